This design comes from an exercise in tuning for small area and a short achievable clock period on the open sky130 flow, not from production work.
Where RTL was checked, it was by simulation tests only, not by an equivalence proof against the original.
The runs stand in the order in which they began. Some may have run side by side, so a run need not build on the results above it, and the first need not be the original design.
Some runs may be left out. An edit can pass the tests and still lose a function that they never use.
Function not checked in runs 4, 5, 7, 8, 13, 14 and 27: the RTL went through the layout flow alone.

===== flow/design.v =====
`timescale 1ns/100ps
module spiSdCard (
   input  logic sclk,
   input  logic rstn,
   input  logic ncs,
   input  logic mosi,
   output logic miso
);
   localparam int N = 256;
   localparam logic [3:0] sHunt    = 4'd0,
                          sDir     = 4'd1,
                          sFrame   = 4'd2,
                          sStart   = 4'd3,     
                          sResp    = 4'd4,     
                          sData    = 4'd5,
                          sCrc     = 4'd6,
                          sTokHunt = 4'd7,
                          sWrData  = 4'd8,
                          sWrCrc   = 4'd9,
                          sStartW  = 4'd10,    
                          sDrBusy  = 4'd11;    
   logic [3:0]             state;
   logic [10:0]            cnt;         
   logic [5:0]             idx;
   logic [8-1:0]   adr;         
   logic                   a8;          
   logic                   fA;          
   logic                   fB;          
   logic                   appCmd;
   logic                   wasApp;      
   logic                   initDone;
   logic [7:0]             lenm1;       
   logic                   misoReg;
   logic [6:0]             shReg;
   logic                   act;
   logic [2:0]             bitc;
   logic [7:0]             byteIx;
   logic [2:0]             sIx;
   assign act    = !ncs;
   assign bitc   = cnt[2:0];
   assign byteIx = cnt[10:3];
   assign sIx    = cnt[5:3];
   assign miso   = misoReg | ncs;
   logic       hi;           
   logic       badLen;
   logic       outOfRange;
   logic       vhsOk;
   logic [8:0] endSum;
   assign hi         = fA | fB;
   assign badLen     = hi | (a8 == (adr != '0));
   assign endSum     = {1'b0, adr} + {1'b0, lenm1};
   assign outOfRange = hi | a8 | endSum[8];
   assign vhsOk      = !fB && a8;
   logic [7:0] r1Live;
   logic       ill, pe, ae;
   logic       kR7, kR3, kRd, wrOk;
   always_comb begin
      ill = 1'b0;
      pe  = 1'b0;
      ae  = 1'b0;
      if (wasApp)
         ill = (idx != 6'd41);
      else
         case (idx)
            6'd0, 6'd8, 6'd55, 6'd58: ;
            6'd16, 6'd17, 6'd24: begin
               if (!initDone)            ill = 1'b1;
               else if (idx == 6'd16)    pe  = badLen;
               else                      ae  = outOfRange;
            end
            default: ill = 1'b1;
         endcase
   end
   assign r1Live = {1'b0, pe, ae, 2'b00, ill, 1'b0, !initDone};
   assign kR7    = !wasApp && idx == 6'd8;
   assign kR3    = !wasApp && idx == 6'd58;
   assign kRd    = !wasApp && idx == 6'd17 && initDone && !outOfRange;
   assign wrOk   = !wasApp && idx == 6'd24 && initDone && !outOfRange;
   logic [2:0]     ph;
   logic [2:0]     k;           
   logic [8*N-1:0] ring;
   logic [7:0]     buf8;        
   logic           wOn;         
   logic           tap;
   logic           nb;          
   logic [7:0]     rdByte;
   logic           wrLoad;
   logic           rdNext;
   assign k   = ~ph;
   assign tap = ring[8*adr + 7];
   assign nb  = wOn ? buf8[k] : tap;
   always_ff @(posedge sclk)
      ph <= ph + 3'd1;
   for (genvar r = 0; r < N; r++) begin : gRow
      always_ff @(posedge sclk)
         ring[8*r +: 8] <= {ring[8*r +: 7],
                            (wOn && adr == 8'(r)) ? buf8[k] : ring[8*r + 7]};
   end
   always_comb
      for (int j = 0; j < 8; j++)
         rdByte[j] = (k == 3'(j)) ? nb : buf8[j];
   assign wrLoad = rstn && act && state == sWrData && bitc == 3'd7;
   assign rdNext = rstn && act && state == sData && bitc == 3'd0;
   always_ff @(posedge sclk) begin
      buf8 <= wrLoad ? {shReg, mosi} : rdByte;
      if (wrLoad)
         wOn <= 1'b1;
      else if (act && state == sDir)
         wOn <= 1'b0;
   end
   logic [7:0] curByte;
   always_comb begin
      curByte = 8'hFF;
      case (state)
         sResp:
            case (sIx)
               3'd1: curByte = r1Live;
               3'd2: curByte = kR3 ? 8'h80 : kR7 ? 8'h00 : 8'hFF;
               3'd3: curByte = kR3 ? 8'hFF : kR7 ? 8'h00 : 8'hFE;
               3'd4: curByte = kR3 ? 8'h80 : kR7 ? {7'b0, vhsOk} : 8'hFF;
               3'd5: curByte = kR3 ? 8'h00 : kR7 ? adr : 8'hFF;
               default: ;
            endcase
         sData:   curByte = rdByte;
         sCrc:    if (sIx[1] == 1'b0) curByte = 8'hAA;
         sDrBusy: if (sIx == 3'd0) curByte = 8'h05;
                  else if (sIx != 3'd5) curByte = 8'h00;
         default: ;
      endcase
   end
   logic decode;
   logic txOn;
   assign txOn   = state == sResp || state == sData || state == sCrc || state == sDrBusy;
   assign decode = act && state == sFrame && cnt[5:0] == 6'd46;
   always_ff @(posedge sclk) begin
      misoReg <= !rstn || !txOn || ((bitc == 3'd0) ? curByte[7] : shReg[6]);
      if (act)
         shReg <= (bitc == 3'd0 && state != sWrData) ? curByte[6:0] : {shReg[5:0], mosi};
   end
   always_ff @(posedge sclk) begin
      if (act)
         cnt <= cnt + 11'd1;
      if (act && state == sFrame) begin
         if (cnt < 11'd6)
            idx <= {idx[4:0], mosi};
         if (cnt < 11'd38)
            {a8, adr} <= {adr, mosi};
         if (cnt >= 11'd6 && cnt < 11'd26)
            fA <= fA | mosi;
         if (cnt >= 11'd26 && cnt < 11'd29)
            fB <= fB | mosi;
      end
      if ((wrLoad && wOn) || rdNext)
         adr <= adr + 1'b1;
      if (!rstn) begin
         state    <= sHunt;
         appCmd   <= 1'b0;
         initDone <= 1'b0;
         lenm1    <= 8'd255;
      end else begin
         case (state)
            sHunt:   if (act && !mosi) state <= sDir;
            sDir:    if (act && mosi) begin
                        state <= sFrame;
                        cnt   <= '0;
                        fA    <= 1'b0;
                        fB    <= 1'b0;
                     end
            sFrame:  if (decode) begin
                        state  <= sStart;
                        appCmd <= !appCmd && idx == 6'd55;
                        wasApp <= appCmd;
                        if (appCmd && idx == 6'd41)
                           initDone <= 1'b1;
                        if (!appCmd && idx == 6'd0)
                           initDone <= 1'b0;
                        if (!appCmd && idx == 6'd16 && initDone && !badLen)
                           lenm1 <= adr - 8'd1;
                     end
            sStart:  begin
                        state <= sResp;
                        cnt   <= '0;
                     end
            sResp:   if (act) begin
                        if (kRd) begin
                           if (sIx == 3'd3 && bitc == 3'd7) begin
                              state <= sData;
                              cnt   <= '0;
                           end
                        end else if (bitc == 3'd0 && sIx == ((kR7 || kR3) ? 3'd6 : 3'd2))
                           state <= wrOk ? sTokHunt : sHunt;
                     end
            sData:   if (act && bitc == 3'd7 && byteIx == lenm1) begin
                        state <= sCrc;
                        cnt   <= '0;
                     end
            sCrc:    if (act && bitc == 3'd0 && sIx == 3'd2)
                        state <= sHunt;
            sTokHunt: if (act && !mosi) begin
                        state <= sWrData;
                        cnt   <= '0;
                     end
            sWrData: if (act && bitc == 3'd7 && byteIx == lenm1) begin
                        state <= sWrCrc;
                        cnt   <= '0;
                     end
            sWrCrc:  if (act && cnt[3:0] == 4'd15)
                        state <= sStartW;
            sStartW: begin
                        state <= sDrBusy;
                        cnt   <= '0;
                     end
            sDrBusy: if (act && bitc == 3'd0 && sIx == 3'd5)
                        state <= sHunt;
            default: state <= sHunt;
         endcase
      end
   end
endmodule

===== flow/run.sh =====
#!/bin/bash
# synth_recipe.tcl (not shown) runs the flow's synth.tcl, then flattens the netlist and writes it again
# the make line also repeats each setting of config.mk as NAME=value (left out here)
make -C /OpenROAD-flow-scripts/flow DESIGN_CONFIG=/design/flow/config.mk WORK_HOME=/design/flow/orfs CLKGATE_MAP_FILE= SYNTH_SCRIPT=/design/flow/synth_recipe.tcl finish

===== flow/config.mk =====
export PLATFORM = sky130hd
export DESIGN_NAME = spiSdCard
export DESIGN_NICKNAME = spiSdCard
export VERILOG_FILES = /design/flow/design.v
export SDC_FILE = /design/flow/constraint.sdc
export NUM_CORES = 4
export LEC_CHECK = 0
export CAP_MARGIN = 20
export CORE_MARGIN = 2
export CORE_UTILIZATION = 40
export SLEW_MARGIN = 20

===== flow/constraint.sdc =====
create_clock -name core_clock -period 4.0 [get_ports {sclk}]
set_input_delay 0.8000 -clock core_clock [delete_from_list [all_inputs] [get_ports {sclk}]]
set_output_delay 0.8000 -clock core_clock [all_outputs]
set_load 0.01 [all_outputs]

==> out/metrics.yaml, run 1 <==
final_common_cell: "dfxtp_1"
synth_ff_type: "dfxtp_1"
io_pins: 5
drive_above_1_share_pct: 13.0
rsz0062_at_grt: "no"
cts_buffers: 186
setup_viol: 0
cts_hold_buf: 0
fmax_mhz: 296
synthCells: 3409
arrival_ns: 3.89
cts_num_sinks: 2111
cp_slowest_cell: "mux4_1"
vias: 24500
grtUsageMet3_pct: 2.82
cp_data_required_time_ns: 4.51
regArea_um2: 42500
multi_input_area_um2: 7940
dieArea_um2: 131000
h-tree-depth: 4
r2r_start: "adr[1]$_DFFE_PP_"
worstRegToRegCells: 9
path_max_fanout: 42
first_global_vias: 23600
finClkSkew_ns: 0.0305
grt.overflow.total: 0
start_util_pct: 40.2
antenna_found_initial: 2
drv_cap: 0
tns_ns: 0
area_growth_pct: 16.8
synthesis.nets: 3435
detail-route-antenna-nets: 0
synth_warnings: 1
critical_path.max_stage_delay_ns: 0.62
startpoint: "adr[1]$_DFFE_PP_"
clkLatencyLatePin_ns: 0.78
r2r_slack_ns: 0.62
grt_max_degree: 74
placement.io_buffers: 4
antenna_cells: 0
ys_async_sr_fraction_pct: 0
path_cells: "buf_12 -> mux4_1 -> mux2i_1 -> o211ai_1 -> a21oi_1 -> o311ai_2 -> nand3_2 -> a21boi_4 -> o41ai_2"
cts_setup_buffers: 0
worstSetupPathType: "flip-flop to flip-flop"
clk_pin_slew_ns: 0.06
slew_headroom_pct: 36.1
post_drt_wl_per_cell_um: 18.3
hold_viol_final: 0
initialDrtViolationCount: 1663
core_um2: 127000
busiest_layer: "met2"
place_congestion: 0.857
drc: 0
cts_buffer_depth: 3
die_w_um: 361
met1_usage_pct: 20.7
syn_area_um2: 51100
first_pass_iters: 5
seq_area_frac_synth_pct: 83.1
die_h_um: 361
final_max_slew_viol_count: 0
synth.ff_latch_count: 2111
cts_root_buf: "clkbuf_16"
synth_area_per_cell_um2: 15.0
final.period_utilization_pct: 84.6
synth.distinct_cells: 80
grt_usage_pct: 14.8
routed_wl_um: 97000
via_per_inst: 4.63
fillCellCount: 11000
nets: 3518
dpl.hpwl_um: 60300
cp-endpoint: "shReg[2]$_DFFE_PN_"
r2r-end: "shReg[2]$_DFFE_PN_"
rows: 131
cts_tree: "done"
min_path_type: "flip-flop to flip-flop"
worst_setup_path_start_kind: "flip-flop"
period_needed_ns: 3.38
use_met2_pct: 22.3
final_cell_mix: "dfxtp_1, a21oi_1, a31oi_1"
synth_edf_count: 23
cts_resized: 0
worst_pin_slew_ns: 0.950
status: "finished clean"
grt_pass1_wl_um: 146000
endpoint_kind: "flip-flop"
[routing by layer]
layer,up-vias,share of wire (%)
met5,-,0
met4,0,3.2
met3,166,4.1
met2,537,44
met1,11900,49
li1,11900,-
[kinds of logic (layout without fill, tap and decap cells)]
group	Yosys count	after routing	synth area share (%)
muxes	83	83	3.39
AOI/OAI and AO/OA	695	695	8.08
and+or+nand+nor	275	275	2.70
DFF	2111	2111	83.1
buffers and inverters	196	425	1.70
xor gates and xnor gates	27	27	0.463
adders and majority gates	22	22	0.539
[cells in the mapped netlist, drive strengths merged, types with 3 or more instances]
library cell	count	share of area, %
dfxtp	2088	82
a21oi	301	2.9
a31oi	265	3.2
clkbuf	146	1.1
nand2	77	0.57
nor2	72	0.53
mux4	66	3.1
o21ai	45	0.44
buf	34	0.51
nor3	24	0.24
edfxtp	23	1.4
ha	22	0.54
mux2i	17	0.33
a22oi	16	0.24
nand3	16	0.17
xor2	16	0.27
inv	14	0.10
nand2b	14	0.17
nor2b	13	0.16
o31ai	11	0.16
xnor2	11	0.19
nand4	10	0.12
and3	8	0.098
and2	7	0.086
nor4	7	0.098
o211ai	7	0.10
o22ai	6	0.073
a21o	5	0.073
nor3b	5	0.093
o311ai	5	0.10
o41ai	5	0.13
a211oi	4	0.059
or2	4	0.049
a2111oi	3	0.076
nand3b	3	0.044
nor4b	3	0.076
or3	3	0.037
[area by class of cell]
class	instances	share of cell area [%]
Multi-Input combinational cell	1102	13.3
Tap cell	1662	3.48
Inverter	16	0.101
Sequential cell	2111	71.2
Clock buffer	264	9.09
Clock inverter	70	1.63
Timing Repair Buffer	75	1.21
[state kept, by name, indices dropped and copies added (netlist names), 3 cells and up]
register and flops:
adr 8, buf8 8, cnt 11, idx 6, lenm1 8, ph 3
ring 2048, shReg 7, state 4
[critical path: cells and delay by family, from the launching register on]
kind                   cells  cell delay (ns)
and+or+nand+nor            1             0.18
muxes                      2             1.18
buffers and inverters      1             0.33
DFF                        1             0.40
AOI/OAI and AO/OA          5             1.00
[worst min-delay path by stage]
stage	from	to	cells past startpoint
finish	ring[818]$_DFF_P_	ring[819]$_DFF_P_	0
floorplan	ring[1000]$_DFF_P_	ring[1001]$_DFF_P_	0
global placement	ring[1401]$_DFF_P_	ring[1402]$_DFF_P_	0
CTS	ring[506]$_DFF_P_	ring[507]$_DFF_P_	0
global route	ring[506]$_DFF_P_	ring[507]$_DFF_P_	0
detailed placement	ring[1014]$_DFF_P_	ring[1015]$_DFF_P_	0
[per-stage QoR]
step | utilization (%) | cells | instance area, um2 | hold WS (ns) | setup slack [ns]
floorplan | - | 3409 | 51100 | 0.310 | 1.38
global placement | 41.9 | 4966 | 53300 | 0.310 | 0.714
detailed placement | 41.9 | 4966 | 53300 | 0.312 | 0.655
CTS | 46.9 | 5300 | 59700 | 0.306 | 0.632
global route | 46.9 | 5300 | 59700 | 0.305 | 0.504
finish | 46.9 | 5300 | 59700 | 0.305 | 0.617
Power of run 1 is not shown: the default activity estimate is doubtful for this run.
==> inputs of run 2 (changes only) <==
--- a/flow/config.mk
+++ b/flow/config.mk
@@ -8,4 +8,5 @@
 export CAP_MARGIN = 20
 export CORE_MARGIN = 2
 export CORE_UTILIZATION = 40
+export SETUP_SLACK_MARGIN = 1.5
 export SLEW_MARGIN = 20
==> run 2 against run 1 <==
Compared with the run above: flip-flop and latch count did not move; critical path depth rose by 3; worst hold slack got worse by 0.0030 ns; sequential share of layout area fell by 1.4 points; core utilization rose by 0.92 points; maximum frequency rose by 11%; final cell count rose by 1.3%; critical path type unchanged; largest cell class unchanged; highest routed layer unchanged.
==> out/metrics.yaml, run 2 <==
cts_root_buf: "clkbuf_16"
path_max_fanout: 5
synth_top_area_cell: "dfxtp_1"
synth.ff_latch_count: 2111
synthesis.nets: 3435
post_drt_wl_per_cell_um: 18.0
first_pass_iters: 7
period_needed_ns: 3.05
synth_ff_type: "dfxtp_1"
syn_area_um2: 51100
final.period_utilization_pct: 76.2
muxShareOfSynthArea_pct: 3.39
final_common_cell: "dfxtp_1"
seq_area_frac_synth_pct: 83.1
critical_path.max_stage_delay_ns: 0.45
r2r_slack_ns: 0.95
fillCellCount: 10700
clk_pin_slew_ns: 0.07
clkLatencyLatePin_ns: 0.79
crit_family: "compound AO/OA/AOI/OAI gates"
routed_wl_um: 96500
antenna_cells: 0
grt_usage_pct: 14.4
setup_viol: 0
multi_input_area_um2: 8370
finish.utilization_pct: 47.9
first_global_vias: 23500
ys_async_sr_fraction_pct: 0
r2r-end: "shReg[2]$_DFFE_PN_"
die_h_um: 361
min_path_type: "flip-flop to flip-flop"
grt_pass1_wl_um: 143000
r2r_start: "adr[0]$_DFFE_PP_"
largest-register: "ring"
largest_reg_flops: 2048
h-tree-depth: 4
yosys-top-cells-count: "dfxtp_1, a21oi_1, a31oi_1"
drive_above_1_share_pct: 16.3
via_per_inst: 4.61
min_from: "ring[1152]$_DFF_P_"
whs_ns: 0.302
cp_data_required_time_ns: 4.51
drv_cap: 0
regArea_um2: 42500
worst_pin_slew_ns: 0.800
fmax_mhz: 328
slew_headroom_pct: 46.5
start_util_pct: 40.2
die_w_um: 361
cts_num_sinks: 2111
synthAdderAreaFrac_pct: 0.539
worst-path-buf-inv: 4
synth.distinct_cells: 80
cts_tree: "done"
dpl.hpwl_um: 55000
grt_max_degree: 99
arrival_ns: 3.55
vias: 24700
hold_end: "ring[1153]$_DFF_P_"
place_congestion: 0.846
nets: 3585
tns_ns: 0
cts_buffers: 183
grt.overflow.total: 0
finClkSkew_ns: 0.0344
hold_viol_final: 0
endpoint_kind: "flip-flop"
synthCells: 3409
initialDrtViolationCount: 1902
io_pins: 5
worstHoldPathCells: 0
final_area_um2: 60900
drc: 0
worstSetupPathType: "flip-flop to flip-flop"
ys_top_cells_by_area: "dfxtp_1, a31oi_1, a21oi_1, mux4_2, edfxtp_1"
status: "finished clean"
reg.largest.list: "ring (2048), cnt (11)"
antenna_found_initial: 0
synth_edf_count: 23
detail-route-antenna-nets: 0
final_max_slew_viol_count: 0
yosys.area_share.simple_pct: 2.70
rows: 131
synth_warnings: 1
synth_area_per_cell_um2: 15.0
worstRegToRegCells: 12
path_cells: "buf_6 -> buf_12 -> buf_6 -> buf_12 -> mux4_2 -> a22oi_2 -> nand3b_1 -> a22oi_2 -> o311ai_4 -> nand3_4 -> a21boi_4 -> o41ai_2"
cts_buffer_depth: 3
worst_setup_path_start_kind: "flip-flop"
rsz0062_at_grt: "yes"
core_um2: 127000
synth.most_common_cell: "dfxtp_1"
synth-xor-area-share_pct: 0.463
synth_comb_area_leader: "compound AO/OA/AOI/OAI gates"
synth_top_area_share_pct: 81.8
cp_slowest_cell: "mux4_2"
synth_compound_area_share_pct: 8.08
placed_area_um2: 53200
cts_hold_buf: 0
dieArea_um2: 131000
area_growth_pct: 19.1
final_cell_mix: "dfxtp_1, a21oi_1, a31oi_1"
placement.io_buffers: 4
==> run 2: layer usage <==
metal	vias up	share of wire, %	track usage, %
li1	12000	-	-
met2	590	42	20.8
met1	11900	50	20.8
met4	0	2.9	6.09
met3	172	4.7	2.94
met5	-	0	0
==> run 2: worst max-delay path by stage <==
stage	cells past startpoint	slack [ns]	to	start
2_1_floorplan	8	1.52	state[1]$_SDFFE_PN0P_	ncs
3_3_place_gp	10	0.45	shReg[1]$_DFFE_PN_	adr[1]$_DFFE_PP_
3_5_place_dp	10	0.31	shReg[1]$_DFFE_PN_	adr[1]$_DFFE_PP_
4_1_cts	11	0.99	misoReg$_DFF_P_	adr[0]$_DFFE_PP_
5_1_grt	12	0.91	shReg[2]$_DFFE_PN_	adr[0]$_DFFE_PP_
6_report	12	0.95	shReg[2]$_DFFE_PN_	adr[0]$_DFFE_PP_
==> run 2: cell type report <==
cell class	count	area share [%]
inverters	16	0.142
repair buffers	142	2.66
clock buffers	267	8.88
flip-flops and latches	2111	69.8
well taps	1662	3.42
multi-input cells	1105	13.7
clock inverters	66	1.33
==> run 2: through the flow <==
step                worst slack (ns)  instances
CTS                            0.995       5332
finish                         0.953       5369
global route                   0.905       5369
global placement               0.448       4964
detailed placement             0.311       4964
floorplan                       1.52       3409
==> run 2: logic make-up after synthesis <==
kind of cell / Yosys count
DFF: 2111
AOI/OAI and AO/OA: 695
and+or+nand+nor: 275
buffers and inverters: 196
muxes: 83
xor gates and xnor gates: 27
adders and majority gates: 22
==> run 2: repair_timing <==
item / 4_1_cts / 5_1_grt
resized for setup: 50 / 123
pin swaps: 22 / 33
cloned: 4 / 7
setup buffers: 31 / 30
setup endpoints to repair: 212 / 179
Power of run 2 is not shown: the default activity estimate is doubtful for this run.
==> inputs of run 3 (changes only) <==
--- a/flow/design.v
+++ b/flow/design.v
@@ -22,7 +22,9 @@
    logic [3:0]             state;
    logic [10:0]            cnt;         
    logic [5:0]             idx;
-   logic [8-1:0]   adr;         
+   logic [6:0]             row1;        
+   logic                   par;         
+   logic [6:0]             row0;        
    logic                   a8;          
    logic                   fA;          
    logic                   fB;          
@@ -46,11 +48,15 @@
    logic       outOfRange;
    logic       vhsOk;
    logic [8:0] endSum;
+   logic [7:0] argLo;
+   assign argLo      = {row1, par};
    assign hi         = fA | fB;
-   assign badLen     = hi | (a8 == (adr != '0));
-   assign endSum     = {1'b0, adr} + {1'b0, lenm1};
-   assign outOfRange = hi | a8 | endSum[8];
+   assign endSum     = {1'b0, argLo} + {1'b0, lenm1};
    assign vhsOk      = !fB && a8;
+   always_ff @(posedge sclk) begin
+      badLen     <= hi | (a8 == (argLo != '0));
+      outOfRange <= hi | a8 | endSum[8];
+   end
    logic [7:0] r1Live;
    logic       ill, pe, ae;
    logic       kR7, kR3, kRd, wrOk;
@@ -78,35 +84,62 @@
    assign wrOk   = !wasApp && idx == 6'd24 && initDone && !outOfRange;
    logic [2:0]     ph;
    logic [2:0]     k;           
+   logic [2:0]     k2;          
+   logic [2:0]     kn;          
    logic [8*N-1:0] ring;
-   logic [7:0]     buf8;        
-   logic           wOn;         
-   logic           tap;
-   logic           nb;          
-   logic [7:0]     rdByte;
+   logic [7:0]     g0, g1;
+   logic [7:0]     g0d, g1d;
+   logic           wOn0, wOn1;  
+   logic [7:0]     mid0, mid1;
+   logic           tq0, tq1;
+   logic           wq0, wq1;    
    logic           wrLoad;
    logic           rdNext;
-   assign k   = ~ph;
-   assign tap = ring[8*adr + 7];
-   assign nb  = wOn ? buf8[k] : tap;
+   logic [7:0]     wrByte;
+   assign k  = ~ph;
+   assign k2 = ~(ph - 3'd2);
+   assign kn = ~(ph + 3'd1);
    always_ff @(posedge sclk)
       ph <= ph + 3'd1;
-   for (genvar r = 0; r < N; r++) begin : gRow
-      always_ff @(posedge sclk)
-         ring[8*r +: 8] <= {ring[8*r +: 7],
-                            (wOn && adr == 8'(r)) ? buf8[k] : ring[8*r + 7]};
-   end
-   always_comb
-      for (int j = 0; j < 8; j++)
-         rdByte[j] = (k == 3'(j)) ? nb : buf8[j];
+   for (genvar q = 0; q < N/2; q++) begin : gRow
+      always_ff @(posedge sclk) begin
+         ring[16*q +: 8]     <= {ring[16*q +: 7],
+                                 (wOn0 && row0 == 7'(q)) ? wq0 : ring[16*q + 7]};
+         ring[16*q + 8 +: 8] <= {ring[16*q + 8 +: 7],
+                                 (wOn1 && row1 == 7'(q)) ? wq1 : ring[16*q + 15]};
+      end
+   end
+   for (genvar g = 0; g < 8; g++) begin : gMid
+      always_ff @(posedge sclk) begin
+         mid0[g] <= ring[16*{g[2:0], row0[3:0]} + 7];
+         mid1[g] <= ring[16*{g[2:0], row1[3:0]} + 15];
+      end
+   end
+   assign wrByte = {shReg, mosi};
    assign wrLoad = rstn && act && state == sWrData && bitc == 3'd7;
    assign rdNext = rstn && act && state == sData && bitc == 3'd0;
-   always_ff @(posedge sclk) begin
-      buf8 <= wrLoad ? {shReg, mosi} : rdByte;
-      if (wrLoad)
-         wOn <= 1'b1;
-      else if (act && state == sDir)
-         wOn <= 1'b0;
+   always_comb begin
+      g0d = g0;
+      g1d = g1;
+      if (!wOn0) g0d[k2] = tq0;
+      if (!wOn1) g1d[k2] = tq1;
+      if (wrLoad && !par) g0d = wrByte;
+      if (wrLoad &&  par) g1d = wrByte;
+   end
+   always_ff @(posedge sclk) begin
+      tq0 <= mid0[row0[6:4]];
+      tq1 <= mid1[row1[6:4]];
+      g0  <= g0d;
+      g1  <= g1d;
+      wq0 <= g0d[kn];
+      wq1 <= g1d[kn];
+      if (wrLoad) begin
+         if (!par) wOn0 <= 1'b1;
+         if (par)  wOn1 <= 1'b1;
+      end else if (act && state == sDir) begin
+         wOn0 <= 1'b0;
+         wOn1 <= 1'b0;
+      end
    end
    logic [7:0] curByte;
    always_comb begin
@@ -118,10 +151,10 @@
                3'd2: curByte = kR3 ? 8'h80 : kR7 ? 8'h00 : 8'hFF;
                3'd3: curByte = kR3 ? 8'hFF : kR7 ? 8'h00 : 8'hFE;
                3'd4: curByte = kR3 ? 8'h80 : kR7 ? {7'b0, vhsOk} : 8'hFF;
-               3'd5: curByte = kR3 ? 8'h00 : kR7 ? adr : 8'hFF;
+               3'd5: curByte = kR3 ? 8'h00 : kR7 ? argLo : 8'hFF;
                default: ;
             endcase
-         sData:   curByte = rdByte;
+         sData:   curByte = par ? g1 : g0;
          sCrc:    if (sIx[1] == 1'b0) curByte = 8'hAA;
          sDrBusy: if (sIx == 3'd0) curByte = 8'h05;
                   else if (sIx != 3'd5) curByte = 8'h00;
@@ -144,14 +177,19 @@
          if (cnt < 11'd6)
             idx <= {idx[4:0], mosi};
          if (cnt < 11'd38)
-            {a8, adr} <= {adr, mosi};
+            {a8, row1, par} <= {row1, par, mosi};
          if (cnt >= 11'd6 && cnt < 11'd26)
             fA <= fA | mosi;
          if (cnt >= 11'd26 && cnt < 11'd29)
             fB <= fB | mosi;
       end
-      if ((wrLoad && wOn) || rdNext)
-         adr <= adr + 1'b1;
+      if (rdNext || wrLoad) begin
+         par <= !par;
+         if (!par && (rdNext || wOn0)) row0 <= row0 + 7'd1;
+         if ( par && (rdNext || wOn1)) row1 <= row1 + 7'd1;
+      end
+      if (state == sStart)
+         row0 <= row1 + 7'(par);
       if (!rstn) begin
          state    <= sHunt;
          appCmd   <= 1'b0;
@@ -175,7 +213,7 @@
                         if (!appCmd && idx == 6'd0)
                            initDone <= 1'b0;
                         if (!appCmd && idx == 6'd16 && initDone && !badLen)
-                           lenm1 <= adr - 8'd1;
+                           lenm1 <= argLo - 8'd1;
                      end
             sStart:  begin
                         state <= sResp;
--- a/flow/config.mk
+++ b/flow/config.mk
@@ -8,5 +8,5 @@
 export CAP_MARGIN = 20
 export CORE_MARGIN = 2
 export CORE_UTILIZATION = 40
-export SETUP_SLACK_MARGIN = 1.5
+export SETUP_SLACK_MARGIN = 1.6
 export SLEW_MARGIN = 20
==> run 3 against run 2 <==
Compared with the run above: first-iteration DRC count decreased by 23%; critical path type unchanged; worst setup slack improved by 0.54 ns; still clean; highest routed layer unchanged; synthesized cell count increased by 2.2%.
==> out/metrics.yaml, run 3 <==
tns_ns: 0
min_path_type: "flip-flop to flip-flop"
clk_pin_slew_ns: 0.07
drc: 0
cp_slowest_cell: "or4b_4"
status: "finished clean"
cts_num_sinks: 2149
dpl.hpwl_um: 52800
die_h_um: 369
endpoint_kind: "flip-flop"
largest_reg_flops: 2048
drive_above_1_share_pct: 21.9
min_from: "ring[690]$_DFF_P_"
slew_headroom_pct: 30.6
finClkSkew_ns: 0.0272
detail-route-antenna-nets: 0
grt_pass1_wl_um: 139000
via_per_inst: 4.36
worst_setup_path_start_kind: "flip-flop"
largest-register: "ring"
final_cell_mix: "dfxtp_1, nor2_1, mux2_2"
post_drt_wl_per_cell_um: 16.1
placement.io_buffers: 4
r2r_slack_ns: 1.49
area_growth_pct: 16.7
cp_data_required_time_ns: 4.67
first_pass_iters: 5
antenna_found_initial: 0
worstRegToRegCells: 6
synth_top_area_share_pct: 79.7
synth_warnings: 1
final_max_slew_viol_count: 0
final.period_utilization_pct: 62.7
synth.distinct_cells: 72
drv_cap: 0
yosys-top-cells-count: "dfxtp_1, nor2_1, mux2_2"
cts_root_buf: "clkbuf_16"
clkLatencyLatePin_ns: 0.78
syn_area_um2: 53300
rsz0062_at_grt: "yes"
dieArea_um2: 136000
ys_top_cells_by_area: "dfxtp_1, mux2_2, mux4_2, nor2_1, edfxtp_1"
ys_async_sr_fraction_pct: 0
synth_area_per_cell_um2: 15.3
routed_wl_um: 89200
vias: 24100
fmax_mhz: 399
cts_hold_buf: 0
r2r_start: "idx[0]$_DFFE_PP_"
core_um2: 132000
cts_buffers: 181
grt.overflow.total: 0
antenna_cells: 0
seq_area_frac_synth_pct: 81.1
arrival_ns: 3.18
cts_buffer_depth: 3
io_pins: 5
r2r-end: "state[0]$_SDFFE_PN0P_"
worst_pin_slew_ns: 1.04
path_max_fanout: 3
fillCellCount: 11400
initialDrtViolationCount: 1463
rows: 133
critical_path.max_stage_delay_ns: 0.59
worstSetupPathType: "flip-flop to flip-flop"
grt_max_degree: 95
cts_tree: "done"
synth_edf_count: 25
die_w_um: 369
h-tree-depth: 4
period_needed_ns: 2.51
synth.ff_latch_count: 2149
synthesis.nets: 3516
synth_ff_type: "dfxtp_1"
grt_usage_pct: 13.2
first_global_vias: 23700
synthCells: 3483
path_cells: "or4b_4 -> a21oi_4 -> mux2_4 -> a311o_1 -> or4_1 -> o211a_1"
start_util_pct: 40.4
worstHoldPathCells: 0
hold_end: "ring[691]$_DFF_P_"
place_congestion: 0.859
synth_top_area_cell: "dfxtp_1"
final_common_cell: "dfxtp_1"
synth.most_common_cell: "dfxtp_1"
hold_viol_final: 0
reg.largest.list: "ring (2048), cnt (11)"
nets: 3656
setup_viol: 0
-- run 3: cell types whose count changed in the layout (fill, tap and decap cells not counted), sizes merged, moves of 28 or more --
cell   change
dfxtp     +36
nor2     +211
nand2     +51
mux2     +268
nand3     +28
a21oi    -259
buf       -56
a31oi    -248
-- run 3: logic make-up after synthesis --
| group | Yosys count | synth area share [%] |
|---|---|---|
| XOR/XNOR | 39 | 0.640 |
| adder cells (fa/ha/maj) | 29 | 0.680 |
| AO/OA/AOI/OAI | 164 | 1.98 |
| multiplexers | 368 | 9.56 |
| buffers and inverters | 149 | 1.09 |
| AND/OR/NAND/NOR | 585 | 4.93 |
| flip-flops | 2149 | 81.1 |
-- run 3: cell type report --
class / instances / area [um2] / area share (%)
clock buffer: 253 / 5280 / 8.48
clock inverter: 79 / 943 / 1.52
inverter: 23 / 86.3 / 0.139
multi-input combinational: 1185 / 9790 / 15.7
sequential: 2149 / 43300 / 69.6
tap: 1755 / 2200 / 3.53
timing repair buffer: 83 / 651 / 1.05
-- run 3: how the worst max path moves through the flow --
stage	from	to	slack, ns	cells past startpoint
6_report	idx[0]$_DFFE_PP_	state[0]$_SDFFE_PN0P_	1.49	6
5_1_grt	idx[0]$_DFFE_PP_	state[0]$_SDFFE_PN0P_	1.44	6
4_1_cts	cnt[0]$_DFF_P_	state[0]$_SDFFE_PN0P_	1.46	8
3_5_place_dp	ncs	lenm1[2]$_SDFFE_PN1P_	0.58	8
3_3_place_gp	ncs	wq0$_DFF_P_	0.55	7
2_1_floorplan	idx[2]$_DFFE_PP_	state[0]$_SDFFE_PN0P_	1.41	7
-- run 3: repair_timing --
action / CTS / global route
setup endpoints to repair: 182 / 158
setup buffers: 29 / 15
resized for setup: 65 / 30
pin swaps: 5 / 10
cloned: 0 / 0
-- run 3: routing by layer --
metal	wire length [um]	vias to the layer above	global-route usage [%]
met2	38800	432	19.9
met5	0	-	0
met4	2520	0	5.16
met1	44200	11600	18.6
met3	3680	174	2.89
li1	-	11900	-
-- run 3: worst max-delay path: cells and delay by family, from the launching register on --
| family | cells | cell delay [ns] |
|---|---|---|
| compound gates | 3 | 0.67 |
| simple gates | 2 | 1.02 |
| flops | 1 | 0.40 |
| mux | 1 | 0.31 |
-- run 3: stage by stage --
| stage | hold WS [ns] | util, % | setup slack [ns] | instance area [um2] | std cells |
|---|---|---|---|---|---|
| 2_1_floorplan | 0.310 | - | 1.41 | 53400 | 3483 |
| 3_3_place_gp | 0.310 | 42.0 | 0.554 | 55400 | 5151 |
| 3_5_place_dp | 0.312 | 42.0 | 0.578 | 55400 | 5151 |
| 4_1_cts | 0.300 | 47.0 | 1.46 | 62000 | 5512 |
| 5_1_grt | 0.305 | 47.2 | 1.44 | 62300 | 5527 |
| 6_report | 0.303 | 47.2 | 1.49 | 62300 | 5527 |
Power of run 3 is not shown: the default activity estimate is doubtful for this run.
==> inputs of run 4 (changes only) <==
--- a/flow/design.v
+++ b/flow/design.v
@@ -77,11 +77,17 @@
             default: ill = 1'b1;
          endcase
    end
-   assign r1Live = {1'b0, pe, ae, 2'b00, ill, 1'b0, !initDone};
-   assign kR7    = !wasApp && idx == 6'd8;
-   assign kR3    = !wasApp && idx == 6'd58;
-   assign kRd    = !wasApp && idx == 6'd17 && initDone && !outOfRange;
-   assign wrOk   = !wasApp && idx == 6'd24 && initDone && !outOfRange;
+   logic       rLong;        
+   logic       lastQ;        
+   always_ff @(posedge sclk) begin
+      r1Live <= {1'b0, pe, ae, 2'b00, ill, 1'b0, !initDone};
+      kR7    <= !wasApp && idx == 6'd8;
+      kR3    <= !wasApp && idx == 6'd58;
+      rLong  <= !wasApp && (idx == 6'd8 || idx == 6'd58);
+      kRd    <= !wasApp && idx == 6'd17 && initDone && !outOfRange;
+      wrOk   <= !wasApp && idx == 6'd24 && initDone && !outOfRange;
+      lastQ  <= byteIx == lenm1;
+   end
    logic [2:0]     ph;
    logic [2:0]     k;           
    logic [2:0]     k2;          
@@ -90,6 +96,8 @@
    logic [7:0]     g0, g1;
    logic [7:0]     g0d, g1d;
    logic           wOn0, wOn1;  
+   logic           wOnI0, wOnI1;  
+   logic           incW0, incW1;  
    logic [7:0]     mid0, mid1;
    logic           tq0, tq1;
    logic           wq0, wq1;    
@@ -104,9 +112,9 @@
    for (genvar q = 0; q < N/2; q++) begin : gRow
       always_ff @(posedge sclk) begin
          ring[16*q +: 8]     <= {ring[16*q +: 7],
-                                 (wOn0 && row0 == 7'(q)) ? wq0 : ring[16*q + 7]};
+                                 (wOnI0 && row0 == 7'(q)) ? wq0 : ring[16*q + 7]};
          ring[16*q + 8 +: 8] <= {ring[16*q + 8 +: 7],
-                                 (wOn1 && row1 == 7'(q)) ? wq1 : ring[16*q + 15]};
+                                 (wOnI1 && row1 == 7'(q)) ? wq1 : ring[16*q + 15]};
       end
    end
    for (genvar g = 0; g < 8; g++) begin : gMid
@@ -131,8 +139,12 @@
       tq1 <= mid1[row1[6:4]];
       g0  <= g0d;
       g1  <= g1d;
-      wq0 <= g0d[kn];
-      wq1 <= g1d[kn];
+      wq0   <= g0[kn];
+      wq1   <= g1[kn];
+      wOnI0 <= wOn0;
+      wOnI1 <= wOn1;
+      incW0 <= wrLoad && !par && wOn0;
+      incW1 <= wrLoad &&  par && wOn1;
       if (wrLoad) begin
          if (!par) wOn0 <= 1'b1;
          if (par)  wOn1 <= 1'b1;
@@ -185,9 +197,9 @@
       end
       if (rdNext || wrLoad) begin
          par <= !par;
-         if (!par && (rdNext || wOn0)) row0 <= row0 + 7'd1;
-         if ( par && (rdNext || wOn1)) row1 <= row1 + 7'd1;
-      end
+      end
+      if ((rdNext && !par) || incW0) row0 <= row0 + 7'd1;
+      if ((rdNext &&  par) || incW1) row1 <= row1 + 7'd1;
       if (state == sStart)
          row0 <= row1 + 7'(par);
       if (!rstn) begin
@@ -225,10 +237,10 @@
                               state <= sData;
                               cnt   <= '0;
                            end
-                        end else if (bitc == 3'd0 && sIx == ((kR7 || kR3) ? 3'd6 : 3'd2))
+                        end else if (bitc == 3'd0 && sIx == (rLong ? 3'd6 : 3'd2))
                            state <= wrOk ? sTokHunt : sHunt;
                      end
-            sData:   if (act && bitc == 3'd7 && byteIx == lenm1) begin
+            sData:   if (act && bitc == 3'd7 && lastQ) begin
                         state <= sCrc;
                         cnt   <= '0;
                      end
@@ -238,7 +250,7 @@
                         state <= sWrData;
                         cnt   <= '0;
                      end
-            sWrData: if (act && bitc == 3'd7 && byteIx == lenm1) begin
+            sWrData: if (act && bitc == 3'd7 && lastQ) begin
                         state <= sWrCrc;
                         cnt   <= '0;
                      end
--- a/flow/config.mk
+++ b/flow/config.mk
@@ -7,6 +7,9 @@
 export LEC_CHECK = 0
 export CAP_MARGIN = 20
 export CORE_MARGIN = 2
-export CORE_UTILIZATION = 40
+export CORE_UTILIZATION = 60
+export CTS_BUF_LIST = sky130_fd_sc_hd__clkbuf_4 sky130_fd_sc_hd__clkbuf_8
+export CTS_CLUSTER_DIAMETER = 80
+export CTS_CLUSTER_SIZE = 16
 export SETUP_SLACK_MARGIN = 1.6
 export SLEW_MARGIN = 20
==> run 4 against run 3 <==
Compared with the run above: worst setup slack got worse by 0.014 ns; largest cell class unchanged; core utilization rose by 18 points; via count fell by 2.4%.
==> out/metrics.yaml, run 4 <==
h-tree-depth: 4
rows: 109
fillCellCount: 6370
regArea_um2: 43800
final_common_cell: "dfxtp_1"
synth.distinct_cells: 76
synth_warnings: 1
post_drt_wl_per_cell_um: 18.6
worst_setup_path_start_kind: "flip-flop"
grt_max_degree: 88
endpoint_kind: "flip-flop"
cts_buffer_depth: 3
nets: 3567
rsz0062_at_grt: "yes"
vias: 23500
ys_top_cells_by_area: "dfxtp_1, mux2_2, mux4_2, edfxtp_1, nor2_1"
start_util_pct: 60.7
seq_area_frac_synth_pct: 81.4
detail-route-antenna-nets: 0
startpoint: "row1[1]$_DFFE_PP_"
synth.most_common_cell: "dfxtp_1"
multi_input_area_um2: 9560
largest_reg_flops: 2048
grt_usage_pct: 19.6
synth_top_area_cell: "dfxtp_1"
synth_edf_count: 48
grt.overflow.total: 0
hold_viol_final: 0
die_w_um: 303
finClkSkew_ns: 0.0470
synth_area_per_cell_um2: 15.6
core_um2: 88600
fmax_mhz: 396
dieArea_um2: 92100
busiest_layer: "met1"
drv_cap: 0
routed_wl_um: 87900
clk_pin_slew_ns: 0.10
min_from: "ring[1382]$_DFF_P_"
placement.io_buffers: 4
initialDrtViolationCount: 1345
antenna_found_initial: 4
final.period_utilization_pct: 63.1
largest-register: "ring"
slew_headroom_pct: 33.2
synth_ff_type: "dfxtp_1"
yosys-top-cells-count: "dfxtp_1, mux2_2, nor2_1"
first_pass_iters: 5
drc: 0
worst_pin_slew_ns: 1.00
place_congestion: 0.819
via_per_inst: 4.98
cts_tree: "done"
synth_top_area_share_pct: 78.7
die_h_um: 303
syn_area_um2: 53800
arrival_ns: 3.23
cts_root_buf: "clkbuf_8"
synthCells: 3446
status: "finished clean"
r2r_start: "row1[1]$_DFFE_PP_"
first_global_vias: 24000
min_path_type: "flip-flop to flip-flop"
dpl.hpwl_um: 52500
use_met2_pct: 28.5
drive_above_1_share_pct: 18.4
setup_viol: 0
tns_ns: 0
io_pins: 5
synthesis.nets: 3481
met1_usage_pct: 29.5
path_max_fanout: 19
period_needed_ns: 2.52
clkLatencyLatePin_ns: 0.84
area_growth_pct: 7.33
grtUsageMet3_pct: 3.60
worstSetupPathType: "flip-flop to flip-flop"
synth.ff_latch_count: 2163
final_cell_mix: "dfxtp_1, mux2_2, nor2_1"
reg.largest.list: "ring (2048), cnt (11)"
cts_buffers: 153
final_max_slew_viol_count: 0
ys_async_sr_fraction_pct: 0
cts_num_sinks: 2163
cp_data_required_time_ns: 4.71
grt_pass1_wl_um: 137000
-- run 4: cell types whose count changed in the layout (fill, tap and decap cells not counted), moves of 23 or more --
cell	before	now
clkbuf_16	186	0
edfxtp_1	25	48
clkinv_2	39	1
nor2_1	281	245
clkbuf_1	30	0
clkbuf_8	37	156
buf_4	74	42
-- run 4: final timing paths --
path | to | slack (ns) | cells after the start
worst min-delay path | ring[1383]$_DFF_P_ | 0.29 | 0
worst max-delay path | ring[1512]$_DFF_P_ | 1.48 | 5
worst max register to register | ring[1512]$_DFF_P_ | 1.48 | 5
worst min register to register | ring[1383]$_DFF_P_ | 0.29 | 0
-- run 4: logic make-up after synthesis --
logic type | count (synthesis) | share of synthesized area (%)
XOR/XNOR | 40 | 0.651
multiplexers | 365 | 9.44
AND/OR/NAND/NOR | 552 | 4.80
flip-flops | 2163 | 81.4
AO/OA/AOI/OAI | 148 | 1.90
adder cells (fa/ha/maj) | 31 | 0.721
buffers and inverters | 147 | 1.11
-- run 4: cell type report --
cell class	count	area share, %
multi-input combinational	1136	16.6
timing repair buffer	57	0.951
clock buffer	163	3.80
inverter	21	0.139
antenna	3	0.0130
clock inverter	11	0.158
sequential	2163	75.9
tap	1165	2.52
-- run 4: critical path: stages (launching register included) --
cell and delay [ns]:
edfxtp_1 0.40, buf_6 0.30, ha_1 0.41, nand3_1 0.62
nor2_1 0.29, mux2_2 0.35
-- run 4: metal layers --
metal | vias up | part of all wire, %
met5 | - | 0
met4 | 0 | 2.4
met3 | 154 | 3.6
met2 | 389 | 42
met1 | 11500 | 52
li1 | 11500 | -
-- run 4: stage by stage --
| step | instance area [um2] | hold WS, ns | setup slack, ns | cells | util, % |
|---|---|---|---|---|---|
| after global placement | 55100 | 0.310 | 0.621 | 4526 | 62.1 |
| after global routing | 57700 | 0.306 | 1.36 | 4717 | 65.1 |
| after detailed placement | 55100 | 0.312 | 0.539 | 4526 | 62.1 |
| after CTS | 57500 | 0.280 | 1.38 | 4708 | 64.9 |
| after floorplan | 53800 | 0.310 | 1.63 | 3446 | - |
| final | 57700 | 0.287 | 1.48 | 4719 | 65.1 |
-- run 4: timing repair --
item / 4_1_cts / 5_1_grt
pin swaps: 0 / 1
hold endpoints to repair: 0 / 0
endpoints found under the setup margin: 196 / 163
gates cloned: 0 / 0
setup buffers: 8 / 8
resized for setup: 27 / 35
hold buffers: 0 / 0
Power of run 4 is not shown: the default activity estimate is doubtful for this run.
==> inputs of run 5 (changes only) <==
--- a/flow/config.mk
+++ b/flow/config.mk
@@ -7,9 +7,9 @@
 export LEC_CHECK = 0
 export CAP_MARGIN = 20
 export CORE_MARGIN = 2
-export CORE_UTILIZATION = 60
+export CORE_UTILIZATION = 75
 export CTS_BUF_LIST = sky130_fd_sc_hd__clkbuf_4 sky130_fd_sc_hd__clkbuf_8
-export CTS_CLUSTER_DIAMETER = 80
-export CTS_CLUSTER_SIZE = 16
-export SETUP_SLACK_MARGIN = 1.6
+export CTS_CLUSTER_DIAMETER = 60
+export CTS_CLUSTER_SIZE = 18
+export SETUP_SLACK_MARGIN = 1.7
 export SLEW_MARGIN = 20
==> run 5 against run 4 <==
Compared with the run above: still clean; worst hold slack better by 0.018 ns; register-to-register slack better by 0.28 ns; core utilization up 16 points; synthesized area unchanged; via count up 3.4%; critical path type is now flip-flop to primary output; largest cell class unchanged.
==> out/metrics.yaml, run 5 <==
status: "finished clean"
first_pass_iters: 6
synth_ff_type: "dfxtp_1"
hold_viol_final: 0
grt.overflow.total: 0
synth_top_area_cell: "dfxtp_1"
worst_setup_path_start_kind: "flip-flop"
synth_area_per_cell_um2: 15.6
synth.ff_latch_count: 2163
clkLatencyLatePin_ns: 0.84
area_growth_pct: 7.41
largest-register: "ring"
io_pins: 5
synth_top_area_share_pct: 78.7
setup_viol: 0
first_global_vias: 25900
r2r_slack_ns: 1.76
worstSetupPathType: "flip-flop to primary output"
start_util_pct: 75.5
antenna_found_initial: 3
rsz0062_at_grt: "yes"
synth_warnings: 1
arrival_ns: 1.46
cts_buffers: 141
cts_tree: "done"
drc: 0
fmax_mhz: 442
synthesis.nets: 3481
min_path_type: "flip-flop to flip-flop"
cts_num_sinks: 2163
place_congestion: 0.908
slew_headroom_pct: 28.1
endpoint_kind: "primary output"
die_w_um: 272
tns_ns: 0
clk_pin_slew_ns: 0.11
finish.utilization_pct: 81.1
dieArea_um2: 73900
detail-route-antenna-nets: 0
post_drt_wl_per_cell_um: 21.6
grt_max_degree: 106
ys_async_sr_fraction_pct: 0
cts_root_buf: "clkbuf_8"
grt_usage_pct: 27.1
final.period_utilization_pct: 56.6
dpl.hpwl_um: 57100
finClkSkew_ns: 0.0425
cts_hold_buf: 0
period_needed_ns: 2.26
final_cell_mix: "dfxtp_1, mux2_2, nor2_1"
cts_buffer_depth: 3
initialDrtViolationCount: 1557
routed_wl_um: 97900
die_h_um: 272
worst_pin_slew_ns: 1.08
h-tree-depth: 4
via_per_inst: 5.37
yosys-top-cells-count: "dfxtp_1, mux2_2, nor2_1"
drv_cap: 0
final_max_slew_viol_count: 0
synth_edf_count: 48
placement.io_buffers: 4
core_um2: 71200
synth.most_common_cell: "dfxtp_1"
drive_above_1_share_pct: 19.3
grt_pass1_wl_um: 151000
vias: 24300
largest_reg_flops: 2048
cp_data_required_time_ns: 3.20
synth.distinct_cells: 76
nets: 3577
syn_area_um2: 53800
final_common_cell: "dfxtp_1"
path_max_fanout: 1
ys_top_cells_by_area: "dfxtp_1, mux2_2, mux4_2, edfxtp_1, nor2_1"
synthCells: 3446
seq_area_frac_synth_pct: 81.4
reg.largest.list: "ring (2048), cnt (11)"
rows: 98
-- run 5: cell counts after synthesis --
Identical to the previous run, type by type.
-- run 5: cells by family after synthesis --
logic type / share of synthesized area, %
XOR/XNOR: 0.651
AND/OR/NAND/NOR: 4.80
AO/OA/AOI/OAI: 1.90
adder cells (fa/ha/maj): 0.721
buffers and inverters: 1.11
flip-flops: 81.4
multiplexers: 9.44
-- run 5: timing repair --
| action | 4_1_cts | 5_1_grt |
|---|---|---|
| setup buffers | 30 | 10 |
| resized for setup | 41 | 47 |
| cloned | 0 | 0 |
| setup endpoints to repair | 257 | 142 |
| pin swaps | 1 | 3 |
-- run 5: area by class of cell --
class	count	area [um2]
antenna	5	12.5
timing repair buffer	79	679
clock inverter	21	275
tap	950	1190
multi-input combinational	1136	9690
inverter	21	90.1
clock buffer	152	2040
fill	3416	13500
sequential	2163	43800
-- run 5: final timing paths --
| check | end | from | cells past startpoint |
|---|---|---|---|
| setup / recovery | miso | misoReg$_DFF_P_ | 2 |
| setup reg to reg | ring[352]$_DFF_P_ | row0[3]$_DFFE_PP_ | 5 |
| hold / removal | ring[1214]$_DFF_P_ | ring[1213]$_DFF_P_ | 0 |
| hold reg to reg | ring[1214]$_DFF_P_ | ring[1213]$_DFF_P_ | 0 |
-- run 5: routing by layer --
| metal | global-route usage, % | vias up | share of wire [%] |
|---|---|---|---|
| met5 | 0 | - | 0.0082 |
| met4 | 11.8 | 2 | 4.1 |
| met1 | 36.3 | 12000 | 44 |
| li1 | - | 11500 | - |
| met3 | 4.06 | 238 | 3.9 |
| met2 | 44.6 | 560 | 48 |
-- run 5: through the flow --
step / hold slack [ns] / area [um2] / instances / worst slack [ns]
floorplan: 0.310 / 53800 / 3446 / 1.66
global placement: 0.309 / 54800 / 4308 / 0.719
detailed placement: 0.312 / 54800 / 4308 / 0.640
CTS: 0.299 / 57500 / 4511 / 1.51
global route: 0.304 / 57800 / 4527 / 1.64
finish: 0.305 / 57800 / 4527 / 1.74
-- run 5: critical path: stages (launching register included) --
cell     delay, ns
dfxtp_1       0.31
or2_4         0.22
buf_6         0.12
Power of run 5 is not shown: the default activity estimate is doubtful for this run.
==> inputs of run 6 (changes only) <==
==> flow/design.v: back to that of run 3 <==
--- a/flow/config.mk
+++ b/flow/config.mk
@@ -7,9 +7,9 @@
 export LEC_CHECK = 0
 export CAP_MARGIN = 20
 export CORE_MARGIN = 2
-export CORE_UTILIZATION = 75
+export CORE_UTILIZATION = 60
 export CTS_BUF_LIST = sky130_fd_sc_hd__clkbuf_4 sky130_fd_sc_hd__clkbuf_8
-export CTS_CLUSTER_DIAMETER = 60
-export CTS_CLUSTER_SIZE = 18
-export SETUP_SLACK_MARGIN = 1.7
+export CTS_CLUSTER_DIAMETER = 80
+export CTS_CLUSTER_SIZE = 16
+export SETUP_SLACK_MARGIN = 1.6
 export SLEW_MARGIN = 20
==> run 6 against run 5 <==
Compared with the run above: critical path depth increased by 4; register-to-register slack worse by 0.27 ns; largest cell class unchanged; critical path type is now flip-flop to flip-flop; maximum frequency down 9.7%; final area hardly changed; first-iteration DRC count shrank 15%.
==> out/metrics.yaml, run 6 <==
status: "finished clean"
synth_edf_count: 25
period_needed_ns: 2.51
grt_usage_pct: 20.4
via_per_inst: 4.98
final_area_um2: 57800
cp_data_required_time_ns: 4.75
cts_buffer_depth: 3
synth_ff_type: "dfxtp_1"
clkLatencyLatePin_ns: 0.86
synth_compound_area_share_pct: 1.98
dpl.hpwl_um: 56100
dieArea_um2: 91300
initialDrtViolationCount: 1328
placement.io_buffers: 4
setup_viol: 0
seq_area_frac_synth_pct: 81.1
h-tree-depth: 4
final_cells: 4805
place_congestion: 0.827
worst_pin_slew_ns: 0.832
worstSetupPathType: "flip-flop to flip-flop"
post_drt_wl_per_cell_um: 19.2
cts_hold_buf: 0
antenna_found_initial: 3
largest_reg_flops: 2048
io_pins: 5
place_inst: 4568
yosys-top-cells-count: "dfxtp_1, nor2_1, mux2_2"
rows: 109
grt_pass1_wl_um: 141000
synth_area_per_cell_um2: 15.3
synth_warnings: 1
hold_end: "ring[1844]$_DFF_P_"
min_from: "ring[1843]$_DFF_P_"
core_um2: 88200
hold_viol_final: 0
nets: 3649
ys_top_cells_by_area: "dfxtp_1, mux2_2, mux4_2, nor2_1, edfxtp_1"
crit_family: "simple AND/OR/NAND/NOR gates"
rsz0062_at_grt: "yes"
r2r_start: "idx[0]$_DFFE_PP_"
synth.most_common_cell: "dfxtp_1"
start_util_pct: 60.5
cts_num_sinks: 2149
ys_async_sr_fraction_pct: 0
clk_pin_slew_ns: 0.10
reg.largest.list: "ring (2048), cnt (11)"
whs_ns: 0.311
final_common_cell: "dfxtp_1"
tns_ns: 0
multi_input_area_um2: 9770
worstRegToRegCells: 6
arrival_ns: 3.26
synthAdderAreaFrac_pct: 0.680
synth.ff_latch_count: 2149
drv_cap: 0
worst_setup_path_start_kind: "flip-flop"
regArea_um2: 43300
synth_top_area_share_pct: 79.7
final_max_slew_viol_count: 0
worst-path-buf-inv: 0
cts_buffers: 153
vias: 23900
final.period_utilization_pct: 62.7
yosys.area_share.simple_pct: 4.93
synth-xor-area-share_pct: 0.640
synth_top_area_cell: "dfxtp_1"
fmax_mhz: 399
die_w_um: 302
slew_headroom_pct: 44.6
critical_path.max_stage_delay_ns: 0.57
synthCells: 3483
first_global_vias: 24400
routed_wl_um: 92000
final_cell_mix: "dfxtp_1, nor2_1, mux2_2"
grt.overflow.total: 0
muxShareOfSynthArea_pct: 9.56
r2r-end: "state[0]$_SDFFE_PN0P_"
cts_root_buf: "clkbuf_8"
cts_tree: "done"
area_growth_pct: 8.40
synth_comb_area_leader: "multiplexers"
placed_area_um2: 54700
grt_max_degree: 66
path_cells: "or4b_4 -> a21oi_4 -> mux2_4 -> a311o_1 -> or4_1 -> o211a_1"
syn_area_um2: 53300
path_max_fanout: 3
min_path_type: "flip-flop to flip-flop"
endpoint_kind: "flip-flop"
r2r_slack_ns: 1.49
synthesis.nets: 3516
largest-register: "ring"
cp_slowest_cell: "or4b_4"
fillCellCount: 6236
drc: 0
detail-route-antenna-nets: 0
synth.distinct_cells: 72
finClkSkew_ns: 0.0390
first_pass_iters: 6
die_h_um: 302
drive_above_1_share_pct: 19.6
worstHoldPathCells: 0
run 6: cell families (layout without fill, tap and decap cells):
kind of cell / count (synthesis) / after routing
AOI/OAI and AO/OA: 164 / 164
DFF: 2149 / 2149
muxes: 368 / 368
other: 0 / 1
and+or+nand+nor: 585 / 586
buffers and inverters: 149 / 304
adders and majority gates: 29 / 29
xor gates and xnor gates: 39 / 39
run 6: area by class of cell:
type,count,share of cell area (%)
clock buffers,162,3.78
inverters,23,0.149
clock inverters,16,0.279
multi-input cells,1186,16.9
diodes,1,0.00433
repair buffers,103,1.44
well taps,1165,2.52
flip-flops and latches,2149,74.9
run 6: worst max-delay path by stage:
stage / from / endpoint / depth (start not counted)
global route: ph[0]$_DFF_P_ / wq1$_DFF_P_ / 8
floorplan: idx[2]$_DFFE_PP_ / state[0]$_SDFFE_PN0P_ / 7
CTS: ncs / miso / 4
finish: idx[0]$_DFFE_PP_ / state[0]$_SDFFE_PN0P_ / 6
detailed placement: rstn / wq0$_DFF_P_ / 7
global placement: rstn / wq0$_DFF_P_ / 7
run 6: through the flow:
| step | util (%) | worst slack, ns |
|---|---|---|
| 3_5_place_dp | 62.0 | 0.659 |
| 3_3_place_gp | 62.0 | 0.650 |
| 4_1_cts | 65.1 | 1.31 |
| 5_1_grt | 65.5 | 1.44 |
| 2_1_floorplan | - | 1.41 |
| 6_report | 65.5 | 1.49 |
run 6: layer usage:
| layer | GRT usage, % | wire length (um) |
|---|---|---|
| met4 | 9.10 | 3180 |
| met1 | 27.3 | 43000 |
| met3 | 3.71 | 3590 |
| met5 | 0 | 13 |
| met2 | 32.5 | 42300 |
run 6: timing repair:
action,4_1_cts,5_1_grt
setup buffers,31,26
cloned,0,1
gates resized for setup,54,37
pin swaps,7,7
endpoints found under the setup margin,274,96
Power of run 6 is not shown: the default activity estimate is doubtful for this run.
==> inputs of run 7 (changes only) <==
--- a/flow/design.v
+++ b/flow/design.v
@@ -77,11 +77,17 @@
             default: ill = 1'b1;
          endcase
    end
-   assign r1Live = {1'b0, pe, ae, 2'b00, ill, 1'b0, !initDone};
-   assign kR7    = !wasApp && idx == 6'd8;
-   assign kR3    = !wasApp && idx == 6'd58;
-   assign kRd    = !wasApp && idx == 6'd17 && initDone && !outOfRange;
-   assign wrOk   = !wasApp && idx == 6'd24 && initDone && !outOfRange;
+   logic       rLong;        
+   logic       lastQ;        
+   always_ff @(posedge sclk) begin
+      r1Live <= {1'b0, pe, ae, 2'b00, ill, 1'b0, !initDone};
+      kR7    <= !wasApp && idx == 6'd8;
+      kR3    <= !wasApp && idx == 6'd58;
+      rLong  <= !wasApp && (idx == 6'd8 || idx == 6'd58);
+      kRd    <= !wasApp && idx == 6'd17 && initDone && !outOfRange;
+      wrOk   <= !wasApp && idx == 6'd24 && initDone && !outOfRange;
+      lastQ  <= byteIx == lenm1;
+   end
    logic [2:0]     ph;
    logic [2:0]     k;           
    logic [2:0]     k2;          
@@ -90,6 +96,8 @@
    logic [7:0]     g0, g1;
    logic [7:0]     g0d, g1d;
    logic           wOn0, wOn1;  
+   logic           wOnI0, wOnI1;  
+   logic           incW0, incW1;  
    logic [7:0]     mid0, mid1;
    logic           tq0, tq1;
    logic           wq0, wq1;    
@@ -101,12 +109,24 @@
    assign kn = ~(ph + 3'd1);
    always_ff @(posedge sclk)
       ph <= ph + 3'd1;
+   logic [7:0]  hi0, hi1;
+   logic [15:0] lo0, lo1;
+   always_comb
+      for (int i = 0; i < 16; i++) begin
+         lo0[i] = row0[3:0] == 4'(i);
+         lo1[i] = row1[3:0] == 4'(i);
+         if (i < 8) begin
+            hi0[i] = wOnI0 && row0[6:4] == 3'(i);
+            hi1[i] = wOnI1 && row1[6:4] == 3'(i);
+         end
+      end
    for (genvar q = 0; q < N/2; q++) begin : gRow
+      logic s0, s1;
+      assign s0 = hi0[q/16] & lo0[q%16];
+      assign s1 = hi1[q/16] & lo1[q%16];
       always_ff @(posedge sclk) begin
-         ring[16*q +: 8]     <= {ring[16*q +: 7],
-                                 (wOn0 && row0 == 7'(q)) ? wq0 : ring[16*q + 7]};
-         ring[16*q + 8 +: 8] <= {ring[16*q + 8 +: 7],
-                                 (wOn1 && row1 == 7'(q)) ? wq1 : ring[16*q + 15]};
+         ring[16*q +: 8]     <= {ring[16*q +: 7],     (s0 & wq0) | (!s0 & ring[16*q + 7])};
+         ring[16*q + 8 +: 8] <= {ring[16*q + 8 +: 7], (s1 & wq1) | (!s1 & ring[16*q + 15])};
       end
    end
    for (genvar g = 0; g < 8; g++) begin : gMid
@@ -131,8 +151,12 @@
       tq1 <= mid1[row1[6:4]];
       g0  <= g0d;
       g1  <= g1d;
-      wq0 <= g0d[kn];
-      wq1 <= g1d[kn];
+      wq0   <= g0[kn];
+      wq1   <= g1[kn];
+      wOnI0 <= wOn0;
+      wOnI1 <= wOn1;
+      incW0 <= wrLoad && !par && wOn0;
+      incW1 <= wrLoad &&  par && wOn1;
       if (wrLoad) begin
          if (!par) wOn0 <= 1'b1;
          if (par)  wOn1 <= 1'b1;
@@ -185,9 +209,9 @@
       end
       if (rdNext || wrLoad) begin
          par <= !par;
-         if (!par && (rdNext || wOn0)) row0 <= row0 + 7'd1;
-         if ( par && (rdNext || wOn1)) row1 <= row1 + 7'd1;
-      end
+      end
+      if ((rdNext && !par) || incW0) row0 <= row0 + 7'd1;
+      if ((rdNext &&  par) || incW1) row1 <= row1 + 7'd1;
       if (state == sStart)
          row0 <= row1 + 7'(par);
       if (!rstn) begin
@@ -225,10 +249,10 @@
                               state <= sData;
                               cnt   <= '0;
                            end
-                        end else if (bitc == 3'd0 && sIx == ((kR7 || kR3) ? 3'd6 : 3'd2))
+                        end else if (bitc == 3'd0 && sIx == (rLong ? 3'd6 : 3'd2))
                            state <= wrOk ? sTokHunt : sHunt;
                      end
-            sData:   if (act && bitc == 3'd7 && byteIx == lenm1) begin
+            sData:   if (act && bitc == 3'd7 && lastQ) begin
                         state <= sCrc;
                         cnt   <= '0;
                      end
@@ -238,7 +262,7 @@
                         state <= sWrData;
                         cnt   <= '0;
                      end
-            sWrData: if (act && bitc == 3'd7 && byteIx == lenm1) begin
+            sWrData: if (act && bitc == 3'd7 && lastQ) begin
                         state <= sWrCrc;
                         cnt   <= '0;
                      end
==> run 7 against run 6 <==
Compared with the run above: first-iteration DRC count rose by 7.7%; worst setup slack improved by 0.027 ns; maximum frequency rose by 1.1%; critical endpoint is now ring[952]$_DFF_P_; global-route usage fell by 0.66 points; wire length fell by 3.7%; critical path depth fell by 1; via count fell by 2.0%; core utilization fell by 0.45 points.
==> out/metrics.yaml, run 7 <==
status: "finished clean"
reg.largest.list: "ring (2048), cnt (11)"
cts_num_sinks: 2163
routed_wl_um: 88700
synth.ff_latch_count: 2163
fmax_mhz: 403
tns_ns: 0
critical_path.max_stage_delay_ns: 0.62
core_um2: 88400
nets: 3556
endpoint_kind: "flip-flop"
placed_area_um2: 54800
ys_async_sr_fraction_pct: 0
detail-route-antenna-nets: 0
placement.io_buffers: 4
clkLatencyLatePin_ns: 0.85
final_cell_mix: "dfxtp_1, nor2_1, mux2_2"
start_util_pct: 60.6
via_per_inst: 4.97
area_growth_pct: 7.40
ys_top_cells_by_area: "dfxtp_1, mux2_2, mux4_2, edfxtp_1, nor2_1"
dpl.hpwl_um: 53100
crit_family: "simple AND/OR/NAND/NOR gates"
final_max_slew_viol_count: 0
synth-xor-area-share_pct: 0.671
rows: 109
synth_compound_area_share_pct: 1.78
io_pins: 5
syn_area_um2: 53500
path_cells: "buf_4 -> nor2b_1 -> nand2_1 -> nor2_1 -> mux2_2"
synthesis.nets: 3456
setup_viol: 0
path_max_fanout: 10
initialDrtViolationCount: 1430
grt_pass1_wl_um: 138000
cp_data_required_time_ns: 4.71
die_h_um: 303
worst-path-buf-inv: 1
synth_area_per_cell_um2: 15.6
seq_area_frac_synth_pct: 81.8
first_pass_iters: 5
period_needed_ns: 2.48
whs_ns: 0.305
slew_headroom_pct: 41.0
yosys-top-cells-count: "dfxtp_1, nor2_1, mux2_2"
grt_max_degree: 67
drc: 0
synth_ff_type: "dfxtp_1"
synth_top_area_cell: "dfxtp_1"
grt_usage_pct: 19.7
synth_top_area_share_pct: 79.1
synthCells: 3423
largest_reg_flops: 2048
worst_setup_path_start_kind: "flip-flop"
cts_tree: "done"
min_path_type: "flip-flop to flip-flop"
clk_pin_slew_ns: 0.10
cts_root_buf: "clkbuf_8"
synth_comb_area_leader: "multiplexers"
place_congestion: 0.851
antenna_found_initial: 1
synth_edf_count: 48
hold_viol_final: 0
finish.utilization_pct: 65.1
largest-register: "ring"
synth.most_common_cell: "dfxtp_1"
worstSetupPathType: "flip-flop to flip-flop"
synthAdderAreaFrac_pct: 0.678
final.period_utilization_pct: 62.0
dieArea_um2: 91700
final_common_cell: "dfxtp_1"
cts_buffers: 153
rsz0062_at_grt: "yes"
h-tree-depth: 4
vias: 23400
yosys.area_share.simple_pct: 4.59
drive_above_1_share_pct: 18.1
grt.overflow.total: 0
synth_warnings: 1
cp_slowest_cell: "nand2_1"
synth.distinct_cells: 65
worst_pin_slew_ns: 0.883
arrival_ns: 3.19
final_area_um2: 57500
first_global_vias: 24100
finClkSkew_ns: 0.0408
cts_buffer_depth: 3
muxShareOfSynthArea_pct: 9.53
die_w_um: 303
fillCellCount: 6333
drv_cap: 0
post_drt_wl_per_cell_um: 18.8
==> run 7: worst paths after layout <==
path	end	slack, ns	from	depth (start not counted)
worst max-delay path	ring[952]$_DFF_P_	1.52	row1[3]$_DFFE_PP_	5
worst min-delay path	ring[505]$_DFF_P_	0.30	ring[504]$_DFF_P_	0
worst max register to register	ring[952]$_DFF_P_	1.52	row1[3]$_DFFE_PP_	5
worst min register to register	ring[505]$_DFF_P_	0.30	ring[504]$_DFF_P_	0
==> run 7: cell type report <==
cell class                      instances  area (um2)  share of cell area, %
Clock buffer                          163        2190                   3.81
Antenna cell                            3        7.51                 0.0131
Inverter                               19        71.3                  0.124
Sequential cell                      2163       43800                   76.2
Tap cell                             1165        1460                   2.53
Multi-Input combinational cell       1130        9350                   16.3
Timing Repair Buffer                   56         463                  0.805
Clock inverter                         15         161                  0.281
==> run 7: cells by family (layout without fill, tap and decap cells) <==
kind of cell               Yosys count  after routing
AOI/OAI and AO/OA                  139            139
xor gates and xnor gates            41             41
adders and majority gates           29             29
buffers and inverters              131            253
DFF                               2163           2163
muxes                              367            367
other                                0              3
and+or+nand+nor                    553            554
==> run 7: repair_timing <==
item                                    4_1_cts  5_1_grt
pin swaps                                     2        1
gates resized for setup                      22       27
hold buffers                                  0        0
cloned                                        1        0
endpoints found under the setup margin      234      190
setup buffers                                16       12
==> run 7: metrics by stage <==
step                      cells  worst slack, ns
after floorplan            3423             1.49
after global placement     4504            0.830
after detailed placement   4504            0.734
after CTS                  4699             1.36
after global routing       4713             1.48
final                      4714             1.52
==> run 7: metal layers <==
metal,global-route usage [%],vias up,share of wire (%)
met1,27.0,11400,47
met4,7.69,0,3.1
met2,31.3,434,46
met5,0,-,0
met3,3.64,200,3.8
li1,-,11400,-
==> run 7: worst reg2reg max path, cell delays in order (launching register included) <==
cell and delay, ns:
edfxtp_1 0.45, buf_4 0.27, nor2b_1 0.35, nand2_1 0.62, nor2_1 0.31, mux2_2 0.36
Power of run 7 is not shown: the default activity estimate is doubtful for this run.
==> inputs of run 8 (changes only) <==
--- a/flow/config.mk
+++ b/flow/config.mk
@@ -7,9 +7,9 @@
 export LEC_CHECK = 0
 export CAP_MARGIN = 20
 export CORE_MARGIN = 2
-export CORE_UTILIZATION = 60
+export CORE_UTILIZATION = 75
 export CTS_BUF_LIST = sky130_fd_sc_hd__clkbuf_4 sky130_fd_sc_hd__clkbuf_8
-export CTS_CLUSTER_DIAMETER = 80
-export CTS_CLUSTER_SIZE = 16
-export SETUP_SLACK_MARGIN = 1.6
+export CTS_CLUSTER_DIAMETER = 60
+export CTS_CLUSTER_SIZE = 18
+export SETUP_SLACK_MARGIN = 1.8
 export SLEW_MARGIN = 20
==> run 8 against run 7 <==
Compared with the run above: still clean; maximum frequency up 7.0%; register-to-register slack gained 0.22 ns; first-iteration DRC count grew 7.3%; flip-flop and latch count did not move; clock skew grew 0.0080 ns; sequential share of layout area barely moved; critical path type is now input pin to primary output.
==> out/metrics.yaml, run 8 <==
dieArea_um2: 73500
critical_path.max_stage_delay_ns: 0.30
final_common_cell: "dfxtp_1"
initialDrtViolationCount: 1534
dpl.hpwl_um: 56800
tns_ns: 0
core_um2: 70400
h-tree-depth: 4
cts_buffer_depth: 3
synth_top_area_share_pct: 79.1
min_path_type: "flip-flop to flip-flop"
nets: 3566
syn_area_um2: 53500
synth_ff_type: "dfxtp_1"
path_cells: "clkdlybuf4s15_2 -> or2_4 -> buf_6"
yosys-top-cells-count: "dfxtp_1, nor2_1, mux2_2"
drc: 0
reg.largest.list: "ring (2048), cnt (11)"
synth_warnings: 1
synth_top_area_cell: "dfxtp_1"
synth_area_per_cell_um2: 15.6
routed_wl_um: 97300
die_h_um: 271
whs_ns: 0.309
worstSetupPathType: "input pin to primary output"
synth_edf_count: 48
first_global_vias: 26000
vias: 24100
endpoint_kind: "primary output"
via_per_inst: 5.36
crit_family: "buffers and inverters"
synth.most_common_cell: "dfxtp_1"
period_needed_ns: 2.32
cp_data_required_time_ns: 3.20
layout_setup_ws_ns: 1.68
drive_above_1_share_pct: 19.7
fmax_mhz: 431
cts_num_sinks: 2163
detail-route-antenna-nets: 0
antenna_found_initial: 1
pre_cts_slack_ns: 0.785
place_congestion: 0.822
rows: 97
largest-register: "ring"
setup_viol: 0
synth.ff_latch_count: 2163
cts_tree: "done"
finClkSkew_ns: 0.0488
rsz0062_at_grt: "yes"
cp_slowest_cell: "clkdlybuf4s15_2"
area_growth_pct: 7.47
worst_pin_slew_ns: 0.989
ys_async_sr_fraction_pct: 0
cts_buffers: 140
first_pass_iters: 5
seq_area_frac_synth_pct: 81.8
grt.overflow.total: 0
synth.distinct_cells: 65
synthCells: 3423
clk_pin_slew_ns: 0.12
post_drt_wl_per_cell_um: 21.6
grt_max_degree: 88
clkLatencyLatePin_ns: 0.84
r2r_slack_ns: 1.74
final_max_slew_viol_count: 0
final.period_utilization_pct: 57.9
cts_hold_buf: 0
ys_top_cells_by_area: "dfxtp_1, mux2_2, mux4_2, edfxtp_1, nor2_1"
slew_headroom_pct: 34.1
die_w_um: 271
hold_viol_final: 0
io_pins: 5
grt_usage_pct: 26.9
largest_reg_flops: 2048
worst-path-buf-inv: 2
fillCellCount: 3319
arrival_ns: 1.52
path_max_fanout: 10
synthesis.nets: 3456
placement.io_buffers: 4
status: "finished clean"
final_cell_mix: "dfxtp_1, nor2_1, mux2_2"
worst_setup_path_start_kind: "input pin"
drv_cap: 0
grt_pass1_wl_um: 150000
cts_root_buf: "clkbuf_8"
start_util_pct: 76.1
run 8: cell families (layout without fill, tap and decap cells):
kind of cell	after synthesis	in the layout	share of synthesized area, %
flops	2163	2163	81.8
simple gates	553	554	4.59
mux	367	367	9.53
compound gates	139	139	1.78
buf+inv	131	267	0.991
xor+xnor	41	41	0.671
fa+ha+maj	29	29	0.678
other cells	0	1	0
run 8: layout make-up:
class | count | area [um2] | share of cell area (%)
Antenna cell | 1 | 2.50 | 0.00435
Clock buffer | 152 | 2050 | 3.57
Clock inverter | 17 | 184 | 0.320
Inverter | 19 | 71.3 | 0.124
Multi-Input combinational cell | 1130 | 9600 | 16.7
Sequential cell | 2163 | 43800 | 76.1
Tap cell | 940 | 1180 | 2.04
Timing Repair Buffer | 79 | 652 | 1.13
run 8: path summary, 6_finish.rpt:
kind | cells past startpoint | end | from
setup / recovery | 3 | miso | ncs
hold / removal | 0 | ring[686]$_DFF_P_ | ring[685]$_DFF_P_
setup reg to reg | 5 | ring[1128]$_DFF_P_ | row1[0]$_DFFE_PP_
hold reg to reg | 0 | ring[686]$_DFF_P_ | ring[685]$_DFF_P_
run 8: worst register-to-register path, delay by kind of cell, from the launching register on:
kind	cells	cell delay, ns
DFF	1	0.46
muxes	1	0.39
and+or+nand+nor	2	0.62
adders and majority gates	1	0.36
buffers and inverters	1	0.31
run 8: timing repair:
action,in CTS,in global routing
gates cloned,1,0
setup buffers,35,17
endpoints found under the setup margin,371,259
pin swaps,13,4
gates resized for setup,79,46
run 8: through the flow:
| step | instance area, um2 | instances | utilization (%) |
|---|---|---|---|
| 2_1_floorplan | 53600 | 3423 | - |
| 3_3_place_gp | 54500 | 4278 | 77.5 |
| 3_5_place_dp | 54500 | 4278 | 77.5 |
| 4_1_cts | 57300 | 4483 | 81.4 |
| 5_1_grt | 57600 | 4501 | 81.8 |
| 6_report | 57600 | 4501 | 81.8 |
run 8: layer usage:
layer / GRT usage [%] / up-vias / part of all wire (%)
li1: - / 11400 / -
met1: 34.7 / 12000 / 43
met2: 45.8 / 531 / 50
met3: 4.27 / 226 / 3.9
met4: 11.2 / 0 / 3.9
met5: 0 / - / 0
Power of run 8 is not shown: the default activity estimate is doubtful for this run.
==> inputs of run 9 (changes only) <==
--- a/flow/design.v
+++ b/flow/design.v
@@ -22,9 +22,7 @@
    logic [3:0]             state;
    logic [10:0]            cnt;         
    logic [5:0]             idx;
-   logic [6:0]             row1;        
-   logic                   par;         
-   logic [6:0]             row0;        
+   logic [7:0]             adr;         
    logic                   a8;          
    logic                   fA;          
    logic                   fB;          
@@ -49,7 +47,7 @@
    logic       vhsOk;
    logic [8:0] endSum;
    logic [7:0] argLo;
-   assign argLo      = {row1, par};
+   assign argLo      = adr;
    assign hi         = fA | fB;
    assign endSum     = {1'b0, argLo} + {1'b0, lenm1};
    assign vhsOk      = !fB && a8;
@@ -88,81 +86,87 @@
       wrOk   <= !wasApp && idx == 6'd24 && initDone && !outOfRange;
       lastQ  <= byteIx == lenm1;
    end
-   logic [2:0]     ph;
+   logic [3:0]     ph;
+   logic           h;           
    logic [2:0]     k;           
-   logic [2:0]     k2;          
-   logic [2:0]     kn;          
-   logic [8*N-1:0] ring;
-   logic [7:0]     g0, g1;
-   logic [7:0]     g0d, g1d;
-   logic           wOn0, wOn1;  
-   logic           wOnI0, wOnI1;  
-   logic           incW0, incW1;  
-   logic [7:0]     mid0, mid1;
-   logic           tq0, tq1;
-   logic           wq0, wq1;    
+   logic           hn;          
+   logic [2:0]     kn;
+   logic           h2;          
+   logic [2:0]     k2;
+   logic [16*N/2-1:0] ring;
+   logic [7:0]     g  [0:3];
+   logic [7:0]     gd [0:3];
+   logic [5:0]     r  [0:3];    
+   logic [3:0]     wOn;         
+   logic [5:0]     rs  [0:1];   
+   logic           rInc;        
+   logic [1:0]     sB  [0:1];   
+   logic [3:0]     mid [0:1];
+   logic [1:0]     tq;
+   logic [1:0]     wq;          
+   logic [1:0]     wS;          
    logic           wrLoad;
    logic           rdNext;
    logic [7:0]     wrByte;
-   assign k  = ~ph;
-   assign k2 = ~(ph - 3'd2);
-   assign kn = ~(ph + 3'd1);
+   assign h  = ~ph[3];
+   assign k  = ~ph[2:0];
+   assign {hn, kn} = ~(ph + 4'd1);
+   assign {h2, k2} = ~(ph - 4'd2);
    always_ff @(posedge sclk)
-      ph <= ph + 3'd1;
-   logic [7:0]  hi0, hi1;
-   logic [15:0] lo0, lo1;
-   always_comb
-      for (int i = 0; i < 16; i++) begin
-         lo0[i] = row0[3:0] == 4'(i);
-         lo1[i] = row1[3:0] == 4'(i);
-         if (i < 8) begin
-            hi0[i] = wOnI0 && row0[6:4] == 3'(i);
-            hi1[i] = wOnI1 && row1[6:4] == 3'(i);
+      ph <= ph + 4'd1;
+   for (genvar c = 0; c < 2; c++) begin : gCls
+      always_ff @(posedge sclk) begin
+         rs[c] <= hn ? r[2*c+1] : r[2*c];
+         wS[c] <= hn ? wOn[2*c+1] : wOn[2*c];
+      end
+      logic [3:0]  hiS;
+      logic [15:0] loS;
+      always_comb
+         for (int i = 0; i < 16; i++) begin
+            loS[i] = rs[c][3:0] == 4'(i);
+            if (i < 4)
+               hiS[i] = wS[c] && rs[c][5:4] == 2'(i);
          end
-      end
-   for (genvar q = 0; q < N/2; q++) begin : gRow
-      logic s0, s1;
-      assign s0 = hi0[q/16] & lo0[q%16];
-      assign s1 = hi1[q/16] & lo1[q%16];
+      for (genvar qq = 0; qq < N/4; qq++) begin : gRow
+         localparam int Q = 2*qq + c;
+         logic s;
+         assign s = hiS[qq/16] & loS[qq%16];
+         always_ff @(posedge sclk)
+            ring[16*Q +: 16] <= {ring[16*Q +: 15], (s & wq[c]) | (!s & ring[16*Q + 15])};
+      end
+      for (genvar gg = 0; gg < 4; gg++) begin : gMid
+         always_ff @(posedge sclk)
+            mid[c][gg] <= ring[16*(2*{gg[1:0], rs[c][3:0]} + c) + 15];
+      end
       always_ff @(posedge sclk) begin
-         ring[16*q +: 8]     <= {ring[16*q +: 7],     (s0 & wq0) | (!s0 & ring[16*q + 7])};
-         ring[16*q + 8 +: 8] <= {ring[16*q + 8 +: 7], (s1 & wq1) | (!s1 & ring[16*q + 15])};
-      end
-   end
-   for (genvar g = 0; g < 8; g++) begin : gMid
-      always_ff @(posedge sclk) begin
-         mid0[g] <= ring[16*{g[2:0], row0[3:0]} + 7];
-         mid1[g] <= ring[16*{g[2:0], row1[3:0]} + 15];
+         sB[c] <= rs[c][5:4];
+         tq[c] <= mid[c][sB[c]];
+         wq[c] <= hn ? g[2*c+1][kn] : g[2*c][kn];
       end
    end
    assign wrByte = {shReg, mosi};
    assign wrLoad = rstn && act && state == sWrData && bitc == 3'd7;
    assign rdNext = rstn && act && state == sData && bitc == 3'd0;
-   always_comb begin
-      g0d = g0;
-      g1d = g1;
-      if (!wOn0) g0d[k2] = tq0;
-      if (!wOn1) g1d[k2] = tq1;
-      if (wrLoad && !par) g0d = wrByte;
-      if (wrLoad &&  par) g1d = wrByte;
-   end
-   always_ff @(posedge sclk) begin
-      tq0 <= mid0[row0[6:4]];
-      tq1 <= mid1[row1[6:4]];
-      g0  <= g0d;
-      g1  <= g1d;
-      wq0   <= g0[kn];
-      wq1   <= g1[kn];
-      wOnI0 <= wOn0;
-      wOnI1 <= wOn1;
-      incW0 <= wrLoad && !par && wOn0;
-      incW1 <= wrLoad &&  par && wOn1;
-      if (wrLoad) begin
-         if (!par) wOn0 <= 1'b1;
-         if (par)  wOn1 <= 1'b1;
-      end else if (act && state == sDir) begin
-         wOn0 <= 1'b0;
-         wOn1 <= 1'b0;
+   always_ff @(posedge sclk)
+      rInc <= state == sStart;
+   for (genvar j = 0; j < 4; j++) begin : gBuf
+      always_comb begin
+         gd[j] = g[j];
+         if (!wOn[j] && h2 == j[0])
+            gd[j][k2] = tq[j/2];
+         if (wrLoad && adr[1:0] == 2'(j))
+            gd[j] = wrByte;
+      end
+      always_ff @(posedge sclk) begin
+         g[j]    <= gd[j];
+         if (wrLoad && adr[1:0] == 2'(j))
+            wOn[j] <= 1'b1;
+         else if (act && state == sDir)
+            wOn[j] <= 1'b0;
+         if (state == sStart)
+            r[j] <= adr[7:2];
+         else if ((rInc && 2'(j) < adr[1:0]) || ((rdNext || (wrLoad && wOn[j])) && adr[1:0] == 2'(j)))
+            r[j] <= r[j] + 6'd1;
       end
    end
    logic [7:0] curByte;
@@ -178,7 +182,7 @@
                3'd5: curByte = kR3 ? 8'h00 : kR7 ? argLo : 8'hFF;
                default: ;
             endcase
-         sData:   curByte = par ? g1 : g0;
+         sData:   curByte = g[adr[1:0]];
          sCrc:    if (sIx[1] == 1'b0) curByte = 8'hAA;
          sDrBusy: if (sIx == 3'd0) curByte = 8'h05;
                   else if (sIx != 3'd5) curByte = 8'h00;
@@ -201,19 +205,14 @@
          if (cnt < 11'd6)
             idx <= {idx[4:0], mosi};
          if (cnt < 11'd38)
-            {a8, row1, par} <= {row1, par, mosi};
+            {a8, adr} <= {adr, mosi};
          if (cnt >= 11'd6 && cnt < 11'd26)
             fA <= fA | mosi;
          if (cnt >= 11'd26 && cnt < 11'd29)
             fB <= fB | mosi;
       end
-      if (rdNext || wrLoad) begin
-         par <= !par;
-      end
-      if ((rdNext && !par) || incW0) row0 <= row0 + 7'd1;
-      if ((rdNext &&  par) || incW1) row1 <= row1 + 7'd1;
-      if (state == sStart)
-         row0 <= row1 + 7'(par);
+      if (rdNext || wrLoad)
+         adr[1:0] <= adr[1:0] + 2'd1;
       if (!rstn) begin
          state    <= sHunt;
          appCmd   <= 1'b0;
--- a/flow/config.mk
+++ b/flow/config.mk
@@ -7,9 +7,9 @@
 export LEC_CHECK = 0
 export CAP_MARGIN = 20
 export CORE_MARGIN = 2
-export CORE_UTILIZATION = 75
+export CORE_UTILIZATION = 65
 export CTS_BUF_LIST = sky130_fd_sc_hd__clkbuf_4 sky130_fd_sc_hd__clkbuf_8
 export CTS_CLUSTER_DIAMETER = 60
-export CTS_CLUSTER_SIZE = 18
+export CTS_CLUSTER_SIZE = 16
 export SETUP_SLACK_MARGIN = 1.8
 export SLEW_MARGIN = 20
==> run 9 against run 8 <==
Compared with the run above: still clean; sequential share of layout area grew 3.1 points; count of clock-buffer cells in the layout grew 20; global-route usage shrank 7.4 points; final area shrank 1.4%; die area grew 13%; clock skew grew 0.0017 ns; critical path depth shrank 1; register-to-register slack gained 0.14 ns; critical path type is now flip-flop to primary output; largest cell class unchanged.
==> out/metrics.yaml, run 9 <==
die_h_um: 288
routed_wl_um: 79200
final_max_slew_viol_count: 0
fillCellCount: 5135
cts_hold_buf: 0
synth_area_per_cell_um2: 15.9
setup_viol: 0
post_drt_wl_per_cell_um: 17.5
drv_cap: 0
ys_async_sr_fraction_pct: 0
grt_usage_pct: 19.5
die_w_um: 288
via_per_inst: 4.98
synth_ff_type: "dfxtp_1"
ys_top_cells_by_area: "dfxtp_1, edfxtp_1, mux2_2, mux4_2, nand2_1"
seq_area_frac_synth_pct: 85.5
endpoint_kind: "primary output"
cts_root_buf: "clkbuf_8"
start_util_pct: 65.4
finClkSkew_ns: 0.0504
worst_setup_path_start_kind: "flip-flop"
h-tree-depth: 4
slew_headroom_pct: 25.3
dpl.hpwl_um: 50600
reg.largest.list: "ring (2048), g (32), r (24)"
vias: 22500
synth.ff_latch_count: 2206
tns_ns: 0
final_common_cell: "dfxtp_1"
final.period_utilization_pct: 56.8
cts_buffers: 160
min_path_type: "flip-flop to flip-flop"
placement.io_buffers: 4
drc: 0
clk_pin_slew_ns: 0.10
yosys-top-cells-count: "dfxtp_1, nand2_1, mux2_2"
clkLatencyLatePin_ns: 0.84
first_pass_iters: 5
largest-register: "ring"
synth_top_area_share_pct: 81.0
worstSetupPathType: "flip-flop to primary output"
path_max_fanout: 1
cp_data_required_time_ns: 3.20
whs_ns: 0.298
synth_edf_count: 79
place_congestion: 0.827
dieArea_um2: 83100
largest_reg_flops: 2048
status: "finished clean"
critical_path.max_stage_delay_ns: 0.31
hold_viol_final: 0
synthCells: 3295
path_cells: "or2_4 -> buf_6"
grt_max_degree: 65
initialDrtViolationCount: 1109
area_growth_pct: 8.01
core_um2: 80300
rows: 104
grt.overflow.total: 0
first_global_vias: 23100
synth_top_area_cell: "dfxtp_1"
nets: 3449
arrival_ns: 1.47
final_cell_mix: "dfxtp_1, nand2_1, clkbuf_8"
cp_slowest_cell: "dfxtp_1"
synth.most_common_cell: "dfxtp_1"
cts_tree: "done"
fmax_mhz: 440
worst_pin_slew_ns: 1.12
detail-route-antenna-nets: 0
syn_area_um2: 52500
io_pins: 5
antenna_found_initial: 1
rsz0062_at_grt: "yes"
cts_num_sinks: 2206
cts_buffer_depth: 3
synth.distinct_cells: 74
grt_pass1_wl_um: 125000
period_needed_ns: 2.27
synthesis.nets: 3326
synth_warnings: 7
drive_above_1_share_pct: 14.4
## run 9: kinds of logic (layout without fill, tap and decap cells)
kind of cell               count (synthesis)  after routing  share of synthesized area, %
other                                      0              8                             0
and+or+nand+nor                          488            489                          4.40
buffers and inverters                    101            254                         0.781
DFF                                     2206           2206                          85.5
adders and majority gates                 27             27                         0.643
AOI/OAI and AO/OA                        214            214                          2.47
xor gates and xnor gates                  47             47                         0.783
muxes                                    212            212                          5.38
## run 9: what timing repair did
item / CTS / global route
setup buffers: 9 / 1
resized for setup: 47 / 32
endpoints found under the setup margin: 211 / 94
gates cloned: 1 / 0
pin swaps: 4 / 2
## run 9: critical path, delay by kind of cell, from the launching register on
kind,cells,cell delay (ns)
buffers and inverters,1,0.12
DFF,1,0.31
and+or+nand+nor,1,0.22
## run 9: layout make-up
cell class | count | area (um2) | area share, %
inverter | 26 | 97.6 | 0.172
sequential | 2206 | 45000 | 79.3
timing repair buffer | 35 | 305 | 0.538
multi-input combinational | 989 | 7440 | 13.1
clock inverter | 21 | 260 | 0.459
tap | 1060 | 1330 | 2.34
antenna | 8 | 20.0 | 0.0353
clock buffer | 172 | 2320 | 4.09
## run 9: worst paths after layout
kind / from / end / slack (ns) / depth (start not counted)
worst min-delay path: ring[1342]$_DFF_P_ / ring[1343]$_DFF_P_ / 0.30 / 0
worst min register to register: ring[1342]$_DFF_P_ / ring[1343]$_DFF_P_ / 0.30 / 0
worst max register to register: wS[1]$_DFF_P_ / ring[1424]$_DFF_P_ / 1.88 / 4
worst max-delay path: misoReg$_DFF_P_ / miso / 1.73 / 2
## run 9: per-stage QoR
stage | util (%) | cells | worst slack, ns | cell area (um2)
final | 70.7 | 4517 | 1.73 | 56800
after global routing | 70.7 | 4514 | 1.64 | 56700
after CTS | 70.5 | 4508 | 1.59 | 56600
after detailed placement | 67.0 | 4305 | 0.662 | 53800
after global placement | 67.0 | 4305 | 0.680 | 53800
after floorplan | - | 3295 | 1.81 | 52600
## run 9: routing by layer
metal  up-vias  share of wire (%)  global-route usage, %
met5         -                  0                      0
met4         0                2.5                   7.06
met3       134                3.9                   3.78
met2       457                 45                   29.9
met1     10900                 49                   27.9
li1      11000                  -                      -
Power of run 9 is not shown: the default activity estimate is doubtful for this run.
==> inputs of run 10 (changes only) <==
--- a/flow/design.v
+++ b/flow/design.v
@@ -96,10 +96,9 @@
    logic [16*N/2-1:0] ring;
    logic [7:0]     g  [0:3];
    logic [7:0]     gd [0:3];
-   logic [5:0]     r  [0:3];    
+   logic [5:0]     adrInc;      
    logic [3:0]     wOn;         
    logic [5:0]     rs  [0:1];   
-   logic           rInc;        
    logic [1:0]     sB  [0:1];   
    logic [3:0]     mid [0:1];
    logic [1:0]     tq;
@@ -116,7 +115,7 @@
       ph <= ph + 4'd1;
    for (genvar c = 0; c < 2; c++) begin : gCls
       always_ff @(posedge sclk) begin
-         rs[c] <= hn ? r[2*c+1] : r[2*c];
+         rs[c] <= (2'({c[0], hn}) < adr[1:0]) ? adrInc : adr[7:2];
          wS[c] <= hn ? wOn[2*c+1] : wOn[2*c];
       end
       logic [3:0]  hiS;
@@ -147,8 +146,7 @@
    assign wrByte = {shReg, mosi};
    assign wrLoad = rstn && act && state == sWrData && bitc == 3'd7;
    assign rdNext = rstn && act && state == sData && bitc == 3'd0;
-   always_ff @(posedge sclk)
-      rInc <= state == sStart;
+   assign adrInc = adr[7:2] + 6'd1;
    for (genvar j = 0; j < 4; j++) begin : gBuf
       always_comb begin
          gd[j] = g[j];
@@ -163,10 +161,6 @@
             wOn[j] <= 1'b1;
          else if (act && state == sDir)
             wOn[j] <= 1'b0;
-         if (state == sStart)
-            r[j] <= adr[7:2];
-         else if ((rInc && 2'(j) < adr[1:0]) || ((rdNext || (wrLoad && wOn[j])) && adr[1:0] == 2'(j)))
-            r[j] <= r[j] + 6'd1;
       end
    end
    logic [7:0] curByte;
@@ -212,7 +206,9 @@
             fB <= fB | mosi;
       end
       if (rdNext || wrLoad)
-         adr[1:0] <= adr[1:0] + 2'd1;
+         adr <= adr + 8'd1;
+      if (state == sResp && act && !kRd && bitc == 3'd0 && sIx == 3'd2 && wrOk)
+         adr[7:2] <= adr[7:2] - 6'd1;
       if (!rstn) begin
          state    <= sHunt;
          appCmd   <= 1'b0;
--- a/flow/config.mk
+++ b/flow/config.mk
@@ -11,5 +11,5 @@
 export CTS_BUF_LIST = sky130_fd_sc_hd__clkbuf_4 sky130_fd_sc_hd__clkbuf_8
 export CTS_CLUSTER_DIAMETER = 60
 export CTS_CLUSTER_SIZE = 16
-export SETUP_SLACK_MARGIN = 1.8
+export SETUP_SLACK_MARGIN = 1.95
 export SLEW_MARGIN = 20
==> run 10 against run 9 <==
Compared with the run above: core utilization is 1.3 points higher; clock skew shrank 0.018 ns; count of clock-buffer cells in the layout is 10 lower; maximum frequency rose by 0.67%; worst setup slack better by 0.015 ns; synthesized area fell by 1.7%; synthesized cell count down 1.7%; wire length is 1.0% higher; die area down 1.7%.
==> out/metrics.yaml, run 10 <==
status: "finished clean"
final_area_um2: 56800
initialDrtViolationCount: 1042
antenna_found_initial: 3
clkLatencyLatePin_ns: 0.81
place_congestion: 0.850
final.period_utilization_pct: 56.4
first_pass_iters: 5
worst_pin_slew_ns: 0.920
grt_pass1_wl_um: 126000
dieArea_um2: 81700
fmax_mhz: 443
ys_async_sr_fraction_pct: 0
synth_compound_area_share_pct: 2.38
finish.utilization_pct: 72.0
die_h_um: 286
core_um2: 78900
synth_edf_count: 55
first_global_vias: 22600
worstSetupPathType: "flip-flop to primary output"
placement.io_buffers: 4
synth_top_area_share_pct: 82.4
synth_warnings: 6
seq_area_frac_synth_pct: 85.6
drv_cap: 0
routed_wl_um: 80100
cts_buffer_depth: 3
placed_area_um2: 52900
period_needed_ns: 2.26
nets: 3457
start_util_pct: 65.5
cts_buffers: 157
vias: 22200
post_drt_wl_per_cell_um: 17.8
fillCellCount: 4901
reg.largest.list: "ring (2048), g (32), rs (12)"
area_growth_pct: 9.95
final_cell_mix: "dfxtp_1, nand2_1, clkbuf_8"
dpl.hpwl_um: 49700
syn_area_um2: 51600
die_w_um: 286
largest-register: "ring"
h-tree-depth: 4
cts_root_buf: "clkbuf_8"
io_pins: 5
hold_viol_final: 0
cts_hold_buf: 0
final_max_slew_viol_count: 0
worst_setup_path_start_kind: "flip-flop"
synthAdderAreaFrac_pct: 0.581
final_common_cell: "dfxtp_1"
synth_comb_area_leader: "multiplexers"
largest_reg_flops: 2048
synth.distinct_cells: 79
synth-xor-area-share_pct: 0.695
synth_ff_type: "dfxtp_1"
synth_top_area_cell: "dfxtp_1"
arrival_ns: 1.46
drive_above_1_share_pct: 18.1
path_max_fanout: 1
ys_top_cells_by_area: "dfxtp_1, edfxtp_1, mux2_2, mux4_2, nand2_1"
detail-route-antenna-nets: 0
drc: 0
synthCells: 3238
cts_num_sinks: 2181
synth_area_per_cell_um2: 15.9
min_path_type: "flip-flop to flip-flop"
grt.overflow.total: 0
rows: 103
setup_viol: 0
synthesis.nets: 3266
endpoint_kind: "primary output"
regArea_um2: 44300
finClkSkew_ns: 0.0328
multi_input_area_um2: 7700
slew_headroom_pct: 38.1
yosys-top-cells-count: "dfxtp_1, nand2_1, nor2_1"
rsz0062_at_grt: "yes"
cts_tree: "done"
tns_ns: 0
clk_pin_slew_ns: 0.09
grt_usage_pct: 19.8
via_per_inst: 4.92
cp_data_required_time_ns: 3.20
synth.ff_latch_count: 2181
yosys.area_share.simple_pct: 4.45
synth.most_common_cell: "dfxtp_1"
muxShareOfSynthArea_pct: 5.46
grt_max_degree: 65
## run 10: changes by cell type after synthesis, moves of 5 or more
| cell | delta |
|---|---|
| a221oi_1 | +5 |
| a21oi_1 | -10 |
| xnor2_1 | -6 |
| a31oi_1 | -7 |
| mux2_2 | -15 |
| mux2i_1 | +7 |
| nor2_1 | +6 |
| edfxtp_1 | -24 |
| o21ai_0 | -13 |
| nand3_1 | -10 |
| o211ai_2 | +8 |
## run 10: final cells by class
type / instances / area share [%]
Tap cell: 1050 / 2.31
Inverter: 23 / 0.190
Clock buffer: 162 / 3.90
Clock inverter: 20 / 0.430
Timing Repair Buffer: 109 / 1.62
Antenna cell: 2 / 0.00881
Sequential cell: 2181 / 78.0
Multi-Input combinational cell: 957 / 13.6
## run 10: path summary, 6_finish.rpt
path                      from               endpoint  slack, ns  cells past startpoint
min reg2reg  ring[794]$_DFF_P_      ring[795]$_DFF_P_       0.30                      0
max            misoReg$_DFF_P_                   miso       1.74                      2
max reg2reg     cnt[1]$_DFF_P_  state[1]$_SDFFE_PN0P_       1.90                      8
min          ring[794]$_DFF_P_      ring[795]$_DFF_P_       0.30                      0
## run 10: repair_timing
item                       in CTS  in global routing
setup endpoints to repair     249                151
cloned                          1                  2
pin swaps                      13                 38
gates resized for setup        82                 98
setup buffers                  39                 52
## run 10: logic make-up after synthesis
family,count (synthesis)
and+or+nand+nor,489
xor gates and xnor gates,41
AOI/OAI and AO/OA,193
DFF,2181
adders and majority gates,24
buffers and inverters,102
muxes,208
## run 10: stage by stage
| step | std cells | worst slack [ns] | hold WS, ns |
|---|---|---|---|
| after global placement | 4226 | 0.680 | 0.310 |
| final | 4504 | 1.74 | 0.303 |
| after detailed placement | 4226 | 0.646 | 0.312 |
| after floorplan | 3238 | 1.62 | 0.310 |
| after global routing | 4503 | 1.68 | 0.306 |
| after CTS | 4448 | 1.64 | 0.295 |
## run 10: metal layers
metal	up-vias	routed length, um	track usage [%]
li1	10900	-	-
met1	10700	38100	28.0
met2	433	36800	31.4
met3	169	3130	3.39
met4	2	2070	6.91
met5	-	13	0
## run 10: worst max-delay path, cell delays in order (launching register included)
cell,delay (ns)
dfxtp_2,0.33
or2_4,0.22
buf_6,0.12
Power of run 10 is not shown: the default activity estimate is doubtful for this run.
==> inputs of run 11 (changes only) <==
--- a/flow/config.mk
+++ b/flow/config.mk
@@ -11,5 +11,5 @@
 export CTS_BUF_LIST = sky130_fd_sc_hd__clkbuf_4 sky130_fd_sc_hd__clkbuf_8
 export CTS_CLUSTER_DIAMETER = 60
 export CTS_CLUSTER_SIZE = 16
-export SETUP_SLACK_MARGIN = 1.95
+export SETUP_SLACK_MARGIN = 1.8
 export SLEW_MARGIN = 20
==> run 11 against run 10 <==
Compared with the run above: worst setup slack got worse by 0.018 ns; wire length is 0.95% lower; critical path type unchanged; register-to-register slack got worse by 0.10 ns; critical path depth unchanged; final cell count fell by 1.1%; final area down 1.4%.
==> out/metrics.yaml, run 11 <==
status: "finished clean"
reg.largest.list: "ring (2048), g (32), rs (12)"
antenna_found_initial: 1
first_pass_iters: 7
synth_area_per_cell_um2: 15.9
hold_viol_final: 0
cp-endpoint: "miso"
ys_top_cells_by_area: "dfxtp_1, edfxtp_1, mux2_2, mux4_2, nand2_1"
path_depth: 2
die_w_um: 286
grt_pass1_wl_um: 125000
seq_area_frac_synth_pct: 85.6
rsz0062_at_grt: "yes"
cts_buffers: 158
worst_pin_slew_ns: 0.868
worstSetupPathType: "flip-flop to primary output"
die_h_um: 286
post_drt_wl_per_cell_um: 17.8
finClkSkew_ns: 0.0451
synth.ff_latch_count: 2181
cp_data_required_time_ns: 3.20
endpoint_kind: "primary output"
area_growth_pct: 8.42
io_pins: 5
cts_root_buf: "clkbuf_8"
synthAdderAreaFrac_pct: 0.581
final_common_cell: "dfxtp_1"
ys_async_sr_fraction_pct: 0
clk_pin_slew_ns: 0.09
drv_cap: 0
dieArea_um2: 81700
dpl.hpwl_um: 49700
worst-path-buf-inv: 1
yosys.area_share.simple_pct: 4.45
synth_warnings: 6
synth.most_common_cell: "dfxtp_1"
min_from: "ring[349]$_DFF_P_"
core_um2: 78900
vias: 21900
routed_wl_um: 79300
final_max_slew_viol_count: 0
placement.io_buffers: 4
synth_ff_type: "dfxtp_1"
setup_viol: 0
startpoint: "misoReg$_DFF_P_"
syn_area_um2: 51600
grt.overflow.total: 0
grt_max_degree: 65
initialDrtViolationCount: 1078
synth_top_area_share_pct: 82.4
grt_usage_pct: 19.8
synth_edf_count: 55
synth_comb_area_leader: "multiplexers"
path_max_fanout: 1
fillCellCount: 4923
arrival_ns: 1.47
worstRegToRegCells: 7
cp_slowest_cell: "dfxtp_2"
min_path_type: "flip-flop to flip-flop"
rows: 103
final_cell_mix: "dfxtp_1, nand2_1, clkbuf_8"
r2r-end: "shReg[2]$_DFFE_PN_"
synth_top_area_cell: "dfxtp_1"
nets: 3406
via_per_inst: 4.91
crit_family: "flip-flops"
cts_num_sinks: 2181
largest_reg_flops: 2048
fmax_mhz: 440
yosys-top-cells-count: "dfxtp_1, nand2_1, nor2_1"
final.period_utilization_pct: 56.9
critical_path.max_stage_delay_ns: 0.32
worst_setup_path_start_kind: "flip-flop"
period_needed_ns: 2.27
r2r_slack_ns: 1.80
drc: 0
finish.utilization_pct: 71.0
tns_ns: 0
synthesis.nets: 3266
h-tree-depth: 4
muxShareOfSynthArea_pct: 5.46
synth-xor-area-share_pct: 0.695
path_cells: "or2_4 -> buf_6"
drive_above_1_share_pct: 15.1
clkLatencyLatePin_ns: 0.84
synthCells: 3238
detail-route-antenna-nets: 0
cts_buffer_depth: 3
synth_compound_area_share_pct: 2.38
start_util_pct: 65.5
slew_headroom_pct: 41.6
synth.distinct_cells: 79
cts_tree: "done"
r2r_start: "adr[0]$_DFFE_PP_"
place_congestion: 0.828
first_global_vias: 22600
largest-register: "ring"
run 11: cell counts after synthesis:
No cell type changed its count.
run 11: through the flow:
step	worst slack, ns	instances	hold WS, ns	instance area, um2
floorplan	1.62	3238	0.310	51800
detailed placement	0.683	4233	0.312	52900
global placement	0.736	4233	0.309	52900
CTS	1.59	4433	0.291	55700
global route	1.67	4453	0.306	56000
finish	1.73	4453	0.300	56000
run 11: how the worst min path moves through the flow:
stage	end	depth (start not counted)
after global routing	ring[350]$_DFF_P_	0
after detailed placement	ring[1547]$_DFF_P_	0
after CTS	ring[1646]$_DFF_P_	0
after floorplan	ring[1000]$_DFF_P_	0
after global placement	ring[456]$_DFF_P_	0
final	ring[350]$_DFF_P_	0
run 11: kinds of logic after synthesis:
logic type | count (synthesis)
muxes | 208
adders and majority gates | 24
and+or+nand+nor | 489
DFF | 2181
AOI/OAI and AO/OA | 193
xor gates and xnor gates | 41
buffers and inverters | 102
run 11: per-layer routing:
layer  wire length [um]  part of all wire [%]  global-route usage [%]  up-vias
li1                   -                     -                       -    10800
met3               3090                   3.9                    3.69      147
met4               2170                   2.7                    7.28        0
met1              38500                    49                    28.3    10500
met5                  0                     0                       0        -
met2              35500                    45                    30.5      416
run 11: worst reg2reg max path: stages (launching register included):
cell and delay [ns]:
edfxtp_1 0.43, buf_4 0.19, ha_4 0.20, buf_2 0.19, a222oi_1 0.33, o21ai_0 0.21, a221oi_1 0.34, nor2_1 0.08
run 11: timing repair:
action,CTS,global route
endpoints found under the setup margin,170,111
gates cloned,0,1
hold buffers,0,0
pin swaps,9,11
resized for setup,47,38
setup buffers,17,16
run 11: final cells by class:
| class | count | area, um2 | share of cell area, % |
|---|---|---|---|
| Tap cell | 1050 | 1310 | 2.35 |
| Sequential cell | 2181 | 44300 | 79.0 |
| Clock inverter | 24 | 307 | 0.547 |
| Timing Repair Buffer | 58 | 478 | 0.854 |
| Multi-Input combinational cell | 956 | 7350 | 13.1 |
| Clock buffer | 159 | 2180 | 3.90 |
| Antenna cell | 2 | 5.00 | 0.00894 |
| Inverter | 23 | 97.6 | 0.174 |
Power of run 11 is not shown: the default activity estimate is doubtful for this run.
==> inputs of run 12 (changes only) <==
--- a/flow/config.mk
+++ b/flow/config.mk
@@ -8,8 +8,8 @@
 export CAP_MARGIN = 20
 export CORE_MARGIN = 2
 export CORE_UTILIZATION = 65
-export CTS_BUF_LIST = sky130_fd_sc_hd__clkbuf_4 sky130_fd_sc_hd__clkbuf_8
-export CTS_CLUSTER_DIAMETER = 60
-export CTS_CLUSTER_SIZE = 16
+export CTS_BUF_LIST = sky130_fd_sc_hd__clkbuf_16
+export CTS_CLUSTER_DIAMETER = 80
+export CTS_CLUSTER_SIZE = 30
 export SETUP_SLACK_MARGIN = 1.8
 export SLEW_MARGIN = 20
==> run 12 against run 11 <==
Compared with the run above: first-iteration DRC count is 0.74% higher; critical endpoint is now shReg[2]$_DFFE_PN_; flip-flop and latch count stayed put; still clean; largest cell class unchanged; count of clock-buffer cells in the layout is 73 lower; core utilization is 0.097 points lower; maximum frequency is 2.5% higher; critical path type is now flip-flop to flip-flop; highest routed layer unchanged; via count is 1.1% lower; sequential share of layout area is 0.12 points higher.
==> out/metrics.yaml, run 12 <==
status: "finished clean"
regArea_um2: 44300
die_h_um: 286
detail-route-antenna-nets: 0
cp_data_required_time_ns: 4.40
multi_input_area_um2: 7340
synth_top_area_cell: "dfxtp_1"
final_cell_mix: "dfxtp_1, nand2_1, nor2_1"
final.period_utilization_pct: 55.5
rsz0062_at_grt: "yes"
worstRegToRegCells: 7
arrival_ns: 2.62
fillCellCount: 4921
cp_slowest_cell: "edfxtp_1"
worst_pin_slew_ns: 0.882
drv_cap: 0
final_common_cell: "dfxtp_1"
critical_path.max_stage_delay_ns: 0.45
finClkSkew_ns: 0.0299
synth.ff_latch_count: 2181
clk_pin_slew_ns: 0.10
tns_ns: 0
reg.largest.list: "ring (2048), g (32), rs (12)"
grt_max_degree: 65
first_global_vias: 22400
synthesis.nets: 3266
nets: 3336
seq_area_frac_synth_pct: 85.6
cts_num_sinks: 2181
grt.overflow.total: 0
worst_setup_path_start_kind: "flip-flop"
yosys-top-cells-count: "dfxtp_1, nand2_1, nor2_1"
syn_area_um2: 51600
drive_above_1_share_pct: 13.3
min_path_type: "flip-flop to flip-flop"
rows: 103
clkLatencyLatePin_ns: 0.67
area_growth_pct: 8.27
synth_ff_type: "dfxtp_1"
synth_warnings: 6
io_pins: 5
drc: 0
fmax_mhz: 451
use_met2_pct: 33.5
cts_buffers: 86
synth_area_per_cell_um2: 15.9
vias: 21600
largest_reg_flops: 2048
worstSetupPathType: "flip-flop to flip-flop"
grtUsageMet3_pct: 2.90
path_max_fanout: 6
final_max_slew_viol_count: 0
die_w_um: 286
met1_usage_pct: 29.2
slew_headroom_pct: 40.8
cts_root_buf: "clkbuf_16"
hold_viol_final: 0
setup_viol: 0
first_pass_iters: 5
post_drt_wl_per_cell_um: 18.9
via_per_inst: 4.95
grt_usage_pct: 20.5
r2r_slack_ns: 1.78
dpl.hpwl_um: 49700
largest-register: "ring"
period_needed_ns: 2.22
endpoint_kind: "flip-flop"
synth_top_area_share_pct: 82.4
ys_top_cells_by_area: "dfxtp_1, edfxtp_1, mux2_2, mux4_2, nand2_1"
h-tree-depth: 3
ys_async_sr_fraction_pct: 0
antenna_cells: 0
worstHoldPathCells: 0
synth_edf_count: 55
place_congestion: 0.828
core_um2: 78900
synthCells: 3238
path_cells: "buf_6 -> ha_4 -> buf_2 -> a222oi_1 -> o21ai_0 -> a221oi_1 -> nor2_1"
dieArea_um2: 81700
antenna_found_initial: 1
busiest_layer: "met2"
cts_buffer_depth: 3
grt_pass1_wl_um: 129000
synth.distinct_cells: 79
routed_wl_um: 82800
placement.io_buffers: 4
cts_tree: "done"
synth.most_common_cell: "dfxtp_1"
start_util_pct: 65.5
initialDrtViolationCount: 1086
-- run 12: cell type report --
| class | instances | area share [%] |
|---|---|---|
| repair buffers | 60 | 0.877 |
| well taps | 1050 | 2.35 |
| clock inverters | 14 | 0.463 |
| inverters | 23 | 0.175 |
| clock buffers | 86 | 3.85 |
| multi-input cells | 956 | 13.1 |
| flip-flops and latches | 2181 | 79.2 |
-- run 12: through the flow --
stage / cells / setup slack, ns / hold slack, ns / cell area, um2 / utilization (%)
after global routing: 4370 / 1.75 / 0.317 / 55900 / 70.9
after detailed placement: 4233 / 0.683 / 0.312 / 52900 / 67.1
after floorplan: 3238 / 1.62 / 0.310 / 51800 / -
after global placement: 4233 / 0.736 / 0.309 / 52900 / 67.1
after CTS: 4349 / 1.60 / 0.312 / 55600 / 70.5
final: 4370 / 1.78 / 0.314 / 55900 / 70.9
-- run 12: logic make-up (layout without fill, tap and decap cells) --
logic type | count (synthesis) | count (layout) | share of synthesized area, %
flip-flops | 2181 | 2181 | 85.6
AND/OR/NAND/NOR | 489 | 490 | 4.45
multiplexers | 208 | 208 | 5.46
AO/OA/AOI/OAI | 193 | 193 | 2.38
buffers and inverters | 102 | 183 | 0.821
XOR/XNOR | 41 | 41 | 0.695
adder cells (fa/ha/maj) | 24 | 24 | 0.581
-- run 12: critical path: cells and delay by family, from the launching register on --
kind / cells / cell delay [ns]
compound gates: 3 / 0.91
fa+ha+maj: 1 / 0.19
buf+inv: 2 / 0.35
flops: 1 / 0.45
simple gates: 1 / 0.08
-- run 12: layer usage --
metal	share of wire, %	up-vias
li1	-	10700
met1	48	10500
met2	47	320
met3	3.3	101
met4	1.8	0
met5	0	-
-- run 12: repair_timing --
item / in CTS / in global routing
hold buffers: 0 / 0
gates cloned: 0 / 1
resized for setup: 42 / 49
setup buffers: 16 / 19
pin swaps: 9 / 12
endpoints found under the setup margin: 168 / 119
endpoints found under the hold margin: 0 / 0
-- run 12: worst paths after layout --
kind	from	to
setup / recovery	adr[0]$_DFFE_PP_	shReg[2]$_DFFE_PN_
hold / removal	ring[510]$_DFF_P_	ring[511]$_DFF_P_
setup reg to reg	adr[0]$_DFFE_PP_	shReg[2]$_DFFE_PN_
hold reg to reg	ring[510]$_DFF_P_	ring[511]$_DFF_P_
Power of run 12 is not shown: the default activity estimate is doubtful for this run.
==> inputs of run 13 (changes only) <==
--- a/flow/design.v
+++ b/flow/design.v
@@ -30,7 +30,7 @@
    logic                   wasApp;      
    logic                   initDone;
    logic [7:0]             lenm1;       
-   logic                   misoReg;
+   logic                   misoN;       
    logic [6:0]             shReg;
    logic                   act;
    logic [2:0]             bitc;
@@ -40,7 +40,7 @@
    assign bitc   = cnt[2:0];
    assign byteIx = cnt[10:3];
    assign sIx    = cnt[5:3];
-   assign miso   = misoReg | ncs;
+   assign miso   = !misoN | ncs;
    logic       hi;           
    logic       badLen;
    logic       outOfRange;
@@ -188,7 +188,7 @@
    assign txOn   = state == sResp || state == sData || state == sCrc || state == sDrBusy;
    assign decode = act && state == sFrame && cnt[5:0] == 6'd46;
    always_ff @(posedge sclk) begin
-      misoReg <= !rstn || !txOn || ((bitc == 3'd0) ? curByte[7] : shReg[6]);
+      misoN <= rstn && txOn && !((bitc == 3'd0) ? curByte[7] : shReg[6]);
       if (act)
          shReg <= (bitc == 3'd0 && state != sWrData) ? curByte[6:0] : {shReg[5:0], mosi};
    end
--- a/flow/config.mk
+++ b/flow/config.mk
@@ -8,8 +8,8 @@
 export CAP_MARGIN = 20
 export CORE_MARGIN = 2
 export CORE_UTILIZATION = 65
-export CTS_BUF_LIST = sky130_fd_sc_hd__clkbuf_16
-export CTS_CLUSTER_DIAMETER = 80
-export CTS_CLUSTER_SIZE = 30
+export CTS_BUF_LIST = sky130_fd_sc_hd__clkbuf_4 sky130_fd_sc_hd__clkbuf_8
+export CTS_CLUSTER_DIAMETER = 60
+export CTS_CLUSTER_SIZE = 16
 export SETUP_SLACK_MARGIN = 1.8
 export SLEW_MARGIN = 20
==> run 13 against run 12 <==
Compared with the run above: still clean; register-to-register slack better by 0.06 ns; final area down 0.11%; clock skew up 0.0057 ns; flip-flop and latch count unchanged; synthesized cell count up 0.86%; critical path type is now flip-flop to primary output; critical endpoint is now miso.
==> out/metrics.yaml, run 13 <==
via_per_inst: 4.97
final_max_slew_viol_count: 0
final_common_cell: "dfxtp_1"
cts_buffer_depth: 3
cp_data_required_time_ns: 3.20
status: "finished clean"
routed_wl_um: 78000
vias: 22100
slew_headroom_pct: 34.4
synth_ff_type: "dfxtp_1"
first_pass_iters: 9
die_w_um: 286
seq_area_frac_synth_pct: 85.4
largest_reg_flops: 2048
synth_top_area_cell: "dfxtp_1"
synth_top_area_share_pct: 82.2
min_path_type: "flip-flop to flip-flop"
grt_usage_pct: 19.4
period_needed_ns: 2.19
worstSetupPathType: "flip-flop to primary output"
syn_area_um2: 51800
endpoint_kind: "primary output"
hold_viol_final: 0
area_growth_pct: 7.84
final.period_utilization_pct: 54.8
h-tree-depth: 4
drv_cap: 0
antenna_found_initial: 1
grt_pass1_wl_um: 123000
detail-route-antenna-nets: 0
synth.ff_latch_count: 2181
cts_hold_buf: 0
cts_root_buf: "clkbuf_8"
die_h_um: 286
nets: 3404
start_util_pct: 65.7
grt_max_degree: 65
initialDrtViolationCount: 1407
r2r_slack_ns: 1.84
clk_pin_slew_ns: 0.09
post_drt_wl_per_cell_um: 17.5
fmax_mhz: 457
arrival_ns: 1.39
min_from: "ring[137]$_DFF_P_"
worst_setup_path_start_kind: "flip-flop"
path_max_fanout: 1
rsz0062_at_grt: "yes"
grt.overflow.total: 0
synth_edf_count: 55
synthCells: 3266
tns_ns: 0
ys_async_sr_fraction_pct: 0
placed_area_um2: 53000
synth_warnings: 6
largest-register: "ring"
synth.most_common_cell: "dfxtp_1"
place_congestion: 0.868
drc: 0
r2r_start: "cnt[7]$_DFF_P_"
worstRegToRegCells: 4
synth.distinct_cells: 83
setup_viol: 0
synth_area_per_cell_um2: 15.9
clkLatencyLatePin_ns: 0.83
finish.utilization_pct: 70.8
worst_pin_slew_ns: 0.981
reg.largest.list: "ring (2048), g (32), rs (12)"
placement.io_buffers: 4
startpoint: "misoN$_DFF_P_"
synthesis.nets: 3294
cts_buffers: 157
dpl.hpwl_um: 49800
rows: 103
ys_top_cells_by_area: "dfxtp_1, edfxtp_1, mux2_2, mux4_2, nand2_1"
io_pins: 5
cts_tree: "done"
final_cell_mix: "dfxtp_1, nand2_1, clkbuf_8"
yosys-top-cells-count: "dfxtp_1, nand2_1, nor2_1"
core_um2: 78900
final_area_um2: 55800
drive_above_1_share_pct: 14.4
first_global_vias: 22700
dieArea_um2: 81900
cts_num_sinks: 2181
r2r-end: "adr[4]$_DFFE_PP_"
finClkSkew_ns: 0.0356
cp-endpoint: "miso"
[run 13: changes by cell type in the layout (fill, tap and decap cells not counted), moves of 7 or more]
cell	previous run	this run
buf_4	50	30
nand2_1	171	178
o211ai_2	8	0
xnor2_1	20	30
mux2i_1	33	24
nand2_2	14	2
nor2_1	142	133
a211oi_1	1	8
clkbuf_16	86	0
a21oi_1	90	78
xor2_1	19	11
clkbuf_8	0	157
o21ai_0	27	36
[run 13: cell type report]
cell class                 count  area [um2]
sequential                  2181       44300
fill                        5101       23000
multi-input combinational    974        7410
clock buffer                 162        2200
tap                         1050        1310
timing repair buffer          36         302
clock inverter                23         251
inverter                      26         106
antenna                        2        5.00
[run 13: routing by layer]
layer | track usage, % | share of wire [%] | vias up
li1 | - | - | 10900
met1 | 27.1 | 48 | 10600
met2 | 30.4 | 45 | 511
met3 | 3.84 | 4.3 | 158
met4 | 7.40 | 2.7 | 0
met5 | 0 | 0 | -
[run 13: worst min path at each step]
stage                                     to  slack, ns  cells past startpoint
final                      ring[138]$_DFF_P_       0.30                      0
after global routing       ring[349]$_DFF_P_       0.30                      0
after CTS                 ring[1597]$_DFF_P_       0.30                      0
after detailed placement   ring[132]$_DFF_P_       0.31                      0
after global placement     ring[955]$_DFF_P_       0.31                      0
after floorplan           ring[1000]$_DFF_P_       0.31                      0
[run 13: cells by family (layout without fill, tap and decap cells)]
family                   Yosys count  after routing  synth area share (%)
AO/OA/AOI/OAI                    209            209                  2.57
flip-flops                      2181           2181                  85.4
multiplexers                     199            199                  5.18
adder cells (fa/ha/maj)           24             24                 0.580
AND/OR/NAND/NOR                  499            499                  4.72
XOR/XNOR                          43             43                 0.727
buffers and inverters            111            247                 0.850
other                              0              2                     0
[run 13: worst max-delay path, stage by stage (launching register included)]
cell and delay, ns:
dfxtp_2 0.38, nand2_2 0.07, buf_6 0.12
[run 13: timing repair]
action,4_1_cts,5_1_grt
endpoints found under the setup margin,148,116
setup buffers,10,7
pin swaps,6,11
cloned,0,0
gates resized for setup,51,49
[run 13: per-stage QoR]
stage          worst slack, ns  instances  hold WS (ns)
4_1_cts                   1.67       4445         0.303
5_1_grt                   1.75       4454         0.302
3_3_place_gp             0.721       4249         0.310
3_5_place_dp             0.686       4250         0.312
6_report                  1.81       4454         0.303
2_1_floorplan             1.82       3266         0.310
Power of run 13 is not shown: the default activity estimate is doubtful for this run.
==> inputs of run 14 (changes only) <==
--- a/flow/design.v
+++ b/flow/design.v
@@ -30,7 +30,7 @@
    logic                   wasApp;      
    logic                   initDone;
    logic [7:0]             lenm1;       
-   logic                   misoN;       
+   logic                   misoReg;
    logic [6:0]             shReg;
    logic                   act;
    logic [2:0]             bitc;
@@ -40,7 +40,7 @@
    assign bitc   = cnt[2:0];
    assign byteIx = cnt[10:3];
    assign sIx    = cnt[5:3];
-   assign miso   = !misoN | ncs;
+   assign miso   = misoReg | ncs;
    logic       hi;           
    logic       badLen;
    logic       outOfRange;
@@ -91,16 +91,14 @@
    logic [2:0]     k;           
    logic           hn;          
    logic [2:0]     kn;
-   logic           h2;          
-   logic [2:0]     k2;
+   logic           h1;          
+   logic [2:0]     k1;
    logic [16*N/2-1:0] ring;
    logic [7:0]     g  [0:3];
    logic [7:0]     gd [0:3];
    logic [5:0]     adrInc;      
    logic [3:0]     wOn;         
    logic [5:0]     rs  [0:1];   
-   logic [1:0]     sB  [0:1];   
-   logic [3:0]     mid [0:1];
    logic [1:0]     tq;
    logic [1:0]     wq;          
    logic [1:0]     wS;          
@@ -110,7 +108,7 @@
    assign h  = ~ph[3];
    assign k  = ~ph[2:0];
    assign {hn, kn} = ~(ph + 4'd1);
-   assign {h2, k2} = ~(ph - 4'd2);
+   assign {h1, k1} = ~(ph - 4'd1);
    always_ff @(posedge sclk)
       ph <= ph + 4'd1;
    for (genvar c = 0; c < 2; c++) begin : gCls
@@ -133,13 +131,8 @@
          always_ff @(posedge sclk)
             ring[16*Q +: 16] <= {ring[16*Q +: 15], (s & wq[c]) | (!s & ring[16*Q + 15])};
       end
-      for (genvar gg = 0; gg < 4; gg++) begin : gMid
-         always_ff @(posedge sclk)
-            mid[c][gg] <= ring[16*(2*{gg[1:0], rs[c][3:0]} + c) + 15];
-      end
       always_ff @(posedge sclk) begin
-         sB[c] <= rs[c][5:4];
-         tq[c] <= mid[c][sB[c]];
+         tq[c] <= ring[16*(2*rs[c] + c) + 15];
          wq[c] <= hn ? g[2*c+1][kn] : g[2*c][kn];
       end
    end
@@ -150,8 +143,8 @@
    for (genvar j = 0; j < 4; j++) begin : gBuf
       always_comb begin
          gd[j] = g[j];
-         if (!wOn[j] && h2 == j[0])
-            gd[j][k2] = tq[j/2];
+         if (!wOn[j] && h1 == j[0])
+            gd[j][k1] = tq[j/2];
          if (wrLoad && adr[1:0] == 2'(j))
             gd[j] = wrByte;
       end
@@ -188,7 +181,7 @@
    assign txOn   = state == sResp || state == sData || state == sCrc || state == sDrBusy;
    assign decode = act && state == sFrame && cnt[5:0] == 6'd46;
    always_ff @(posedge sclk) begin
-      misoN <= rstn && txOn && !((bitc == 3'd0) ? curByte[7] : shReg[6]);
+      misoReg <= !rstn || !txOn || ((bitc == 3'd0) ? curByte[7] : shReg[6]);
       if (act)
          shReg <= (bitc == 3'd0 && state != sWrData) ? curByte[6:0] : {shReg[5:0], mosi};
    end
==> run 14 against run 13 <==
Compared with the run above: still clean; sequential share of layout area decreased by 0.40 points; global-route usage increased by 0.13 points; core utilization increased by 0.21 points; wire length increased by 0.66%.
==> out/metrics.yaml, run 14 <==
setup_viol: 0
wl_met1_um: 38100
path_max_fanout: 11
dieArea_um2: 81300
period_needed_ns: 2.31
worstSetupPathType: "input pin to primary output"
cts_hold_buf: 0
nets: 3412
io_pins: 5
die_w_um: 285
grt.overflow.total: 0
cts_root_buf: "clkbuf_8"
via_per_inst: 4.94
cp_slowest_cell: "or2_4"
synth_top_area_cell: "dfxtp_1"
whs_ns: 0.305
synthesis.nets: 3280
final_common_cell: "dfxtp_1"
largest_reg_flops: 2048
synthCells: 3251
synth_ff_type: "dfxtp_1"
hold_viol_final: 0
grt_max_degree: 65
worst_pin_slew_ns: 0.865
finClkSkew_ns: 0.0400
first_pass_iters: 7
cts_buffer_depth: 3
fmax_mhz: 432
dpl.hpwl_um: 49200
fillCellCount: 4983
drv_cap: 0
initialDrtViolationCount: 1080
cts_tree: "done"
path_cells: "clkbuf_4 -> buf_6 -> or2_4 -> buf_6"
post_drt_wl_per_cell_um: 17.6
worst_setup_path_start_kind: "input pin"
final_max_slew_viol_count: 0
start_util_pct: 65.4
ys_top_cells_by_area: "dfxtp_1, edfxtp_1, mux2_2, mux4_2, nand2_1"
synth_top_area_share_pct: 82.3
place_congestion: 0.831
endpoint_kind: "primary output"
detail-route-antenna-nets: 0
min_path_type: "flip-flop to flip-flop"
final_cell_mix: "dfxtp_1, nand2_1, clkbuf_8"
slew_headroom_pct: 41.8
synth_warnings: 4
area_growth_pct: 8.61
antenna_found_initial: 7
final.period_utilization_pct: 57.8
die_h_um: 285
syn_area_um2: 51400
dr_wl_met3_um: 3530
synth.ff_latch_count: 2169
largest-register: "ring"
clk_pin_slew_ns: 0.09
cp_data_required_time_ns: 3.20
synth.most_common_cell: "dfxtp_1"
core_um2: 78600
synth_area_per_cell_um2: 15.8
worst-path-buf-inv: 3
clkLatencyLatePin_ns: 0.82
tns_ns: 0
vias: 22100
grt_pass1_wl_um: 123000
drive_above_1_share_pct: 14.3
reg.largest.list: "ring (2048), g (32), rs (12)"
h-tree-depth: 4
rsz0062_at_grt: "yes"
rows: 103
wl_met2_um: 34400
ys_async_sr_fraction_pct: 0
crit_family: "buffers and inverters"
grt_usage_pct: 19.6
drc: 0
synth.distinct_cells: 75
routed_wl_um: 78500
first_global_vias: 22300
topRoutingLayerUsed: "met5"
placement.io_buffers: 4
critical_path.max_stage_delay_ns: 0.24
seq_area_frac_synth_pct: 85.5
arrival_ns: 1.51
yosys-top-cells-count: "dfxtp_1, nand2_1, nor2_1"
cts_num_sinks: 2169
status: "finished clean"
crit_top_cell: "buf_6"
synth_edf_count: 55
cts_buffers: 158
run 14: logic make-up after synthesis:
| family | share of synthesized area (%) |
|---|---|
| AOI/OAI and AO/OA | 2.78 |
| xor gates and xnor gates | 0.716 |
| adders and majority gates | 0.609 |
| buffers and inverters | 0.927 |
| DFF | 85.5 |
| muxes | 4.99 |
| and+or+nand+nor | 4.44 |
run 14: worst reg2reg max path, cell delays in order, from the launching register on:
cell     delay, ns
dfxtp_1       0.33
buf_4         0.26
nand3_1       0.16
xor2_2        0.20
buf_12        0.15
nor2_1        0.27
nand4_1       0.16
xnor2_1       0.50
run 14: layer usage:
| metal | vias to the layer above | GRT usage, % |
|---|---|---|
| met5 | - | 0 |
| met3 | 177 | 4.41 |
| met1 | 10600 | 28.0 |
| met4 | 4 | 7.97 |
| li1 | 10800 | - |
| met2 | 473 | 29.2 |
run 14: final timing paths:
kind,startpoint,to,slack [ns],cells past startpoint
worst max-delay path,ncs,miso,1.69,4
worst min-delay path,ring[1075]$_DFF_P_,ring[1076]$_DFF_P_,0.30,0
worst max register to register,ph[0]$_DFF_P_,rs[1][4]$_DFF_P_,1.80,7
worst min register to register,ring[1075]$_DFF_P_,ring[1076]$_DFF_P_,0.30,0
run 14: what timing repair did:
action                                  in CTS  in global routing
cloned                                       1                  1
endpoints found under the hold margin        0                  0
pin swaps                                    4                  9
setup buffers                               12                 17
gates resized for setup                     65                 41
endpoints found under the setup margin     119                101
run 14: cell type report:
type / instances / area, um2 / area share (%)
tap: 1050 / 1310 / 2.35
clock buffer: 167 / 2260 / 4.05
clock inverter: 24 / 309 / 0.554
timing repair buffer: 55 / 554 / 0.993
multi-input combinational: 972 / 7260 / 13.0
inverter: 27 / 109 / 0.195
sequential: 2169 / 44000 / 78.8
antenna: 1 / 2.50 / 0.00448
run 14: stage by stage:
stage	setup WS, ns	cells	area [um2]	util (%)
after global placement	0.630	4242	52600	66.9
after floorplan	1.67	3251	51500	-
after global routing	1.64	4465	55800	71.0
after detailed placement	0.571	4242	52600	66.9
after CTS	1.61	4446	55500	70.6
final	1.69	4465	55800	71.0
Power of run 14 is not shown: the default activity estimate is doubtful for this run.
==> inputs of run 15 (changes only) <==
--- a/flow/design.v
+++ b/flow/design.v
@@ -30,7 +30,7 @@
    logic                   wasApp;      
    logic                   initDone;
    logic [7:0]             lenm1;       
-   logic                   misoReg;
+   logic                   misoN;       
    logic [6:0]             shReg;
    logic                   act;
    logic [2:0]             bitc;
@@ -40,7 +40,7 @@
    assign bitc   = cnt[2:0];
    assign byteIx = cnt[10:3];
    assign sIx    = cnt[5:3];
-   assign miso   = misoReg | ncs;
+   assign miso   = !misoN | ncs;
    logic       hi;           
    logic       badLen;
    logic       outOfRange;
@@ -181,7 +181,7 @@
    assign txOn   = state == sResp || state == sData || state == sCrc || state == sDrBusy;
    assign decode = act && state == sFrame && cnt[5:0] == 6'd46;
    always_ff @(posedge sclk) begin
-      misoReg <= !rstn || !txOn || ((bitc == 3'd0) ? curByte[7] : shReg[6]);
+      misoN <= rstn && txOn && !((bitc == 3'd0) ? curByte[7] : shReg[6]);
       if (act)
          shReg <= (bitc == 3'd0 && state != sWrData) ? curByte[6:0] : {shReg[5:0], mosi};
    end
==> run 15 against run 14 <==
Compared with the run above: still clean on timing, DRC and antenna; register-to-register slack better by 0.04 ns; non-clock buffer count up 11; flip-flop and latch count unchanged; global-route usage grew 0.49 points; core utilization barely moved; final area is essentially flat; maximum frequency rose by 7.0%; final cell count increased by 0.11%; via count hardly changed.
==> out/metrics.yaml, run 15 <==
status: "finished clean"
fillCellCount: 4960
dr_wl_met3_um: 3690
grt.overflow.total: 0
placement.io_buffers: 4
synth_top_area_cell: "dfxtp_1"
initialDrtViolationCount: 1280
startpoint: "rs[1][0]$_DFF_P_"
r2r-end: "ring[1552]$_DFF_P_"
vias: 22100
min_from: "ring[1917]$_DFF_P_"
final_common_cell: "dfxtp_1"
r2r_start: "rs[1][0]$_DFF_P_"
multi_input_area_um2: 7260
detail-route-antenna-nets: 0
worstHoldPathCells: 0
antenna_found_initial: 4
final_max_slew_viol_count: 0
min_path_type: "flip-flop to flip-flop"
clk_pin_slew_ns: 0.09
path_max_fanout: 14
pre_cts_slack_ns: 0.605
slew_headroom_pct: 33.4
synth.ff_latch_count: 2169
via_per_inst: 4.94
topRoutingLayerUsed: "met4"
dpl.hpwl_um: 50900
layout_setup_ws_ns: 1.84
tns_ns: 0
setup_viol: 0
r2r_slack_ns: 1.84
synth_area_per_cell_um2: 15.8
place_congestion: 0.836
die_w_um: 285
post_drt_wl_per_cell_um: 17.9
hold_end: "ring[1918]$_DFF_P_"
seq_area_frac_synth_pct: 85.6
worstSetupPathType: "flip-flop to flip-flop"
drive_above_1_share_pct: 14.4
largest-register: "ring"
worstRegToRegCells: 5
finClkSkew_ns: 0.0447
cts_tree: "done"
worst_pin_slew_ns: 0.996
wl_met1_um: 38100
core_um2: 78600
synth_warnings: 4
rsz0062_at_grt: "yes"
first_pass_iters: 5
cts_buffers: 156
cts_buffer_depth: 3
wl_met2_um: 36400
first_global_vias: 22700
area_growth_pct: 8.63
synth.most_common_cell: "dfxtp_1"
dieArea_um2: 81300
drv_cap: 0
hold_viol_final: 0
synthCells: 3251
endpoint_kind: "flip-flop"
ys_async_sr_fraction_pct: 0
synth_top_area_share_pct: 82.4
grt_usage_pct: 20.1
reg.largest.list: "ring (2048), g (32), rs (12)"
rows: 103
largest_reg_flops: 2048
cts_num_sinks: 2169
cp_data_required_time_ns: 4.72
drc: 0
h-tree-depth: 4
synth_edf_count: 55
syn_area_um2: 51400
die_h_um: 285
fmax_mhz: 463
yosys-top-cells-count: "dfxtp_1, nand2_1, nor2_1"
synth.distinct_cells: 77
cts_root_buf: "clkbuf_8"
period_needed_ns: 2.16
io_pins: 5
regArea_um2: 44000
nets: 3421
clkLatencyLatePin_ns: 0.84
ys_top_cells_by_area: "dfxtp_1, edfxtp_1, mux2_2, mux4_2, nand2_1"
final.period_utilization_pct: 54.0
grt_max_degree: 65
final_cell_mix: "dfxtp_1, nand2_1, clkbuf_8"
worst_setup_path_start_kind: "flip-flop"
start_util_pct: 65.3
routed_wl_um: 80100
grt_pass1_wl_um: 126000
arrival_ns: 2.88
synth_ff_type: "dfxtp_1"
synthesis.nets: 3280
[run 15: cell count changes after synthesis, moves of 2 or more]
| cell | before | now |
|---|---|---|
| clkbuf_1 | 55 | 57 |
| buf_6 | 6 | 2 |
| o21ai_0 | 36 | 32 |
| o21ai_1 | 2 | 4 |
| nand2_2 | 4 | 1 |
| buf_1 | 9 | 11 |
| mux2i_1 | 29 | 31 |
| nand2_1 | 169 | 175 |
| mux2_2 | 132 | 129 |
| a221oi_1 | 9 | 11 |
| nor3_1 | 29 | 27 |
| a21oi_1 | 88 | 90 |
[run 15: area by class of cell]
cell class | count | area share, %
Multi-Input combinational cell | 972 | 13.0
Timing Repair Buffer | 66 | 1.09
Antenna cell | 2 | 0.00897
Clock buffer | 163 | 3.95
Sequential cell | 2169 | 78.9
Clock inverter | 21 | 0.464
Inverter | 27 | 0.200
Tap cell | 1050 | 2.35
[run 15: worst max-delay path, stage by stage (launching register included)]
cell     delay (ns)
dfxtp_4        0.40
buf_4          0.15
buf_8          0.15
nor4_1         0.76
nand2_1        0.20
mux2_2         0.37
[run 15: metal layers]
layer,vias up,global-route usage (%)
met1,10600,28.5
met2,479,31.1
li1,10900,-
met3,138,3.94
met4,0,7.12
met5,-,0
[run 15: how the worst max path moves through the flow]
stage	slack, ns	endpoint	depth (start not counted)
6_report	1.84	ring[1552]$_DFF_P_	5
3_5_place_dp	0.61	lenm1[4]$_SDFFE_PN1P_	6
5_1_grt	1.76	miso	2
3_3_place_gp	0.67	lenm1[0]$_SDFFE_PN1P_	6
4_1_cts	1.59	miso	2
2_1_floorplan	1.71	lenm1[0]$_SDFFE_PN1P_	6
[run 15: timing repair]
action | CTS | global route
resized for setup | 54 | 34
endpoints found under the setup margin | 180 | 92
setup buffers | 17 | 32
gates cloned | 1 | 0
pin swaps | 6 | 5
hold buffers | 0 | 0
[run 15: stage by stage]
step | hold WS (ns) | instances | instance area [um2] | util (%)
after detailed placement | 0.312 | 4234 | 52600 | 66.9
after global routing | 0.313 | 4470 | 55800 | 71.0
after CTS | 0.300 | 4436 | 55400 | 70.5
final | 0.306 | 4470 | 55800 | 71.0
after global placement | 0.309 | 4234 | 52600 | 66.9
after floorplan | 0.310 | 3251 | 51500 | -
[run 15: cell families after synthesis]
family	after synthesis	synth area share, %
AO/OA/AOI/OAI	223	2.77
XOR/XNOR	42	0.716
adder cells (fa/ha/maj)	25	0.609
buffers and inverters	110	0.870
flip-flops	2169	85.6
multiplexers	197	4.99
AND/OR/NAND/NOR	485	4.44
Power of run 15 is not shown: the default activity estimate is doubtful for this run.
==> inputs of run 16 (changes only) <==
--- a/flow/config.mk
+++ b/flow/config.mk
@@ -11,5 +11,5 @@
 export CTS_BUF_LIST = sky130_fd_sc_hd__clkbuf_4 sky130_fd_sc_hd__clkbuf_8
 export CTS_CLUSTER_DIAMETER = 60
 export CTS_CLUSTER_SIZE = 16
-export SETUP_SLACK_MARGIN = 1.8
+export SETUP_SLACK_MARGIN = 2.0
 export SLEW_MARGIN = 20
==> run 16 against run 15 <==
Compared with the run above: still clean; worst hold slack got worse by 0.060 ns; critical path depth did not move; synthesized cell count did not move; clock skew fell by 0.0038 ns; critical path type is now input pin to primary output; highest routed layer is now met5.
==> out/metrics.yaml, run 16 <==
status: "finished clean"
via_per_inst: 4.93
initialDrtViolationCount: 1074
ys_async_sr_fraction_pct: 0
tns_ns: 0
post_drt_wl_per_cell_um: 17.5
final_max_slew_viol_count: 0
clkLatencyLatePin_ns: 0.82
drv_cap: 0
detail-route-antenna-nets: 0
largest-register: "ring"
io_pins: 5
cts_tree: "done"
synth_ff_type: "dfxtp_1"
cts_root_buf: "clkbuf_8"
place_congestion: 0.820
yosys-top-cells-count: "dfxtp_1, nand2_1, nor2_1"
drc: 0
ys_top_cells_by_area: "dfxtp_1, edfxtp_1, mux2_2, mux4_2, nand2_1"
die_w_um: 285
rows: 103
reg.largest.list: "ring (2048), g (32), rs (12)"
clk_pin_slew_ns: 0.09
final_common_cell: "dfxtp_1"
antenna_found_initial: 3
worstSetupPathType: "input pin to primary output"
endpoint_kind: "primary output"
synth.ff_latch_count: 2169
seq_area_frac_synth_pct: 85.6
fmax_mhz: 473
pre_cts_slack_ns: 0.732
placement.io_buffers: 4
grt_usage_pct: 19.5
arrival_ns: 1.32
h-tree-depth: 4
final.period_utilization_pct: 52.9
hold_viol_final: 0
dieArea_um2: 81300
setup_viol: 0
cts_buffers: 156
die_h_um: 285
worst_pin_slew_ns: 0.682
first_global_vias: 22900
finClkSkew_ns: 0.0409
grt_max_degree: 65
grt.overflow.total: 0
slew_headroom_pct: 53.4
synthesis.nets: 3280
synth_warnings: 4
synth_area_per_cell_um2: 15.8
cp_data_required_time_ns: 3.20
cts_buffer_depth: 3
largest_reg_flops: 2048
first_pass_iters: 5
routed_wl_um: 79100
vias: 22400
path_max_fanout: 9
core_um2: 78600
final_cell_mix: "dfxtp_1, nand2_1, clkbuf_8"
min_path_type: "input pin to flip-flop"
synth_top_area_cell: "dfxtp_1"
synthCells: 3251
drive_above_1_share_pct: 17.8
cts_hold_buf: 0
rsz0062_at_grt: "yes"
grt_pass1_wl_um: 123000
layout_setup_ws_ns: 1.88
period_needed_ns: 2.12
dpl.hpwl_um: 48000
start_util_pct: 65.3
cts_num_sinks: 2169
syn_area_um2: 51400
synth_top_area_share_pct: 82.4
synth.most_common_cell: "dfxtp_1"
synth.distinct_cells: 77
synth_edf_count: 55
worst_setup_path_start_kind: "input pin"
area_growth_pct: 10.8
nets: 3489
-- run 16: cell count changes in the layout (fill, tap and decap cells not counted), sizes merged --
| cell | previous run | this run |
|---|---|---|
| bufbuf | 1 | 2 |
| diode | 2 | 1 |
| bufinv | 0 | 2 |
| clkbuf | 165 | 164 |
| inv | 39 | 34 |
| clkinvlp | 3 | 2 |
| buf | 61 | 127 |
| clkinv | 6 | 10 |
| clkdlybuf4s50 | 2 | 1 |
| dlygate4sd2 | 0 | 1 |
-- run 16: cells by family after synthesis --
family	share of synthesized area [%]
xor gates and xnor gates	0.716
and+or+nand+nor	4.44
muxes	4.99
AOI/OAI and AO/OA	2.77
buffers and inverters	0.870
DFF	85.6
adders and majority gates	0.609
-- run 16: repair_timing --
action	4_1_cts	5_1_grt
setup buffers	60	51
resized for setup	111	80
pin swaps	23	45
endpoints found under the setup margin	220	139
gates cloned	3	2
-- run 16: per-stage QoR --
step | hold slack, ns | instances | cell area [um2] | util (%)
2_1_floorplan | 0.310 | 3251 | 51600 | -
3_3_place_gp | 0.309 | 4236 | 52600 | 67.0
3_5_place_dp | 0.312 | 4236 | 52600 | 67.0
4_1_cts | 0.216 | 4481 | 56100 | 71.4
5_1_grt | 0.224 | 4535 | 56900 | 72.4
6_report | 0.246 | 4535 | 56900 | 72.4
-- run 16: final cells by class --
type                    instances  area (um2)
diodes                          1        2.50
clock buffers                 161        2190
clock inverters                21         307
fillers                      4952       21700
inverters                      27         134
multi-input cells             972        7630
flip-flops and latches       2169       44000
well taps                    1050        1310
repair buffers                134        1290
-- run 16: path summary, 6_finish.rpt --
path,from,to,slack (ns),depth (start not counted)
max,ncs,miso,1.88,5
min reg2reg,ring[333]$_DFF_P_,ring[334]$_DFF_P_,0.31,0
min,ncs,cnt[0]$_DFF_P_,0.25,3
max reg2reg,rs[0][0]$_DFF_P_,tq[0]$_DFF_P_,1.91,7
-- run 16: metal layers --
layer | routed length, um | vias to the layer above | track usage [%]
li1 | - | 11000 | -
met1 | 37700 | 10700 | 27.3
met2 | 35600 | 445 | 30.1
met3 | 3180 | 197 | 3.67
met4 | 2670 | 2 | 8.47
met5 | 8 | - | 0
-- run 16: critical path, stage by stage --
cell,delay (ns)
buf_6,0.11
buf_6,0.13
clkinv_8,0.08
nand2_2,0.09
buf_6,0.10
Power of run 16 is not shown: the default activity estimate is doubtful for this run.
==> inputs of run 17 (changes only) <==
--- a/flow/config.mk
+++ b/flow/config.mk
@@ -11,5 +11,5 @@
 export CTS_BUF_LIST = sky130_fd_sc_hd__clkbuf_4 sky130_fd_sc_hd__clkbuf_8
 export CTS_CLUSTER_DIAMETER = 60
 export CTS_CLUSTER_SIZE = 16
-export SETUP_SLACK_MARGIN = 2.0
+export SETUP_SLACK_MARGIN = 2.2
 export SLEW_MARGIN = 20
==> run 17 against run 16 <==
Compared with the run above: still clean; wire length rose by 5.3%; synthesized area did not move; first-iteration DRC count rose by 12%; synthesized cell count did not move; global-route usage rose by 1.1 points; die area did not move; worst setup slack got worse by 0.071 ns; critical endpoint unchanged; highest routed layer is now met4.
==> out/metrics.yaml, run 17 <==
endpoint_kind: "primary output"
first_global_vias: 23300
worstSetupPathType: "input pin to primary output"
crit_top_cell: "buf_6"
post_drt_wl_per_cell_um: 18.1
grt_max_degree: 65
ys_top_cells_by_area: "dfxtp_1, edfxtp_1, mux2_2, mux4_2, nand2_1"
synth_warnings: 4
fillCellCount: 4706
cts_root_buf: "clkbuf_8"
worst_setup_path_start_kind: "input pin"
path_max_fanout: 2
path_depth: 5
cp_slowest_cell: "dlygate4sd2_1"
h-tree-depth: 4
clk_pin_slew_ns: 0.10
synth.ff_latch_count: 2169
initialDrtViolationCount: 1201
r2r_start: "cnt[0]$_DFF_P_"
clkLatencyLatePin_ns: 0.85
finClkSkew_ns: 0.0596
cts_buffer_depth: 3
synthCells: 3251
reg.largest.list: "ring (2048), g (32), rs (12)"
detail-route-antenna-nets: 0
die_h_um: 285
synth_top_area_cell: "dfxtp_1"
final_common_cell: "dfxtp_1"
vias: 22800
cp_data_required_time_ns: 3.20
largest_reg_flops: 2048
grt.overflow.total: 0
antenna_found_initial: 2
synth.most_common_cell: "dfxtp_1"
crit_family: "buffers and inverters"
critical_path.max_stage_delay_ns: 0.25
synthesis.nets: 3280
first_pass_iters: 5
die_w_um: 285
fmax_mhz: 457
period_needed_ns: 2.19
placement.io_buffers: 4
synth_top_area_share_pct: 82.4
largest-register: "ring"
synth_ff_type: "dfxtp_1"
min_path_type: "flip-flop to flip-flop"
io_pins: 5
worst-path-buf-inv: 4
seq_area_frac_synth_pct: 85.6
cts_hold_buf: 0
worstHoldPathCells: 0
rsz0062_at_grt: "yes"
regArea_um2: 44100
startpoint: "ncs"
grt_pass1_wl_um: 129000
final_cell_mix: "dfxtp_1, nand2_1, clkbuf_8"
final.period_utilization_pct: 54.7
multi_input_area_um2: 8320
syn_area_um2: 51400
hold_viol_final: 0
routed_wl_um: 83300
status: "finished clean"
place_congestion: 0.820
nets: 3556
path_cells: "dlygate4sd2_1 -> buf_6 -> inv_12 -> nand2_4 -> buf_6"
grt_usage_pct: 20.6
final_max_slew_viol_count: 0
via_per_inst: 4.96
area_growth_pct: 13.6
slew_headroom_pct: 52.6
yosys-top-cells-count: "dfxtp_1, nand2_1, nor2_1"
ys_async_sr_fraction_pct: 0
worst_pin_slew_ns: 0.711
arrival_ns: 1.39
cts_num_sinks: 2169
synth_area_per_cell_um2: 15.8
min_from: "ring[1510]$_DFF_P_"
drv_cap: 0
drc: 0
synth.distinct_cells: 77
setup_viol: 0
drive_above_1_share_pct: 22.0
dpl.hpwl_um: 50200
rows: 103
worstRegToRegCells: 10
cts_tree: "done"
dieArea_um2: 81300
r2r_slack_ns: 1.89
tns_ns: 0
cts_buffers: 156
start_util_pct: 65.3
synth_edf_count: 55
core_um2: 78600
==> run 17: cell count changes in the layout (fill, tap and decap cells not counted), moves of 4 or more <==
cell	delta
buf_4	+16
nor2_1	-29
a21oi_1	-28
nor3_1	-6
buf_8	+5
buf_12	+4
nand2_8	+9
nor3_4	+4
nor2_4	+17
a21oi_2	+26
diode_2	+5
nor2_2	+12
buf_6	+36
==> run 17: final timing paths <==
path	to
setup / recovery	miso
hold / removal	ring[1511]$_DFF_P_
setup reg to reg	state[2]$_SDFFE_PN0P_
hold reg to reg	ring[1511]$_DFF_P_
==> run 17: worst reg2reg max path: cells and delay by family (launching register included) <==
kind	cells	cell delay [ns]
flops	1	0.38
compound gates	3	0.33
buf+inv	2	0.20
fa+ha+maj	2	0.28
simple gates	3	0.86
==> run 17: routing by layer <==
| metal | share of wire (%) | vias up | GRT usage (%) |
|---|---|---|---|
| li1 | - | 11200 | - |
| met1 | 47 | 11100 | 28.3 |
| met2 | 47 | 421 | 32.9 |
| met3 | 3.5 | 163 | 3.34 |
| met4 | 3.0 | 0 | 8.40 |
| met5 | 0 | - | 0 |
==> run 17: kinds of logic (layout without fill, tap and decap cells) <==
group | count (synthesis) | in the layout | share of synthesized area [%]
XOR/XNOR | 42 | 42 | 0.716
AND/OR/NAND/NOR | 485 | 489 | 4.44
buffers and inverters | 110 | 406 | 0.870
other | 0 | 6 | 0
AO/OA/AOI/OAI | 223 | 224 | 2.77
flip-flops | 2169 | 2169 | 85.6
adder cells (fa/ha/maj) | 25 | 25 | 0.609
multiplexers | 197 | 197 | 4.99
==> run 17: final cells by class <==
type / instances / share of cell area, %
Sequential cell: 2169 / 75.5
Clock buffer: 163 / 3.80
Timing Repair Buffer: 196 / 3.39
Clock inverter: 20 / 0.528
Inverter: 27 / 0.227
Tap cell: 1050 / 2.25
Antenna cell: 6 / 0.0257
Multi-Input combinational cell: 977 / 14.3
==> run 17: repair_timing <==
action                     in CTS  in global routing
cloned                         10                  0
setup endpoints to repair     276                165
pin swaps                      60                 54
setup buffers                 111                 59
resized for setup             219                131
==> run 17: per-stage QoR <==
stage	setup WS (ns)	instance area, um2	std cells	utilization (%)	hold slack, ns
2_1_floorplan	1.71	51800	3251	-	0.310
3_3_place_gp	0.735	52800	4239	67.1	0.309
3_5_place_dp	0.751	52800	4239	67.1	0.312
4_1_cts	1.72	57200	4543	72.8	0.261
5_1_grt	1.75	58300	4607	74.2	0.290
6_report	1.81	58300	4608	74.2	0.277
Power of run 17 is not shown: the default activity estimate is doubtful for this run.
==> inputs of run 18 (changes only) <==
--- a/flow/design.v
+++ b/flow/design.v
@@ -31,7 +31,6 @@
    logic                   initDone;
    logic [7:0]             lenm1;       
    logic                   misoN;       
-   logic [6:0]             shReg;
    logic                   act;
    logic [2:0]             bitc;
    logic [7:0]             byteIx;
@@ -104,7 +103,8 @@
    logic [1:0]     wS;          
    logic           wrLoad;
    logic           rdNext;
-   logic [7:0]     wrByte;
+   logic           wrShift;     
+   logic           gOn;         
    assign h  = ~ph[3];
    assign k  = ~ph[2:0];
    assign {hn, kn} = ~(ph + 4'd1);
@@ -114,7 +114,8 @@
    for (genvar c = 0; c < 2; c++) begin : gCls
       always_ff @(posedge sclk) begin
          rs[c] <= (2'({c[0], hn}) < adr[1:0]) ? adrInc : adr[7:2];
-         wS[c] <= hn ? wOn[2*c+1] : wOn[2*c];
+         wS[c] <= hn ? wOn[2*c+1] && !(state == sWrData && adr[1:0] == 2'(2*c+1))
+                     : wOn[2*c]   && !(state == sWrData && adr[1:0] == 2'(2*c));
       end
       logic [3:0]  hiS;
       logic [15:0] loS;
@@ -136,17 +137,18 @@
          wq[c] <= hn ? g[2*c+1][kn] : g[2*c][kn];
       end
    end
-   assign wrByte = {shReg, mosi};
    assign wrLoad = rstn && act && state == sWrData && bitc == 3'd7;
-   assign rdNext = rstn && act && state == sData && bitc == 3'd0;
+   assign rdNext = rstn && act && state == sData && bitc == 3'd7;
+   assign wrShift = act && state == sWrData;
+   assign gOn    = state == sStart || state == sResp || state == sData;
    assign adrInc = adr[7:2] + 6'd1;
    for (genvar j = 0; j < 4; j++) begin : gBuf
       always_comb begin
          gd[j] = g[j];
-         if (!wOn[j] && h1 == j[0])
+         if (gOn && h1 == j[0])
             gd[j][k1] = tq[j/2];
-         if (wrLoad && adr[1:0] == 2'(j))
-            gd[j] = wrByte;
+         if (wrShift && adr[1:0] == 2'(j))
+            gd[j] = {g[j][6:0], mosi};
       end
       always_ff @(posedge sclk) begin
          g[j]    <= gd[j];
@@ -181,9 +183,7 @@
    assign txOn   = state == sResp || state == sData || state == sCrc || state == sDrBusy;
    assign decode = act && state == sFrame && cnt[5:0] == 6'd46;
    always_ff @(posedge sclk) begin
-      misoN <= rstn && txOn && !((bitc == 3'd0) ? curByte[7] : shReg[6]);
-      if (act)
-         shReg <= (bitc == 3'd0 && state != sWrData) ? curByte[6:0] : {shReg[5:0], mosi};
+      misoN <= rstn && txOn && !curByte[~bitc];
    end
    always_ff @(posedge sclk) begin
       if (act)
--- a/flow/config.mk
+++ b/flow/config.mk
@@ -11,5 +11,5 @@
 export CTS_BUF_LIST = sky130_fd_sc_hd__clkbuf_4 sky130_fd_sc_hd__clkbuf_8
 export CTS_CLUSTER_DIAMETER = 60
 export CTS_CLUSTER_SIZE = 16
-export SETUP_SLACK_MARGIN = 2.2
+export SETUP_SLACK_MARGIN = 2.0
 export SLEW_MARGIN = 20
==> run 18 against run 17 <==
Compared with the run above: clock skew grew 0.0093 ns; core utilization shrank 1.4 points; worst setup slack lost 0.0030 ns; die area shrank 0.50%; sequential share of layout area grew 2.1 points; via count shrank 2.5%.
==> out/metrics.yaml, run 18 <==
routed_wl_um: 79600
seq_area_frac_synth_pct: 85.6
placed_area_um2: 52300
via_per_inst: 4.95
status: "finished clean"
worstSetupPathType: "flip-flop to flip-flop"
final_area_um2: 56500
period_needed_ns: 2.19
yosys-top-cells-count: "dfxtp_1, nand2_1, mux2_2"
rows: 102
synth_edf_count: 48
synth.distinct_cells: 72
cts_tree: "done"
finClkSkew_ns: 0.0688
drv_cap: 0
vias: 22300
endpoint_kind: "flip-flop"
ys_top_cells_by_area: "dfxtp_1, mux2_2, edfxtp_1, mux4_2, nand2_1"
synth_ff_type: "dfxtp_1"
fmax_mhz: 457
cts_root_buf: "clkbuf_8"
grt.overflow.total: 0
min_path_type: "flip-flop to flip-flop"
drive_above_1_share_pct: 18.6
dieArea_um2: 80900
synth.ff_latch_count: 2162
path_max_fanout: 6
critical_path.max_stage_delay_ns: 0.45
clk_pin_slew_ns: 0.10
cts_buffers: 155
first_global_vias: 22400
die_w_um: 284
syn_area_um2: 51100
largest_reg_flops: 2048
dpl.hpwl_um: 49000
final.period_utilization_pct: 54.8
core_um2: 77600
grt_usage_pct: 19.8
final_cell_mix: "dfxtp_1, nand2_1, clkbuf_8"
h-tree-depth: 4
cp_slowest_cell: "edfxtp_1"
first_pass_iters: 8
slew_headroom_pct: 42.1
rsz0062_at_grt: "yes"
start_util_pct: 65.9
synthesis.nets: 3249
cts_buffer_depth: 3
place_congestion: 0.853
cts_num_sinks: 2162
hold_viol_final: 0
arrival_ns: 2.96
grt_max_degree: 65
crit_top_cell: "a21oi_1"
worstHoldPathCells: 0
grt_pass1_wl_um: 124000
drc: 0
placement.io_buffers: 4
reg.largest.list: "ring (2048), g (32), rs (12)"
clkLatencyLatePin_ns: 0.85
synth_top_area_cell: "dfxtp_1"
initialDrtViolationCount: 1367
final_max_slew_viol_count: 0
synth.most_common_cell: "dfxtp_1"
largest-register: "ring"
area_growth_pct: 10.5
die_h_um: 284
worst_pin_slew_ns: 0.865
worstRegToRegCells: 8
detail-route-antenna-nets: 0
io_pins: 5
tns_ns: 0
nets: 3449
final_common_cell: "dfxtp_1"
synthCells: 3222
synth_warnings: 4
synth_top_area_share_pct: 82.8
antenna_found_initial: 2
path_cells: "buf_6 -> ha_4 -> a222oi_1 -> a21oi_1 -> a22oi_1 -> a21oi_1 -> a311oi_1 -> and4_1"
setup_viol: 0
ys_async_sr_fraction_pct: 0
synth_area_per_cell_um2: 15.9
cts_hold_buf: 0
post_drt_wl_per_cell_um: 17.7
cp_data_required_time_ns: 4.77
worst_setup_path_start_kind: "flip-flop"
## run 18: cell types whose count changed in the layout (fill, tap and decap cells not counted), moves of 8 or more
cell / change
nor2_1: +14
nor2_4: -20
a221oi_2: -9
buf_6: -34
nand2_8: -9
a211oi_1: -9
buf_4: -17
or2_2: +8
mux4_2: +11
a21oi_2: -25
a21oi_1: +29
mux2i_1: -16
nor2_2: -13
## run 18: area by class of cell
cell class | count | area [um2]
Sequential cell | 2162 | 43800
Antenna cell | 3 | 7.51
Clock inverter | 20 | 264
Clock buffer | 165 | 2210
Fill cell | 4809 | 21100
Inverter | 18 | 82.6
Tap cell | 1040 | 1300
Timing Repair Buffer | 135 | 1240
Multi-Input combinational cell | 950 | 7530
## run 18: repair_timing
item                       in CTS  in global routing
resized for setup             120                 78
hold endpoints to repair        0                  0
setup buffers                  70                 41
pin swaps                      21                 25
setup endpoints to repair     258                108
gates cloned                    3                  3
## run 18: cell families (layout without fill, tap and decap cells)
logic type / Yosys count / count (layout) / share of synthesized area [%]
simple gates: 487 / 488 / 4.55
buf+inv: 112 / 338 / 0.874
xor+xnor: 40 / 40 / 0.686
compound gates: 205 / 206 / 2.48
flops: 2162 / 2162 / 85.6
mux: 193 / 193 / 5.21
other cells: 0 / 3 / 0
fa+ha+maj: 23 / 23 / 0.563
## run 18: critical path: cells and delay by family, from the launching register on
kind | cells | cell delay (ns)
compound gates | 5 | 1.04
fa+ha+maj | 1 | 0.19
buf+inv | 1 | 0.15
flops | 1 | 0.45
simple gates | 1 | 0.28
## run 18: worst paths after layout
check / start / end / slack (ns)
setup reg to reg: adr[0]$_DFFE_PP_ / misoN$_DFF_P_ / 1.81
setup / recovery: adr[0]$_DFFE_PP_ / misoN$_DFF_P_ / 1.81
hold / removal: ring[1377]$_DFF_P_ / ring[1378]$_DFF_P_ / 0.29
hold reg to reg: ring[1377]$_DFF_P_ / ring[1378]$_DFF_P_ / 0.29
## run 18: metal layers
| metal | part of all wire, % | vias up | track usage (%) |
|---|---|---|---|
| li1 | - | 10900 | - |
| met1 | 48 | 10800 | 28.0 |
| met2 | 45 | 471 | 30.7 |
| met3 | 4.1 | 162 | 3.64 |
| met4 | 2.9 | 0 | 7.86 |
| met5 | 0 | - | 0 |
## run 18: stage by stage
stage	cells	util, %	worst slack, ns	hold slack [ns]
after floorplan	3222	-	1.43	0.310
after global placement	4188	67.4	0.777	0.309
after detailed placement	4188	67.4	0.718	0.312
after CTS	4446	71.9	1.78	0.289
after global routing	4491	72.8	1.77	0.296
final	4493	72.8	1.81	0.295
Power of run 18 is not shown: the default activity estimate is doubtful for this run.
==> inputs of run 19 (changes only) <==
--- a/flow/design.v
+++ b/flow/design.v
@@ -31,6 +31,7 @@
    logic                   initDone;
    logic [7:0]             lenm1;       
    logic                   misoN;       
+   logic [6:0]             shReg;
    logic                   act;
    logic [2:0]             bitc;
    logic [7:0]             byteIx;
@@ -103,8 +104,7 @@
    logic [1:0]     wS;          
    logic           wrLoad;
    logic           rdNext;
-   logic           wrShift;     
-   logic           gOn;         
+   logic [7:0]     wrByte;
    assign h  = ~ph[3];
    assign k  = ~ph[2:0];
    assign {hn, kn} = ~(ph + 4'd1);
@@ -114,8 +114,7 @@
    for (genvar c = 0; c < 2; c++) begin : gCls
       always_ff @(posedge sclk) begin
          rs[c] <= (2'({c[0], hn}) < adr[1:0]) ? adrInc : adr[7:2];
-         wS[c] <= hn ? wOn[2*c+1] && !(state == sWrData && adr[1:0] == 2'(2*c+1))
-                     : wOn[2*c]   && !(state == sWrData && adr[1:0] == 2'(2*c));
+         wS[c] <= hn ? wOn[2*c+1] : wOn[2*c];
       end
       logic [3:0]  hiS;
       logic [15:0] loS;
@@ -137,18 +136,17 @@
          wq[c] <= hn ? g[2*c+1][kn] : g[2*c][kn];
       end
    end
+   assign wrByte = {shReg, mosi};
    assign wrLoad = rstn && act && state == sWrData && bitc == 3'd7;
-   assign rdNext = rstn && act && state == sData && bitc == 3'd7;
-   assign wrShift = act && state == sWrData;
-   assign gOn    = state == sStart || state == sResp || state == sData;
+   assign rdNext = rstn && act && state == sData && bitc == 3'd0;
    assign adrInc = adr[7:2] + 6'd1;
    for (genvar j = 0; j < 4; j++) begin : gBuf
       always_comb begin
          gd[j] = g[j];
-         if (gOn && h1 == j[0])
+         if (!wOn[j] && h1 == j[0])
             gd[j][k1] = tq[j/2];
-         if (wrShift && adr[1:0] == 2'(j))
-            gd[j] = {g[j][6:0], mosi};
+         if (wrLoad && adr[1:0] == 2'(j))
+            gd[j] = wrByte;
       end
       always_ff @(posedge sclk) begin
          g[j]    <= gd[j];
@@ -183,7 +181,9 @@
    assign txOn   = state == sResp || state == sData || state == sCrc || state == sDrBusy;
    assign decode = act && state == sFrame && cnt[5:0] == 6'd46;
    always_ff @(posedge sclk) begin
-      misoN <= rstn && txOn && !curByte[~bitc];
+      misoN <= rstn && txOn && !((bitc == 3'd0) ? curByte[7] : shReg[6]);
+      if (act)
+         shReg <= (bitc == 3'd0 && state != sWrData) ? curByte[6:0] : {shReg[5:0], mosi};
    end
    always_ff @(posedge sclk) begin
       if (act)
--- a/flow/config.mk
+++ b/flow/config.mk
@@ -5,6 +5,7 @@
 export SDC_FILE = /design/flow/constraint.sdc
 export NUM_CORES = 4
 export LEC_CHECK = 0
+export ABC_AREA = 1
 export CAP_MARGIN = 20
 export CORE_MARGIN = 2
 export CORE_UTILIZATION = 65
==> run 19 against run 18 <==
Compared with the run above: still clean; final cell count increased by 11%; worst setup slack improved by 0.029 ns; count of clock-buffer cells in the layout decreased by 1; register-to-register slack improved by 0.18 ns; non-clock buffer count decreased by 91; global-route usage increased by 1.7 points; first-iteration DRC count increased by 25%; synthesized cell count increased by 18%; sequential share of layout area increased by 0.67 points.
==> out/metrics.yaml, run 19 <==
status: "finished clean"
largest_reg_flops: 2048
routed_wl_um: 87400
min_from: "ring[1507]$_DFF_P_"
worst_setup_path_start_kind: "flip-flop"
r2r_slack_ns: 1.99
cts_tree: "done"
synth.ff_latch_count: 2169
synth_ff_type: "dfxtp_1"
final.period_utilization_pct: 54.0
cp_data_required_time_ns: 3.20
ys_top_cells_by_area: "dfxtp_1, nand2_1, edfxtp_1, a31oi_1, a21oi_1"
largest-register: "ring"
rows: 103
hold_viol_final: 0
arrival_ns: 1.36
setup_viol: 0
fillCellCount: 4987
synth_edf_count: 55
critical_path.max_stage_delay_ns: 0.37
path_cells: "nand2_2 -> buf_6"
via_per_inst: 5.01
worst_pin_slew_ns: 0.965
final_common_cell: "dfxtp_1"
clkLatencyLatePin_ns: 0.84
vias: 25100
min_path_type: "flip-flop to flip-flop"
cp_slowest_cell: "dfxtp_2"
place_congestion: 0.913
grt.overflow.total: 0
detail-route-antenna-nets: 0
cp-endpoint: "miso"
cts_buffers: 158
startpoint: "misoN$_DFF_P_"
clk_pin_slew_ns: 0.09
synth_area_per_cell_um2: 13.7
ys_async_sr_fraction_pct: 0
drv_cap: 0
die_h_um: 286
synth_top_area_cell: "dfxtp_1"
path_max_fanout: 1
grt_pass1_wl_um: 137000
cts_num_sinks: 2169
grt_usage_pct: 21.6
grt_max_degree: 41
post_drt_wl_per_cell_um: 17.5
h-tree-depth: 4
drive_above_1_share_pct: 9.55
synthesis.nets: 3828
initialDrtViolationCount: 1708
final_cell_mix: "dfxtp_1, nand2_1, clkbuf_8"
synth_top_area_share_pct: 81.6
slew_headroom_pct: 35.6
yosys-top-cells-count: "dfxtp_1, nand2_1, nor2_1"
worst-path-buf-inv: 1
io_pins: 5
finish.utilization_pct: 71.1
path_depth: 2
antenna_found_initial: 1
start_util_pct: 65.6
dpl.hpwl_um: 55700
fmax_mhz: 463
rsz0062_at_grt: "yes"
r2r-end: "ring[608]$_DFF_P_"
cts_buffer_depth: 3
placement.io_buffers: 4
nets: 3949
first_global_vias: 25200
crit_family: "flip-flops"
seq_area_frac_synth_pct: 84.8
worstSetupPathType: "flip-flop to primary output"
r2r_start: "rs[0][4]$_DFF_P_"
reg.largest.list: "ring (2048), g (32), rs (12)"
first_pass_iters: 9
tns_ns: 0
drc: 0
core_um2: 79000
area_growth_pct: 8.36
synth.distinct_cells: 52
final_max_slew_viol_count: 0
finClkSkew_ns: 0.0515
synthCells: 3799
synth.most_common_cell: "dfxtp_1"
period_needed_ns: 2.16
syn_area_um2: 51900
endpoint_kind: "primary output"
dieArea_um2: 82100
die_w_um: 286
cts_root_buf: "clkbuf_8"
synth_warnings: 4
worstRegToRegCells: 4
==> run 19: cell count changes in the layout (fill, tap and decap cells not counted), moves of 31 or more <==
cell and delta:
a21oi_1 +73, a31oi_1 +127, buf_4 -66, inv_1 +116
mux2_2 -132, mux4_2 -45, nand2_1 +386, nand3_1 +61
nor2_4 +31, o21ai_0 +68
==> run 19: cells by family after synthesis <==
logic type	Yosys count	synth area share (%)
compound gates	457	5.00
xor+xnor	26	0.439
fa+ha+maj	25	0.603
buf+inv	237	1.90
flops	2169	84.8
simple gates	885	7.27
==> run 19: stage by stage <==
stage	instances	hold WS, ns	instance area [um2]	worst slack [ns]
after detailed placement	4782	0.312	53000	1.05
after floorplan	3799	0.310	51900	2.01
final	5000	0.286	56200	1.84
after CTS	4976	0.292	55800	1.74
after global routing	5000	0.289	56200	1.76
after global placement	4782	0.310	53000	1.09
==> run 19: how the worst min path moves through the flow <==
stage	slack, ns	depth (start not counted)	end
2_1_floorplan	0.31	0	ring[1000]$_DFF_P_
3_3_place_gp	0.31	0	ring[1958]$_DFF_P_
3_5_place_dp	0.31	0	ring[1540]$_DFF_P_
4_1_cts	0.29	0	ring[1604]$_DFF_P_
5_1_grt	0.29	0	ring[1437]$_DFF_P_
6_report	0.29	0	ring[1508]$_DFF_P_
==> run 19: cell type report <==
type                    count  area, um2  area share, %
clock buffers             164       2240           3.99
repair buffers             44        369          0.657
flip-flops and latches   2169      44000           78.3
inverters                 151        609           1.08
multi-input cells        1396       7310           13.0
diodes                      1       2.50        0.00445
well taps                1050       1310           2.34
clock inverters            25        350          0.623
==> run 19: repair_timing <==
| action | in CTS | in global routing |
|---|---|---|
| setup endpoints to repair | 176 | 136 |
| pin swaps | 3 | 6 |
| hold buffers | 0 | 0 |
| setup buffers | 5 | 20 |
| resized for setup | 60 | 72 |
| cloned | 0 | 3 |
==> run 19: worst register-to-register path: cells and delay by family (launching register included) <==
kind	cells	cell delay, ns
DFF	1	0.49
and+or+nand+nor	2	1.12
AOI/OAI and AO/OA	2	0.36
==> run 19: layer usage <==
metal  wire, um  global-route usage, %  up-vias
met5          0                      0        -
met4       2510                   7.75        0
met3       4220                   3.99      199
met2      40000                   34.2      722
met1      40700                   30.0    11800
li1           -                      -    12400
Power of run 19 is not shown: the default activity estimate is doubtful for this run.
==> inputs of run 20 (changes only) <==
--- a/flow/design.v
+++ b/flow/design.v
@@ -31,7 +31,6 @@
    logic                   initDone;
    logic [7:0]             lenm1;       
    logic                   misoN;       
-   logic [6:0]             shReg;
    logic                   act;
    logic [2:0]             bitc;
    logic [7:0]             byteIx;
@@ -104,7 +103,8 @@
    logic [1:0]     wS;          
    logic           wrLoad;
    logic           rdNext;
-   logic [7:0]     wrByte;
+   logic           wrShift;     
+   logic           gOn;         
    assign h  = ~ph[3];
    assign k  = ~ph[2:0];
    assign {hn, kn} = ~(ph + 4'd1);
@@ -114,7 +114,8 @@
    for (genvar c = 0; c < 2; c++) begin : gCls
       always_ff @(posedge sclk) begin
          rs[c] <= (2'({c[0], hn}) < adr[1:0]) ? adrInc : adr[7:2];
-         wS[c] <= hn ? wOn[2*c+1] : wOn[2*c];
+         wS[c] <= hn ? wOn[2*c+1] && !(state == sWrData && adr[1:0] == 2'(2*c+1))
+                     : wOn[2*c]   && !(state == sWrData && adr[1:0] == 2'(2*c));
       end
       logic [3:0]  hiS;
       logic [15:0] loS;
@@ -136,17 +137,18 @@
          wq[c] <= hn ? g[2*c+1][kn] : g[2*c][kn];
       end
    end
-   assign wrByte = {shReg, mosi};
    assign wrLoad = rstn && act && state == sWrData && bitc == 3'd7;
-   assign rdNext = rstn && act && state == sData && bitc == 3'd0;
+   assign rdNext = rstn && act && state == sData && bitc == 3'd7;
+   assign wrShift = act && state == sWrData;
+   assign gOn    = state == sStart || state == sResp || state == sData;
    assign adrInc = adr[7:2] + 6'd1;
    for (genvar j = 0; j < 4; j++) begin : gBuf
       always_comb begin
          gd[j] = g[j];
-         if (!wOn[j] && h1 == j[0])
+         if (gOn && h1 == j[0])
             gd[j][k1] = tq[j/2];
-         if (wrLoad && adr[1:0] == 2'(j))
-            gd[j] = wrByte;
+         if (wrShift && adr[1:0] == 2'(j))
+            gd[j] = {g[j][6:0], mosi};
       end
       always_ff @(posedge sclk) begin
          g[j]    <= gd[j];
@@ -181,9 +183,7 @@
    assign txOn   = state == sResp || state == sData || state == sCrc || state == sDrBusy;
    assign decode = act && state == sFrame && cnt[5:0] == 6'd46;
    always_ff @(posedge sclk) begin
-      misoN <= rstn && txOn && !((bitc == 3'd0) ? curByte[7] : shReg[6]);
-      if (act)
-         shReg <= (bitc == 3'd0 && state != sWrData) ? curByte[6:0] : {shReg[5:0], mosi};
+      misoN <= rstn && txOn && !curByte[~bitc];
    end
    always_ff @(posedge sclk) begin
       if (act)
--- a/flow/config.mk
+++ b/flow/config.mk
@@ -12,5 +12,5 @@
 export CTS_BUF_LIST = sky130_fd_sc_hd__clkbuf_4 sky130_fd_sc_hd__clkbuf_8
 export CTS_CLUSTER_DIAMETER = 60
 export CTS_CLUSTER_SIZE = 16
-export SETUP_SLACK_MARGIN = 2.0
+export SETUP_SLACK_MARGIN = 2.1
 export SLEW_MARGIN = 20
==> run 20 against run 19 <==
Compared with the run above: critical path depth unchanged; non-clock buffer count up 36; global-route usage down 1.2 points; largest cell class unchanged; synthesized area down 0.84%; via count down 2.0%; first-iteration DRC count up 7.4%; critical path type unchanged; wire length down 4.5%; die area down 0.83%; final cell count down 1.9%; sequential share of layout area down 0.20 points.
==> out/metrics.yaml, run 20 <==
status: "finished clean"
cts_root_buf: "clkbuf_8"
grt_max_degree: 35
grt.overflow.total: 0
ys_top_cells_by_area: "dfxtp_1, edfxtp_1, nand2_1, a21oi_1, a31oi_1"
vias: 24600
first_global_vias: 23700
io_pins: 5
reg.largest.list: "ring (2048), g (32), rs (12)"
post_drt_wl_per_cell_um: 17.0
setup_viol: 0
final_max_slew_viol_count: 0
cp_data_required_time_ns: 3.20
antenna_found_initial: 4
yosys-top-cells-count: "dfxtp_1, nand2_1, a21oi_1"
largest-register: "ring"
fillCellCount: 5129
multi_input_area_um2: 7080
synth.distinct_cells: 51
muxShareOfSynthArea_pct: 0
min_from: "ring[1475]$_DFF_P_"
synth_ff_type: "dfxtp_1"
tns_ns: 0
synth-xor-area-share_pct: 0.491
detail-route-antenna-nets: 0
hold_end: "ring[1476]$_DFF_P_"
placement.io_buffers: 4
worstRegToRegCells: 2
clkLatencyLatePin_ns: 0.83
routed_wl_um: 83400
worstSetupPathType: "flip-flop to primary output"
synth_comb_area_leader: "simple AND/OR/NAND/NOR gates"
regArea_um2: 43800
final_common_cell: "dfxtp_1"
synth_area_per_cell_um2: 14.1
synth_top_area_cell: "dfxtp_1"
final.period_utilization_pct: 53.2
synth_compound_area_share_pct: 5.63
path_max_fanout: 1
cts_tree: "done"
rows: 103
syn_area_um2: 51400
finClkSkew_ns: 0.0466
initialDrtViolationCount: 1835
first_pass_iters: 6
r2r_slack_ns: 2.09
yosys.area_share.simple_pct: 6.25
synth_edf_count: 48
arrival_ns: 1.33
start_util_pct: 65.4
synth_warnings: 4
drive_above_1_share_pct: 11.9
ys_async_sr_fraction_pct: 0
hold_viol_final: 0
endpoint_kind: "primary output"
grt_usage_pct: 20.4
die_h_um: 285
h-tree-depth: 4
place_congestion: 0.919
seq_area_frac_synth_pct: 85.1
drv_cap: 0
rsz0062_at_grt: "yes"
via_per_inst: 5.01
synth.most_common_cell: "dfxtp_1"
grt_pass1_wl_um: 128000
largest_reg_flops: 2048
min_path_type: "flip-flop to flip-flop"
clk_pin_slew_ns: 0.09
core_um2: 78600
dieArea_um2: 81400
worstHoldPathCells: 0
synthCells: 3659
worst_pin_slew_ns: 0.737
die_w_um: 285
drc: 0
cts_buffer_depth: 3
synth.ff_latch_count: 2162
cts_buffers: 159
area_growth_pct: 9.13
final_cell_mix: "dfxtp_1, nand2_1, clkbuf_8"
synthAdderAreaFrac_pct: 0.560
r2r_start: "wq[0]$_DFF_P_"
synth_top_area_share_pct: 82.3
synthesis.nets: 3686
worst_setup_path_start_kind: "flip-flop"
period_needed_ns: 2.13
nets: 3848
fmax_mhz: 470
cts_num_sinks: 2162
r2r-end: "ring[992]$_DFF_P_"
dpl.hpwl_um: 53800
slew_headroom_pct: 50.3
==> run 20: area by class of cell <==
class | count | area share, %
Clock inverter | 27 | 0.577
Antenna cell | 6 | 0.0268
Timing Repair Buffer | 80 | 1.23
Tap cell | 1050 | 2.34
Multi-Input combinational cell | 1259 | 12.6
Timing Repair inverter | 1 | 0.0134
Sequential cell | 2162 | 78.1
Inverter | 158 | 1.15
Clock buffer | 162 | 3.96
==> run 20: cells by family after synthesis <==
family | count (synthesis)
xor+xnor | 28
fa+ha+maj | 23
buf+inv | 238
flops | 2162
simple gates | 707
compound gates | 501
==> run 20: repair_timing <==
action / CTS / global route
cloned: 0 / 1
hold buffers: 0 / 0
setup buffers: 16 / 46
endpoints found under the setup margin: 248 / 135
resized for setup: 75 / 99
pin swaps: 6 / 33
==> run 20: stage by stage <==
step / worst slack [ns] / util [%] / area [um2] / hold WS [ns] / instances
6_report: 1.87 / 71.4 / 56100 / 0.308 / 4905
5_1_grt: 1.81 / 71.4 / 56100 / 0.306 / 4904
4_1_cts: 1.75 / 70.5 / 55400 / 0.297 / 4852
3_5_place_dp: 0.903 / 66.8 / 52500 / 0.312 / 4647
3_3_place_gp: 0.972 / 66.8 / 52500 / 0.310 / 4647
2_1_floorplan: 2.11 / - / 51400 / 0.310 / 3659
==> run 20: how the worst max path moves through the flow <==
stage,startpoint,to,cells after the start
final,misoN$_DFF_P_,miso,2
after detailed placement,mosi,cnt[10]$_DFF_P_,7
after global routing,misoN$_DFF_P_,miso,2
after floorplan,adr[0]$_DFFE_PP_,g[2][0]$_DFFE_PP_,8
after global placement,ncs,miso,5
after CTS,misoN$_DFF_P_,miso,2
==> run 20: worst max-delay path, cell delays in order, from the launching register on <==
cell     delay (ns)
dfxtp_2        0.35
nand2_2        0.06
buf_6          0.12
==> run 20: metal layers <==
layer  wire (um)  vias to the layer above  track usage, %
met5          13                        -               0
met4        2570                        2            8.17
met3        4050                      195            3.65
met2       35500                      697            29.5
met1       41300                    11600            30.6
li1            -                    12100               -
Power of run 20 is not shown: the default activity estimate is doubtful for this run.
==> inputs of run 21 (changes only) <==
--- a/flow/config.mk
+++ b/flow/config.mk
@@ -12,5 +12,5 @@
 export CTS_BUF_LIST = sky130_fd_sc_hd__clkbuf_4 sky130_fd_sc_hd__clkbuf_8
 export CTS_CLUSTER_DIAMETER = 60
 export CTS_CLUSTER_SIZE = 16
-export SETUP_SLACK_MARGIN = 2.1
+export SETUP_SLACK_MARGIN = 2.0
 export SLEW_MARGIN = 20
==> run 21 against run 20 <==
Compared with the run above: final cell count shrank 0.35%; register-to-register slack got worse by 0.04 ns; still clean; via count grew 0.22%; worst setup slack better by 0.034 ns.
==> out/metrics.yaml, run 21 <==
setup_viol: 0
rsz0062_at_grt: "yes"
syn_area_um2: 51400
synth-xor-area-share_pct: 0.491
final.period_utilization_pct: 52.4
worstSetupPathType: "input pin to primary output"
via_per_inst: 5.04
area_growth_pct: 8.68
drive_above_1_share_pct: 11.1
routed_wl_um: 87000
path_max_fanout: 2
synth_area_per_cell_um2: 14.1
tns_ns: 0
dpl.hpwl_um: 56300
cts_num_sinks: 2162
cp_data_required_time_ns: 3.20
hold_viol_final: 0
cp_slowest_cell: "dlygate4sd2_1"
yosys.area_share.simple_pct: 6.25
path_cells: "dlygate4sd2_1 -> inv_2 -> nand2_2 -> buf_6"
synth.most_common_cell: "dfxtp_1"
worst_pin_slew_ns: 0.847
final_common_cell: "dfxtp_1"
rows: 103
crit_family: "buffers and inverters"
drv_cap: 0
nets: 3832
synth_comb_area_leader: "simple AND/OR/NAND/NOR gates"
first_global_vias: 24600
vias: 24600
place_inst: 4647
start_util_pct: 65.4
endpoint_kind: "primary output"
dieArea_um2: 81400
cts_hold_buf: 0
grt_pass1_wl_um: 135000
critical_path.max_stage_delay_ns: 0.26
drc: 0
synthesis.nets: 3686
initialDrtViolationCount: 1665
first_pass_iters: 6
status: "finished clean"
cts_tree: "done"
arrival_ns: 1.29
post_drt_wl_per_cell_um: 17.8
yosys-top-cells-count: "dfxtp_1, nand2_1, a21oi_1"
synth.distinct_cells: 51
synthCells: 3659
synthAdderAreaFrac_pct: 0.560
worst_setup_path_start_kind: "input pin"
cts_root_buf: "clkbuf_8"
synth_top_area_cell: "dfxtp_1"
fmax_mhz: 477
r2r_slack_ns: 2.05
h-tree-depth: 4
largest-register: "ring"
seq_area_frac_synth_pct: 85.1
clkLatencyLatePin_ns: 0.83
synth_warnings: 4
ys_async_sr_fraction_pct: 0
place_congestion: 0.958
clk_pin_slew_ns: 0.09
synth_edf_count: 48
die_w_um: 285
muxShareOfSynthArea_pct: 0
slew_headroom_pct: 43.0
worst-path-buf-inv: 3
detail-route-antenna-nets: 0
largest_reg_flops: 2048
cts_buffer_depth: 3
grt_max_degree: 39
fillCellCount: 5055
period_needed_ns: 2.09
reg.largest.list: "ring (2048), g (32), rs (12)"
ys_top_cells_by_area: "dfxtp_1, edfxtp_1, nand2_1, a21oi_1, a31oi_1"
grt.overflow.total: 0
synth_top_area_share_pct: 82.3
synth_compound_area_share_pct: 5.63
cts_buffers: 159
core_um2: 78600
synth_ff_type: "dfxtp_1"
die_h_um: 285
final_max_slew_viol_count: 0
final_cells: 4888
final_cell_mix: "dfxtp_1, nand2_1, a21oi_1"
io_pins: 5
min_path_type: "flip-flop to flip-flop"
whs_ns: 0.289
finClkSkew_ns: 0.0545
synth.ff_latch_count: 2162
placement.io_buffers: 4
antenna_found_initial: 5
grt_usage_pct: 21.5
## run 21: cell counts after synthesis
No cell type changed its count.
## run 21: repair_timing
item                       4_1_cts  5_1_grt
setup endpoints to repair      213      107
gates cloned                     0        1
pin swaps                        7       12
resized for setup               60       59
setup buffers                   17       29
## run 21: final timing paths
path / cells after the start / end / from
hold / removal: 0 / ring[1277]$_DFF_P_ / ring[1276]$_DFF_P_
setup / recovery: 4 / miso / ncs
hold reg to reg: 0 / ring[1277]$_DFF_P_ / ring[1276]$_DFF_P_
setup reg to reg: 10 / g[3][2]$_DFFE_PP_ / ph[0]$_DFF_P_
## run 21: kinds of logic after synthesis
logic type               Yosys count
AND/OR/NAND/NOR                  707
adder cells (fa/ha/maj)           23
XOR/XNOR                          28
AO/OA/AOI/OAI                    501
buffers and inverters            238
flip-flops                      2162
## run 21: cell type report
type                       count  area [um2]  area share (%)
timing repair buffer          64         564            1.01
tap                         1050        1310            2.35
inverter                     158         626            1.12
multi-input combinational   1260        6950            12.4
clock inverter                25         353           0.631
antenna                        1        2.50         0.00448
clock buffer                 168        2270            4.07
sequential                  2162       43800            78.4
## run 21: metal layers
layer	GRT usage, %	wire length, um
met1	31.2	41900
met2	32.6	38200
met3	3.81	4350
met4	8.30	2540
met5	0	0
## run 21: through the flow
| step | instance area, um2 | utilization, % | setup WS [ns] |
|---|---|---|---|
| floorplan | 51400 | - | 2.02 |
| global placement | 52500 | 66.8 | 1.09 |
| detailed placement | 52500 | 66.8 | 1.01 |
| CTS | 55400 | 70.5 | 1.80 |
| global route | 55900 | 71.1 | 1.82 |
| finish | 55900 | 71.1 | 1.91 |
Power of run 21 is not shown: the default activity estimate is doubtful for this run.
==> inputs of run 22 (changes only) <==
==> flow/flow/run.sh (new file) <==
#!/bin/bash
set -euo pipefail
bash standard.sh "CTS_ARGS=-sink_clustering_enable -repair_clock_nets -sink_clustering_size 16 -sink_clustering_max_diameter 60 -buf_list {sky130_fd_sc_hd__clkbuf_4 sky130_fd_sc_hd__clkbuf_8} -dont_use_dummy_load" finish > flow.log 2>&1
==> flow/standard.sh (new file) <==
#!/bin/bash
# synth_recipe.tcl (not shown) runs the flow's synth.tcl, then flattens the netlist and writes it again
# the make line also repeats each setting of config.mk as NAME=value (left out here)
make -C /OpenROAD-flow-scripts/flow DESIGN_CONFIG=/design/flow/config.mk WORK_HOME=/design/flow/orfs CLKGATE_MAP_FILE= SYNTH_SCRIPT=/design/flow/synth_recipe.tcl "${@:-finish}"
removed: flow/run.sh
==> run 22 against run 21 <==
Compared with the run above: still clean; worst setup slack worse by 0.0062 ns; synthesized area stayed put; non-clock buffer count is 12 higher; synthesized cell count stayed put; critical path depth stayed put; count of clock-buffer cells in the layout is 9 lower; register-to-register slack worse by 0.03 ns; via count is 0.32% lower; worst hold slack worse by 0.046 ns; die area stayed put; maximum frequency is 0.30% lower; first-iteration DRC count is 18% higher; critical endpoint unchanged.
==> out/metrics.yaml, run 22 <==
worst_setup_path_start_kind: "input pin"
final_cell_mix: "dfxtp_1, nand2_1, a21oi_1"
grt_usage_pct: 21.4
endpoint_kind: "primary output"
pre_cts_slack_ns: 1.01
largest_reg_flops: 2048
slew_headroom_pct: 43.4
use_met2_pct: 32.2
reg.largest.list: "ring (2048), g (32), rs (12)"
cts_tree: "done"
start_util_pct: 65.4
cp_data_required_time_ns: 3.20
synth_warnings: 4
path_max_fanout: 2
r2r_start: "ph[0]$_DFF_P_"
detail-route-antenna-nets: 0
synth.distinct_cells: 51
final_max_slew_viol_count: 0
routed_wl_um: 86500
synth_edf_count: 48
min_path_type: "flip-flop to flip-flop"
path_cells: "dlygate4sd2_1 -> inv_2 -> nand2_1 -> buf_2"
io_pins: 5
cts_hold_buf: 0
syn_area_um2: 51400
grt_pass1_wl_um: 133000
dpl.hpwl_um: 56300
synth_ff_type: "dfxtp_1"
synth.ff_latch_count: 2162
cts_buffers: 159
initialDrtViolationCount: 1968
regArea_um2: 43800
grt.overflow.total: 0
synthesis.nets: 3686
first_pass_iters: 6
ys_async_sr_fraction_pct: 0
clk_pin_slew_ns: 0.09
layout_setup_ws_ns: 1.90
startpoint: "ncs"
drc: 0
multi_input_area_um2: 6990
ys_top_cells_by_area: "dfxtp_1, edfxtp_1, nand2_1, a21oi_1, a31oi_1"
die_w_um: 285
nets: 3844
tns_ns: 0
met1_usage_pct: 31.0
hold_viol_final: 0
cts_num_sinks: 2162
fmax_mhz: 476
worstSetupPathType: "input pin to primary output"
placement.io_buffers: 4
whs_ns: 0.243
synth.most_common_cell: "dfxtp_1"
vias: 24500
critical_path.max_stage_delay_ns: 0.26
synth_area_per_cell_um2: 14.1
final_common_cell: "dfxtp_1"
synthCells: 3659
antenna_found_initial: 5
via_per_inst: 5.04
area_growth_pct: 8.10
clkLatencyLatePin_ns: 0.82
die_h_um: 285
largest-register: "ring"
arrival_ns: 1.30
min_from: "ring[1913]$_DFF_P_"
dieArea_um2: 81400
period_needed_ns: 2.10
cts_root_buf: "clkbuf_8"
cts_buffer_depth: 3
grt_max_degree: 39
worst_pin_slew_ns: 0.839
grtUsageMet3_pct: 3.88
place_congestion: 0.958
synth_top_area_cell: "dfxtp_1"
busiest_layer: "met2"
status: "finished clean"
drive_above_1_share_pct: 10.8
yosys-top-cells-count: "dfxtp_1, nand2_1, a21oi_1"
setup_viol: 0
fillCellCount: 5125
rsz0062_at_grt: "yes"
finClkSkew_ns: 0.125
seq_area_frac_synth_pct: 85.1
drv_cap: 0
synth_top_area_share_pct: 82.3
rows: 103
core_um2: 78600
first_global_vias: 24400
final.period_utilization_pct: 52.5
h-tree-depth: 4
post_drt_wl_per_cell_um: 17.8
cp_slowest_cell: "dlygate4sd2_1"
[run 22: cell counts after synthesis]
Identical to the previous run, type by type.
[run 22: worst paths after layout]
kind,end,slack [ns],cells past startpoint
worst max-delay path,miso,1.90,4
worst min-delay path,ring[1914]$_DFF_P_,0.24,0
worst max register to register,g[2][0]$_DFFE_PP_,2.02,10
worst min register to register,ring[1914]$_DFF_P_,0.24,0
[run 22: layer usage]
metal	vias up	share of wire, %
met4	0	3.0
met2	707	44
li1	12000	-
met1	11600	48
met3	223	5.1
met5	-	0
[run 22: cells by family (layout without fill, tap and decap cells)]
| family | count (synthesis) | after routing | share of synthesized area [%] |
|---|---|---|---|
| compound gates | 501 | 501 | 5.63 |
| fa+ha+maj | 23 | 23 | 0.560 |
| flops | 2162 | 2162 | 85.1 |
| buf+inv | 238 | 393 | 1.98 |
| other cells | 0 | 3 | 0 |
| xor+xnor | 28 | 28 | 0.491 |
| simple gates | 707 | 708 | 6.25 |
[run 22: what timing repair did]
| item | 4_1_cts | 5_1_grt |
|---|---|---|
| resized for setup | 61 | 77 |
| setup buffers | 23 | 34 |
| setup endpoints to repair | 207 | 113 |
| pin swaps | 10 | 13 |
| cloned | 0 | 2 |
[run 22: area by class of cell]
cell class	instances	share of cell area (%)
antenna	3	0.0135
multi-input combinational	1260	12.6
tap	1050	2.36
clock buffer	159	3.94
inverter	158	1.15
sequential	2162	78.8
timing repair buffer	76	1.16
[run 22: critical path: cells and delay by family]
family,cells,cell delay (ns)
buf+inv,3,0.45
simple gates,1,0.05
[run 22: per-stage QoR]
step	cell area (um2)	std cells	util (%)
6_report	55600	4868	70.7
5_1_grt	55600	4866	70.7
4_1_cts	55100	4829	70.0
3_5_place_dp	52500	4647	66.8
3_3_place_gp	52500	4647	66.8
2_1_floorplan	51400	3659	-
Power of run 22 is not shown: the default activity estimate is doubtful for this run.
==> inputs of run 23 (changes only) <==
==> flow/flow/run.sh (replaced) <==
#!/bin/bash
set -euo pipefail
bash standard.sh MATCH_CELL_FOOTPRINT=0 "CTS_ARGS=-sink_clustering_enable -repair_clock_nets -sink_clustering_size 16 -sink_clustering_max_diameter 60 -buf_list {sky130_fd_sc_hd__clkbuf_4 sky130_fd_sc_hd__clkbuf_8} -dont_use_dummy_load" finish > flow.log 2>&1
==> run 23 against run 22 <==
Compared with the run above: synthesized cell count unchanged; wire length up 0.48%; worst hold slack better by 0.0018 ns; final cell count unchanged; register-to-register slack worse by 0.02 ns; critical endpoint unchanged.
==> out/metrics.yaml, run 23 <==
synth_edf_count: 48
arrival_ns: 1.22
post_drt_wl_per_cell_um: 17.8
detail-route-antenna-nets: 0
worstSetupPathType: "flip-flop to primary output"
synth_top_area_cell: "dfxtp_1"
cts_buffer_depth: 3
path_max_fanout: 1
largest_reg_flops: 2048
largest-register: "ring"
grt_max_degree: 39
yosys-top-cells-count: "dfxtp_1, nand2_1, a21oi_1"
antenna_found_initial: 5
finish.utilization_pct: 70.7
seq_area_frac_synth_pct: 85.1
final_common_cell: "dfxtp_1"
worst_setup_path_start_kind: "flip-flop"
synth.distinct_cells: 51
initialDrtViolationCount: 1716
grt.overflow.total: 0
syn_area_um2: 51400
r2r_start: "ph[0]$_DFF_P_"
synth_warnings: 4
tns_ns: 0
cts_hold_buf: 0
period_needed_ns: 2.02
start_util_pct: 65.4
grt_pass1_wl_um: 134000
synthCells: 3659
cts_buffers: 159
worstRegToRegCells: 10
first_pass_iters: 6
r2r_slack_ns: 2.00
final_cell_mix: "dfxtp_1, nand2_1, a21oi_1"
core_um2: 78600
pre_cts_slack_ns: 1.01
nets: 3845
placement.io_buffers: 4
via_per_inst: 5.05
clkLatencyLatePin_ns: 0.82
min_path_type: "flip-flop to flip-flop"
slew_headroom_pct: 41.9
cts_num_sinks: 2162
reg.largest.list: "ring (2048), g (32), rs (12)"
dieArea_um2: 81400
synth.ff_latch_count: 2162
clk_pin_slew_ns: 0.09
grt_usage_pct: 21.4
r2r-end: "g[3][2]$_DFFE_PP_"
cts_root_buf: "clkbuf_8"
hold_viol_final: 0
rsz0062_at_grt: "yes"
rows: 103
drv_cap: 0
final.period_utilization_pct: 50.4
first_global_vias: 24400
die_w_um: 285
synth_area_per_cell_um2: 14.1
fmax_mhz: 496
min_from: "ring[1913]$_DFF_P_"
path_cells: "nand2_2 -> buf_6"
cp_data_required_time_ns: 3.20
die_h_um: 285
place_congestion: 0.958
synthesis.nets: 3686
drive_above_1_share_pct: 10.8
cp_slowest_cell: "dfxtp_2"
dpl.hpwl_um: 56300
synth_top_area_share_pct: 82.3
synth.most_common_cell: "dfxtp_1"
area_growth_pct: 8.13
routed_wl_um: 86900
setup_viol: 0
layout_setup_ws_ns: 1.98
hold_end: "ring[1914]$_DFF_P_"
drc: 0
status: "finished clean"
cts_tree: "done"
worstHoldPathCells: 0
ys_top_cells_by_area: "dfxtp_1, edfxtp_1, nand2_1, a21oi_1, a31oi_1"
ys_async_sr_fraction_pct: 0
final_max_slew_viol_count: 0
io_pins: 5
vias: 24600
synth_ff_type: "dfxtp_1"
h-tree-depth: 4
endpoint_kind: "primary output"
finClkSkew_ns: 0.122
worst_pin_slew_ns: 0.863
critical_path.max_stage_delay_ns: 0.31
run 23: cell counts after synthesis:
Identical to the previous run, type by type.
run 23: cell families (layout without fill, tap and decap cells):
family	Yosys count	after routing	synth area share (%)
fa+ha+maj	23	23	0.560
other cells	0	2	0
xor+xnor	28	28	0.491
buf+inv	238	394	1.98
simple gates	707	708	6.25
compound gates	501	501	5.63
flops	2162	2162	85.1
run 23: through the flow:
step                      area, um2  hold slack (ns)  instances
after floorplan               51400            0.310       3659
after global placement        52500            0.310       4647
final                         55600            0.244       4868
after global routing          55600            0.257       4867
after CTS                     55000            0.237       4827
after detailed placement      52500            0.312       4647
run 23: worst max-delay path by stage:
| stage | slack, ns | depth (start not counted) | endpoint | start |
|---|---|---|---|---|
| after floorplan | 2.02 | 8 | g[2][0]$_DFFE_PP_ | adr[0]$_DFFE_PP_ |
| after global placement | 1.09 | 7 | cnt[10]$_DFF_P_ | mosi |
| after detailed placement | 1.01 | 7 | cnt[10]$_DFF_P_ | mosi |
| after CTS | 1.88 | 2 | miso | misoN$_DFF_P_ |
| after global routing | 1.84 | 10 | g[3][2]$_DFFE_PP_ | ph[0]$_DFF_P_ |
| final | 1.98 | 2 | miso | misoN$_DFF_P_ |
run 23: cell type report:
| cell class | instances | area (um2) |
|---|---|---|
| Timing Repair Buffer | 76 | 641 |
| Sequential cell | 2162 | 43800 |
| Inverter | 158 | 644 |
| Timing Repair inverter | 1 | 7.51 |
| Antenna cell | 2 | 5.00 |
| Tap cell | 1050 | 1310 |
| Multi-Input combinational cell | 1260 | 7010 |
| Fill cell | 5112 | 23000 |
| Clock buffer | 159 | 2190 |
run 23: critical path, delay by kind of cell (launching register included):
family,cells,cell delay (ns)
flip-flops,1,0.31
buffers and inverters,1,0.11
AND/OR/NAND/NOR,1,0.05
run 23: timing repair:
item | in CTS | in global routing
gates cloned | 1 | 1
pin swaps | 8 | 14
endpoints found under the setup margin | 207 | 118
setup buffers | 20 | 38
gates resized for setup | 63 | 75
run 23: metal layers:
| metal | vias to the layer above | GRT usage, % | wire (um) |
|---|---|---|---|
| met4 | 0 | 8.19 | 2730 |
| met2 | 732 | 32.3 | 37700 |
| met1 | 11600 | 31.0 | 42000 |
| met5 | - | 0 | 0 |
| met3 | 224 | 3.85 | 4470 |
| li1 | 12000 | - | - |
Power of run 23 is not shown: the default activity estimate is doubtful for this run.
==> inputs of run 24 (changes only) <==
--- a/flow/config.mk
+++ b/flow/config.mk
@@ -12,5 +12,5 @@
 export CTS_BUF_LIST = sky130_fd_sc_hd__clkbuf_4 sky130_fd_sc_hd__clkbuf_8
 export CTS_CLUSTER_DIAMETER = 60
 export CTS_CLUSTER_SIZE = 16
-export SETUP_SLACK_MARGIN = 2.0
+export SETUP_SLACK_MARGIN = 2.2
 export SLEW_MARGIN = 20
==> run 24 against run 23 <==
Compared with the run above: clock skew rose by 0.015 ns; worst hold slack worse by 0.0021 ns; flip-flop and latch count stayed put; wire length is 0.65% higher; non-clock buffer count up 30; register-to-register slack improved by 0.15 ns; sequential share of layout area fell by 0.85 points; core utilization up 0.81 points; critical path type unchanged; critical endpoint unchanged.
==> out/metrics.yaml, run 24 <==
status: "finished clean"
synth_top_area_share_pct: 82.3
tns_ns: 0
fillCellCount: 5059
die_w_um: 285
finClkSkew_ns: 0.137
final_common_cell: "dfxtp_1"
cts_num_sinks: 2162
vias: 24600
ys_top_cells_by_area: "dfxtp_1, edfxtp_1, nand2_1, a21oi_1, a31oi_1"
dieArea_um2: 81400
rsz0062_at_grt: "yes"
final_max_slew_viol_count: 0
min_path_type: "flip-flop to flip-flop"
synthCells: 3659
final.period_utilization_pct: 51.4
routed_wl_um: 87400
seq_area_frac_synth_pct: 85.1
hold_viol_final: 0
drive_above_1_share_pct: 12.9
h-tree-depth: 4
synth_top_area_cell: "dfxtp_1"
synth_area_per_cell_um2: 14.1
setup_viol: 0
clk_pin_slew_ns: 0.09
rows: 103
post_drt_wl_per_cell_um: 17.8
wl_met1_um: 41100
worst_setup_path_start_kind: "flip-flop"
placement.io_buffers: 4
initialDrtViolationCount: 1723
largest_reg_flops: 2048
grt_usage_pct: 21.5
grt_pass1_wl_um: 134000
ys_async_sr_fraction_pct: 0
area_growth_pct: 9.37
detail-route-antenna-nets: 0
arrival_ns: 1.26
clkLatencyLatePin_ns: 0.84
cts_buffer_depth: 3
synth_warnings: 4
via_per_inst: 5.02
slew_headroom_pct: 56.0
endpoint_kind: "primary output"
fmax_mhz: 486
topRoutingLayerUsed: "met4"
syn_area_um2: 51400
core_um2: 78600
cts_buffers: 159
nets: 3876
synth.most_common_cell: "dfxtp_1"
grt.overflow.total: 0
final_cell_mix: "dfxtp_1, nand2_1, clkbuf_8"
reg.largest.list: "ring (2048), g (32), rs (12)"
synth.distinct_cells: 51
cp_data_required_time_ns: 3.20
cp_slowest_cell: "dfxtp_2"
antenna_found_initial: 4
place_congestion: 0.950
dr_wl_met3_um: 4300
drv_cap: 0
cts_tree: "done"
dpl.hpwl_um: 54800
synthesis.nets: 3686
worstSetupPathType: "flip-flop to primary output"
worst_pin_slew_ns: 0.653
path_cells: "nand2_1 -> clkbuf_2"
path_max_fanout: 1
cts_root_buf: "clkbuf_8"
synth_ff_type: "dfxtp_1"
period_needed_ns: 2.06
first_pass_iters: 5
start_util_pct: 65.4
synth_edf_count: 48
critical_path.max_stage_delay_ns: 0.35
wl_met2_um: 39500
grt_max_degree: 61
io_pins: 5
first_global_vias: 24400
yosys-top-cells-count: "dfxtp_1, nand2_1, a21oi_1"
largest-register: "ring"
drc: 0
die_h_um: 285
synth.ff_latch_count: 2162
==> run 24: cell counts after synthesis <==
Identical to the previous run, type by type.
==> run 24: critical path, delay by kind of cell, from the launching register on <==
family | cells | cell delay [ns]
and+or+nand+nor | 1 | 0.06
DFF | 1 | 0.35
buffers and inverters | 1 | 0.12
==> run 24: what timing repair did <==
action | 4_1_cts | 5_1_grt
hold buffers | 0 | 0
endpoints found under the hold margin | 0 | 0
gates resized for setup | 118 | 110
pin swaps | 31 | 45
endpoints found under the setup margin | 252 | 145
cloned | 2 | 1
setup buffers | 48 | 41
==> run 24: final timing paths <==
check        cells past startpoint  slack (ns)                  to                from
max                              2        1.94                miso       misoN$_DFF_P_
min                              0        0.24  ring[1074]$_DFF_P_  ring[1073]$_DFF_P_
max reg2reg                     12        2.15       misoN$_DFF_P_    adr[1]$_DFFE_PP_
min reg2reg                      0        0.24  ring[1074]$_DFF_P_  ring[1073]$_DFF_P_
==> run 24: final cells by class <==
class                      instances  area [um2]  area share (%)
clock buffer                     159        2190            3.89
inverter                         158         658            1.17
antenna                            3        7.51          0.0133
timing repair inverter             2        12.5          0.0222
sequential                      2162       43800            77.9
timing repair buffer             106         902            1.60
multi-input combinational       1260        7340            13.0
tap                             1050        1310            2.34
==> run 24: kinds of logic after synthesis <==
| kind of cell | synth area share [%] |
|---|---|
| AOI/OAI and AO/OA | 5.63 |
| DFF | 85.1 |
| and+or+nand+nor | 6.25 |
| buffers and inverters | 1.98 |
| xor gates and xnor gates | 0.491 |
| adders and majority gates | 0.560 |
==> run 24: per-layer routing <==
metal,track usage (%),vias to the layer above
met5,0,-
met4,7.70,0
met3,4.10,173
met2,33.4,654
met1,30.4,11700
li1,-,12100
==> run 24: stage by stage <==
| step | utilization [%] | setup slack [ns] | cell area (um2) | std cells | hold slack, ns |
|---|---|---|---|---|---|
| 2_1_floorplan | - | 2.14 | 51500 | 3659 | 0.310 |
| 5_1_grt | 71.5 | 1.86 | 56200 | 4899 | 0.251 |
| 3_5_place_dp | 66.8 | 1.09 | 52500 | 4646 | 0.312 |
| 6_report | 71.5 | 1.94 | 56200 | 4900 | 0.242 |
| 4_1_cts | 70.6 | 1.84 | 55500 | 4855 | 0.248 |
| 3_3_place_gp | 66.8 | 1.11 | 52500 | 4646 | 0.310 |
Power of run 24 is not shown: the default activity estimate is doubtful for this run.
==> inputs of run 25 (changes only) <==
--- a/flow/config.mk
+++ b/flow/config.mk
@@ -12,5 +12,5 @@
 export CTS_BUF_LIST = sky130_fd_sc_hd__clkbuf_4 sky130_fd_sc_hd__clkbuf_8
 export CTS_CLUSTER_DIAMETER = 60
 export CTS_CLUSTER_SIZE = 16
-export SETUP_SLACK_MARGIN = 2.2
+export SETUP_SLACK_MARGIN = 1.9
 export SLEW_MARGIN = 20
==> run 25 against run 24 <==
Compared with the run above: clock skew shrank 0.022 ns; critical endpoint unchanged; core utilization shrank 1.5 points; first-iteration DRC count shrank 18%; count of clock-buffer cells in the layout shrank 1; final area shrank 2.1%; global-route usage shrank 0.56 points; maximum frequency shrank 1.2%; highest routed layer unchanged; final cell count shrank 1.4%; still clean on timing, DRC and antenna; register-to-register slack lost 0.18 ns; flip-flop and latch count is the same; wire length shrank 3.6%.
==> out/metrics.yaml, run 25 <==
synthesis.nets: 3686
layout_setup_ws_ns: 1.92
rsz0062_at_grt: "yes"
finClkSkew_ns: 0.115
drc: 0
synth.distinct_cells: 51
period_needed_ns: 2.08
rows: 103
synth.most_common_cell: "dfxtp_1"
synth_top_area_cell: "dfxtp_1"
synth_edf_count: 48
crit_family: "buffers and inverters"
grt_max_degree: 61
h-tree-depth: 4
path_max_fanout: 4
final_max_slew_viol_count: 0
pre_cts_slack_ns: 0.967
synth_ff_type: "dfxtp_1"
yosys-top-cells-count: "dfxtp_1, nand2_1, a21oi_1"
seq_area_frac_synth_pct: 85.1
clk_pin_slew_ns: 0.09
first_pass_iters: 6
ys_async_sr_fraction_pct: 0
slew_headroom_pct: 51.0
grt.overflow.total: 0
synth_warnings: 4
clkLatencyLatePin_ns: 0.84
synth_area_per_cell_um2: 14.1
arrival_ns: 1.28
dieArea_um2: 81400
synth.ff_latch_count: 2162
synth_top_area_share_pct: 82.3
place_congestion: 0.901
syn_area_um2: 51400
vias: 24100
grt_usage_pct: 20.9
crit_top_cell: "buf_6"
die_w_um: 285
critical_path.max_stage_delay_ns: 0.13
dpl.hpwl_um: 54500
cts_num_sinks: 2162
min_path_type: "flip-flop to flip-flop"
worst_pin_slew_ns: 0.734
hold_viol_final: 0
area_growth_pct: 7.04
cts_hold_buf: 0
ys_top_cells_by_area: "dfxtp_1, edfxtp_1, nand2_1, a21oi_1, a31oi_1"
first_global_vias: 24200
antenna_found_initial: 3
via_per_inst: 4.98
cp_slowest_cell: "dlymetal6s2s_1"
nets: 3809
post_drt_wl_per_cell_um: 17.4
status: "finished clean"
reg.largest.list: "ring (2048), g (32), rs (12)"
die_h_um: 285
synthCells: 3659
io_pins: 5
fmax_mhz: 481
final_cell_mix: "dfxtp_1, nand2_1, a21oi_1"
drv_cap: 0
path_cells: "dlymetal6s2s_1 -> buf_6 -> inv_6 -> nand2_2 -> buf_6"
routed_wl_um: 84300
worstSetupPathType: "input pin to primary output"
cts_buffer_depth: 3
detail-route-antenna-nets: 0
cp_data_required_time_ns: 3.20
core_um2: 78600
cts_tree: "done"
setup_viol: 0
endpoint_kind: "primary output"
largest-register: "ring"
cts_root_buf: "clkbuf_8"
drive_above_1_share_pct: 9.05
start_util_pct: 65.4
tns_ns: 0
largest_reg_flops: 2048
final.period_utilization_pct: 52.0
cts_buffers: 158
worst_setup_path_start_kind: "input pin"
initialDrtViolationCount: 1410
worst-path-buf-inv: 4
grt_pass1_wl_um: 132000
placement.io_buffers: 4
final_common_cell: "dfxtp_1"
-- run 25: final cells by class --
| cell class | count | area, um2 |
|---|---|---|
| timing repair buffer | 42 | 337 |
| timing repair inverter | 1 | 5.00 |
| sequential | 2162 | 43800 |
| antenna | 3 | 7.51 |
| tap | 1050 | 1310 |
| inverter | 158 | 618 |
| clock buffer | 158 | 2170 |
| fill | 5053 | 23600 |
| multi-input combinational | 1259 | 6800 |
-- run 25: final timing paths --
path,slack (ns),to,start,cells past startpoint
setup / recovery,1.92,miso,ncs,5
hold / removal,0.26,ring[1022]$_DFF_P_,ring[1021]$_DFF_P_,0
setup reg to reg,1.97,ring[1744]$_DFF_P_,wq[1]$_DFF_P_,3
hold reg to reg,0.26,ring[1022]$_DFF_P_,ring[1021]$_DFF_P_,0
-- run 25: what timing repair did --
action | CTS | global route
pin swaps | 1 | 4
endpoints found under the setup margin | 150 | 102
cloned | 1 | 0
setup buffers | 2 | 19
gates resized for setup | 38 | 32
-- run 25: stage by stage --
step                      instance area, um2  util, %  hold slack (ns)  std cells
after floorplan                        51400        -            0.310       3659
after global placement                 52500     66.8            0.309       4650
after detailed placement               52500     66.8            0.312       4650
after CTS                              54800     69.7            0.262       4811
after global routing                   55000     70.0            0.266       4832
final                                  55000     70.0            0.260       4833
-- run 25: logic make-up after synthesis --
family | share of synthesized area [%]
xor+xnor | 0.491
simple gates | 6.25
compound gates | 5.63
fa+ha+maj | 0.560
flops | 85.1
buf+inv | 1.98
-- run 25: metal layers --
metal	track usage, %	vias up	wire length [um]
li1	-	12000	-
met4	9.58	0	3440
met3	3.63	228	3640
met5	0	-	0
met1	29.4	11200	39900
met2	32.0	658	37300
-- run 25: worst register-to-register path: cells and delay by family, from the launching register on --
family          cells  cell delay [ns]
buf+inv             2             0.91
compound gates      1             0.37
flops               1             0.66
Power of run 25 is not shown: the default activity estimate is doubtful for this run.
==> inputs of run 26 (changes only) <==
==> flow/flow/run.sh (replaced) <==
#!/bin/bash
set -euo pipefail
bash standard.sh MATCH_CELL_FOOTPRINT=0 "CTS_ARGS=-sink_clustering_enable -repair_clock_nets -sink_clustering_size 20 -sink_clustering_max_diameter 50 -buf_list {sky130_fd_sc_hd__clkbuf_4 sky130_fd_sc_hd__clkbuf_8} -dont_use_dummy_load" finish > flow.log 2>&1
--- a/flow/config.mk
+++ b/flow/config.mk
@@ -10,7 +10,7 @@
 export CORE_MARGIN = 2
 export CORE_UTILIZATION = 65
 export CTS_BUF_LIST = sky130_fd_sc_hd__clkbuf_4 sky130_fd_sc_hd__clkbuf_8
-export CTS_CLUSTER_DIAMETER = 60
-export CTS_CLUSTER_SIZE = 16
-export SETUP_SLACK_MARGIN = 1.9
+export CTS_CLUSTER_DIAMETER = 50
+export CTS_CLUSTER_SIZE = 20
+export SETUP_SLACK_MARGIN = 2.0
 export SLEW_MARGIN = 20
==> run 26 against run 25 <==
Compared with the run above: first-iteration DRC count rose by 9.6%; count of clock-buffer cells in the layout fell by 17; worst setup slack improved by 0.10 ns; via count rose by 1.5%; core utilization rose by 0.22 points; largest cell class unchanged.
==> out/metrics.yaml, run 26 <==
status: "finished clean"
final_max_slew_viol_count: 0
yosys-top-cells-count: "dfxtp_1, nand2_1, a21oi_1"
dpl.hpwl_um: 56300
synth.ff_latch_count: 2162
initialDrtViolationCount: 1545
die_w_um: 285
finClkSkew_ns: 0.0917
seq_area_frac_synth_pct: 85.1
synthCells: 3659
synth_warnings: 4
worst_setup_path_start_kind: "flip-flop"
drv_cap: 0
fmax_mhz: 505
drive_above_1_share_pct: 9.81
cts_buffer_depth: 3
io_pins: 5
pre_cts_slack_ns: 1.01
arrival_ns: 1.18
finish.utilization_pct: 70.2
rsz0062_at_grt: "yes"
ys_top_cells_by_area: "dfxtp_1, edfxtp_1, nand2_1, a21oi_1, a31oi_1"
cts_root_buf: "clkbuf_8"
final.period_utilization_pct: 49.5
endpoint_kind: "primary output"
reg.largest.list: "ring (2048), g (32), rs (12)"
dieArea_um2: 81400
hold_viol_final: 0
placement.io_buffers: 4
first_pass_iters: 5
cp_data_required_time_ns: 3.20
first_global_vias: 24300
nets: 3820
worstSetupPathType: "flip-flop to primary output"
synth_top_area_share_pct: 82.3
layout_setup_ws_ns: 2.02
tns_ns: 0
worst-path-buf-inv: 1
largest_reg_flops: 2048
grt_pass1_wl_um: 133000
rows: 103
clk_pin_slew_ns: 0.10
syn_area_um2: 51400
multi_input_area_um2: 6920
core_um2: 78600
ys_async_sr_fraction_pct: 0
grt_max_degree: 39
drc: 0
post_drt_wl_per_cell_um: 17.9
start_util_pct: 65.4
synth_ff_type: "dfxtp_1"
grt.overflow.total: 0
routed_wl_um: 86700
crit_family: "flip-flops"
path_cells: "nand2_1 -> clkbuf_2"
synth_edf_count: 48
grt_usage_pct: 21.3
path_max_fanout: 1
synth_top_area_cell: "dfxtp_1"
setup_viol: 0
cts_num_sinks: 2162
vias: 24400
synth.distinct_cells: 51
via_per_inst: 5.05
slew_headroom_pct: 35.9
antenna_found_initial: 4
cp_slowest_cell: "dfxtp_1"
area_growth_pct: 7.37
synthesis.nets: 3686
final_cell_mix: "dfxtp_1, nand2_1, a21oi_1"
synth.most_common_cell: "dfxtp_1"
worst_pin_slew_ns: 0.961
fillCellCount: 5109
largest-register: "ring"
place_congestion: 0.958
cts_tree: "done"
die_h_um: 285
synth_area_per_cell_um2: 14.1
final_common_cell: "dfxtp_1"
clkLatencyLatePin_ns: 0.79
period_needed_ns: 1.98
min_path_type: "flip-flop to flip-flop"
cts_buffers: 141
critical_path.max_stage_delay_ns: 0.29
h-tree-depth: 4
regArea_um2: 43800
detail-route-antenna-nets: 0
cts_hold_buf: 0
==> run 26: cell count changes in the layout (fill, tap and decap cells not counted), moves of 4 or more <==
cell / previous run / this run
o21ai_1: 28 / 32
clkinvlp_4: 4 / 9
nor2_1: 127 / 122
dfxtp_4: 5 / 9
o21ai_0: 120 / 116
inv_4: 0 / 4
inv_1: 130 / 126
clkbuf_8: 158 / 141
buf_12: 0 / 5
buf_4: 36 / 58
nor2_2: 24 / 28
==> run 26: layout make-up <==
class                   instances  area share [%]
well taps                    1050            2.38
repair buffers                 68            1.06
diodes                          3          0.0136
repair inverters                1          0.0136
flip-flops and latches       2162            79.3
multi-input cells            1261            12.5
clock buffers                 141            3.51
inverters                     158            1.16
==> run 26: final timing paths <==
kind / start / endpoint / slack [ns] / cells after the start
max reg2reg: adr[0]$_DFFE_PP_ / misoN$_DFF_P_ / 2.03 / 13
min reg2reg: ring[2003]$_DFF_P_ / ring[2004]$_DFF_P_ / 0.27 / 0
max: misoN$_DFF_P_ / miso / 2.02 / 2
min: ring[2003]$_DFF_P_ / ring[2004]$_DFF_P_ / 0.27 / 0
==> run 26: timing repair <==
| action | 4_1_cts | 5_1_grt |
|---|---|---|
| pin swaps | 6 | 8 |
| gates resized for setup | 60 | 51 |
| cloned | 1 | 2 |
| setup buffers | 19 | 31 |
| endpoints found under the setup margin | 209 | 86 |
==> run 26: cells by family (layout without fill, tap and decap cells) <==
logic type,Yosys count,after routing,share of synthesized area [%]
AO/OA/AOI/OAI,501,501,5.63
XOR/XNOR,28,28,0.491
adder cells (fa/ha/maj),23,23,0.560
buffers and inverters,238,368,1.98
flip-flops,2162,2162,85.1
other,0,3,0
AND/OR/NAND/NOR,707,709,6.25
==> run 26: per-stage QoR <==
stage	cell area (um2)	cells	hold slack, ns
floorplan	51400	3659	0.310
global placement	52500	4647	0.310
detailed placement	52500	4647	0.312
CTS	54800	4808	0.266
global route	55200	4842	0.269
finish	55200	4844	0.275
==> run 26: layer usage <==
metal,part of all wire [%],up-vias,track usage [%]
met5,0,-,0
met4,2.7,0,7.38
met3,5.4,192,4.06
met2,43,712,32.4
met1,49,11500,31.0
li1,-,12000,-
Power of run 26 is not shown: the default activity estimate is doubtful for this run.
==> inputs of run 27 (changes only) <==
--- a/flow/design.v
+++ b/flow/design.v
@@ -86,6 +86,7 @@
       lastQ  <= byteIx == lenm1;
    end
    logic [3:0]     ph;
+   logic [3:0]     phQ;         
    logic           h;           
    logic [2:0]     k;           
    logic           hn;          
@@ -108,9 +109,11 @@
    assign h  = ~ph[3];
    assign k  = ~ph[2:0];
    assign {hn, kn} = ~(ph + 4'd1);
-   assign {h1, k1} = ~(ph - 4'd1);
-   always_ff @(posedge sclk)
-      ph <= ph + 4'd1;
+   assign {h1, k1} = ~phQ;
+   always_ff @(posedge sclk) begin
+      ph  <= ph + 4'd1;
+      phQ <= ph;
+   end
    for (genvar c = 0; c < 2; c++) begin : gCls
       always_ff @(posedge sclk) begin
          rs[c] <= (2'({c[0], hn}) < adr[1:0]) ? adrInc : adr[7:2];
==> run 27 against run 26 <==
Compared with the run above: first-iteration DRC count decreased by 4.5%; sequential share of layout area grew 0.22 points; count of clock-buffer cells in the layout is 1 lower; flip-flop and latch count increased by 4; synthesized area fell by 0.61%; via count down 1.1%; synthesized cell count is 1.5% lower; register-to-register slack worse by 0.05 ns; critical path depth is the same; core utilization up 0.83 points; maximum frequency down 2.9%; critical path type unchanged; critical endpoint unchanged.
==> out/metrics.yaml, run 27 <==
via_per_inst: 5.04
grt.overflow.total: 0
cp_data_required_time_ns: 3.20
first_global_vias: 24000
synth_area_per_cell_um2: 14.2
ys_async_sr_fraction_pct: 0
antenna_found_initial: 3
rows: 102
synth_edf_count: 48
syn_area_um2: 51100
start_util_pct: 65.9
dieArea_um2: 80900
reg.largest.list: "ring (2048), g (32), rs (12)"
synth_top_area_share_pct: 83.0
core_um2: 77600
clkLatencyLatePin_ns: 0.83
fmax_mhz: 490
yosys-top-cells-count: "dfxtp_1, nand2_1, a21oi_1"
seq_area_frac_synth_pct: 85.8
r2r_start: "rs[0][3]$_DFF_P_"
cts_root_buf: "clkbuf_8"
routed_wl_um: 84800
initialDrtViolationCount: 1476
final_common_cell: "dfxtp_1"
min_from: "ring[4]$_DFF_P_"
synth.ff_latch_count: 2166
finClkSkew_ns: 0.128
cts_buffers: 140
slew_headroom_pct: 49.3
drive_above_1_share_pct: 10.3
status: "finished clean"
worst_setup_path_start_kind: "flip-flop"
hold_viol_final: 0
place_congestion: 0.895
setup_viol: 0
die_h_um: 284
endpoint_kind: "primary output"
clk_pin_slew_ns: 0.11
period_needed_ns: 2.04
arrival_ns: 1.24
synth.most_common_cell: "dfxtp_1"
synth_warnings: 4
synthesis.nets: 3630
detail-route-antenna-nets: 0
worstSetupPathType: "flip-flop to primary output"
vias: 24200
nets: 3780
min_path_type: "flip-flop to flip-flop"
placement.io_buffers: 4
cts_hold_buf: 0
synth.distinct_cells: 50
rsz0062_at_grt: "yes"
synth_ff_type: "dfxtp_1"
startpoint: "misoN$_DFF_P_"
first_pass_iters: 8
post_drt_wl_per_cell_um: 17.7
drv_cap: 0
final_cells: 4795
die_w_um: 284
worst_pin_slew_ns: 0.756
final_max_slew_viol_count: 0
placed_area_um2: 52300
whs_ns: 0.257
cts_buffer_depth: 3
largest_reg_flops: 2048
final.period_utilization_pct: 51.0
dpl.hpwl_um: 54300
grt_pass1_wl_um: 132000
tns_ns: 0
drc: 0
final_area_um2: 55200
cts_num_sinks: 2166
h-tree-depth: 4
grt_usage_pct: 21.1
path_max_fanout: 1
area_growth_pct: 7.90
ys_top_cells_by_area: "dfxtp_1, edfxtp_1, nand2_1, a21oi_1, a31oi_1"
io_pins: 5
grt_max_degree: 38
place_inst: 4593
final_cell_mix: "dfxtp_1, nand2_1, a21oi_1"
synthCells: 3605
synth_top_area_cell: "dfxtp_1"
largest-register: "ring"
cts_tree: "done"
## run 27: changes by cell type in the layout (fill, tap and decap cells not counted), moves of 11 or more
cell / previous run / this run
a21oi_1: 165 / 192
a22oi_1: 0 / 13
nand2_1: 357 / 314
nand3_1: 89 / 56
nor2_4: 39 / 28
o21ai_1: 32 / 21
## run 27: repair_timing
item / in CTS / in global routing
setup endpoints to repair: 152 / 152
cloned: 4 / 1
resized for setup: 75 / 79
setup buffers: 32 / 23
pin swaps: 9 / 13
## run 27: routing by layer
metal	vias up	global-route usage [%]	routed length [um]
li1	11900	-	-
met1	11400	29.3	40000
met2	638	33.3	38400
met3	200	3.48	3740
met4	0	8.37	2650
met5	-	0	0
## run 27: worst paths after layout
check | endpoint | slack, ns | cells past startpoint
worst max-delay path | miso | 1.96 | 2
worst min-delay path | ring[5]$_DFF_P_ | 0.26 | 0
worst max register to register | ring[768]$_DFF_P_ | 1.98 | 6
worst min register to register | ring[5]$_DFF_P_ | 0.26 | 0
## run 27: worst max-delay path, cell delays in order, from the launching register on
cell	delay [ns]
dfxtp_2	0.32
nand2_1	0.06
clkbuf_2	0.13
## run 27: cell type report
cell class / count / area (um2)
diodes: 2 / 5.00
repair inverters: 2 / 12.5
inverters: 152 / 632
multi-input cells: 1216 / 6790
fillers: 5006 / 22400
repair buffers: 77 / 617
clock buffers: 140 / 1930
well taps: 1040 / 1300
flip-flops and latches: 2166 / 43900
## run 27: cell families after synthesis
family | after synthesis | share of synthesized area (%)
xor gates and xnor gates | 27 | 0.463
buffers and inverters | 226 | 1.80
AOI/OAI and AO/OA | 535 | 5.95
and+or+nand+nor | 630 | 5.50
adders and majority gates | 21 | 0.514
DFF | 2166 | 85.8
## run 27: through the flow
stage,utilization [%],worst slack [ns]
floorplan,-,1.98
global placement,67.4,1.08
detailed placement,67.4,1.02
CTS,70.5,1.86
global route,71.1,1.88
finish,71.1,1.96
Power of run 27 is not shown: the default activity estimate is doubtful for this run.
==> inputs of run 28 (changes only) <==
--- a/flow/design.v
+++ b/flow/design.v
@@ -86,7 +86,6 @@
       lastQ  <= byteIx == lenm1;
    end
    logic [3:0]     ph;
-   logic [3:0]     phQ;         
    logic           h;           
    logic [2:0]     k;           
    logic           hn;          
@@ -109,11 +108,9 @@
    assign h  = ~ph[3];
    assign k  = ~ph[2:0];
    assign {hn, kn} = ~(ph + 4'd1);
-   assign {h1, k1} = ~phQ;
-   always_ff @(posedge sclk) begin
-      ph  <= ph + 4'd1;
-      phQ <= ph;
-   end
+   assign {h1, k1} = ~(ph - 4'd1);
+   always_ff @(posedge sclk)
+      ph <= ph + 4'd1;
    for (genvar c = 0; c < 2; c++) begin : gCls
       always_ff @(posedge sclk) begin
          rs[c] <= (2'({c[0], hn}) < adr[1:0]) ? adrInc : adr[7:2];
==> flow/flow/run.sh (replaced) <==
#!/bin/bash
set -euo pipefail
bash standard.sh MATCH_CELL_FOOTPRINT=0 "CTS_ARGS=-sink_clustering_enable -repair_clock_nets -sink_clustering_size 22 -sink_clustering_max_diameter 45 -buf_list {sky130_fd_sc_hd__clkbuf_4 sky130_fd_sc_hd__clkbuf_8} -dont_use_dummy_load" finish > flow.log 2>&1
--- a/flow/config.mk
+++ b/flow/config.mk
@@ -10,7 +10,7 @@
 export CORE_MARGIN = 2
 export CORE_UTILIZATION = 65
 export CTS_BUF_LIST = sky130_fd_sc_hd__clkbuf_4 sky130_fd_sc_hd__clkbuf_8
-export CTS_CLUSTER_DIAMETER = 50
-export CTS_CLUSTER_SIZE = 20
+export CTS_CLUSTER_DIAMETER = 45
+export CTS_CLUSTER_SIZE = 22
 export SETUP_SLACK_MARGIN = 2.0
 export SLEW_MARGIN = 20
==> run 28 against run 27 <==
Compared with the run above: still clean on timing, DRC and antenna; wire length decreased by 0.32%; final area grew 0.13%; count of clock-buffer cells in the layout is 1 higher; worst setup slack improved by 0.025 ns; synthesized cell count is 1.5% higher; critical path type is now flip-flop to flip-flop; highest routed layer unchanged.
==> out/metrics.yaml, run 28 <==
status: "finished clean"
min_path_type: "flip-flop to flip-flop"
grt.overflow.total: 0
synth_area_per_cell_um2: 14.1
hold_end: "ring[2004]$_DFF_P_"
antenna_found_initial: 4
slew_headroom_pct: 36.9
wl_met1_um: 41400
core_um2: 78600
synth_edf_count: 48
arrival_ns: 2.66
rsz0062_at_grt: "yes"
fmax_mhz: 496
yosys-top-cells-count: "dfxtp_1, nand2_1, a21oi_1"
tns_ns: 0
synthCells: 3659
worstRegToRegCells: 13
drv_cap: 0
placement.io_buffers: 4
largest_reg_flops: 2048
worst_pin_slew_ns: 0.946
grt_usage_pct: 20.8
path_cells: "buf_6 -> inv_6 -> ha_4 -> buf_4 -> a21oi_2 -> o211ai_1 -> a21oi_1 -> nand2_1 -> nand2_1 -> nand2_1 -> nand2_1 -> nand2_1 -> nor2_2"
cp_slowest_cell: "edfxtp_1"
cts_tree: "done"
cp_data_required_time_ns: 4.64
synth.distinct_cells: 51
vias: 24300
clkLatencyLatePin_ns: 0.81
first_pass_iters: 5
first_global_vias: 23800
largest-register: "ring"
seq_area_frac_synth_pct: 85.1
grt_pass1_wl_um: 130000
synth_ff_type: "dfxtp_1"
grt_max_degree: 39
final_common_cell: "dfxtp_1"
cts_root_buf: "clkbuf_8"
die_w_um: 285
synth.most_common_cell: "dfxtp_1"
cts_buffer_depth: 3
synthesis.nets: 3686
place_congestion: 0.958
h-tree-depth: 4
r2r-end: "misoN$_DFF_P_"
area_growth_pct: 7.38
drive_above_1_share_pct: 9.90
cts_buffers: 141
syn_area_um2: 51400
fillCellCount: 5212
synth_top_area_cell: "dfxtp_1"
initialDrtViolationCount: 1614
path_max_fanout: 7
synth_warnings: 4
final_cells: 4839
finClkSkew_ns: 0.0886
dieArea_um2: 81400
cts_num_sinks: 2162
critical_path.max_stage_delay_ns: 0.51
synth.ff_latch_count: 2162
min_from: "ring[2003]$_DFF_P_"
r2r_start: "adr[0]$_DFFE_PP_"
die_h_um: 285
final_cell_mix: "dfxtp_1, nand2_1, a21oi_1"
drc: 0
clk_pin_slew_ns: 0.11
via_per_inst: 5.02
start_util_pct: 65.4
rows: 103
dr_wl_met3_um: 4530
synth_top_area_share_pct: 82.3
ys_top_cells_by_area: "dfxtp_1, edfxtp_1, nand2_1, a21oi_1, a31oi_1"
crit_family: "flip-flops"
ys_async_sr_fraction_pct: 0
endpoint_kind: "flip-flop"
worstHoldPathCells: 0
cts_hold_buf: 0
place_inst: 4647
period_needed_ns: 2.02
worst_setup_path_start_kind: "flip-flop"
r2r_slack_ns: 1.98
routed_wl_um: 84500
setup_viol: 0
final_max_slew_viol_count: 0
topRoutingLayerUsed: "met4"
io_pins: 5
reg.largest.list: "ring (2048), g (32), rs (12)"
post_drt_wl_per_cell_um: 17.5
wl_met2_um: 35900
crit_top_cell: "nand2_1"
dpl.hpwl_um: 56300
detail-route-antenna-nets: 0
final.period_utilization_pct: 50.4
worst-path-buf-inv: 3
nets: 3817
hold_viol_final: 0
worstSetupPathType: "flip-flop to flip-flop"
run 28: cell types whose count changed in the layout (fill, tap and decap cells not counted), sizes merged, moves of 6 or more:
cell	change
nand2	+35
nand3	+32
a21oi	-27
a22oi	-16
buf	-12
inv	+9
nor4	-9
nor2	+8
a22o	+6
nor3b	+6
run 28: metrics by stage:
stage | hold WS [ns] | util, % | setup WS, ns | cell area (um2)
floorplan | 0.310 | - | 2.02 | 51400
global placement | 0.310 | 66.8 | 1.09 | 52500
detailed placement | 0.312 | 66.8 | 1.01 | 52500
CTS | 0.251 | 69.8 | 1.91 | 54800
global route | 0.260 | 70.2 | 1.88 | 55200
finish | 0.259 | 70.2 | 1.98 | 55200
run 28: cell type report:
type / count / area, um2 / area share (%)
inverters: 158 / 643 / 1.16
well taps: 1050 / 1310 / 2.38
repair inverters: 1 / 7.51 / 0.0136
multi-input cells: 1261 / 6970 / 12.6
repair buffers: 65 / 544 / 0.986
diodes: 1 / 2.50 / 0.00453
flip-flops and latches: 2162 / 43800 / 79.3
clock buffers: 141 / 1940 / 3.51
run 28: worst reg2reg max path, delay by kind of cell (launching register included):
family / cells / cell delay (ns)
fa+ha+maj: 1 / 0.18
flops: 1 / 0.51
compound gates: 3 / 0.44
simple gates: 6 / 0.41
buf+inv: 3 / 0.36
run 28: metal layers:
layer / vias up / track usage [%]
met3: 205 / 3.96
met1: 11400 / 30.5
met5: - / 0
li1: 12000 / -
met4: 0 / 8.13
met2: 706 / 30.8
run 28: how the worst max path moves through the flow:
stage                           startpoint                end  slack, ns  cells after the start
after detailed placement              mosi    cnt[10]$_DFF_P_       1.01                      7
after CTS                    misoN$_DFF_P_               miso       1.91                      2
after floorplan           adr[0]$_DFFE_PP_  g[2][0]$_DFFE_PP_       2.02                      8
final                     adr[0]$_DFFE_PP_      misoN$_DFF_P_       1.98                     13
after global placement                mosi    cnt[10]$_DFF_P_       1.09                      7
after global routing      adr[0]$_DFFE_PP_      misoN$_DFF_P_       1.88                     13
run 28: kinds of logic (layout without fill, tap and decap cells):
logic type	Yosys count	in the layout	share of synthesized area [%]
flops	2162	2162	85.1
simple gates	707	709	6.25
compound gates	501	501	5.63
buf+inv	238	365	1.98
xor+xnor	28	28	0.491
fa+ha+maj	23	23	0.560
other cells	0	1	0
run 28: repair_timing:
action / in CTS / in global routing
resized for setup: 74 / 48
setup endpoints to repair: 206 / 85
pin swaps: 9 / 10
setup buffers: 19 / 28
gates cloned: 1 / 2
Power of run 28 is not shown: the default activity estimate is doubtful for this run.

[what the ideal ports hide]
The results above use ideal ports. As a check the final layouts listed here were re-extracted and re-timed, cells and wires unchanged. Step 1 assumes that a clkbuf_16 drives the clock port and a buf_2 every other input. Step 2 also shifts input and output timing later by t, the mid clock arrival at the registers, as if the neighbouring blocks saw the same clock. a / b / c = ideal ports / drivers / drivers and shift; a / b = the first two.
run	t (ns)	setup WS [ns]	worst hold slack (ns)	pins driven straight from the clock port
run 1	0.841	0.617 / 0.617 / 0.617	0.305 / 0.305 / 0.305	1
run 2	0.851	0.953 / 0.953 / 0.890	0.302 / 0.302 / 0.302	1
run 3	0.839	1.491 / 1.491 / 0.905	0.303 / 0.303 / 0.303	1
run 4	0.881	1.477 / 1.477 / 0.945	0.287 / 0.287 / 0.287	1
run 5	0.885	1.738 / 1.673 / 1.053	0.305 / 0.305 / 0.305	1
run 6	0.895	1.493 / 1.493 / 0.781	0.311 / 0.311 / 0.311	1
run 7	0.891	1.520 / 1.520 / 0.934	0.305 / 0.305 / 0.305	1
run 8	0.884	1.682 / 1.655 / 1.137	0.309 / 0.309 / 0.309	1
run 9	0.877	1.728 / 1.665 / 1.306	0.298 / 0.298 / 0.298	1
run 10	0.851	1.743 / 1.685 / 1.191	0.303 / 0.303 / 0.303	1
run 11	0.879	1.725 / 1.665 / 1.280	0.300 / 0.300 / 0.300	1
run 12	0.720	1.782 / 1.770 / 1.279	0.314 / 0.314 / 0.314	1
run 13	0.867	1.810 / 1.750 / 1.130	0.303 / 0.303 / 0.303	1
run 14	0.861	1.687 / 1.647 / 0.928	0.305 / 0.305 / 0.305	1
run 15	0.879	1.838 / 1.778 / 1.186	0.306 / 0.306 / 0.306	1
run 16	0.865	1.884 / 1.824 / 1.335	0.246 / 0.225 / 0.307	1
run 17	0.886	1.813 / 1.751 / 1.124	0.277 / 0.277 / 0.277	1
run 18	0.885	1.810 / 1.783 / 1.261	0.295 / 0.295 / 0.295	1
run 19	0.876	1.839 / 1.780 / 1.188	0.286 / 0.286 / 0.286	1
run 20	0.870	1.871 / 1.807 / 1.354	0.308 / 0.308 / 0.308	1
run 21	0.861	1.906 / 1.851 / 1.267	0.289 / 0.289 / 0.289	1
run 22	0.827	1.899 / 1.881 / 1.309	0.243 / 0.243 / 0.243	1
run 23	0.832	1.983 / 1.924 / 1.302	0.244 / 0.244 / 0.244	1
run 24	0.832	1.944 / 1.879 / 1.345	0.242 / 0.242 / 0.242	1
run 25	0.844	1.919 / 1.892 / 1.275	0.260 / 0.260 / 0.260	1
run 26	0.812	2.019 / 1.959 / 1.337	0.275 / 0.275 / 0.275	1
run 27	0.823	1.959 / 1.903 / 1.492	0.257 / 0.257 / 0.257	1
run 28	0.822	1.984 / 1.947 / 1.347	0.259 / 0.259 / 0.259	1
After both steps setup and hold are still met in every run listed. The setup slack of run 14, which loses most, moves by -0.040 ns with the drivers and by -0.759 ns with both steps.
